From an optimization exercise on the open Yosys and OpenROAD flow, aimed at small area; shortcuts taken in it are not production practice.
Function was checked by simulation only, so behaviour that the tests miss may differ from the original.
The runs stand in the order in which they began. Some may have run side by side, so a run need not build on the results above it, and the first need not be the original design.
The series may have gaps, and a smaller design here may also do less where the tests do not look.
Power is estimated from default activity; no workload was simulated.

===== run.sh =====
#!/bin/bash
# synth_recipe.tcl (not shown) runs the flow's synth.tcl, then flattens the netlist and writes it again
# the make line also repeats each setting of config.mk as NAME=value (left out here)
make -C /OpenROAD-flow-scripts/flow DESIGN_CONFIG=/design/flow/config.mk WORK_HOME=/design/flow/orfs CLKGATE_MAP_FILE= SYNTH_SCRIPT=/design/flow/synth_recipe.tcl finish

===== config.mk =====
export PLATFORM = sky130hd
export DESIGN_NAME = bn_top
export DESIGN_NICKNAME = bn_top
export VERILOG_FILES = /design/flow/design.v
export SDC_FILE = /design/flow/constraint.sdc
export NUM_CORES = 4
export LEC_CHECK = 0
export CAP_MARGIN = 20
export CORE_MARGIN = 2
export CORE_UTILIZATION = 40
export SLEW_MARGIN = 20

===== constraint.sdc =====
create_clock -name core_clock -period 15.0 [get_ports {clk_i}]
set_input_delay 3.0000 -clock core_clock [delete_from_list [all_inputs] [get_ports {clk_i}]]
set_output_delay 3.0000 -clock core_clock [all_outputs]
set_load 0.01 [all_outputs]

===== design.v =====
`timescale 1ns/10ps
`default_nettype none
package bn_data_pkg;
  typedef logic signed [16-1:0] bn_data_t;
  typedef struct packed {
    logic signed [16-1:0] gamma;
    logic signed [16-1:0] beta;
  } bn_param_t;
  typedef struct packed {
    bn_data_t             data;
    logic [3-1:0] idx;
    logic                 last;
  } bn_sample_t;
  typedef struct packed {
    logic signed [16-1:0] mean;
    logic [4:0]                   k;
  } bn_stats_t;
  typedef struct packed {
    bn_data_t data;
    logic     first;
  } bn_replay_t;
endpackage
`default_nettype wire
`timescale 1ns/10ps
`default_nettype none
package bn_ctrl_pkg;
  typedef enum logic {
    MODE_BYPASS = 1'b0,
    MODE_TRAIN  = 1'b1
  } bn_mode_e;
  typedef enum logic {
    ST_IDLE   = 1'b0,
    ST_GATHER = 1'b1
  } stats_state_e;
  typedef enum logic {
    RP_IDLE = 1'b0,
    RP_RUN  = 1'b1
  } replay_state_e;
endpackage
`default_nettype wire
`timescale 1ns/10ps
`default_nettype none
module bn_input_ctrl
(
  input  logic            clk_i,
  input  logic            rst_n_i,
  input  bn_data_pkg::bn_data_t   x_i,
  input  logic            x_valid_i,
  input  bn_ctrl_pkg::bn_mode_e   mode_i,
  input  bn_data_pkg::bn_param_t  param_i,
  input  logic            param_valid_i,
  output bn_data_pkg::bn_sample_t      train_o,
  output logic            train_valid_o,
  output bn_data_pkg::bn_data_t        bypass_o,
  output logic            bypass_valid_o,
  output bn_data_pkg::bn_param_t       param_o
);
  bn_ctrl_pkg::bn_mode_e             mode_q;
  logic [3-1:0] idx_q;
  logic                 is_train;
  assign is_train = (mode_i == bn_ctrl_pkg::MODE_TRAIN);
  always_ff @(posedge clk_i) begin
    if (!rst_n_i) begin
      mode_q         <= bn_ctrl_pkg::MODE_BYPASS;
      idx_q          <= '0;
      train_valid_o  <= 1'b0;
      bypass_valid_o <= 1'b0;
      param_o.gamma  <= 16'(1 << 8);
      param_o.beta   <= '0;
    end else begin
      mode_q         <= mode_i;
      train_valid_o  <= x_valid_i && is_train;
      bypass_valid_o <= x_valid_i && !is_train;
      if (x_valid_i && is_train) begin
        idx_q <= idx_q + 1'b1;
      end
      if (param_valid_i) begin
        param_o <= param_i;
      end
    end
  end
  always_ff @(posedge clk_i) begin
    train_o.data <= x_i;
    train_o.idx  <= idx_q;
    train_o.last <= (idx_q == 3'(8 - 1));
    bypass_o     <= x_i;
  end
endmodule
`default_nettype wire
`timescale 1ns/10ps
`default_nettype none
module batch_stats
(
  input  logic            clk_i,
  input  logic            rst_n_i,
  input  bn_data_pkg::bn_sample_t train_i,
  input  logic            train_valid_i,
  output bn_data_pkg::bn_stats_t       stats_o,
  output logic            stats_valid_o
);
  bn_ctrl_pkg::stats_state_e                 state_q;
  logic [3-1:0]         cnt_q;
  logic signed [19-1:0]  sum_q;
  bn_data_pkg::bn_data_t                     max_q;
  bn_data_pkg::bn_data_t                     min_q;
  logic                         restart;
  logic signed [19-1:0]  sum_nx;
  bn_data_pkg::bn_data_t                     max_nx;
  bn_data_pkg::bn_data_t                     min_nx;
  logic [16-1:0]        range;
  logic [4:0]                   lead;
  logic [4:0]                   k_nx;
  bn_data_pkg::bn_data_t                     mean_nx;
  always_comb begin
    restart = (state_q == bn_ctrl_pkg::ST_IDLE) || (train_i.idx == '0);
    if (restart) begin
      sum_nx = 19'(train_i.data);
      max_nx = train_i.data;
      min_nx = train_i.data;
    end else begin
      sum_nx = sum_q + 19'(train_i.data);
      max_nx = (train_i.data > max_q) ? train_i.data : max_q;
      min_nx = (train_i.data < min_q) ? train_i.data : min_q;
    end
    range = max_nx - min_nx;
    lead  = '0;
    for (int i = 0; i < 16; i++) begin
      if (range[i]) begin
        lead = 5'(i);
      end
    end
    if (lead >= 5'(2)) begin
      k_nx = lead - 5'(2);
    end else begin
      k_nx = '0;
    end
    mean_nx = sum_nx[19-1:3];
  end
  always_ff @(posedge clk_i) begin
    if (!rst_n_i) begin
      state_q       <= bn_ctrl_pkg::ST_IDLE;
      cnt_q         <= '0;
      stats_valid_o <= 1'b0;
    end else begin
      stats_valid_o <= train_valid_i && train_i.last;
      if (train_valid_i) begin
        cnt_q   <= cnt_q + 1'b1;
        state_q <= train_i.last ? bn_ctrl_pkg::ST_IDLE : bn_ctrl_pkg::ST_GATHER;
      end
    end
  end
  always_ff @(posedge clk_i) begin
    if (train_valid_i) begin
      sum_q <= sum_nx;
      max_q <= max_nx;
      min_q <= min_nx;
    end
    if (train_valid_i && train_i.last) begin
      stats_o.mean <= mean_nx;
      stats_o.k    <= k_nx;
    end
  end
endmodule
`default_nettype wire
`timescale 1ns/10ps
`default_nettype none
module sample_buffer
(
  input  logic            clk_i,
  input  logic            rst_n_i,
  input  bn_data_pkg::bn_sample_t train_i,
  input  logic            train_valid_i,
  output bn_data_pkg::bn_replay_t      replay_o,
  output logic            replay_valid_o
);
  bn_data_pkg::bn_data_t             mem_q [2][8];
  bn_ctrl_pkg::replay_state_e        state_q;
  logic                 fill_bank_q;
  logic                 rd_bank_q;
  logic [3-1:0] rd_idx_q;
  logic                 swap;
  assign swap = train_valid_i && train_i.last;
  always_ff @(posedge clk_i) begin
    if (train_valid_i) begin
      mem_q[fill_bank_q][train_i.idx] <= train_i.data;
    end
  end
  always_ff @(posedge clk_i) begin
    if (!rst_n_i) begin
      state_q        <= bn_ctrl_pkg::RP_IDLE;
      fill_bank_q    <= 1'b0;
      rd_bank_q      <= 1'b0;
      rd_idx_q       <= '0;
      replay_valid_o <= 1'b0;
    end else begin
      case (state_q)
        bn_ctrl_pkg::RP_IDLE: begin
          replay_valid_o <= swap;
          if (swap) begin
            rd_bank_q   <= fill_bank_q;
            fill_bank_q <= ~fill_bank_q;
            rd_idx_q    <= 3'(1);
            state_q     <= bn_ctrl_pkg::RP_RUN;
          end
        end
        bn_ctrl_pkg::RP_RUN: begin
          replay_valid_o <= 1'b1;
          rd_idx_q       <= rd_idx_q + 1'b1;
          if (rd_idx_q == 3'(8 - 1)) begin
            state_q <= bn_ctrl_pkg::RP_IDLE;
          end
        end
        default: state_q <= bn_ctrl_pkg::RP_IDLE;
      endcase
    end
  end
  always_ff @(posedge clk_i) begin
    if (state_q == bn_ctrl_pkg::RP_RUN) begin
      replay_o.data  <= mem_q[rd_bank_q][rd_idx_q];
      replay_o.first <= 1'b0;
    end else begin
      replay_o.data  <= mem_q[fill_bank_q][0];
      replay_o.first <= 1'b1;
    end
  end
endmodule
`default_nettype wire
`timescale 1ns/10ps
`default_nettype none
module bn_transform
(
  input  logic            clk_i,
  input  logic            rst_n_i,
  input  bn_data_pkg::bn_stats_t  stats_i,
  input  logic            stats_valid_i,
  input  bn_data_pkg::bn_replay_t replay_i,
  input  logic            replay_valid_i,
  input  bn_data_pkg::bn_data_t   bypass_i,
  input  logic            bypass_valid_i,
  input  bn_data_pkg::bn_param_t  param_i,
  output bn_data_pkg::bn_data_t        y_o,
  output logic            y_valid_o
);
  localparam logic signed [33:0] SAT_MAX = (34'sd1 <<< (16 - 1)) - 34'sd1;
  localparam logic signed [33:0] SAT_MIN = -(34'sd1 <<< (16 - 1));
  bn_data_pkg::bn_stats_t          stats_hold_q;
  bn_data_pkg::bn_stats_t          batch_stats_q;
  bn_data_pkg::bn_param_t          batch_param_q;
  bn_data_pkg::bn_stats_t          cur_stats;
  bn_data_pkg::bn_stats_t          use_stats;
  bn_data_pkg::bn_param_t          use_param;
  logic signed [16:0] diff;
  logic signed [32:0] prod;
  logic [5:0]         sh;
  logic signed [32:0] scaled;
  logic signed [33:0] acc;
  bn_data_pkg::bn_data_t           y_nx;
  always_comb begin
    cur_stats = stats_valid_i ? stats_i : stats_hold_q;
    use_stats = replay_i.first ? cur_stats : batch_stats_q;
    use_param = replay_i.first ? param_i : batch_param_q;
    diff   = $signed({replay_i.data[16-1], replay_i.data})
           - $signed({use_stats.mean[16-1], use_stats.mean});
    prod   = diff * $signed(use_param.gamma);
    sh     = 6'(8) + 6'(use_stats.k);
    scaled = prod >>> sh;
    acc    = 34'(scaled) + 34'($signed(use_param.beta));
    if (acc > SAT_MAX) begin
      y_nx = SAT_MAX[16-1:0];
    end else if (acc < SAT_MIN) begin
      y_nx = SAT_MIN[16-1:0];
    end else begin
      y_nx = acc[16-1:0];
    end
  end
  always_ff @(posedge clk_i) begin
    if (stats_valid_i) begin
      stats_hold_q <= stats_i;
    end
    if (replay_valid_i && replay_i.first) begin
      batch_stats_q <= cur_stats;
      batch_param_q <= param_i;
    end
    if (replay_valid_i) begin
      y_o <= y_nx;
    end else if (bypass_valid_i) begin
      y_o <= bypass_i;
    end
  end
  always_ff @(posedge clk_i) begin
    if (!rst_n_i) begin
      y_valid_o <= 1'b0;
    end else begin
      y_valid_o <= replay_valid_i || bypass_valid_i;
    end
  end
endmodule
`default_nettype wire
`timescale 1ns/10ps
`default_nettype none
module bn_top
(
  input  logic           clk_i,
  input  logic           rst_n_i,
  input  logic [15:0]    x_i,
  input  logic           x_valid_i,
  input  logic           mode_i,
  input  logic [31:0]    param_i,
  input  logic           param_valid_i,
  output logic [15:0]    y_o,
  output logic           y_valid_o
);
  bn_ctrl_pkg::bn_mode_e   mode;
  assign mode = bn_ctrl_pkg::bn_mode_e'(mode_i);
  bn_data_pkg::bn_sample_t train;
  logic       train_valid;
  bn_data_pkg::bn_data_t   bypass;
  logic       bypass_valid;
  bn_data_pkg::bn_param_t  param;
  bn_data_pkg::bn_stats_t  stats;
  logic       stats_valid;
  bn_data_pkg::bn_replay_t replay;
  logic       replay_valid;
  bn_input_ctrl u_input_ctrl (
    .clk_i          (clk_i),
    .rst_n_i        (rst_n_i),
    .x_i            (x_i),
    .x_valid_i      (x_valid_i),
    .mode_i         (mode),
    .param_i        (param_i),
    .param_valid_i  (param_valid_i),
    .train_o        (train),
    .train_valid_o  (train_valid),
    .bypass_o       (bypass),
    .bypass_valid_o (bypass_valid),
    .param_o        (param)
  );
  batch_stats u_batch_stats (
    .clk_i         (clk_i),
    .rst_n_i       (rst_n_i),
    .train_i       (train),
    .train_valid_i (train_valid),
    .stats_o       (stats),
    .stats_valid_o (stats_valid)
  );
  sample_buffer u_sample_buffer (
    .clk_i          (clk_i),
    .rst_n_i        (rst_n_i),
    .train_i        (train),
    .train_valid_i  (train_valid),
    .replay_o       (replay),
    .replay_valid_o (replay_valid)
  );
  bn_transform u_transform (
    .clk_i          (clk_i),
    .rst_n_i        (rst_n_i),
    .stats_i        (stats),
    .stats_valid_i  (stats_valid),
    .replay_i       (replay),
    .replay_valid_i (replay_valid),
    .bypass_i       (bypass),
    .bypass_valid_i (bypass_valid),
    .param_i        (param),
    .y_o            (y_o),
    .y_valid_o      (y_valid_o)
  );
endmodule
`default_nettype wire

==> qor.yml, run 1 <==
run_status:
  status: "timing/DRC/antenna clean"
power_and_ir_drop:
  leakage_nw: 16.3
  power.density_nw_per_um2: 189
  finalPower_mw: 7.62
  ir_drop_uv: 163
floorplan:
  start_util_pct: 40.5
  core_area_um2: 88800
  die_h_um: 304
  num_rows: 109
  io-pin-count: 70
  die-width_um: 304
  die_area_um2: 92400
clock_network:
  hold_buffers: 0
  clock_latency_ns: 0.67
  numCtsBuffers: 54
  cts_tree: "built"
  clk_pin_slew_worst_paths_ns: 0.06
  ctsLongestPathBuffers: 3
  htreeDepth: 2
  cts-root-buf: "clkbuf_16"
  cts_sinks: 503
route:
  detail-route-antenna-nets: 0
  first_iter_violations: 1945
  viasPerCell: 5.33
  routed_wl_mm: 92.1
  wire_per_inst_um: 20.4
  drcViolationCount: 0
  first_pass_iters: 6
  dr_total_vias: 24100
placed_design:
  post-place-ws_ns: 0.150
  io_buffers: 69
  place.gp.congestion: 0.922
  place_hpwl_mm: 68.5
timing:
  setup_viol: 0
  hold_viol: 0
  fin_crit_sh_pct: 95.2
  timing.hold.ws_ns: 0.375
  finClkSkew_ns: 0.103
  fmax_mhz: 70.0
  rsz0062_at_grt: "false"
  slew_viol_final: 0
  min_period_ns: 14.29
  finalWorstSetupSlack_ns: 0.714
  fin_tns_setup_ns: 0
  slew-limit-headroom_pct: 21.2
  worstMarginPinSlew_ns: 1.15
critical_path:
  critPathArrivalTime_ns: 14.66
  critPathMaxStageDelay_ns: 0.54
  startpoint_type: "register"
  cp.required_ns: 15.37
  critPathCaptureType: "register"
  cp_slowest_cell: "fa_1"
  worstSetupPathType: "reg -> reg"
  critPathMostFrequentCell: "fa_1"
  worstPathMaxFanout: 16
yosys:
  ys.flop_type: "edfxtp_1"
  synth_common_cells: "404 x inv_1, 397 x edfxtp_1, 318 x nor2_1, 280 x fa_1, 256 x nand2_1"
  netlist_instances: 3205
  yosysMostFrequentCell: "inv_1"
  avgSynthCellArea_um2: 11.2
  synth.distinct_cells: 101
  synth-edff-count: 397
  synth_top_area_share_pct: 33.1
  synth_area_leaders: "edfxtp_1 33%, fa_1 16%, ha_1 6.8%, dfxtp_1 5.9%, mux4_2 5.2%"
  ys_seq_area_share_pct: 39.0
  ys_warn_count: 4
  synth.largest_area_cell: "edfxtp_1"
  synth-async-reset-ratio_pct: 0
  syn_area_um2: 36000
  synth_seq_cells: 503
final_layout:
  fillerInstances: 8197
  drive_gt1_share_pct: 13.1
  regArea_um2: 14100
  multi_input_area_um2: 20100
  layout.nets: 3839
  utilization_pct: 45.5
  diodes: 0
  syn_to_final_growth_pct: 12.3
global_routing:
  grt_usage_pct: 20.2
  grt_pass1_vias: 24600
  grt.overflow.total: 0
  grt_pass1_wl_mm: 145
  grt_max_degree: 67
  antenna_found_initial: 1
job:
  maxCapViolCount: 0
min_path:
  hp-class: "reg -> reg"
==> cell type report <==
cell class | instances | area share, %
Clock buffer | 69 | 3.61
Clock inverter | 32 | 0.979
Inverter | 406 | 3.77
Multi-Input combinational cell | 2178 | 49.7
Sequential cell | 503 | 34.8
Tap cell | 1165 | 3.61
Timing Repair Buffer | 168 | 3.57
==> cells in the final DEF (no fill, tap or decap), types with 21 or more instances in the layout <==
| cell | count |
|---|---|
| nand2_1 | 256 |
| buf_4 | 98 |
| mux2i_1 | 128 |
| nand3_1 | 38 |
| a211oi_1 | 30 |
| nor2_1 | 318 |
| clkdlybuf4s50_1 | 68 |
| nand2b_1 | 21 |
| and2_1 | 29 |
| or3_1 | 21 |
| o21ai_0 | 95 |
| dfxtp_1 | 102 |
| inv_1 | 404 |
| a21o_1 | 40 |
| mux4_2 | 83 |
| ha_1 | 195 |
| mux2_2 | 69 |
| clkbuf_16 | 54 |
| nor3_1 | 37 |
| edfxtp_1 | 397 |
| xor2_1 | 27 |
| xnor2_1 | 69 |
| fa_1 | 280 |
| a21oi_1 | 131 |
==> power by group <==
group          internal (mW)  total [mW]  switching (mW)
Clock                  0.797        1.37           0.576
Sequential              1.52        1.53          0.0132
Combinational           1.90        4.72            2.81
==> logic make-up after synthesis <==
kind of cell / share of synthesized area (%)
simple gates: 10.5
buf+inv: 5.55
flops: 39.0
compound gates: 9.25
fa+ha+maj: 22.4
mux: 11.0
xor+xnor: 2.36
==> flip-flops by register name (all words and copies together) (netlist names), 3 cells and up, named ones only <==
| name | flops |
|---|---|
| u_batch_stats.max_q | 16 |
| u_batch_stats.min_q | 16 |
| u_batch_stats.stats_o | 21 |
| u_batch_stats.sum_q | 19 |
| u_input_ctrl.idx_q | 3 |
| u_input_ctrl.param_o | 32 |
| u_input_ctrl.train_o | 20 |
| u_sample_buffer.mem_q | 256 |
| u_sample_buffer.rd_idx_q | 3 |
| u_sample_buffer.replay_o | 17 |
| u_transform.batch_param_q | 32 |
| u_transform.batch_stats_q | 21 |
| u_transform.stats_hold_q | 21 |
| u_transform.y_o | 16 |
==> final timing paths <==
path | slack (ns) | to | start | depth (start not counted)
worst max-delay path | 0.71 | u_transform.y_o[3] | u_batch_stats.stats_valid_o | 49
worst min-delay path | 0.37 | u_input_ctrl.train_o[2] | u_input_ctrl.idx_q[1] | 0
worst max register to register | 0.71 | u_transform.y_o[3] | u_batch_stats.stats_valid_o | 49
worst min register to register | 0.37 | u_input_ctrl.train_o[2] | u_input_ctrl.idx_q[1] | 0
==> per-layer routing <==
metal / vias to the layer above / track usage (%) / share of wire, %
met1: 12000 / 28.1 / 45
met2: 603 / 33.4 / 47
met3: 113 / 2.95 / 5.4
li1: 11400 / - / -
met4: 0 / 4.77 / 1.9
met5: - / 0 / 0
==> worst max-delay path, delay by kind of cell (launching register included) <==
family	cells	cell delay (ns)
compound gates	21	4.88
xor+xnor	1	0.24
fa+ha+maj	9	4.11
buf+inv	4	0.39
flops	1	0.39
mux	5	1.49
simple gates	9	2.47
==> through the flow <==
stage	area, µm²	instances
after global placement	38400	4409
after global routing	40400	4521
final	40400	4521
after CTS	40200	4510
after floorplan	36000	3205
after detailed placement	38400	4409
==> repair_timing <==
item | in CTS | in global routing
setup buffers | 0 | 11
gates resized for setup | 0 | 16
endpoints found under the setup margin | 0 | 16
==> inputs of run 2 (changes only) <==
==> design.v (replaced) <==
`timescale 1ns/10ps
`default_nettype none
package bn_data_pkg;
  typedef logic signed [16-1:0] bn_data_t;
  typedef struct packed {
    logic signed [16-1:0] gamma;
    logic signed [16-1:0] beta;
  } bn_param_t;
  typedef struct packed {
    bn_data_t             data;
    logic [3-1:0] idx;
    logic                 last;
  } bn_sample_t;
  typedef struct packed {
    logic signed [16-1:0] mean;
    logic [4:0]                   k;
  } bn_stats_t;
  typedef struct packed {
    bn_data_t data;
    logic     first;
  } bn_replay_t;
endpackage
`default_nettype wire
`timescale 1ns/10ps
`default_nettype none
package bn_ctrl_pkg;
  typedef enum logic {
    MODE_BYPASS = 1'b0,
    MODE_TRAIN  = 1'b1
  } bn_mode_e;
  typedef enum logic {
    ST_IDLE   = 1'b0,
    ST_GATHER = 1'b1
  } stats_state_e;
  typedef enum logic {
    RP_IDLE = 1'b0,
    RP_RUN  = 1'b1
  } replay_state_e;
endpackage
`default_nettype wire
`timescale 1ns/10ps
`default_nettype none
module bn_mac (input wire [16:0] a, input wire [15:0] b, input wire [15:0] beta, output wire [16:0] q);
  wire one0 = b[0] ^ 1'b0;
  wire two0 = (b[1] & ~b[0] & ~1'b0) | (~b[1] & b[0] & 1'b0);
  wire neg0 = b[1];
  wire n1; bpp_c u1 (.one(one0), .ak(a[0]), .two(two0), .akm1(1'b0), .neg(neg0), .pp(n1));
  wire n2; bpp_c u2 (.one(one0), .ak(a[1]), .two(two0), .akm1(a[0]), .neg(neg0), .pp(n2));
  wire n3; bpp_c u3 (.one(one0), .ak(a[2]), .two(two0), .akm1(a[1]), .neg(neg0), .pp(n3));
  wire n4; bpp_c u4 (.one(one0), .ak(a[3]), .two(two0), .akm1(a[2]), .neg(neg0), .pp(n4));
  wire n5; bpp_c u5 (.one(one0), .ak(a[4]), .two(two0), .akm1(a[3]), .neg(neg0), .pp(n5));
  wire n6; bpp_c u6 (.one(one0), .ak(a[5]), .two(two0), .akm1(a[4]), .neg(neg0), .pp(n6));
  wire n7; bpp_c u7 (.one(one0), .ak(a[6]), .two(two0), .akm1(a[5]), .neg(neg0), .pp(n7));
  wire n8; bpp_c u8 (.one(one0), .ak(a[7]), .two(two0), .akm1(a[6]), .neg(neg0), .pp(n8));
  wire n9; bpp_c u9 (.one(one0), .ak(a[8]), .two(two0), .akm1(a[7]), .neg(neg0), .pp(n9));
  wire n10; bpp_c u10 (.one(one0), .ak(a[9]), .two(two0), .akm1(a[8]), .neg(neg0), .pp(n10));
  wire n11; bpp_c u11 (.one(one0), .ak(a[10]), .two(two0), .akm1(a[9]), .neg(neg0), .pp(n11));
  wire n12; bpp_c u12 (.one(one0), .ak(a[11]), .two(two0), .akm1(a[10]), .neg(neg0), .pp(n12));
  wire n13; bpp_c u13 (.one(one0), .ak(a[12]), .two(two0), .akm1(a[11]), .neg(neg0), .pp(n13));
  wire n14; bpp_c u14 (.one(one0), .ak(a[13]), .two(two0), .akm1(a[12]), .neg(neg0), .pp(n14));
  wire n15; bpp_c u15 (.one(one0), .ak(a[14]), .two(two0), .akm1(a[13]), .neg(neg0), .pp(n15));
  wire n16; bpp_c u16 (.one(one0), .ak(a[15]), .two(two0), .akm1(a[14]), .neg(neg0), .pp(n16));
  wire n17; bpp_c u17 (.one(one0), .ak(a[16]), .two(two0), .akm1(a[15]), .neg(neg0), .pp(n17));
  wire n18; bpp_cn u18 (.one(one0), .ak(a[16]), .two(two0), .akm1(a[16]), .neg(neg0), .pp(n18));
  wire one1 = b[2] ^ b[1];
  wire two1 = (b[3] & ~b[2] & ~b[1]) | (~b[3] & b[2] & b[1]);
  wire neg1 = b[3];
  wire n19; bpp_c u19 (.one(one1), .ak(a[0]), .two(two1), .akm1(1'b0), .neg(neg1), .pp(n19));
  wire n20; bpp_c u20 (.one(one1), .ak(a[1]), .two(two1), .akm1(a[0]), .neg(neg1), .pp(n20));
  wire n21; bpp_c u21 (.one(one1), .ak(a[2]), .two(two1), .akm1(a[1]), .neg(neg1), .pp(n21));
  wire n22; bpp_c u22 (.one(one1), .ak(a[3]), .two(two1), .akm1(a[2]), .neg(neg1), .pp(n22));
  wire n23; bpp_c u23 (.one(one1), .ak(a[4]), .two(two1), .akm1(a[3]), .neg(neg1), .pp(n23));
  wire n24; bpp_c u24 (.one(one1), .ak(a[5]), .two(two1), .akm1(a[4]), .neg(neg1), .pp(n24));
  wire n25; bpp_c u25 (.one(one1), .ak(a[6]), .two(two1), .akm1(a[5]), .neg(neg1), .pp(n25));
  wire n26; bpp_c u26 (.one(one1), .ak(a[7]), .two(two1), .akm1(a[6]), .neg(neg1), .pp(n26));
  wire n27; bpp_c u27 (.one(one1), .ak(a[8]), .two(two1), .akm1(a[7]), .neg(neg1), .pp(n27));
  wire n28; bpp_c u28 (.one(one1), .ak(a[9]), .two(two1), .akm1(a[8]), .neg(neg1), .pp(n28));
  wire n29; bpp_c u29 (.one(one1), .ak(a[10]), .two(two1), .akm1(a[9]), .neg(neg1), .pp(n29));
  wire n30; bpp_c u30 (.one(one1), .ak(a[11]), .two(two1), .akm1(a[10]), .neg(neg1), .pp(n30));
  wire n31; bpp_c u31 (.one(one1), .ak(a[12]), .two(two1), .akm1(a[11]), .neg(neg1), .pp(n31));
  wire n32; bpp_c u32 (.one(one1), .ak(a[13]), .two(two1), .akm1(a[12]), .neg(neg1), .pp(n32));
  wire n33; bpp_c u33 (.one(one1), .ak(a[14]), .two(two1), .akm1(a[13]), .neg(neg1), .pp(n33));
  wire n34; bpp_c u34 (.one(one1), .ak(a[15]), .two(two1), .akm1(a[14]), .neg(neg1), .pp(n34));
  wire n35; bpp_c u35 (.one(one1), .ak(a[16]), .two(two1), .akm1(a[15]), .neg(neg1), .pp(n35));
  wire n36; bpp_cn u36 (.one(one1), .ak(a[16]), .two(two1), .akm1(a[16]), .neg(neg1), .pp(n36));
  wire one2 = b[4] ^ b[3];
  wire two2 = (b[5] & ~b[4] & ~b[3]) | (~b[5] & b[4] & b[3]);
  wire neg2 = b[5];
  wire n37; bpp_c u37 (.one(one2), .ak(a[0]), .two(two2), .akm1(1'b0), .neg(neg2), .pp(n37));
  wire n38; bpp_c u38 (.one(one2), .ak(a[1]), .two(two2), .akm1(a[0]), .neg(neg2), .pp(n38));
  wire n39; bpp_c u39 (.one(one2), .ak(a[2]), .two(two2), .akm1(a[1]), .neg(neg2), .pp(n39));
  wire n40; bpp_c u40 (.one(one2), .ak(a[3]), .two(two2), .akm1(a[2]), .neg(neg2), .pp(n40));
  wire n41; bpp_c u41 (.one(one2), .ak(a[4]), .two(two2), .akm1(a[3]), .neg(neg2), .pp(n41));
  wire n42; bpp_c u42 (.one(one2), .ak(a[5]), .two(two2), .akm1(a[4]), .neg(neg2), .pp(n42));
  wire n43; bpp_c u43 (.one(one2), .ak(a[6]), .two(two2), .akm1(a[5]), .neg(neg2), .pp(n43));
  wire n44; bpp_c u44 (.one(one2), .ak(a[7]), .two(two2), .akm1(a[6]), .neg(neg2), .pp(n44));
  wire n45; bpp_c u45 (.one(one2), .ak(a[8]), .two(two2), .akm1(a[7]), .neg(neg2), .pp(n45));
  wire n46; bpp_c u46 (.one(one2), .ak(a[9]), .two(two2), .akm1(a[8]), .neg(neg2), .pp(n46));
  wire n47; bpp_c u47 (.one(one2), .ak(a[10]), .two(two2), .akm1(a[9]), .neg(neg2), .pp(n47));
  wire n48; bpp_c u48 (.one(one2), .ak(a[11]), .two(two2), .akm1(a[10]), .neg(neg2), .pp(n48));
  wire n49; bpp_c u49 (.one(one2), .ak(a[12]), .two(two2), .akm1(a[11]), .neg(neg2), .pp(n49));
  wire n50; bpp_c u50 (.one(one2), .ak(a[13]), .two(two2), .akm1(a[12]), .neg(neg2), .pp(n50));
  wire n51; bpp_c u51 (.one(one2), .ak(a[14]), .two(two2), .akm1(a[13]), .neg(neg2), .pp(n51));
  wire n52; bpp_c u52 (.one(one2), .ak(a[15]), .two(two2), .akm1(a[14]), .neg(neg2), .pp(n52));
  wire n53; bpp_c u53 (.one(one2), .ak(a[16]), .two(two2), .akm1(a[15]), .neg(neg2), .pp(n53));
  wire n54; bpp_cn u54 (.one(one2), .ak(a[16]), .two(two2), .akm1(a[16]), .neg(neg2), .pp(n54));
  wire one3 = b[6] ^ b[5];
  wire two3 = (b[7] & ~b[6] & ~b[5]) | (~b[7] & b[6] & b[5]);
  wire neg3 = b[7];
  wire n55; bpp_c u55 (.one(one3), .ak(a[0]), .two(two3), .akm1(1'b0), .neg(neg3), .pp(n55));
  wire n56; bpp_c u56 (.one(one3), .ak(a[1]), .two(two3), .akm1(a[0]), .neg(neg3), .pp(n56));
  wire n57; bpp_c u57 (.one(one3), .ak(a[2]), .two(two3), .akm1(a[1]), .neg(neg3), .pp(n57));
  wire n58; bpp_c u58 (.one(one3), .ak(a[3]), .two(two3), .akm1(a[2]), .neg(neg3), .pp(n58));
  wire n59; bpp_c u59 (.one(one3), .ak(a[4]), .two(two3), .akm1(a[3]), .neg(neg3), .pp(n59));
  wire n60; bpp_c u60 (.one(one3), .ak(a[5]), .two(two3), .akm1(a[4]), .neg(neg3), .pp(n60));
  wire n61; bpp_c u61 (.one(one3), .ak(a[6]), .two(two3), .akm1(a[5]), .neg(neg3), .pp(n61));
  wire n62; bpp_c u62 (.one(one3), .ak(a[7]), .two(two3), .akm1(a[6]), .neg(neg3), .pp(n62));
  wire n63; bpp_c u63 (.one(one3), .ak(a[8]), .two(two3), .akm1(a[7]), .neg(neg3), .pp(n63));
  wire n64; bpp_c u64 (.one(one3), .ak(a[9]), .two(two3), .akm1(a[8]), .neg(neg3), .pp(n64));
  wire n65; bpp_c u65 (.one(one3), .ak(a[10]), .two(two3), .akm1(a[9]), .neg(neg3), .pp(n65));
  wire n66; bpp_c u66 (.one(one3), .ak(a[11]), .two(two3), .akm1(a[10]), .neg(neg3), .pp(n66));
  wire n67; bpp_c u67 (.one(one3), .ak(a[12]), .two(two3), .akm1(a[11]), .neg(neg3), .pp(n67));
  wire n68; bpp_c u68 (.one(one3), .ak(a[13]), .two(two3), .akm1(a[12]), .neg(neg3), .pp(n68));
  wire n69; bpp_c u69 (.one(one3), .ak(a[14]), .two(two3), .akm1(a[13]), .neg(neg3), .pp(n69));
  wire n70; bpp_c u70 (.one(one3), .ak(a[15]), .two(two3), .akm1(a[14]), .neg(neg3), .pp(n70));
  wire n71; bpp_c u71 (.one(one3), .ak(a[16]), .two(two3), .akm1(a[15]), .neg(neg3), .pp(n71));
  wire n72; bpp_cn u72 (.one(one3), .ak(a[16]), .two(two3), .akm1(a[16]), .neg(neg3), .pp(n72));
  wire one4 = b[8] ^ b[7];
  wire two4 = (b[9] & ~b[8] & ~b[7]) | (~b[9] & b[8] & b[7]);
  wire neg4 = b[9];
  wire n73; bpp_c u73 (.one(one4), .ak(a[0]), .two(two4), .akm1(1'b0), .neg(neg4), .pp(n73));
  wire n74; bpp_c u74 (.one(one4), .ak(a[1]), .two(two4), .akm1(a[0]), .neg(neg4), .pp(n74));
  wire n75; bpp_c u75 (.one(one4), .ak(a[2]), .two(two4), .akm1(a[1]), .neg(neg4), .pp(n75));
  wire n76; bpp_c u76 (.one(one4), .ak(a[3]), .two(two4), .akm1(a[2]), .neg(neg4), .pp(n76));
  wire n77; bpp_c u77 (.one(one4), .ak(a[4]), .two(two4), .akm1(a[3]), .neg(neg4), .pp(n77));
  wire n78; bpp_c u78 (.one(one4), .ak(a[5]), .two(two4), .akm1(a[4]), .neg(neg4), .pp(n78));
  wire n79; bpp_c u79 (.one(one4), .ak(a[6]), .two(two4), .akm1(a[5]), .neg(neg4), .pp(n79));
  wire n80; bpp_c u80 (.one(one4), .ak(a[7]), .two(two4), .akm1(a[6]), .neg(neg4), .pp(n80));
  wire n81; bpp_c u81 (.one(one4), .ak(a[8]), .two(two4), .akm1(a[7]), .neg(neg4), .pp(n81));
  wire n82; bpp_c u82 (.one(one4), .ak(a[9]), .two(two4), .akm1(a[8]), .neg(neg4), .pp(n82));
  wire n83; bpp_c u83 (.one(one4), .ak(a[10]), .two(two4), .akm1(a[9]), .neg(neg4), .pp(n83));
  wire n84; bpp_c u84 (.one(one4), .ak(a[11]), .two(two4), .akm1(a[10]), .neg(neg4), .pp(n84));
  wire n85; bpp_c u85 (.one(one4), .ak(a[12]), .two(two4), .akm1(a[11]), .neg(neg4), .pp(n85));
  wire n86; bpp_c u86 (.one(one4), .ak(a[13]), .two(two4), .akm1(a[12]), .neg(neg4), .pp(n86));
  wire n87; bpp_c u87 (.one(one4), .ak(a[14]), .two(two4), .akm1(a[13]), .neg(neg4), .pp(n87));
  wire n88; bpp_c u88 (.one(one4), .ak(a[15]), .two(two4), .akm1(a[14]), .neg(neg4), .pp(n88));
  wire n89; bpp_c u89 (.one(one4), .ak(a[16]), .two(two4), .akm1(a[15]), .neg(neg4), .pp(n89));
  wire n90; bpp_cn u90 (.one(one4), .ak(a[16]), .two(two4), .akm1(a[16]), .neg(neg4), .pp(n90));
  wire one5 = b[10] ^ b[9];
  wire two5 = (b[11] & ~b[10] & ~b[9]) | (~b[11] & b[10] & b[9]);
  wire neg5 = b[11];
  wire n91; bpp_c u91 (.one(one5), .ak(a[0]), .two(two5), .akm1(1'b0), .neg(neg5), .pp(n91));
  wire n92; bpp_c u92 (.one(one5), .ak(a[1]), .two(two5), .akm1(a[0]), .neg(neg5), .pp(n92));
  wire n93; bpp_c u93 (.one(one5), .ak(a[2]), .two(two5), .akm1(a[1]), .neg(neg5), .pp(n93));
  wire n94; bpp_c u94 (.one(one5), .ak(a[3]), .two(two5), .akm1(a[2]), .neg(neg5), .pp(n94));
  wire n95; bpp_c u95 (.one(one5), .ak(a[4]), .two(two5), .akm1(a[3]), .neg(neg5), .pp(n95));
  wire n96; bpp_c u96 (.one(one5), .ak(a[5]), .two(two5), .akm1(a[4]), .neg(neg5), .pp(n96));
  wire n97; bpp_c u97 (.one(one5), .ak(a[6]), .two(two5), .akm1(a[5]), .neg(neg5), .pp(n97));
  wire n98; bpp_c u98 (.one(one5), .ak(a[7]), .two(two5), .akm1(a[6]), .neg(neg5), .pp(n98));
  wire n99; bpp_c u99 (.one(one5), .ak(a[8]), .two(two5), .akm1(a[7]), .neg(neg5), .pp(n99));
  wire n100; bpp_c u100 (.one(one5), .ak(a[9]), .two(two5), .akm1(a[8]), .neg(neg5), .pp(n100));
  wire n101; bpp_c u101 (.one(one5), .ak(a[10]), .two(two5), .akm1(a[9]), .neg(neg5), .pp(n101));
  wire n102; bpp_c u102 (.one(one5), .ak(a[11]), .two(two5), .akm1(a[10]), .neg(neg5), .pp(n102));
  wire n103; bpp_c u103 (.one(one5), .ak(a[12]), .two(two5), .akm1(a[11]), .neg(neg5), .pp(n103));
  wire n104; bpp_c u104 (.one(one5), .ak(a[13]), .two(two5), .akm1(a[12]), .neg(neg5), .pp(n104));
  wire n105; bpp_c u105 (.one(one5), .ak(a[14]), .two(two5), .akm1(a[13]), .neg(neg5), .pp(n105));
  wire n106; bpp_c u106 (.one(one5), .ak(a[15]), .two(two5), .akm1(a[14]), .neg(neg5), .pp(n106));
  wire n107; bpp_c u107 (.one(one5), .ak(a[16]), .two(two5), .akm1(a[15]), .neg(neg5), .pp(n107));
  wire n108; bpp_cn u108 (.one(one5), .ak(a[16]), .two(two5), .akm1(a[16]), .neg(neg5), .pp(n108));
  wire one6 = b[12] ^ b[11];
  wire two6 = (b[13] & ~b[12] & ~b[11]) | (~b[13] & b[12] & b[11]);
  wire neg6 = b[13];
  wire n109; bpp_c u109 (.one(one6), .ak(a[0]), .two(two6), .akm1(1'b0), .neg(neg6), .pp(n109));
  wire n110; bpp_c u110 (.one(one6), .ak(a[1]), .two(two6), .akm1(a[0]), .neg(neg6), .pp(n110));
  wire n111; bpp_c u111 (.one(one6), .ak(a[2]), .two(two6), .akm1(a[1]), .neg(neg6), .pp(n111));
  wire n112; bpp_c u112 (.one(one6), .ak(a[3]), .two(two6), .akm1(a[2]), .neg(neg6), .pp(n112));
  wire n113; bpp_c u113 (.one(one6), .ak(a[4]), .two(two6), .akm1(a[3]), .neg(neg6), .pp(n113));
  wire n114; bpp_c u114 (.one(one6), .ak(a[5]), .two(two6), .akm1(a[4]), .neg(neg6), .pp(n114));
  wire n115; bpp_c u115 (.one(one6), .ak(a[6]), .two(two6), .akm1(a[5]), .neg(neg6), .pp(n115));
  wire n116; bpp_c u116 (.one(one6), .ak(a[7]), .two(two6), .akm1(a[6]), .neg(neg6), .pp(n116));
  wire n117; bpp_c u117 (.one(one6), .ak(a[8]), .two(two6), .akm1(a[7]), .neg(neg6), .pp(n117));
  wire n118; bpp_c u118 (.one(one6), .ak(a[9]), .two(two6), .akm1(a[8]), .neg(neg6), .pp(n118));
  wire n119; bpp_c u119 (.one(one6), .ak(a[10]), .two(two6), .akm1(a[9]), .neg(neg6), .pp(n119));
  wire n120; bpp_c u120 (.one(one6), .ak(a[11]), .two(two6), .akm1(a[10]), .neg(neg6), .pp(n120));
  wire n121; bpp_c u121 (.one(one6), .ak(a[12]), .two(two6), .akm1(a[11]), .neg(neg6), .pp(n121));
  wire n122; bpp_c u122 (.one(one6), .ak(a[13]), .two(two6), .akm1(a[12]), .neg(neg6), .pp(n122));
  wire n123; bpp_c u123 (.one(one6), .ak(a[14]), .two(two6), .akm1(a[13]), .neg(neg6), .pp(n123));
  wire n124; bpp_c u124 (.one(one6), .ak(a[15]), .two(two6), .akm1(a[14]), .neg(neg6), .pp(n124));
  wire n125; bpp_c u125 (.one(one6), .ak(a[16]), .two(two6), .akm1(a[15]), .neg(neg6), .pp(n125));
  wire n126; bpp_cn u126 (.one(one6), .ak(a[16]), .two(two6), .akm1(a[16]), .neg(neg6), .pp(n126));
  wire one7 = b[14] ^ b[13];
  wire two7 = (b[15] & ~b[14] & ~b[13]) | (~b[15] & b[14] & b[13]);
  wire neg7 = b[15];
  wire n127; bpp_c u127 (.one(one7), .ak(a[0]), .two(two7), .akm1(1'b0), .neg(neg7), .pp(n127));
  wire n128; bpp_c u128 (.one(one7), .ak(a[1]), .two(two7), .akm1(a[0]), .neg(neg7), .pp(n128));
  wire n129; bpp_c u129 (.one(one7), .ak(a[2]), .two(two7), .akm1(a[1]), .neg(neg7), .pp(n129));
  wire n130; bpp_c u130 (.one(one7), .ak(a[3]), .two(two7), .akm1(a[2]), .neg(neg7), .pp(n130));
  wire n131; bpp_c u131 (.one(one7), .ak(a[4]), .two(two7), .akm1(a[3]), .neg(neg7), .pp(n131));
  wire n132; bpp_c u132 (.one(one7), .ak(a[5]), .two(two7), .akm1(a[4]), .neg(neg7), .pp(n132));
  wire n133; bpp_c u133 (.one(one7), .ak(a[6]), .two(two7), .akm1(a[5]), .neg(neg7), .pp(n133));
  wire n134; bpp_c u134 (.one(one7), .ak(a[7]), .two(two7), .akm1(a[6]), .neg(neg7), .pp(n134));
  wire n135; bpp_c u135 (.one(one7), .ak(a[8]), .two(two7), .akm1(a[7]), .neg(neg7), .pp(n135));
  wire n136; bpp_c u136 (.one(one7), .ak(a[9]), .two(two7), .akm1(a[8]), .neg(neg7), .pp(n136));
  wire n137; bpp_c u137 (.one(one7), .ak(a[10]), .two(two7), .akm1(a[9]), .neg(neg7), .pp(n137));
  wire n138; bpp_c u138 (.one(one7), .ak(a[11]), .two(two7), .akm1(a[10]), .neg(neg7), .pp(n138));
  wire n139; bpp_c u139 (.one(one7), .ak(a[12]), .two(two7), .akm1(a[11]), .neg(neg7), .pp(n139));
  wire n140; bpp_c u140 (.one(one7), .ak(a[13]), .two(two7), .akm1(a[12]), .neg(neg7), .pp(n140));
  wire n141; bpp_c u141 (.one(one7), .ak(a[14]), .two(two7), .akm1(a[13]), .neg(neg7), .pp(n141));
  wire n142; bpp_c u142 (.one(one7), .ak(a[15]), .two(two7), .akm1(a[14]), .neg(neg7), .pp(n142));
  wire n143; bpp_c u143 (.one(one7), .ak(a[16]), .two(two7), .akm1(a[15]), .neg(neg7), .pp(n143));
  wire n144; bpp_cn u144 (.one(one7), .ak(a[16]), .two(two7), .akm1(a[16]), .neg(neg7), .pp(n144));
  wire n145 = ~beta[15];
  wire n146 = ~n18;
  wire n147 = ~n35;
  wire n148 = ~n53;
  wire n149 = ~n71;
  wire n150 = ~n89;
  wire n151 = ~n107;
  wire n152 = ~n125;
  wire n153 = ~n143;
  wire n154 = ~beta[11];
  wire n155 = ~beta[12];
  wire n156 = ~beta[13];
  wire n157 = ~beta[14];
  wire n158, n159; ha_c u145 (.a(n11), .b(n27), .s(n158), .co(n159));
  wire n160, n161; ha_c u146 (.a(n12), .b(n28), .s(n160), .co(n161));
  wire n162, n163; fa_c u147 (.a(n13), .b(n29), .c(n45), .s(n162), .co(n163));
  wire n164, n165; ha_c u148 (.a(n61), .b(n77), .s(n164), .co(n165));
  wire n166, n167; fa_c u149 (.a(n14), .b(n30), .c(n46), .s(n166), .co(n167));
  wire n168, n169; ha_c u150 (.a(n62), .b(n78), .s(n168), .co(n169));
  wire n170, n171; fa_c u151 (.a(n15), .b(n31), .c(n47), .s(n170), .co(n171));
  wire n172, n173; fa_c u152 (.a(n63), .b(n79), .c(n95), .s(n172), .co(n173));
  wire n174, n175; ha_c u153 (.a(n111), .b(n127), .s(n174), .co(n175));
  wire n176, n177; fa_c u154 (.a(n16), .b(n32), .c(n48), .s(n176), .co(n177));
  wire n178, n179; fa_c u155 (.a(n64), .b(n80), .c(n96), .s(n178), .co(n179));
  wire n180, n181; ha_c u156 (.a(n112), .b(n128), .s(n180), .co(n181));
  wire n182, n183; fa_c u157 (.a(n17), .b(n33), .c(n49), .s(n182), .co(n183));
  wire n184, n185; fa_c u158 (.a(n65), .b(n81), .c(n97), .s(n184), .co(n185));
  wire n186, n187; ha_c u159 (.a(n113), .b(n129), .s(n186), .co(n187));
  wire n188, n189; fa_c u160 (.a(n34), .b(n50), .c(n66), .s(n188), .co(n189));
  wire n190, n191; fa_c u161 (.a(n82), .b(n98), .c(n114), .s(n190), .co(n191));
  wire n192, n193; ha_c u162 (.a(n130), .b(n146), .s(n192), .co(n193));
  wire n194, n195; fa_c u163 (.a(n51), .b(n67), .c(n83), .s(n194), .co(n195));
  wire n196, n197; fa_c u164 (.a(n99), .b(n115), .c(n131), .s(n196), .co(n197));
  wire n198, n199; ha_c u165 (.a(n18), .b(n147), .s(n198), .co(n199));
  wire n200, n201; fa_c u166 (.a(n36), .b(n52), .c(n68), .s(n200), .co(n201));
  wire n202, n203; fa_c u167 (.a(n84), .b(n100), .c(n116), .s(n202), .co(n203));
  wire n204, n205; ha_c u168 (.a(n132), .b(n35), .s(n204), .co(n205));
  wire n206, n207; fa_c u169 (.a(n69), .b(n85), .c(n101), .s(n206), .co(n207));
  wire n208, n209; ha_c u170 (.a(n117), .b(n133), .s(n208), .co(n209));
  wire n210, n211; fa_c u171 (.a(n54), .b(n70), .c(n86), .s(n210), .co(n211));
  wire n212, n213; fa_c u172 (.a(n102), .b(n118), .c(n134), .s(n212), .co(n213));
  wire n214, n215; fa_c u173 (.a(n87), .b(n103), .c(n119), .s(n214), .co(n215));
  wire n216, n217; fa_c u174 (.a(n72), .b(n88), .c(n104), .s(n216), .co(n217));
  wire n218, n219; ha_c u175 (.a(n7), .b(n23), .s(n218), .co(n219));
  wire n220, n221; ha_c u176 (.a(n8), .b(n24), .s(n220), .co(n221));
  wire n222, n223; fa_c u177 (.a(n9), .b(n25), .c(n41), .s(n222), .co(n223));
  wire n224, n225; ha_c u178 (.a(n57), .b(n73), .s(n224), .co(n225));
  wire n226, n227; fa_c u179 (.a(n10), .b(n26), .c(n42), .s(n226), .co(n227));
  wire n228, n229; ha_c u180 (.a(n58), .b(n74), .s(n228), .co(n229));
  wire n230, n231; fa_c u181 (.a(n43), .b(n59), .c(n75), .s(n230), .co(n231));
  wire n232, n233; fa_c u182 (.a(n91), .b(neg5), .c(n158), .s(n232), .co(n233));
  wire n234, n235; fa_c u183 (.a(n44), .b(n60), .c(n76), .s(n234), .co(n235));
  wire n236, n237; fa_c u184 (.a(n92), .b(n160), .c(n159), .s(n236), .co(n237));
  wire n238, n239; fa_c u185 (.a(n93), .b(n109), .c(neg6), .s(n238), .co(n239));
  wire n240, n241; fa_c u186 (.a(n162), .b(n164), .c(n161), .s(n240), .co(n241));
  wire n242, n243; fa_c u187 (.a(n94), .b(n110), .c(n166), .s(n242), .co(n243));
  wire n244, n245; fa_c u188 (.a(n168), .b(n163), .c(n165), .s(n244), .co(n245));
  wire n246, n247; fa_c u189 (.a(neg7), .b(n170), .c(n172), .s(n246), .co(n247));
  wire n248, n249; fa_c u190 (.a(n174), .b(n167), .c(n169), .s(n248), .co(n249));
  wire n250, n251; fa_c u191 (.a(n176), .b(n178), .c(n180), .s(n250), .co(n251));
  wire n252, n253; fa_c u192 (.a(n171), .b(n173), .c(n175), .s(n252), .co(n253));
  wire n254, n255; fa_c u193 (.a(n182), .b(n184), .c(n186), .s(n254), .co(n255));
  wire n256, n257; fa_c u194 (.a(n177), .b(n179), .c(n181), .s(n256), .co(n257));
  wire n258, n259; fa_c u195 (.a(n188), .b(n190), .c(n192), .s(n258), .co(n259));
  wire n260, n261; fa_c u196 (.a(n183), .b(n185), .c(n187), .s(n260), .co(n261));
  wire n262, n263; fa_c u197 (.a(n194), .b(n196), .c(n198), .s(n262), .co(n263));
  wire n264, n265; fa_c u198 (.a(n189), .b(n191), .c(n193), .s(n264), .co(n265));
  wire n266, n267; fa_c u199 (.a(n200), .b(n202), .c(n204), .s(n266), .co(n267));
  wire n268, n269; fa_c u200 (.a(n195), .b(n197), .c(n199), .s(n268), .co(n269));
  wire n270, n271; fa_c u201 (.a(n148), .b(n206), .c(n208), .s(n270), .co(n271));
  wire n272, n273; fa_c u202 (.a(n201), .b(n203), .c(n205), .s(n272), .co(n273));
  wire n274, n275; fa_c u203 (.a(beta[0]), .b(n53), .c(n210), .s(n274), .co(n275));
  wire n276, n277; fa_c u204 (.a(n212), .b(n207), .c(n209), .s(n276), .co(n277));
  wire n278, n279; fa_c u205 (.a(n135), .b(beta[1]), .c(n149), .s(n278), .co(n279));
  wire n280, n281; fa_c u206 (.a(n214), .b(n211), .c(n213), .s(n280), .co(n281));
  wire n282, n283; fa_c u207 (.a(n120), .b(n136), .c(beta[2]), .s(n282), .co(n283));
  wire n284, n285; fa_c u208 (.a(n71), .b(n216), .c(n215), .s(n284), .co(n285));
  wire n286, n287; fa_c u209 (.a(n105), .b(n121), .c(n137), .s(n286), .co(n287));
  wire n288, n289; fa_c u210 (.a(beta[3]), .b(n150), .c(n217), .s(n288), .co(n289));
  wire n290, n291; fa_c u211 (.a(n90), .b(n106), .c(n122), .s(n290), .co(n291));
  wire n292, n293; fa_c u212 (.a(n138), .b(beta[4]), .c(n89), .s(n292), .co(n293));
  wire n294, n295; fa_c u213 (.a(n123), .b(n139), .c(beta[5]), .s(n294), .co(n295));
  wire n296, n297; fa_c u214 (.a(n108), .b(n124), .c(n140), .s(n296), .co(n297));
  wire n298, n299; ha_c u215 (.a(n5), .b(n21), .s(n298), .co(n299));
  wire n300, n301; ha_c u216 (.a(n6), .b(n22), .s(n300), .co(n301));
  wire n302, n303; fa_c u217 (.a(n39), .b(n55), .c(neg3), .s(n302), .co(n303));
  wire n304, n305; fa_c u218 (.a(n40), .b(n56), .c(n220), .s(n304), .co(n305));
  wire n306, n307; fa_c u219 (.a(neg4), .b(n222), .c(n224), .s(n306), .co(n307));
  wire n308, n309; fa_c u220 (.a(n226), .b(n228), .c(n223), .s(n308), .co(n309));
  wire n310, n311; fa_c u221 (.a(n230), .b(n232), .c(n227), .s(n310), .co(n311));
  wire n312, n313; fa_c u222 (.a(n234), .b(n236), .c(n231), .s(n312), .co(n313));
  wire n314, n315; fa_c u223 (.a(n238), .b(n240), .c(n235), .s(n314), .co(n315));
  wire n316, n317; fa_c u224 (.a(n242), .b(n244), .c(n239), .s(n316), .co(n317));
  wire n318, n319; fa_c u225 (.a(n246), .b(n248), .c(n243), .s(n318), .co(n319));
  wire n320, n321; fa_c u226 (.a(n250), .b(n252), .c(n247), .s(n320), .co(n321));
  wire n322, n323; fa_c u227 (.a(n254), .b(n256), .c(n251), .s(n322), .co(n323));
  wire n324, n325; fa_c u228 (.a(n258), .b(n260), .c(n255), .s(n324), .co(n325));
  wire n326, n327; fa_c u229 (.a(n262), .b(n264), .c(n259), .s(n326), .co(n327));
  wire n328, n329; fa_c u230 (.a(n266), .b(n268), .c(n263), .s(n328), .co(n329));
  wire n330, n331; fa_c u231 (.a(n270), .b(n272), .c(n267), .s(n330), .co(n331));
  wire n332, n333; fa_c u232 (.a(n274), .b(n276), .c(n271), .s(n332), .co(n333));
  wire n334, n335; fa_c u233 (.a(n278), .b(n280), .c(n275), .s(n334), .co(n335));
  wire n336, n337; fa_c u234 (.a(n282), .b(n284), .c(n279), .s(n336), .co(n337));
  wire n338, n339; fa_c u235 (.a(n286), .b(n288), .c(n283), .s(n338), .co(n339));
  wire n340, n341; fa_c u236 (.a(n290), .b(n292), .c(n287), .s(n340), .co(n341));
  wire n342, n343; fa_c u237 (.a(n151), .b(n294), .c(n291), .s(n342), .co(n343));
  wire n344, n345; fa_c u238 (.a(beta[6]), .b(n107), .c(n296), .s(n344), .co(n345));
  wire n346, n347; fa_c u239 (.a(n141), .b(beta[7]), .c(n152), .s(n346), .co(n347));
  wire n348, n349; fa_c u240 (.a(n126), .b(n142), .c(beta[8]), .s(n348), .co(n349));
  wire n350, n351; ha_c u241 (.a(n3), .b(n19), .s(n350), .co(n351));
  wire n352, n353; ha_c u242 (.a(n4), .b(n20), .s(n352), .co(n353));
  wire n354, n355; fa_c u243 (.a(n37), .b(neg2), .c(n298), .s(n354), .co(n355));
  wire n356, n357; fa_c u244 (.a(n38), .b(n300), .c(n299), .s(n356), .co(n357));
  wire n358, n359; fa_c u245 (.a(n218), .b(n302), .c(n301), .s(n358), .co(n359));
  wire n360, n361; fa_c u246 (.a(n219), .b(n304), .c(n303), .s(n360), .co(n361));
  wire n362, n363; fa_c u247 (.a(n221), .b(n306), .c(n305), .s(n362), .co(n363));
  wire n364, n365; fa_c u248 (.a(n225), .b(n308), .c(n307), .s(n364), .co(n365));
  wire n366, n367; fa_c u249 (.a(n229), .b(n310), .c(n309), .s(n366), .co(n367));
  wire n368, n369; fa_c u250 (.a(n233), .b(n312), .c(n311), .s(n368), .co(n369));
  wire n370, n371; fa_c u251 (.a(n237), .b(n314), .c(n313), .s(n370), .co(n371));
  wire n372, n373; fa_c u252 (.a(n241), .b(n316), .c(n315), .s(n372), .co(n373));
  wire n374, n375; fa_c u253 (.a(n245), .b(n318), .c(n317), .s(n374), .co(n375));
  wire n376, n377; fa_c u254 (.a(n249), .b(n320), .c(n319), .s(n376), .co(n377));
  wire n378, n379; fa_c u255 (.a(n253), .b(n322), .c(n321), .s(n378), .co(n379));
  wire n380, n381; fa_c u256 (.a(n257), .b(n324), .c(n323), .s(n380), .co(n381));
  wire n382, n383; fa_c u257 (.a(n261), .b(n326), .c(n325), .s(n382), .co(n383));
  wire n384, n385; fa_c u258 (.a(n265), .b(n328), .c(n327), .s(n384), .co(n385));
  wire n386, n387; fa_c u259 (.a(n269), .b(n330), .c(n329), .s(n386), .co(n387));
  wire n388, n389; fa_c u260 (.a(n273), .b(n332), .c(n331), .s(n388), .co(n389));
  wire n390, n391; fa_c u261 (.a(n277), .b(n334), .c(n333), .s(n390), .co(n391));
  wire n392, n393; fa_c u262 (.a(n281), .b(n336), .c(n335), .s(n392), .co(n393));
  wire n394, n395; fa_c u263 (.a(n285), .b(n338), .c(n337), .s(n394), .co(n395));
  wire n396, n397; fa_c u264 (.a(n289), .b(n340), .c(n339), .s(n396), .co(n397));
  wire n398, n399; fa_c u265 (.a(n293), .b(n342), .c(n341), .s(n398), .co(n399));
  wire n400, n401; fa_c u266 (.a(n295), .b(n344), .c(n343), .s(n400), .co(n401));
  wire n402, n403; fa_c u267 (.a(n297), .b(n346), .c(n345), .s(n402), .co(n403));
  wire n404, n405; fa_c u268 (.a(n125), .b(n348), .c(n347), .s(n404), .co(n405));
  wire n406, n407; fa_c u269 (.a(beta[9]), .b(n153), .c(n349), .s(n406), .co(n407));
  wire n408, n409; fa_c u270 (.a(n144), .b(beta[10]), .c(n143), .s(n408), .co(n409));
  wire n410 = n1 & neg0;
  wire n411 = n2 & n410;
  wire n412; maj_c u271 (.a(neg1), .b(n350), .c(n411), .co(n412));
  wire n413; maj_c u272 (.a(n352), .b(n351), .c(n412), .co(n413));
  wire n414; maj_c u273 (.a(n354), .b(n353), .c(n413), .co(n414));
  wire n415; maj_c u274 (.a(n356), .b(n355), .c(n414), .co(n415));
  wire n416; maj_c u275 (.a(n358), .b(n357), .c(n415), .co(n416));
  wire n417; maj_c u276 (.a(n360), .b(n359), .c(n416), .co(n417));
  wire n418; maj_c u277 (.a(n362), .b(n361), .c(n417), .co(n418));
  wire n419; maj_c u278 (.a(n364), .b(n363), .c(n418), .co(n419));
  wire n420; maj_c u279 (.a(n366), .b(n365), .c(n419), .co(n420));
  wire n421; maj_c u280 (.a(n368), .b(n367), .c(n420), .co(n421));
  wire n422; maj_c u281 (.a(n370), .b(n369), .c(n421), .co(n422));
  wire n423; maj_c u282 (.a(n372), .b(n371), .c(n422), .co(n423));
  wire n424; maj_c u283 (.a(n374), .b(n373), .c(n423), .co(n424));
  wire n425; maj_c u284 (.a(n376), .b(n375), .c(n424), .co(n425));
  wire n426; maj_c u285 (.a(n378), .b(n377), .c(n425), .co(n426));
  wire n427; maj_c u286 (.a(n380), .b(n379), .c(n426), .co(n427));
  wire n428; maj_c u287 (.a(n382), .b(n381), .c(n427), .co(n428));
  wire n429; maj_c u288 (.a(n384), .b(n383), .c(n428), .co(n429));
  wire n430; maj_c u289 (.a(n386), .b(n385), .c(n429), .co(n430));
  wire n431, n432; ha_c u290 (.a(n388), .b(n387), .s(n431), .co(n432));
  wire n433; xor_c u291 (.a(n431), .b(n430), .y(n433));
  wire n434; ao_c u292 (.g(n432), .p(n431), .c(n430), .co(n434));
  wire n435, n436; ha_c u293 (.a(n390), .b(n389), .s(n435), .co(n436));
  wire n437; xor_c u294 (.a(n435), .b(n434), .y(n437));
  wire n438; ao_c u295 (.g(n436), .p(n435), .c(n434), .co(n438));
  wire n439, n440; ha_c u296 (.a(n392), .b(n391), .s(n439), .co(n440));
  wire n441; xor_c u297 (.a(n439), .b(n438), .y(n441));
  wire n442; ao_c u298 (.g(n440), .p(n439), .c(n438), .co(n442));
  wire n443, n444; ha_c u299 (.a(n394), .b(n393), .s(n443), .co(n444));
  wire n445; xor_c u300 (.a(n443), .b(n442), .y(n445));
  wire n446; ao_c u301 (.g(n444), .p(n443), .c(n442), .co(n446));
  wire n447, n448; ha_c u302 (.a(n396), .b(n395), .s(n447), .co(n448));
  wire n449; xor_c u303 (.a(n447), .b(n446), .y(n449));
  wire n450; ao_c u304 (.g(n448), .p(n447), .c(n446), .co(n450));
  wire n451, n452; ha_c u305 (.a(n398), .b(n397), .s(n451), .co(n452));
  wire n453; xor_c u306 (.a(n451), .b(n450), .y(n453));
  wire n454; ao_c u307 (.g(n452), .p(n451), .c(n450), .co(n454));
  wire n455, n456; ha_c u308 (.a(n400), .b(n399), .s(n455), .co(n456));
  wire n457; xor_c u309 (.a(n455), .b(n454), .y(n457));
  wire n458; ao_c u310 (.g(n456), .p(n455), .c(n454), .co(n458));
  wire n459, n460; ha_c u311 (.a(n402), .b(n401), .s(n459), .co(n460));
  wire n461; xor_c u312 (.a(n459), .b(n458), .y(n461));
  wire n462; ao_c u313 (.g(n460), .p(n459), .c(n458), .co(n462));
  wire n463, n464; ha_c u314 (.a(n404), .b(n403), .s(n463), .co(n464));
  wire n465; xor_c u315 (.a(n463), .b(n462), .y(n465));
  wire n466; ao_c u316 (.g(n464), .p(n463), .c(n462), .co(n466));
  wire n467, n468; ha_c u317 (.a(n406), .b(n405), .s(n467), .co(n468));
  wire n469; xor_c u318 (.a(n467), .b(n466), .y(n469));
  wire n470; ao_c u319 (.g(n468), .p(n467), .c(n466), .co(n470));
  wire n471, n472; ha_c u320 (.a(n408), .b(n407), .s(n471), .co(n472));
  wire n473; xor_c u321 (.a(n471), .b(n470), .y(n473));
  wire n474; ao_c u322 (.g(n472), .p(n471), .c(n470), .co(n474));
  wire n475, n476; ha_c u323 (.a(n154), .b(n409), .s(n475), .co(n476));
  wire n477; xor_c u324 (.a(n475), .b(n474), .y(n477));
  wire n478; ao_c u325 (.g(n476), .p(n475), .c(n474), .co(n478));
  wire n479, n480; ha_c u326 (.a(beta[11]), .b(n155), .s(n479), .co(n480));
  wire n481; xor_c u327 (.a(n479), .b(n478), .y(n481));
  wire n482; ao_c u328 (.g(n480), .p(n479), .c(n478), .co(n482));
  wire n483, n484; ha_c u329 (.a(beta[12]), .b(n156), .s(n483), .co(n484));
  wire n485; xor_c u330 (.a(n483), .b(n482), .y(n485));
  wire n486; ao_c u331 (.g(n484), .p(n483), .c(n482), .co(n486));
  wire n487, n488; ha_c u332 (.a(beta[13]), .b(n157), .s(n487), .co(n488));
  wire n489; xor_c u333 (.a(n487), .b(n486), .y(n489));
  wire n490; ao_c u334 (.g(n488), .p(n487), .c(n486), .co(n490));
  wire n491, n492; ha_c u335 (.a(n145), .b(beta[14]), .s(n491), .co(n492));
  wire n493; xor_c u336 (.a(n491), .b(n490), .y(n493));
  wire n494; ao_c u337 (.g(n492), .p(n491), .c(n490), .co(n494));
  wire n495, n496; ha_c u338 (.a(1'b1), .b(n494), .s(n495), .co(n496));
  assign q = {n495, n493, n489, n485, n481, n477, n473, n469, n465, n461, n457, n453, n449, n445, n441, n437, n433};
endmodule
module fa_c (input wire a, input wire b, input wire c, output wire s, output wire co);
  assign s  = a ^ b ^ c;
  assign co = (a & b) | (c & (a ^ b));
endmodule
module ha_c (input wire a, input wire b, output wire s, output wire co);
  assign s  = a ^ b;
  assign co = a & b;
endmodule
module maj_c (input wire a, input wire b, input wire c, output wire co);
  assign co = (a & b) | (c & (a ^ b));
endmodule
module bpp_c (input wire one, input wire ak, input wire two, input wire akm1, input wire neg, output wire pp);
  assign pp = ((one & ak) | (two & akm1)) ^ neg;
endmodule
module bpp_cn (input wire one, input wire ak, input wire two, input wire akm1, input wire neg, output wire pp);
  assign pp = ~(((one & ak) | (two & akm1)) ^ neg);
endmodule
module ao_c (input wire g, input wire p, input wire c, output wire co);
  assign co = g | (p & c);
endmodule
module xor_c (input wire a, input wire b, output wire y);
  assign y = a ^ b;
endmodule
`default_nettype wire
`timescale 1ns/10ps
`default_nettype none
module bn_top
(
  input  logic           clk_i,
  input  logic           rst_n_i,
  input  logic [15:0]    x_i,
  input  logic           x_valid_i,
  input  logic           mode_i,
  input  logic [31:0]    param_i,
  input  logic           param_valid_i,
  output logic [15:0]    y_o,
  output logic           y_valid_o
);
  logic [15:0] mem_q [8];
  logic [2:0]  idx_q;        
  logic [2:0]  rp_idx_q;     
  logic        rp_on_q;      
  logic        pv_q;         
  logic        byp_q;        
  logic [18:0] sum_q;
  logic [15:0] mx_q, mn_q;
  logic [15:0] mean_q;
  logic [3:0]  sh_q;               
  logic [15:0] gam_q, bet_q;       
  logic [15:0] bgam_q, bbet_q;     
  logic [16:0] p_q;
  logic train, restart, last, first;
  assign train   = x_valid_i && mode_i;
  assign restart = (idx_q == 3'd0);
  assign last    = train && (idx_q == 3'd7);
  assign first   = rp_on_q && (rp_idx_q == 3'd0);
  logic [7:0]  rsel;
  logic [15:0] rd;
  always_comb begin
    rd = '0;
    for (int i = 0; i < 8; i++) begin
      rsel[i] = (rp_idx_q == 3'(i));
      rd = rd | ({16{rsel[i]}} & mem_q[i]);
    end
  end
  always_ff @(posedge clk_i) begin
    for (int i = 0; i < 8; i++)
      if (x_valid_i && idx_q == 3'(i)) mem_q[i] <= x_i;
  end
  logic [18:0] sum_nx;
  logic        x_gt, x_lt;
  rc_add #(.W(19)) u_sum (
    .a  (sum_q & {19{!restart}}),
    .b  ({{3{x_i[15]}}, x_i}),
    .ci (1'b0),
    .s  (sum_nx)
  );
  rc_carry #(.W(16)) u_gt (
    .a  ({~x_i[15], x_i[14:0]}),
    .b  (~{~mx_q[15], mx_q[14:0]}),
    .ci (1'b0),
    .co (x_gt)
  );
  rc_carry #(.W(16)) u_lt (
    .a  ({~mn_q[15], mn_q[14:0]}),
    .b  (~{~x_i[15], x_i[14:0]}),
    .ci (1'b0),
    .co (x_lt)
  );
  always_ff @(posedge clk_i) begin
    if (train) sum_q <= sum_nx;
    if (train && (restart || x_gt)) mx_q <= x_i;
    if (train && (restart || x_lt)) mn_q <= x_i;
    if (last) mean_q <= sum_nx[18:3];
  end
  logic [15:0] range;
  logic [3:0]  sh_nx, sh;
  rc_add #(.W(16)) u_range (.a(mx_q), .b(~mn_q), .ci(1'b1), .s(range));
  always_comb begin
    sh_nx = 4'd13;
    for (int i = 3; i < 16; i++)
      if (range[i]) sh_nx = 4'(15 - i);
  end
  assign sh = first ? sh_nx : sh_q;
  logic [16:0] diff, dsh;
  rc_add #(.W(17)) u_diff (
    .a  ({rd[15], rd}),
    .b  (~{mean_q[15], mean_q}),
    .ci (1'b1),
    .s  (diff)
  );
  assign dsh = diff << sh;
  always_ff @(posedge clk_i) begin
    if (first) begin
      sh_q   <= sh_nx;
      bgam_q <= gam_q;
      bbet_q <= bet_q;
    end
    p_q <= dsh;
  end
  logic [16:0] acc;
  logic [15:0] y_nx;
  bn_mac u_mac (.a(p_q), .b(bgam_q), .beta(bbet_q), .q(acc));
  assign y_nx = (acc[16] != acc[15]) ? {acc[16], {15{!acc[16]}}} : acc[15:0];
  always_ff @(posedge clk_i) begin
    y_o <= pv_q ? y_nx : rd;
  end
  always_ff @(posedge clk_i) begin
    if (!rst_n_i) begin
      idx_q     <= '0;
      rp_idx_q  <= '0;
      rp_on_q   <= 1'b0;
      pv_q      <= 1'b0;
      byp_q     <= 1'b0;
      y_valid_o <= 1'b0;
      gam_q     <= 16'h0100;
      bet_q     <= '0;
    end else begin
      if (train) idx_q <= idx_q + 3'd1;
      if (rp_on_q) rp_idx_q <= rp_idx_q + 3'd1;
      rp_on_q   <= last || (rp_on_q && rp_idx_q != 3'd7);
      pv_q      <= rp_on_q;
      byp_q     <= x_valid_i && !mode_i;
      y_valid_o <= pv_q || byp_q;
      if (param_valid_i) begin
        gam_q <= param_i[31:16];
        bet_q <= param_i[15:0];
      end
    end
  end
endmodule
module rc_add #(parameter int W = 8)
(
  input  wire [W-1:0] a,
  input  wire [W-1:0] b,
  input  wire         ci,
  output wire [W-1:0] s
);
  wire [W:0] c;
  assign c[0] = ci;
  genvar i;
  generate for (i = 0; i < W; i++) begin : g_bit
    if (i == W-1) begin : g_top
      assign s[i] = a[i] ^ b[i] ^ c[i];
    end else begin : g_fa
      fa_c u_fa (.a(a[i]), .b(b[i]), .c(c[i]), .s(s[i]), .co(c[i+1]));
    end
  end endgenerate
endmodule
module rc_carry #(parameter int W = 8)
(
  input  wire [W-1:0] a,
  input  wire [W-1:0] b,
  input  wire         ci,
  output wire         co
);
  wire [W:0] c;
  assign c[0] = ci;
  genvar i;
  generate for (i = 0; i < W; i++) begin : g_bit
    maj_c u_maj (.a(a[i]), .b(b[i]), .c(c[i]), .co(c[i+1]));
  end endgenerate
  assign co = c[W];
endmodule
`default_nettype wire
--- a/config.mk
+++ b/config.mk
@@ -10,2 +10,3 @@
 export CORE_UTILIZATION = 40
 export SLEW_MARGIN = 20
+export SYNTH_HIERARCHICAL = 1
==> run 2 against run 1 <==
Global-route usage down 2.9 points. Sequential power down 37%. Maximum frequency up 33%. Critical path depth down 29. Setup slack better by 3.5 ns. Clock skew down 0.064 ns. Highest routed layer unchanged.
==> qor.yml, run 2 <==
global_routing:
  grt_pass1_wl_mm: 72.3  # -50%
  grtUsageMet1_pct: 24.4  # -3.6 points
  antenna_found_initial: 0  # -1
  grt_max_degree: 43  # -36%
  grt_usage_pct: 17.3  # -2.9 points
  grt.overflow.total: 0  # unchanged
  grt_pass1_vias: 12900  # -47%
  busiest_layer: "met2"
  grtUsageMet3_pct: 1.61  # -1.3 points
  grt_use_met2_pct: 28.9  # -4.6 points
critical_path:
  critPathLaunch: "x_i[0]"
  critPathCaptureType: "register"
  critPathArrivalTime_ns: 11.07  # -3.59 ns
  cp.required_ns: 15.32  # -0.05 ns
  worst-r2r-setup-slack_ns: 5.36  # +4.65 ns
  worstPathMaxFanout: 13  # -3
  critPathMostFrequentCell: "fa_1"
  timing.rr.start: "bgam_q[1]"
  startpoint_type: "input port"
  cp_slowest_cell: "clkdlybuf4s50_1"
  crit_chain: "clkdlybuf4s50_1 -> fa_1 -> fa_1 -> fa_1 -> fa_1 -> fa_1 -> fa_1 -> fa_1 -> fa_1 -> fa_1 -> fa_1 -> fa_1 -> fa_1 -> fa_1 -> fa_1 -> fa_1 -> fa_1 -> fa_1 -> fa_1 -> xor3_1"
  worstSetupPathType: "in -> reg"
  critPathMaxStageDelay_ns: 0.65  # +0.11 ns
power_and_ir_drop:
  ir_drop_uv: 95.0  # -42%
  finalPower_mw: 2.27  # -70%
  leakage_nw: 8.76  # -46%
  power.density_nw_per_um2: 99.6  # -47%
clock_network:
  post_cts_resized: 0  # unchanged
  post-cts-setup-buffers: 0  # unchanged
  cts-root-buf: "clkbuf_16"
  htreeDepth: 1  # -1
  cts_tree: "built"
  cts_sinks: 306  # -39%
  clock_latency_ns: 0.59  # -0.08 ns
  hold_buffers: 0  # unchanged
  ctsLongestPathBuffers: 3  # unchanged
  numCtsBuffers: 30  # -44%
  clk_pin_slew_worst_paths_ns: 0.06  # about the same
yosys:
  synth.largest_area_cell: "edfxtp_1"
  avgSynthCellArea_um2: 13.5  # +20%
  ys.flop_type: "edfxtp_1"
  syn_area_um2: 20000  # -44%
  synth_common_cells: "227 x edfxtp_1, 156 x fa_1, 144 x a22oi_2, 137 x xnor2_1, 99 x ha_1"
  synth.distinct_cells: 60  # -41%
  synth_seq_cells: 306  # -39%
  synth_top_area_share_pct: 34.0  # +0.86 points
  ys_seq_area_share_pct: 41.9  # +2.8 points
  synth-async-reset-ratio_pct: 0  # unchanged
  synth-edff-count: 227  # -43%
  ys_warn_count: 8  # +4
  netlist_instances: 1490  # -54%
  yosysMostFrequentCell: "edfxtp_1"
  synth_area_leaders: "edfxtp_1 34%, fa_1 16%, a22oi_2 9.0%, dfxtp_1 7.9%, ha_1 6.2%"
timing:
  finClkSkew_ns: 0.0393  # -0.0638 ns
  min_period_ns: 10.75  # -3.54 ns
  fin_crit_sh_pct: 71.7  # -24 points
  worstMarginPinSlew_ns: 1.05  # -0.0947 ns
  fin_tns_setup_ns: 0  # unchanged
  setup_viol: 0  # unchanged
  rsz0062_at_grt: "false"
  slew_viol_final: 0  # unchanged
  hold_viol: 0  # unchanged
  fmax_mhz: 93.0  # +33%
  slew-limit-headroom_pct: 29.6  # +8.4 points
min_path:
  hp-class: "reg -> reg"
  min_from: "bet_q[13]"
final_layout:
  largest_registers: "mem_q: 128 flops, sum_q: 19 flops, p_q: 17 flops"
  final_cell_mix: "227 x edfxtp_1, 156 x fa_1, 144 x a22oi_2"
  syn_to_final_growth_pct: 13.8
  layout.nets: 1905  # -50%
  layout.cells.most_common: "edfxtp_1"
  diodes: 0  # unchanged
  largest_reg_flops: 128  # -50%
  fin_area_um2: 22800  # -43%
  max_flop_register: "mem_q"
  drive_gt1_share_pct: 16.5  # +3.4 points
route:
  viasPerCell: 5.27  # -1.2%
  wire_per_inst_um: 19.5  # -4.5%
  first_iter_violations: 840  # -57%
  detail-route-antenna-nets: 0  # unchanged
  drcViolationCount: 0  # unchanged
  routed_wl_mm: 44.6  # -52%
  dr_total_vias: 12100  # -50%
  first_pass_iters: 7  # +1
floorplan:
  num_rows: 82  # -25%
  die_h_um: 228  # -25%
  core_area_um2: 49900  # -44%
  start_util_pct: 40.2  # -0.31 points
  die_area_um2: 51900  # -44%
  io-pin-count: 70  # unchanged
  die-width_um: 228  # -25%
run_status:
  status: "timing/DRC/antenna clean"
placed_design:
  dpl_cell_area_um2: 21800  # -43%
  place.gp.congestion: 0.840  # -8.9%
  io_buffers: 69  # unchanged
  place_hpwl_mm: 30.5  # -55%
job:
  maxCapViolCount: 0  # unchanged
run 2: path summary, 6_finish.rpt:
path                end  depth (start not counted)
max           sum_q[18]                         20
min          bbet_q[13]                          0
max reg2reg      y_o[2]                         42
min reg2reg  bbet_q[13]                          0
run 2: where the power goes:
part	internal, mW	leakage [nW]	switching (mW)
combinational	0.245	5.54	0.301
sequential	0.946	2.73	0.0121
clock	0.452	0.492	0.318
run 2: Yosys stat by module (local to each module, per instance), excerpt:
module	cell area, µm²	times used
bpp_cn	21.3	8
ao_c	7.51	16
ha_c	12.5	36
bn_top	11700	1
maj_c	20.0	51
bn_mac	384	1
fa_c	20.0	156
xor_c	8.76	16
bpp_c	21.3	136
run 2: kinds of logic after synthesis:
kind of cell	synth area share (%)
AO/OA/AOI/OAI	16.5
XOR/XNOR	7.74
adder cells (fa/ha/maj)	21.8
buffers and inverters	3.33
flip-flops	41.9
multiplexers	4.06
other	0.0749
AND/OR/NAND/NOR	4.68
run 2: critical path: cells and delay by family:
kind       cells  cell delay [ns]
buf+inv        1             0.65
fa+ha+maj     18             7.21
xor+xnor       1             0.21
run 2: area by class of cell:
type	count	area, µm²
clock buffer	39	816
clock inverter	16	196
fill	4538	27000
inverter	92	355
multi-input combinational	1044	11100
sequential	306	8400
tap	672	841
timing repair buffer	123	1090
run 2: routing by layer:
metal	vias to the layer above	part of all wire, %
li1	5625	-
met2	248	48
met3	40	3.7
met4	0	2.0
met5	-	0
met1	6162	46
run 2: stage by stage:
stage	hold WS (ns)	instances	utilization [%]	worst slack (ns)
detailed placement	0.418	2237	43.7	3.55
global route	0.441	2292	45.8	3.98
CTS	0.433	2292	45.7	4.18
global placement	0.412	2237	43.7	3.70
floorplan	0.405	1500	-	4.33
finish	0.430	2292	45.8	4.25
==> inputs of run 3 (changes only) <==
==> flow/run.sh (new file) <==
#!/bin/bash
# Standard ORFS layout with three changes: combinational cells upsized by
# synthesis start at drive strength 1, the clock tree has no dummy loads, and
# non-critical gates are downsized after global routing (RECOVER_POWER).
set -euo pipefail
export RESULTS=$PWD/orfs/results/${FLOW_PLATFORM:-sky130hd}/bn_top/base
bash standard.sh synth > synth.log 2>&1
openroad -no_init -exit flow/downsize.tcl > downsize.log 2>&1
bash standard.sh RECOVER_POWER=100 \
  "CTS_ARGS=-sink_clustering_enable -repair_clock_nets -dont_use_dummy_load" \
  finish > layout.log 2>&1
==> flow/downsize.tcl (new file) <==
# Set every combinational cell that synthesis upsized back to its smallest
# drive strength (_1); placement and timing repair upsize again where needed.
# Registers, tie cells and buffers are left alone.
set R $::env(RESULTS)
read_db $R/1_synth.odb
set db [ord::get_db]
set block [ord::get_db_block]
set n 0
foreach inst [$block getInsts] {
  set m [[$inst getMaster] getName]
  if {![regexp {^(sky130_fd_sc_hd__([a-z0-9]+))_([0-9]+)$} $m -> base kind sz]} { continue }
  if {$sz <= 1} { continue }
  if {[regexp {^(df|edf|sdf|dl|conb|tap|fill|decap|clk|buf|dlygate|probe|lpflow)} $kind]} { continue }
  set new [$db findMaster ${base}_1]
  if {$new eq "NULL" || $new eq ""} { continue }
  $inst swapMaster $new
  incr n
}
puts "downsized $n instances"
write_db $R/1_synth.odb
==> standard.sh (new file) <==
#!/bin/bash
# synth_recipe.tcl (not shown) runs the flow's synth.tcl, then flattens the netlist and writes it again
# the make line also repeats each setting of config.mk as NAME=value (left out here)
make -C /OpenROAD-flow-scripts/flow DESIGN_CONFIG=/design/flow/config.mk WORK_HOME=/design/flow/orfs CLKGATE_MAP_FILE= SYNTH_SCRIPT=/design/flow/synth_recipe.tcl "${@:-finish}"
removed: run.sh
==> run 3 against run 2 <==
Now fails the layout checks on max-capacitance violations, max-slew violations. Critical path depth rose by 20. Routed wire length decreased by 3.3%. Maximum frequency fell by 6.2%. Sequential share of layout area is 2.1 points higher. Die area shrank 3.8%. First-iteration DRC count grew 30%. Total power decreased by 5.8%.
==> qor.yml, run 3 <==
floorplan:
  num_rows: 80  # -2.4%
  die_area_um2: 49900  # -3.8%
  start_util_pct: 40.4  # +0.23 points
  die-width_um: 223  # -1.9%
  io-pin-count: 70  # unchanged
  core_area_um2: 47600  # -4.4%
  die_h_um: 223  # -1.9%
clock_network:
  cts_tree: "built"
  cts-root-buf: "clkbuf_16"
  ctsLongestPathBuffers: 3  # unchanged
  htreeDepth: 1  # unchanged
  clock_latency_ns: 0.57  # -0.02 ns
  post-cts-setup-buffers: 0  # unchanged
  post_cts_resized: 0  # unchanged
  hold_buffers: 0  # unchanged
  clk_pin_slew_worst_paths_ns: 0.06  # about the same
  numCtsBuffers: 31  # +3.3%
  cts_sinks: 306  # unchanged
critical_path:
  cp_slowest_cell: "o22ai_1"
  critPathCaptureType: "register"
  startpoint_type: "register"
  cp.required_ns: 15.41  # +0.09 ns
  critPathMostFrequentCell: "a21o_1"
  critPathMaxStageDelay_ns: 1.45  # +0.80 ns
  critPathArrivalTime_ns: 11.87  # +0.80 ns
  worstPathMaxFanout: 24  # +11
  worstSetupPathType: "reg -> reg"
route:
  dr_total_vias: 12100  # +0.60%
  detail-route-antenna-nets: 0  # unchanged
  wire_per_inst_um: 19.5  # +0.47%
  first_pass_iters: 5  # -2
  viasPerCell: 5.50  # +4.5%
  routed_wl_mm: 43.1  # -3.3%
  first_iter_violations: 1094  # +30%
  drcViolationCount: 0  # unchanged
timing:
  finClkSkew_ns: 0.0507  # +0.0114 ns
  rsz0062_at_grt: "false"
  slew-limit-headroom_pct: -28.6  # -58 points
  hold_viol: 0  # unchanged
  fmax_mhz: 87.3  # -6.2%
  fin_crit_sh_pct: 76.4  # +4.7 points
  finalWorstSetupSlack_ns: 3.54  # -0.711 ns
  setup_viol: 0  # unchanged
  min_period_ns: 11.46  # +0.711 ns
  worstMarginPinSlew_ns: 1.93  # +0.874 ns
  timing.hold.ws_ns: 0.410  # -0.0200 ns
  fin_tns_setup_ns: 0  # unchanged
  slew_viol_final: 120  # +120
run_status:
  so_faults: "max-capacitance violations, max-slew violations"
  status: "complete, but fails checks"
final_layout:
  max_flop_register: "mem_q"
  final_cell_mix: "227 x edfxtp_1, 156 x fa_1, 145 x a22oi_1"
  utilization_pct: 45.3  # -0.49 points
  layout.cells.most_common: "edfxtp_1"
  layout.nets: 1901  # -0.21%
  largest_reg_flops: 128  # unchanged
  drive_gt1_share_pct: 4.46  # -12 points
  largest_registers: "mem_q: 128 flops, sum_q: 19 flops, p_q: 17 flops"
  syn_to_final_growth_pct: 12.0
power_and_ir_drop:
  p_int_mw: 1.54  # -6.2%
  comb_power_share_pct: 24.8  # +0.8 points
  switching_power_uw: 599  # -5.0%
  clkPwrFrac_pct: 30.2  # -3.6 points
  leakage_nw: 8.50  # -3.0%
  ir_drop_uv: 95.8  # +0.79%
  p_sw_share_pct: 28.0  # +0.25 points
  power.density_nw_per_um2: 99.2  # -0.41%
  power_frac_seq_pct: 45.0  # +2.8 points
global_routing:
  antenna_found_initial: 1  # +1
  grt_pass1_vias: 12900  # +0.25%
  grt_usage_pct: 17.5  # +0.12 points
  grt.overflow.total: 0  # unchanged
  grt_max_degree: 43  # unchanged
  grt_pass1_wl_mm: 69.6  # -3.8%
placed_design:
  post-place-ws_ns: 3.53  # -0.0179 ns
  place.gp.congestion: 0.856  # +2.0%
  io_buffers: 69  # unchanged
  place_hpwl_mm: 29.4  # -3.7%
job:
  maxCapViolCount: 4  # +4
yosys:
  ys_warn_count: 8  # unchanged
  netlist_instances: 1490  # unchanged
  avgSynthCellArea_um2: 12.9  # -3.9%
  syn_area_um2: 19300  # -3.9%
min_path:
  hp-class: "reg -> reg"
## run 3: stage by stage
stage / instance area (µm²) / power, mW / cells
after floorplan: 19300 / 1.44 / 1500
after global placement: 20800 / 1.51 / 2175
after detailed placement: 20900 / 1.52 / 2175
after CTS: 21600 / 2.17 / 2206
after global routing: 21600 / 2.27 / 2207
final: 21600 / 2.14 / 2207
## run 3: critical path: cells and delay by family (launching register included)
family / cells / cell delay [ns]
buffers and inverters: 1 / 1.32
DFF: 1 / 0.31
xor gates and xnor gates: 1 / 0.31
AOI/OAI and AO/OA: 31 / 6.66
adders and majority gates: 5 / 2.48
and+or+nand+nor: 2 / 0.24
## run 3: worst paths after layout
| path | startpoint | end | slack [ns] | cells after the start |
|---|---|---|---|---|
| max | bgam_q[5] | y_o[3] | 3.54 | 40 |
| max reg2reg | bgam_q[5] | y_o[3] | 3.54 | 40 |
| min reg2reg | gam_q[8] | bgam_q[8] | 0.41 | 0 |
| min | gam_q[8] | bgam_q[8] | 0.41 | 0 |
## run 3: layout make-up
class | count | area (µm²)
Antenna cell | 1 | 2.50
Clock buffer | 31 | 776
Fill cell | 4365 | 26100
Inverter | 92 | 345
Multi-Input combinational cell | 1044 | 10300
Sequential cell | 306 | 8400
Tap cell | 615 | 769
Timing Repair Buffer | 118 | 1000
## run 3: power groups by stage
stage	Combinational (mW)	Clock, mW	Sequential, mW
floorplan	0.462	0	0.980
global placement	0.525	0	0.981
detailed placement	0.537	0	0.982
CTS	0.541	0.667	0.964
global route	0.603	0.698	0.967
finish	0.531	0.646	0.964
## run 3: metal layers
| layer | vias up | global-route usage (%) | routed length [µm] |
|---|---|---|---|
| li1 | 5605 | - | - |
| met2 | 331 | 28.4 | 20300 |
| met1 | 6141 | 24.6 | 19900 |
| met4 | 0 | 5.03 | 877 |
| met5 | - | 0 | 0 |
| met3 | 70 | 2.04 | 2050 |
==> inputs of run 4 (changes only) <==
--- a/design.v
+++ b/design.v
@@ -351,73 +351,92 @@
   wire n410 = n1 & neg0;
   wire n411 = n2 & n410;
-  wire n412; maj_c u271 (.a(neg1), .b(n350), .c(n411), .co(n412));
-  wire n413; maj_c u272 (.a(n352), .b(n351), .c(n412), .co(n413));
-  wire n414; maj_c u273 (.a(n354), .b(n353), .c(n413), .co(n414));
-  wire n415; maj_c u274 (.a(n356), .b(n355), .c(n414), .co(n415));
-  wire n416; maj_c u275 (.a(n358), .b(n357), .c(n415), .co(n416));
-  wire n417; maj_c u276 (.a(n360), .b(n359), .c(n416), .co(n417));
-  wire n418; maj_c u277 (.a(n362), .b(n361), .c(n417), .co(n418));
-  wire n419; maj_c u278 (.a(n364), .b(n363), .c(n418), .co(n419));
-  wire n420; maj_c u279 (.a(n366), .b(n365), .c(n419), .co(n420));
-  wire n421; maj_c u280 (.a(n368), .b(n367), .c(n420), .co(n421));
-  wire n422; maj_c u281 (.a(n370), .b(n369), .c(n421), .co(n422));
-  wire n423; maj_c u282 (.a(n372), .b(n371), .c(n422), .co(n423));
-  wire n424; maj_c u283 (.a(n374), .b(n373), .c(n423), .co(n424));
-  wire n425; maj_c u284 (.a(n376), .b(n375), .c(n424), .co(n425));
-  wire n426; maj_c u285 (.a(n378), .b(n377), .c(n425), .co(n426));
-  wire n427; maj_c u286 (.a(n380), .b(n379), .c(n426), .co(n427));
-  wire n428; maj_c u287 (.a(n382), .b(n381), .c(n427), .co(n428));
-  wire n429; maj_c u288 (.a(n384), .b(n383), .c(n428), .co(n429));
-  wire n430; maj_c u289 (.a(n386), .b(n385), .c(n429), .co(n430));
-  wire n431, n432; ha_c u290 (.a(n388), .b(n387), .s(n431), .co(n432));
-  wire n433; xor_c u291 (.a(n431), .b(n430), .y(n433));
-  wire n434; ao_c u292 (.g(n432), .p(n431), .c(n430), .co(n434));
-  wire n435, n436; ha_c u293 (.a(n390), .b(n389), .s(n435), .co(n436));
-  wire n437; xor_c u294 (.a(n435), .b(n434), .y(n437));
-  wire n438; ao_c u295 (.g(n436), .p(n435), .c(n434), .co(n438));
-  wire n439, n440; ha_c u296 (.a(n392), .b(n391), .s(n439), .co(n440));
-  wire n441; xor_c u297 (.a(n439), .b(n438), .y(n441));
-  wire n442; ao_c u298 (.g(n440), .p(n439), .c(n438), .co(n442));
-  wire n443, n444; ha_c u299 (.a(n394), .b(n393), .s(n443), .co(n444));
-  wire n445; xor_c u300 (.a(n443), .b(n442), .y(n445));
-  wire n446; ao_c u301 (.g(n444), .p(n443), .c(n442), .co(n446));
-  wire n447, n448; ha_c u302 (.a(n396), .b(n395), .s(n447), .co(n448));
-  wire n449; xor_c u303 (.a(n447), .b(n446), .y(n449));
-  wire n450; ao_c u304 (.g(n448), .p(n447), .c(n446), .co(n450));
-  wire n451, n452; ha_c u305 (.a(n398), .b(n397), .s(n451), .co(n452));
-  wire n453; xor_c u306 (.a(n451), .b(n450), .y(n453));
-  wire n454; ao_c u307 (.g(n452), .p(n451), .c(n450), .co(n454));
-  wire n455, n456; ha_c u308 (.a(n400), .b(n399), .s(n455), .co(n456));
-  wire n457; xor_c u309 (.a(n455), .b(n454), .y(n457));
-  wire n458; ao_c u310 (.g(n456), .p(n455), .c(n454), .co(n458));
-  wire n459, n460; ha_c u311 (.a(n402), .b(n401), .s(n459), .co(n460));
-  wire n461; xor_c u312 (.a(n459), .b(n458), .y(n461));
-  wire n462; ao_c u313 (.g(n460), .p(n459), .c(n458), .co(n462));
-  wire n463, n464; ha_c u314 (.a(n404), .b(n403), .s(n463), .co(n464));
-  wire n465; xor_c u315 (.a(n463), .b(n462), .y(n465));
-  wire n466; ao_c u316 (.g(n464), .p(n463), .c(n462), .co(n466));
-  wire n467, n468; ha_c u317 (.a(n406), .b(n405), .s(n467), .co(n468));
-  wire n469; xor_c u318 (.a(n467), .b(n466), .y(n469));
-  wire n470; ao_c u319 (.g(n468), .p(n467), .c(n466), .co(n470));
-  wire n471, n472; ha_c u320 (.a(n408), .b(n407), .s(n471), .co(n472));
-  wire n473; xor_c u321 (.a(n471), .b(n470), .y(n473));
-  wire n474; ao_c u322 (.g(n472), .p(n471), .c(n470), .co(n474));
-  wire n475, n476; ha_c u323 (.a(n154), .b(n409), .s(n475), .co(n476));
-  wire n477; xor_c u324 (.a(n475), .b(n474), .y(n477));
-  wire n478; ao_c u325 (.g(n476), .p(n475), .c(n474), .co(n478));
-  wire n479, n480; ha_c u326 (.a(beta[11]), .b(n155), .s(n479), .co(n480));
-  wire n481; xor_c u327 (.a(n479), .b(n478), .y(n481));
-  wire n482; ao_c u328 (.g(n480), .p(n479), .c(n478), .co(n482));
-  wire n483, n484; ha_c u329 (.a(beta[12]), .b(n156), .s(n483), .co(n484));
-  wire n485; xor_c u330 (.a(n483), .b(n482), .y(n485));
-  wire n486; ao_c u331 (.g(n484), .p(n483), .c(n482), .co(n486));
-  wire n487, n488; ha_c u332 (.a(beta[13]), .b(n157), .s(n487), .co(n488));
-  wire n489; xor_c u333 (.a(n487), .b(n486), .y(n489));
-  wire n490; ao_c u334 (.g(n488), .p(n487), .c(n486), .co(n490));
-  wire n491, n492; ha_c u335 (.a(n145), .b(beta[14]), .s(n491), .co(n492));
-  wire n493; xor_c u336 (.a(n491), .b(n490), .y(n493));
-  wire n494; ao_c u337 (.g(n492), .p(n491), .c(n490), .co(n494));
-  wire n495, n496; ha_c u338 (.a(1'b1), .b(n494), .s(n495), .co(n496));
-  assign q = {n495, n493, n489, n485, n481, n477, n473, n469, n465, n461, n457, n453, n449, n445, n441, n437, n433};
+  wire n412; or_c u271 (.a(neg1), .b(n350), .y(n412));
+  wire n413 = (neg1 & n350) | (n411 & n412);
+  wire n414; or_c u272 (.a(n352), .b(n351), .y(n414));
+  wire n415 = (n352 & n351) | (n413 & n414);
+  wire n416; or_c u273 (.a(n354), .b(n353), .y(n416));
+  wire n417 = (n354 & n353) | (n415 & n416);
+  wire n418; or_c u274 (.a(n356), .b(n355), .y(n418));
+  wire n419 = (n356 & n355) | (n417 & n418);
+  wire n420; or_c u275 (.a(n358), .b(n357), .y(n420));
+  wire n421 = (n358 & n357) | (n419 & n420);
+  wire n422; or_c u276 (.a(n360), .b(n359), .y(n422));
+  wire n423 = (n360 & n359) | (n421 & n422);
+  wire n424; or_c u277 (.a(n362), .b(n361), .y(n424));
+  wire n425 = (n362 & n361) | (n423 & n424);
+  wire n426; or_c u278 (.a(n364), .b(n363), .y(n426));
+  wire n427 = (n364 & n363) | (n425 & n426);
+  wire n428; or_c u279 (.a(n366), .b(n365), .y(n428));
+  wire n429 = (n366 & n365) | (n427 & n428);
+  wire n430; or_c u280 (.a(n368), .b(n367), .y(n430));
+  wire n431 = (n368 & n367) | (n429 & n430);
+  wire n432; or_c u281 (.a(n370), .b(n369), .y(n432));
+  wire n433 = (n370 & n369) | (n431 & n432);
+  wire n434; or_c u282 (.a(n372), .b(n371), .y(n434));
+  wire n435 = (n372 & n371) | (n433 & n434);
+  wire n436; or_c u283 (.a(n374), .b(n373), .y(n436));
+  wire n437 = (n374 & n373) | (n435 & n436);
+  wire n438; or_c u284 (.a(n376), .b(n375), .y(n438));
+  wire n439 = (n376 & n375) | (n437 & n438);
+  wire n440; or_c u285 (.a(n378), .b(n377), .y(n440));
+  wire n441 = (n378 & n377) | (n439 & n440);
+  wire n442; or_c u286 (.a(n380), .b(n379), .y(n442));
+  wire n443 = (n380 & n379) | (n441 & n442);
+  wire n444; or_c u287 (.a(n382), .b(n381), .y(n444));
+  wire n445 = (n382 & n381) | (n443 & n444);
+  wire n446; or_c u288 (.a(n384), .b(n383), .y(n446));
+  wire n447 = (n384 & n383) | (n445 & n446);
+  wire n448; or_c u289 (.a(n386), .b(n385), .y(n448));
+  wire n449 = (n386 & n385) | (n447 & n448);
+  wire n450, n451; ha_c u290 (.a(n388), .b(n387), .s(n450), .co(n451));
+  wire n452; xor_c u291 (.a(n450), .b(n449), .y(n452));
+  wire n453; ao_c u292 (.g(n451), .p(n450), .c(n449), .co(n453));
+  wire n454, n455; ha_c u293 (.a(n390), .b(n389), .s(n454), .co(n455));
+  wire n456; xor_c u294 (.a(n454), .b(n453), .y(n456));
+  wire n457; ao_c u295 (.g(n455), .p(n454), .c(n453), .co(n457));
+  wire n458, n459; ha_c u296 (.a(n392), .b(n391), .s(n458), .co(n459));
+  wire n460; xor_c u297 (.a(n458), .b(n457), .y(n460));
+  wire n461; ao_c u298 (.g(n459), .p(n458), .c(n457), .co(n461));
+  wire n462, n463; ha_c u299 (.a(n394), .b(n393), .s(n462), .co(n463));
+  wire n464; xor_c u300 (.a(n462), .b(n461), .y(n464));
+  wire n465; ao_c u301 (.g(n463), .p(n462), .c(n461), .co(n465));
+  wire n466, n467; ha_c u302 (.a(n396), .b(n395), .s(n466), .co(n467));
+  wire n468; xor_c u303 (.a(n466), .b(n465), .y(n468));
+  wire n469; ao_c u304 (.g(n467), .p(n466), .c(n465), .co(n469));
+  wire n470, n471; ha_c u305 (.a(n398), .b(n397), .s(n470), .co(n471));
+  wire n472; xor_c u306 (.a(n470), .b(n469), .y(n472));
+  wire n473; ao_c u307 (.g(n471), .p(n470), .c(n469), .co(n473));
+  wire n474, n475; ha_c u308 (.a(n400), .b(n399), .s(n474), .co(n475));
+  wire n476; xor_c u309 (.a(n474), .b(n473), .y(n476));
+  wire n477; ao_c u310 (.g(n475), .p(n474), .c(n473), .co(n477));
+  wire n478, n479; ha_c u311 (.a(n402), .b(n401), .s(n478), .co(n479));
+  wire n480; xor_c u312 (.a(n478), .b(n477), .y(n480));
+  wire n481; ao_c u313 (.g(n479), .p(n478), .c(n477), .co(n481));
+  wire n482, n483; ha_c u314 (.a(n404), .b(n403), .s(n482), .co(n483));
+  wire n484; xor_c u315 (.a(n482), .b(n481), .y(n484));
+  wire n485; ao_c u316 (.g(n483), .p(n482), .c(n481), .co(n485));
+  wire n486, n487; ha_c u317 (.a(n406), .b(n405), .s(n486), .co(n487));
+  wire n488; xor_c u318 (.a(n486), .b(n485), .y(n488));
+  wire n489; ao_c u319 (.g(n487), .p(n486), .c(n485), .co(n489));
+  wire n490, n491; ha_c u320 (.a(n408), .b(n407), .s(n490), .co(n491));
+  wire n492; xor_c u321 (.a(n490), .b(n489), .y(n492));
+  wire n493; ao_c u322 (.g(n491), .p(n490), .c(n489), .co(n493));
+  wire n494, n495; ha_c u323 (.a(n154), .b(n409), .s(n494), .co(n495));
+  wire n496; xor_c u324 (.a(n494), .b(n493), .y(n496));
+  wire n497; ao_c u325 (.g(n495), .p(n494), .c(n493), .co(n497));
+  wire n498, n499; ha_c u326 (.a(beta[11]), .b(n155), .s(n498), .co(n499));
+  wire n500; xor_c u327 (.a(n498), .b(n497), .y(n500));
+  wire n501; ao_c u328 (.g(n499), .p(n498), .c(n497), .co(n501));
+  wire n502, n503; ha_c u329 (.a(beta[12]), .b(n156), .s(n502), .co(n503));
+  wire n504; xor_c u330 (.a(n502), .b(n501), .y(n504));
+  wire n505; ao_c u331 (.g(n503), .p(n502), .c(n501), .co(n505));
+  wire n506, n507; ha_c u332 (.a(beta[13]), .b(n157), .s(n506), .co(n507));
+  wire n508; xor_c u333 (.a(n506), .b(n505), .y(n508));
+  wire n509; ao_c u334 (.g(n507), .p(n506), .c(n505), .co(n509));
+  wire n510, n511; ha_c u335 (.a(n145), .b(beta[14]), .s(n510), .co(n511));
+  wire n512; xor_c u336 (.a(n510), .b(n509), .y(n512));
+  wire n513; ao_c u337 (.g(n511), .p(n510), .c(n509), .co(n513));
+  wire n514, n515; ha_c u338 (.a(1'b1), .b(n513), .s(n514), .co(n515));
+  assign q = {n514, n512, n508, n504, n500, n496, n492, n488, n484, n480, n476, n472, n468, n464, n460, n456, n452};
 endmodule
 module fa_c (input wire a, input wire b, input wire c, output wire s, output wire co);
@@ -429,6 +448,6 @@
   assign co = a & b;
 endmodule
-module maj_c (input wire a, input wire b, input wire c, output wire co);
-  assign co = (a & b) | (c & (a ^ b));
+module or_c (input wire a, input wire b, output wire y);
+  assign y = a | b;
 endmodule
 module bpp_c (input wire one, input wire ak, input wire two, input wire akm1, input wire neg, output wire pp);
@@ -466,5 +485,5 @@
   logic        byp_q;        
   logic [18:0] sum_q;
-  logic [15:0] mx_q, mn_q;
+  logic [15:0] mxn_q, mn_q;
   logic [15:0] mean_q;
   logic [3:0]  sh_q;               
@@ -491,5 +510,7 @@
   end
   logic [18:0] sum_nx;
+  logic [15:0] xn;
   logic        x_gt, x_lt;
+  assign xn = ~x_i;
   rc_add #(.W(19)) u_sum (
     .a  (sum_q & {19{!restart}}),
@@ -500,5 +521,5 @@
   rc_carry #(.W(16)) u_gt (
     .a  ({~x_i[15], x_i[14:0]}),
-    .b  (~{~mx_q[15], mx_q[14:0]}),
+    .b  ({~mxn_q[15], mxn_q[14:0]}),
     .ci (1'b0),
     .co (x_gt)
@@ -506,5 +527,5 @@
   rc_carry #(.W(16)) u_lt (
     .a  ({~mn_q[15], mn_q[14:0]}),
-    .b  (~{~x_i[15], x_i[14:0]}),
+    .b  ({~xn[15], xn[14:0]}),
     .ci (1'b0),
     .co (x_lt)
@@ -512,11 +533,12 @@
   always_ff @(posedge clk_i) begin
     if (train) sum_q <= sum_nx;
-    if (train && (restart || x_gt)) mx_q <= x_i;
+    if (train && (restart || x_gt)) mxn_q <= xn;
     if (train && (restart || x_lt)) mn_q <= x_i;
     if (last) mean_q <= sum_nx[18:3];
   end
-  logic [15:0] range;
+  logic [15:0] rsum, range;
   logic [3:0]  sh_nx, sh;
-  rc_add #(.W(16)) u_range (.a(mx_q), .b(~mn_q), .ci(1'b1), .s(range));
+  rc_add #(.W(16)) u_range (.a(mxn_q), .b(mn_q), .ci(1'b0), .s(rsum));
+  assign range = ~rsum;
   always_comb begin
     sh_nx = 4'd13;
@@ -525,12 +547,13 @@
   end
   assign sh = first ? sh_nx : sh_q;
-  logic [16:0] diff, dsh;
+  logic [16:0] ndiff, diff, dsh;
   rc_add #(.W(17)) u_diff (
-    .a  ({rd[15], rd}),
-    .b  (~{mean_q[15], mean_q}),
-    .ci (1'b1),
-    .s  (diff)
+    .a  ({mean_q[15], mean_q}),
+    .b  (~{rd[15], rd}),
+    .ci (1'b0),
+    .s  (ndiff)
   );
-  assign dsh = diff << sh;
+  assign diff = ~ndiff;
+  assign dsh  = diff << sh;
   always_ff @(posedge clk_i) begin
     if (first) begin
@@ -598,8 +621,10 @@
 );
   wire [W:0] c;
+  wire [W-1:0] o;
   assign c[0] = ci;
   genvar i;
   generate for (i = 0; i < W; i++) begin : g_bit
-    maj_c u_maj (.a(a[i]), .b(b[i]), .c(c[i]), .co(c[i+1]));
+    or_c u_or (.a(a[i]), .b(b[i]), .y(o[i]));
+    assign c[i+1] = (a[i] & b[i]) | (c[i] & o[i]);
   end endgenerate
   assign co = c[W];
==> flow/run.sh (replaced) <==
#!/bin/bash
# Standard ORFS layout with these changes: combinational cells that synthesis
# upsized start at drive strength 1 (placement repair upsizes where needed),
# the clock tree uses clkbuf_4 and no dummy loads, and port buffers are buf_1.
set -euo pipefail
export RESULTS=$PWD/orfs/results/${FLOW_PLATFORM:-sky130hd}/bn_top/base
bash standard.sh synth > synth.log 2>&1
openroad -no_init -exit flow/downsize.tcl > downsize.log 2>&1
bash standard.sh \
  "CTS_ARGS=-sink_clustering_enable -repair_clock_nets -dont_use_dummy_load -buf_list sky130_fd_sc_hd__clkbuf_4" \
  "BUFFER_PORTS_ARGS=-buffer_cell sky130_fd_sc_hd__buf_1" \
  finish > layout.log 2>&1
--- a/config.mk
+++ b/config.mk
@@ -8,5 +8,5 @@
 export CAP_MARGIN = 20
 export CORE_MARGIN = 2
-export CORE_UTILIZATION = 40
+export CORE_UTILIZATION = 50
 export SLEW_MARGIN = 20
 export SYNTH_HIERARCHICAL = 1
==> run 4 against run 3 <==
Highest routed layer unchanged. Core utilization rose by 9.7 points. Clock power fell by 19%. Largest power group is now combinational cells. Final cell count down 2.8%. Sequential cell count unchanged. Sequential power rose by 3.1%. The run now finishes clean. Non-clock buffer count grew 4.
==> qor.yml, run 4 <==
power_and_ir_drop:
  p_int_mw: 1.64  # +6.1%
  power.density_nw_per_um2: 125  # +26%
  comb_power_share_pct: 40.9  # +16 points
  p_sw_share_pct: 36.3  # +8.3 points
  switching_power_uw: 932  # +56%
  power_frac_seq_pct: 38.7  # -6.3 points
  leakage_nw: 7.52  # -11%
  clkPwrFrac_pct: 20.4  # -9.8 points
  ir_drop_uv: 119  # +24%
final_layout:
  largest_registers: "mem_q: 128 flops, sum_q: 19 flops, p_q: 17 flops"
  drive_gt1_share_pct: 8.46  # +4.0 points
  layout.nets: 1890  # -0.58%
  layout.cells.most_common: "edfxtp_1"
  instances_no_fill: 2146  # -2.8%
  max_flop_register: "mem_q"
  syn_to_final_growth_pct: 8.80
  utilization_pct: 55.0  # +9.7 points
  final_cell_mix: "227 x edfxtp_1, 157 x a22oi_1, 156 x fa_1"
  largest_reg_flops: 128  # unchanged
clock_network:
  numCtsBuffers: 78  # +150%
  hold_buffers: 0  # unchanged
  post-cts-setup-buffers: 0  # unchanged
  clk_pin_slew_worst_paths_ns: 0.06  # about the same
  post_cts_resized: 0  # unchanged
  clock_latency_ns: 0.77  # +0.20 ns
  cts_sinks: 306  # unchanged
  ctsLongestPathBuffers: 3  # unchanged
  cts-root-buf: "clkbuf_4"
  cts_tree: "built"
  htreeDepth: 3  # +2
critical_path:
  startpoint_type: "input port"
  cp.required_ns: 15.40  # about the same
  critPathCaptureType: "register"
  worst-r2r-setup-slack_ns: 5.82  # +2.28 ns
  critPathArrivalTime_ns: 10.60  # -1.27 ns
  worstPathMaxFanout: 13  # -46%
  worstSetupPathType: "in -> reg"
route:
  first_pass_iters: 6  # +1
  viasPerCell: 5.95  # +8.0%
  wire_per_inst_um: 21.9  # +12%
  detail-route-antenna-nets: 0  # unchanged
  routed_wl_mm: 47.0  # +9.0%
  first_iter_violations: 1319  # +21%
  drcViolationCount: 0  # unchanged
  dr_total_vias: 12800  # +5.1%
global_routing:
  grt_pass1_vias: 12900  # -0.46%
  grt.overflow.total: 0  # unchanged
  grt_usage_pct: 24.8  # +7.3 points
  grt_pass1_wl_mm: 73.7  # +5.9%
  antenna_found_initial: 3  # +2
  grt_max_degree: 36  # -16%
placed_design:
  io_buffers: 69  # unchanged
  place_hpwl_mm: 32.1  # +9.2%
  place.gp.congestion: 0.862  # +0.69%
  dp_cells: 2063  # -5.1%
  post-place-ws_ns: 4.11  # +0.574 ns
timing:
  fin_crit_sh_pct: 68.0  # -8.4 points
  slew_viol_final: 0  # -100%
  fin_tns_setup_ns: 0  # unchanged
  min_period_ns: 10.20  # -1.26 ns
  fmax_mhz: 98.1  # +12%
  slew-limit-headroom_pct: 24.6  # +53 points
  hold_viol: 0  # unchanged
  worstMarginPinSlew_ns: 1.13  # -0.798 ns
  timing.hold.ws_ns: 0.428  # +0.0183 ns
  setup_viol: 0  # unchanged
  finalWorstSetupSlack_ns: 4.80  # +1.26 ns
  finClkSkew_ns: 0.166  # +0.116 ns
  rsz0062_at_grt: "false"
floorplan:
  die_area_um2: 39500  # -21%
  core_area_um2: 37500  # -21%
  io-pin-count: 70  # unchanged
  die_h_um: 199  # -11%
  num_rows: 71  # -11%
  die-width_um: 199  # -11%
  start_util_pct: 50.5  # +10 points
run_status:
  status: "timing/DRC/antenna clean"
job:
  maxCapViolCount: 0  # -4
yosys:
  syn_area_um2: 18900  # -1.7%
  avgSynthCellArea_um2: 12.8  # -0.92%
  netlist_instances: 1479  # -0.74%
  ys_warn_count: 8  # unchanged
min_path:
  hp-class: "reg -> reg"
[run 4: cell types whose count changed in the layout (fill, tap and decap cells not counted), moves of 19 or more]
cell,previous run,this run
a21o_1,67,20
buf_1,0,68
clkbuf_16,31,0
clkbuf_4,0,79
clkdlybuf4s50_1,33,0
dlygate4sd3_1,35,0
ha_1,99,48
inv_1,92,49
nand2_1,26,60
nor2_1,61,42
or2_1,1,51
[run 4: path summary, 6_finish.rpt]
check / to / startpoint / depth (start not counted)
max: mean_q[15] / x_i[0] / 21
min: bbet_q[11] / bet_q[11] / 0
max reg2reg: p_q[15] / mxn_q[0] / 21
min reg2reg: bbet_q[11] / bet_q[11] / 0
[run 4: power by group through the flow]
stage / clock network [mW] / logic [mW] / registers [mW]
6_report: 0.523 / 1.05 / 0.994
5_1_grt: 0.582 / 1.18 / 0.998
4_1_cts: 0.544 / 1.05 / 0.993
3_5_place_dp: 0 / 1.04 / 1.01
3_3_place_gp: 0 / 1.02 / 1.01
2_1_floorplan: 0 / 0.910 / 0.995
[run 4: layer usage]
metal  share of wire (%)  vias up  global-route usage [%]
met2                  44      481                    36.4
met4                 1.8        0                    7.27
met5                   0        -                       0
li1                    -     5795                       -
met1                  47     6420                    37.4
met3                 7.3       65                    4.65
[run 4: cell type report]
class	instances	area (µm²)
well taps	511	639
repair buffers	122	658
fillers	3307	16900
inverters	50	188
clock buffers	78	586
flip-flops and latches	306	8400
diodes	4	10.0
multi-input cells	1075	10100
[run 4: metrics by stage]
step / total power, mW / cell area, µm²
floorplan: 1.91 / 19000
global placement: 2.03 / 20000
detailed placement: 2.05 / 20000
CTS: 2.58 / 20600
global route: 2.76 / 20600
finish: 2.57 / 20600
[run 4: worst max-delay path: stages]
cell and delay [ns]:
buf_1 0.07, buf_4 0.17, fa_1 0.41, fa_1 0.43, fa_1 0.40, fa_1 0.40, fa_1 0.40, fa_1 0.39
fa_1 0.40, fa_1 0.39, fa_1 0.39, fa_1 0.39, fa_1 0.39, fa_1 0.39, fa_1 0.39, fa_1 0.39
fa_1 0.39, fa_1 0.39, fa_1 0.39, fa_1 0.39, xor3_1 0.22
==> inputs of run 5 (changes only) <==
--- a/design.v
+++ b/design.v
@@ -389,54 +389,22 @@
   wire n448; or_c u289 (.a(n386), .b(n385), .y(n448));
   wire n449 = (n386 & n385) | (n447 & n448);
-  wire n450, n451; ha_c u290 (.a(n388), .b(n387), .s(n450), .co(n451));
-  wire n452; xor_c u291 (.a(n450), .b(n449), .y(n452));
-  wire n453; ao_c u292 (.g(n451), .p(n450), .c(n449), .co(n453));
-  wire n454, n455; ha_c u293 (.a(n390), .b(n389), .s(n454), .co(n455));
-  wire n456; xor_c u294 (.a(n454), .b(n453), .y(n456));
-  wire n457; ao_c u295 (.g(n455), .p(n454), .c(n453), .co(n457));
-  wire n458, n459; ha_c u296 (.a(n392), .b(n391), .s(n458), .co(n459));
-  wire n460; xor_c u297 (.a(n458), .b(n457), .y(n460));
-  wire n461; ao_c u298 (.g(n459), .p(n458), .c(n457), .co(n461));
-  wire n462, n463; ha_c u299 (.a(n394), .b(n393), .s(n462), .co(n463));
-  wire n464; xor_c u300 (.a(n462), .b(n461), .y(n464));
-  wire n465; ao_c u301 (.g(n463), .p(n462), .c(n461), .co(n465));
-  wire n466, n467; ha_c u302 (.a(n396), .b(n395), .s(n466), .co(n467));
-  wire n468; xor_c u303 (.a(n466), .b(n465), .y(n468));
-  wire n469; ao_c u304 (.g(n467), .p(n466), .c(n465), .co(n469));
-  wire n470, n471; ha_c u305 (.a(n398), .b(n397), .s(n470), .co(n471));
-  wire n472; xor_c u306 (.a(n470), .b(n469), .y(n472));
-  wire n473; ao_c u307 (.g(n471), .p(n470), .c(n469), .co(n473));
-  wire n474, n475; ha_c u308 (.a(n400), .b(n399), .s(n474), .co(n475));
-  wire n476; xor_c u309 (.a(n474), .b(n473), .y(n476));
-  wire n477; ao_c u310 (.g(n475), .p(n474), .c(n473), .co(n477));
-  wire n478, n479; ha_c u311 (.a(n402), .b(n401), .s(n478), .co(n479));
-  wire n480; xor_c u312 (.a(n478), .b(n477), .y(n480));
-  wire n481; ao_c u313 (.g(n479), .p(n478), .c(n477), .co(n481));
-  wire n482, n483; ha_c u314 (.a(n404), .b(n403), .s(n482), .co(n483));
-  wire n484; xor_c u315 (.a(n482), .b(n481), .y(n484));
-  wire n485; ao_c u316 (.g(n483), .p(n482), .c(n481), .co(n485));
-  wire n486, n487; ha_c u317 (.a(n406), .b(n405), .s(n486), .co(n487));
-  wire n488; xor_c u318 (.a(n486), .b(n485), .y(n488));
-  wire n489; ao_c u319 (.g(n487), .p(n486), .c(n485), .co(n489));
-  wire n490, n491; ha_c u320 (.a(n408), .b(n407), .s(n490), .co(n491));
-  wire n492; xor_c u321 (.a(n490), .b(n489), .y(n492));
-  wire n493; ao_c u322 (.g(n491), .p(n490), .c(n489), .co(n493));
-  wire n494, n495; ha_c u323 (.a(n154), .b(n409), .s(n494), .co(n495));
-  wire n496; xor_c u324 (.a(n494), .b(n493), .y(n496));
-  wire n497; ao_c u325 (.g(n495), .p(n494), .c(n493), .co(n497));
-  wire n498, n499; ha_c u326 (.a(beta[11]), .b(n155), .s(n498), .co(n499));
-  wire n500; xor_c u327 (.a(n498), .b(n497), .y(n500));
-  wire n501; ao_c u328 (.g(n499), .p(n498), .c(n497), .co(n501));
-  wire n502, n503; ha_c u329 (.a(beta[12]), .b(n156), .s(n502), .co(n503));
-  wire n504; xor_c u330 (.a(n502), .b(n501), .y(n504));
-  wire n505; ao_c u331 (.g(n503), .p(n502), .c(n501), .co(n505));
-  wire n506, n507; ha_c u332 (.a(beta[13]), .b(n157), .s(n506), .co(n507));
-  wire n508; xor_c u333 (.a(n506), .b(n505), .y(n508));
-  wire n509; ao_c u334 (.g(n507), .p(n506), .c(n505), .co(n509));
-  wire n510, n511; ha_c u335 (.a(n145), .b(beta[14]), .s(n510), .co(n511));
-  wire n512; xor_c u336 (.a(n510), .b(n509), .y(n512));
-  wire n513; ao_c u337 (.g(n511), .p(n510), .c(n509), .co(n513));
-  wire n514, n515; ha_c u338 (.a(1'b1), .b(n513), .s(n514), .co(n515));
-  assign q = {n514, n512, n508, n504, n500, n496, n492, n488, n484, n480, n476, n472, n468, n464, n460, n456, n452};
+  wire n450, n451; fa_c u290 (.a(n388), .b(n387), .c(n449), .s(n450), .co(n451));
+  wire n452, n453; fa_c u291 (.a(n390), .b(n389), .c(n451), .s(n452), .co(n453));
+  wire n454, n455; fa_c u292 (.a(n392), .b(n391), .c(n453), .s(n454), .co(n455));
+  wire n456, n457; fa_c u293 (.a(n394), .b(n393), .c(n455), .s(n456), .co(n457));
+  wire n458, n459; fa_c u294 (.a(n396), .b(n395), .c(n457), .s(n458), .co(n459));
+  wire n460, n461; fa_c u295 (.a(n398), .b(n397), .c(n459), .s(n460), .co(n461));
+  wire n462, n463; fa_c u296 (.a(n400), .b(n399), .c(n461), .s(n462), .co(n463));
+  wire n464, n465; fa_c u297 (.a(n402), .b(n401), .c(n463), .s(n464), .co(n465));
+  wire n466, n467; fa_c u298 (.a(n404), .b(n403), .c(n465), .s(n466), .co(n467));
+  wire n468, n469; fa_c u299 (.a(n406), .b(n405), .c(n467), .s(n468), .co(n469));
+  wire n470, n471; fa_c u300 (.a(n408), .b(n407), .c(n469), .s(n470), .co(n471));
+  wire n472, n473; fa_c u301 (.a(n154), .b(n409), .c(n471), .s(n472), .co(n473));
+  wire n474, n475; fa_c u302 (.a(beta[11]), .b(n155), .c(n473), .s(n474), .co(n475));
+  wire n476, n477; fa_c u303 (.a(beta[12]), .b(n156), .c(n475), .s(n476), .co(n477));
+  wire n478, n479; fa_c u304 (.a(beta[13]), .b(n157), .c(n477), .s(n478), .co(n479));
+  wire n480, n481; fa_c u305 (.a(n145), .b(beta[14]), .c(n479), .s(n480), .co(n481));
+  wire n482, n483; ha_c u306 (.a(1'b1), .b(n481), .s(n482), .co(n483));
+  assign q = {n482, n480, n478, n476, n474, n472, n470, n468, n466, n464, n462, n460, n458, n456, n454, n452, n450};
 endmodule
 module fa_c (input wire a, input wire b, input wire c, output wire s, output wire co);
==> flow/run.sh (replaced) <==
#!/bin/bash
# Standard ORFS layout with these changes: combinational cells that synthesis
# upsized start at drive strength 1 (placement repair upsizes where needed),
# the clock tree uses clkbuf_4 in clusters of at most 9 sinks and no dummy
# loads, and port buffers are buf_1.
set -euo pipefail
export RESULTS=$PWD/orfs/results/${FLOW_PLATFORM:-sky130hd}/bn_top/base
bash standard.sh synth > synth.log 2>&1
openroad -no_init -exit flow/downsize.tcl > downsize.log 2>&1
bash standard.sh \
  "CTS_ARGS=-sink_clustering_enable -repair_clock_nets -dont_use_dummy_load -buf_list sky130_fd_sc_hd__clkbuf_4 -sink_clustering_size 9 -sink_clustering_max_diameter 40" \
  "BUFFER_PORTS_ARGS=-buffer_cell sky130_fd_sc_hd__buf_1" \
  finish > layout.log 2>&1
==> run 5 against run 4 <==
Register-to-register slack worse by 3.7 ns. Global-route usage down 0.33 points. Largest cell class unchanged. Critical path depth up 13. Critical path type is now reg -> reg. Cell area down 2.5%. Largest power group is now registers. Still clean on timing, DRC and antenna. Critical endpoint is now y_o[11].
==> qor.yml, run 5 <==
power_and_ir_drop:
  ir_drop_uv: 139  # +17%
  power.density_nw_per_um2: 119  # -4.7%
  finalPower_mw: 2.39  # -7.0%
  leakage_nw: 7.12  # -5.3%
final_layout:
  layout.cells.most_common: "edfxtp_1"
  drive_gt1_share_pct: 6.04  # -2.4 points
  syn_to_final_growth_pct: 6.89
  final_cell_mix: "227 x edfxtp_1, 172 x fa_1, 157 x a22oi_1"
  multi_input_area_um2: 9980  # -1.6%
  regArea_um2: 8400  # about the same
  fin_area_um2: 20100  # -2.5%
  fillerInstances: 3246  # -1.8%
  utilization_pct: 53.9  # -1.1 points
  max_flop_register: "mem_q"
  largest_registers: "mem_q: 128 flops, sum_q: 19 flops, p_q: 17 flops"
  layout.nets: 1816  # -3.9%
  largest_reg_flops: 128  # unchanged
timing:
  worstMarginPinSlew_ns: 1.08  # -0.0506 ns
  min_period_ns: 12.89  # +2.69 ns
  timing.hold.ws_ns: 0.434  # +0.00619 ns
  fmax_mhz: 77.6  # -21%
  hold_viol: 0  # unchanged
  slew_viol_final: 0  # unchanged
  slew-limit-headroom_pct: 28.0  # +3.4 points
  finClkSkew_ns: 0.122  # -0.0446 ns
  fin_tns_setup_ns: 0  # unchanged
  fin_crit_sh_pct: 85.9  # +18 points
  setup_viol: 0  # unchanged
  rsz0062_at_grt: "false"
global_routing:
  grt.overflow.total: 0  # unchanged
  grt_pass1_wl_mm: 72.6  # -1.4%
  grt_pass1_vias: 12500  # -3.0%
  grt_usage_pct: 24.5  # -0.33 points
  antenna_found_initial: 1  # -2
  grt_max_degree: 43  # +19%
clock_network:
  cts_tree: "built"
  cts-root-buf: "clkbuf_4"
  post_cts_resized: 0  # unchanged
  clk_pin_slew_worst_paths_ns: 0.09  # +0.03 ns
  post-cts-setup-buffers: 0  # unchanged
  htreeDepth: 2  # -1
  cts_sinks: 306  # unchanged
  ctsLongestPathBuffers: 3  # unchanged
  numCtsBuffers: 46  # -41%
  clock_latency_ns: 0.74  # -0.03 ns
  hold_buffers: 0  # unchanged
floorplan:
  die_h_um: 198  # -0.36%
  start_util_pct: 50.4  # -0.13 points
  num_rows: 71  # unchanged
  die-width_um: 198  # -0.36%
  io-pin-count: 70  # unchanged
  die_area_um2: 39200  # -0.72%
  core_area_um2: 37300  # -0.47%
route:
  viasPerCell: 6.03  # +1.4%
  first_iter_violations: 1145  # -13%
  detail-route-antenna-nets: 0  # unchanged
  routed_wl_mm: 46.3  # -1.4%
  drcViolationCount: 0  # unchanged
  wire_per_inst_um: 22.8  # +4.1%
  first_pass_iters: 6  # unchanged
  dr_total_vias: 12200  # -4.0%
critical_path:
  cpLargestDelayFamily: "adder cells"
  startpoint_type: "register"
  critPathCaptureType: "register"
  critPathMaxStageDelay_ns: 1.16  # +0.73 ns
  critPathArrivalTime_ns: 13.47  # +2.87 ns
  path_buf_inv: 1  # -1
  cp.required_ns: 15.58  # +0.18 ns
  worstPathMaxFanout: 30  # +17
  worstSetupPathType: "reg -> reg"
  critPathMostFrequentCell: "fa_1"
  cp_slowest_cell: "fa_1"
run_status:
  status: "timing/DRC/antenna clean"
job:
  maxCapViolCount: 0  # unchanged
yosys:
  ys_warn_count: 8  # unchanged
  netlist_instances: 1447  # -2.2%
  avgSynthCellArea_um2: 13.0  # +1.5%
  syn_area_um2: 18800  # -0.74%
placed_design:
  dpl_cell_area_um2: 19700  # -1.4%
  io_buffers: 69  # unchanged
  place.gp.congestion: 0.855  # -0.89%
  place_hpwl_mm: 33.1  # +3.2%
min_path:
  hp-class: "reg -> reg"
## run 5: changes by cell type in the layout (fill, tap and decap cells not counted), moves of 11 or more
cell / change
clkbuf_4: -33
ha_1: -16
buf_4: -11
a21o_1: -16
fa_1: +16
xor2_1: -13
## run 5: report_power, final
part           switching, mW  internal, mW
Combinational          0.534         0.449
Clock                  0.268         0.140
Sequential            0.0465         0.949
Total                  0.848          1.54
## run 5: layout make-up
class                      count  area share [%]
sequential                   306            41.8
clock buffer                  46            1.72
tap                          474            2.95
antenna                        1          0.0124
inverter                      50           0.934
multi-input combinational   1043            49.6
timing repair buffer         112            2.98
## run 5: stage by stage
step	setup WS (ns)	cells
after global routing	1.61	2032
final	2.11	2032
after floorplan	2.27	1458
after detailed placement	1.77	1984
after CTS	1.80	2030
after global placement	2.11	1983
## run 5: metal layers
layer  global-route usage (%)  routed length (µm)  vias up
li1                         -                   -     5555
met1                     36.8               21500     6218
met2                     37.5               21000      405
met3                     3.39                2870       71
met4                     6.35                 902        0
met5                        0                   0        -
## run 5: final timing paths
path | startpoint | to | slack [ns] | cells past startpoint
worst max-delay path | bgam_q[3] | y_o[11] | 2.11 | 34
worst min register to register | byp_q | y_valid_o | 0.43 | 1
worst min-delay path | byp_q | y_valid_o | 0.43 | 1
worst max register to register | bgam_q[3] | y_o[11] | 2.11 | 34
==> inputs of run 6 (changes only) <==
--- a/design.v
+++ b/design.v
@@ -45,5 +45,5 @@
   wire two0 = (b[1] & ~b[0] & ~1'b0) | (~b[1] & b[0] & 1'b0);
   wire neg0 = b[1];
-  wire n1; bpp_c u1 (.one(one0), .ak(a[0]), .two(two0), .akm1(1'b0), .neg(neg0), .pp(n1));
+  wire n1; bpp0_c u1 (.one(one0), .ak(a[0]), .neg(neg0), .pp(n1));
   wire n2; bpp_c u2 (.one(one0), .ak(a[1]), .two(two0), .akm1(a[0]), .neg(neg0), .pp(n2));
   wire n3; bpp_c u3 (.one(one0), .ak(a[2]), .two(two0), .akm1(a[1]), .neg(neg0), .pp(n3));
@@ -66,5 +66,5 @@
   wire two1 = (b[3] & ~b[2] & ~b[1]) | (~b[3] & b[2] & b[1]);
   wire neg1 = b[3];
-  wire n19; bpp_c u19 (.one(one1), .ak(a[0]), .two(two1), .akm1(1'b0), .neg(neg1), .pp(n19));
+  wire n19; bpp0_c u19 (.one(one1), .ak(a[0]), .neg(neg1), .pp(n19));
   wire n20; bpp_c u20 (.one(one1), .ak(a[1]), .two(two1), .akm1(a[0]), .neg(neg1), .pp(n20));
   wire n21; bpp_c u21 (.one(one1), .ak(a[2]), .two(two1), .akm1(a[1]), .neg(neg1), .pp(n21));
@@ -87,5 +87,5 @@
   wire two2 = (b[5] & ~b[4] & ~b[3]) | (~b[5] & b[4] & b[3]);
   wire neg2 = b[5];
-  wire n37; bpp_c u37 (.one(one2), .ak(a[0]), .two(two2), .akm1(1'b0), .neg(neg2), .pp(n37));
+  wire n37; bpp0_c u37 (.one(one2), .ak(a[0]), .neg(neg2), .pp(n37));
   wire n38; bpp_c u38 (.one(one2), .ak(a[1]), .two(two2), .akm1(a[0]), .neg(neg2), .pp(n38));
   wire n39; bpp_c u39 (.one(one2), .ak(a[2]), .two(two2), .akm1(a[1]), .neg(neg2), .pp(n39));
@@ -108,5 +108,5 @@
   wire two3 = (b[7] & ~b[6] & ~b[5]) | (~b[7] & b[6] & b[5]);
   wire neg3 = b[7];
-  wire n55; bpp_c u55 (.one(one3), .ak(a[0]), .two(two3), .akm1(1'b0), .neg(neg3), .pp(n55));
+  wire n55; bpp0_c u55 (.one(one3), .ak(a[0]), .neg(neg3), .pp(n55));
   wire n56; bpp_c u56 (.one(one3), .ak(a[1]), .two(two3), .akm1(a[0]), .neg(neg3), .pp(n56));
   wire n57; bpp_c u57 (.one(one3), .ak(a[2]), .two(two3), .akm1(a[1]), .neg(neg3), .pp(n57));
@@ -129,5 +129,5 @@
   wire two4 = (b[9] & ~b[8] & ~b[7]) | (~b[9] & b[8] & b[7]);
   wire neg4 = b[9];
-  wire n73; bpp_c u73 (.one(one4), .ak(a[0]), .two(two4), .akm1(1'b0), .neg(neg4), .pp(n73));
+  wire n73; bpp0_c u73 (.one(one4), .ak(a[0]), .neg(neg4), .pp(n73));
   wire n74; bpp_c u74 (.one(one4), .ak(a[1]), .two(two4), .akm1(a[0]), .neg(neg4), .pp(n74));
   wire n75; bpp_c u75 (.one(one4), .ak(a[2]), .two(two4), .akm1(a[1]), .neg(neg4), .pp(n75));
@@ -150,5 +150,5 @@
   wire two5 = (b[11] & ~b[10] & ~b[9]) | (~b[11] & b[10] & b[9]);
   wire neg5 = b[11];
-  wire n91; bpp_c u91 (.one(one5), .ak(a[0]), .two(two5), .akm1(1'b0), .neg(neg5), .pp(n91));
+  wire n91; bpp0_c u91 (.one(one5), .ak(a[0]), .neg(neg5), .pp(n91));
   wire n92; bpp_c u92 (.one(one5), .ak(a[1]), .two(two5), .akm1(a[0]), .neg(neg5), .pp(n92));
   wire n93; bpp_c u93 (.one(one5), .ak(a[2]), .two(two5), .akm1(a[1]), .neg(neg5), .pp(n93));
@@ -171,5 +171,5 @@
   wire two6 = (b[13] & ~b[12] & ~b[11]) | (~b[13] & b[12] & b[11]);
   wire neg6 = b[13];
-  wire n109; bpp_c u109 (.one(one6), .ak(a[0]), .two(two6), .akm1(1'b0), .neg(neg6), .pp(n109));
+  wire n109; bpp0_c u109 (.one(one6), .ak(a[0]), .neg(neg6), .pp(n109));
   wire n110; bpp_c u110 (.one(one6), .ak(a[1]), .two(two6), .akm1(a[0]), .neg(neg6), .pp(n110));
   wire n111; bpp_c u111 (.one(one6), .ak(a[2]), .two(two6), .akm1(a[1]), .neg(neg6), .pp(n111));
@@ -192,5 +192,5 @@
   wire two7 = (b[15] & ~b[14] & ~b[13]) | (~b[15] & b[14] & b[13]);
   wire neg7 = b[15];
-  wire n127; bpp_c u127 (.one(one7), .ak(a[0]), .two(two7), .akm1(1'b0), .neg(neg7), .pp(n127));
+  wire n127; bpp0_c u127 (.one(one7), .ak(a[0]), .neg(neg7), .pp(n127));
   wire n128; bpp_c u128 (.one(one7), .ak(a[1]), .two(two7), .akm1(a[0]), .neg(neg7), .pp(n128));
   wire n129; bpp_c u129 (.one(one7), .ak(a[2]), .two(two7), .akm1(a[1]), .neg(neg7), .pp(n129));
@@ -405,5 +405,5 @@
   wire n478, n479; fa_c u304 (.a(beta[13]), .b(n157), .c(n477), .s(n478), .co(n479));
   wire n480, n481; fa_c u305 (.a(n145), .b(beta[14]), .c(n479), .s(n480), .co(n481));
-  wire n482, n483; ha_c u306 (.a(1'b1), .b(n481), .s(n482), .co(n483));
+  wire n482 = ~n481;
   assign q = {n482, n480, n478, n476, n474, n472, n470, n468, n466, n464, n462, n460, n458, n456, n454, n452, n450};
 endmodule
@@ -422,13 +422,10 @@
   assign pp = ((one & ak) | (two & akm1)) ^ neg;
 endmodule
+module bpp0_c (input wire one, input wire ak, input wire neg, output wire pp);
+  assign pp = (one & ak) ^ neg;
+endmodule
 module bpp_cn (input wire one, input wire ak, input wire two, input wire akm1, input wire neg, output wire pp);
   assign pp = ~(((one & ak) | (two & akm1)) ^ neg);
 endmodule
-module ao_c (input wire g, input wire p, input wire c, output wire co);
-  assign co = g | (p & c);
-endmodule
-module xor_c (input wire a, input wire b, output wire y);
-  assign y = a ^ b;
-endmodule
 `default_nettype wire
 `timescale 1ns/10ps
@@ -484,5 +481,4 @@
     .a  (sum_q & {19{!restart}}),
     .b  ({{3{x_i[15]}}, x_i}),
-    .ci (1'b0),
     .s  (sum_nx)
   );
@@ -490,5 +486,4 @@
     .a  ({~x_i[15], x_i[14:0]}),
     .b  ({~mxn_q[15], mxn_q[14:0]}),
-    .ci (1'b0),
     .co (x_gt)
   );
@@ -496,5 +491,4 @@
     .a  ({~mn_q[15], mn_q[14:0]}),
     .b  ({~xn[15], xn[14:0]}),
-    .ci (1'b0),
     .co (x_lt)
   );
@@ -507,5 +501,5 @@
   logic [15:0] rsum, range;
   logic [3:0]  sh_nx, sh;
-  rc_add #(.W(16)) u_range (.a(mxn_q), .b(mn_q), .ci(1'b0), .s(rsum));
+  rc_add #(.W(16)) u_range (.a(mxn_q), .b(mn_q), .s(rsum));
   assign range = ~rsum;
   always_comb begin
@@ -519,5 +513,4 @@
     .a  ({mean_q[15], mean_q}),
     .b  (~{rd[15], rd}),
-    .ci (1'b0),
     .s  (ndiff)
   );
@@ -567,13 +560,13 @@
   input  wire [W-1:0] a,
   input  wire [W-1:0] b,
-  input  wire         ci,
   output wire [W-1:0] s
 );
   wire [W:0] c;
-  assign c[0] = ci;
   genvar i;
   generate for (i = 0; i < W; i++) begin : g_bit
     if (i == W-1) begin : g_top
       assign s[i] = a[i] ^ b[i] ^ c[i];
+    end else if (i == 0) begin : g_ha
+      ha_c u_ha (.a(a[i]), .b(b[i]), .s(s[i]), .co(c[i+1]));
     end else begin : g_fa
       fa_c u_fa (.a(a[i]), .b(b[i]), .c(c[i]), .s(s[i]), .co(c[i+1]));
@@ -585,10 +578,9 @@
   input  wire [W-1:0] a,
   input  wire [W-1:0] b,
-  input  wire         ci,
   output wire         co
 );
   wire [W:0] c;
   wire [W-1:0] o;
-  assign c[0] = ci;
+  assign c[0] = 1'b0;
   genvar i;
   generate for (i = 0; i < W; i++) begin : g_bit
==> run 6 against run 5 <==
Still clean on timing, DRC and antenna. Final cell count shrank 1.1%. Routed wire length shrank 2.0%. Sequential share of layout area grew 0.30 points. Sequential cell count unchanged. Clock power barely moved. Synthesized area down 0.43%. Combinational power is 7% higher. Critical path type unchanged. Critical endpoint is now y_o[9].
==> qor.yml, run 6 <==
run_status:
  status: "timing/DRC/antenna clean"
clock_network:
  htreeDepth: 2  # unchanged
  clock_latency_ns: 0.77  # +0.03 ns
  cts-root-buf: "clkbuf_4"
  cts_tree: "built"
  cts_sinks: 306  # unchanged
  numCtsBuffers: 46  # unchanged
  ctsLongestPathBuffers: 3  # unchanged
  post-cts-setup-buffers: 0  # unchanged
  hold_buffers: 0  # unchanged
  clk_pin_slew_worst_paths_ns: 0.10  # about the same
  post_cts_resized: 0  # unchanged
final_layout:
  layout.cells.most_common: "edfxtp_1"
  largest_registers: "mem_q: 128 flops, sum_q: 19 flops, p_q: 17 flops"
  fillerInstances: 3172  # -2.3%
  layout.nets: 1798  # -0.99%
  max_flop_register: "mem_q"
  final_cell_mix: "227 x edfxtp_1, 169 x fa_1, 150 x a22oi_1"
  drive_gt1_share_pct: 6.10  # +0.067 points
  syn_to_final_growth_pct: 6.57
  largest_reg_flops: 128  # unchanged
  fin_area_um2: 20000  # -0.72%
  utilization_pct: 54.3  # +0.38 points
placed_design:
  place_hpwl_mm: 32.2  # -2.9%
  place.gp.congestion: 0.887  # +3.8%
  dpl_cell_area_um2: 19600  # -0.62%
  io_buffers: 69  # unchanged
critical_path:
  critPathCaptureType: "register"
  critPathArrivalTime_ns: 13.33  # -0.14 ns
  critPathMaxStageDelay_ns: 1.17  # about the same
  worstPathMaxFanout: 30  # unchanged
  worstSetupPathType: "reg -> reg"
  critPathMostFrequentCell: "fa_1"
  cp_slowest_cell: "fa_1"
  startpoint_type: "register"
  cp.required_ns: 15.56  # -0.02 ns
global_routing:
  grt_pass1_vias: 12500  # -0.23%
  grt.overflow.total: 0  # unchanged
  grt_max_degree: 43  # unchanged
  grt_pass1_wl_mm: 71.6  # -1.4%
  antenna_found_initial: 1  # unchanged
  grt_usage_pct: 24.0  # -0.47 points
timing:
  slew_viol_final: 0  # unchanged
  timing.hold.ws_ns: 0.431  # -0.00371 ns
  fin_crit_sh_pct: 85.1  # -0.82 points
  slew-limit-headroom_pct: 26.8  # -1.2 points
  rsz0062_at_grt: "false"
  finClkSkew_ns: 0.184  # +0.0626 ns
  fmax_mhz: 78.3  # +0.96%
  min_period_ns: 12.76  # -0.122 ns
  fin_tns_setup_ns: 0  # unchanged
  hold_viol: 0  # unchanged
  worstMarginPinSlew_ns: 1.10  # +0.0170 ns
  setup_viol: 0  # unchanged
power_and_ir_drop:
  leakage_nw: 7.16  # +0.59%
  power.density_nw_per_um2: 123  # +3.7%
  ir_drop_uv: 129  # -7.0%
route:
  detail-route-antenna-nets: 0  # unchanged
  first_pass_iters: 7  # +1
  first_iter_violations: 1178  # +2.9%
  viasPerCell: 6.03  # about the same
  wire_per_inst_um: 22.6  # -0.85%
  dr_total_vias: 12100  # -1.2%
  routed_wl_mm: 45.4  # -2.0%
  drcViolationCount: 0  # unchanged
floorplan:
  die_h_um: 198  # -0.21%
  core_area_um2: 36800  # -1.4%
  die_area_um2: 39000  # -0.42%
  io-pin-count: 70  # unchanged
  die-width_um: 198  # -0.21%
  num_rows: 70  # -1.4%
  start_util_pct: 50.9  # +0.50 points
yosys:
  syn_area_um2: 18700  # -0.43%
  ys_warn_count: 8  # unchanged
  netlist_instances: 1443  # -0.28%
  avgSynthCellArea_um2: 13.0  # -0.15%
job:
  maxCapViolCount: 0  # unchanged
min_path:
  hp-class: "reg -> reg"
[run 6: final timing paths]
path,start,to,slack (ns),cells past startpoint
hold reg to reg,gam_q[7],bgam_q[7],0.43,0
setup reg to reg,bgam_q[9],y_o[9],2.24,33
hold / removal,gam_q[7],bgam_q[7],0.43,0
setup / recovery,bgam_q[9],y_o[9],2.24,33
[run 6: area by class of cell]
| cell class | count | area (µm²) | share of cell area (%) |
|---|---|---|---|
| clock buffer | 46 | 345 | 1.73 |
| multi-input combinational | 1022 | 9840 | 49.3 |
| antenna | 1 | 2.50 | 0.0125 |
| timing repair buffer | 110 | 577 | 2.89 |
| inverter | 56 | 210 | 1.05 |
| sequential | 306 | 8400 | 42.1 |
| tap | 468 | 586 | 2.93 |
[run 6: layer usage]
layer | part of all wire [%] | GRT usage (%)
met1 | 47 | 36.0
met3 | 6.2 | 3.81
met5 | 0 | 0
met4 | 1.7 | 5.60
met2 | 45 | 36.7
[run 6: stage by stage]
stage | std cells | total power [mW] | setup WS (ns)
final | 2009 | 2.46 | 2.24
after floorplan | 1443 | 1.89 | 2.75
after global placement | 1960 | 2.05 | 2.07
after CTS | 2008 | 2.48 | 2.27
after detailed placement | 1962 | 2.07 | 2.32
after global routing | 2009 | 2.64 | 1.63
[run 6: worst max-delay path: cells and delay by family, from the launching register on]
kind | cells | cell delay, ns
AOI/OAI and AO/OA | 7 | 1.61
xor gates and xnor gates | 1 | 0.30
buffers and inverters | 1 | 0.28
and+or+nand+nor | 3 | 0.34
DFF | 1 | 0.88
adders and majority gates | 20 | 9.04
muxes | 1 | 0.21
[run 6: power by group]
part	switching (mW)	internal (mW)	leakage [nW]	total [mW]
sequential	0.0524	0.950	2.73	1.00
clock	0.269	0.140	0.212	0.409
combinational	0.563	0.483	4.22	1.05
==> inputs of run 7 (changes only) <==
--- a/design.v
+++ b/design.v
@@ -478,7 +478,7 @@
   logic        x_gt, x_lt;
   assign xn = ~x_i;
-  rc_add #(.W(19)) u_sum (
+  acc_add u_sum (
     .a  (sum_q & {19{!restart}}),
-    .b  ({{3{x_i[15]}}, x_i}),
+    .b  ({xn[15], x_i[14:0]}),
     .s  (sum_nx)
   );
@@ -497,5 +497,5 @@
     if (train && (restart || x_gt)) mxn_q <= xn;
     if (train && (restart || x_lt)) mn_q <= x_i;
-    if (last) mean_q <= sum_nx[18:3];
+    if (last) mean_q <= {~sum_nx[18], sum_nx[17:3]};
   end
   logic [15:0] rsum, range;
@@ -574,4 +574,37 @@
   end endgenerate
 endmodule
+module acc_add
+(
+  input  wire [18:0] a,
+  input  wire [15:0] b,
+  output wire [18:0] s
+);
+  wire [15:0] lo;
+  wire [2:0]  c;
+  wire        c16;
+  rc_add_co #(.W(16)) u_lo (.a(a[15:0]), .b(b), .s(lo), .co(c16));
+  ha_c u_h0 (.a(a[16]), .b(c16), .s(s[16]), .co(c[0]));
+  ha_c u_h1 (.a(a[17]), .b(c[0]), .s(s[17]), .co(c[1]));
+  assign s[18] = a[18] ^ c[1];
+  assign s[15:0] = lo;
+endmodule
+module rc_add_co #(parameter int W = 8)
+(
+  input  wire [W-1:0] a,
+  input  wire [W-1:0] b,
+  output wire [W-1:0] s,
+  output wire         co
+);
+  wire [W:0] c;
+  genvar i;
+  generate for (i = 0; i < W; i++) begin : g_bit
+    if (i == 0) begin : g_ha
+      ha_c u_ha (.a(a[i]), .b(b[i]), .s(s[i]), .co(c[i+1]));
+    end else begin : g_fa
+      fa_c u_fa (.a(a[i]), .b(b[i]), .c(c[i]), .s(s[i]), .co(c[i+1]));
+    end
+  end endgenerate
+  assign co = c[W];
+endmodule
 module rc_carry #(parameter int W = 8)
 (
--- a/config.mk
+++ b/config.mk
@@ -8,5 +8,5 @@
 export CAP_MARGIN = 20
 export CORE_MARGIN = 2
-export CORE_UTILIZATION = 50
+export CORE_UTILIZATION = 65
 export SLEW_MARGIN = 20
 export SYNTH_HIERARCHICAL = 1
==> run 7 against run 6 <==
Global-route usage rose by 6.2 points. Synthesized area barely moved. Routed wire length fell by 2.1%.
==> qor.yml, run 7 <==
timing:
  fin_crit_sh_pct: 85.7  # +0.56 points
  setup_viol: 0  # unchanged
  finClkSkew_ns: 0.137  # -0.0469 ns
  worstMarginPinSlew_ns: 1.12  # +0.0224 ns
  fmax_mhz: 77.8  # -0.65%
  hold_viol: 0  # unchanged
  rsz0062_at_grt: "false"
  slew-limit-headroom_pct: 25.4  # -1.4 points
  min_period_ns: 12.85  # +0.0837 ns
  slew_viol_final: 0  # unchanged
  fin_tns_setup_ns: 0  # unchanged
critical_path:
  critPathArrivalTime_ns: 13.34  # about the same
  critPathMaxStageDelay_ns: 1.17  # about the same
  worstPathMaxFanout: 30  # unchanged
  r2r_end: "y_o[1]"
  critPathCaptureType: "register"
  cpLargestDelayFamily: "adder cells"
  critPathMostFrequentCell: "fa_1"
  startpoint_type: "register"
  worstSetupPathType: "reg -> reg"
  path_buf_inv: 1  # unchanged
  r2r_cells: 34  # +3.0%
  cp.required_ns: 15.49  # -0.07 ns
  cp-endpoint: "y_o[1]"
  worst-r2r-setup-slack_ns: 2.15  # -0.08 ns
  path_depth: 34  # +3.0%
  cp_slowest_cell: "fa_1"
  critPathLaunch: "bgam_q[3]"
  timing.rr.start: "bgam_q[3]"
floorplan:
  io-pin-count: 70  # unchanged
  die_h_um: 174  # -12%
  num_rows: 62  # -11%
  core_area_um2: 28500  # -22%
  die-width_um: 174  # -12%
  die_area_um2: 30200  # -23%
  start_util_pct: 65.6  # +15 points
power_and_ir_drop:
  p_sw_share_pct: 34.9  # -1.1 points
  ir_drop_uv: 117  # -9.7%
  power_frac_seq_pct: 42.4  # +1.6 points
  clkPwrFrac_pct: 16.4  # -0.2 points
  switching_power_uw: 826  # -6.7%
  power.density_nw_per_um2: 120  # -2.8%
  leakage_nw: 7.14  # -0.25%
  comb_power_share_pct: 41.3  # -1.3 points
  p_int_mw: 1.54  # -1.9%
  finalPower_mw: 2.37  # -3.6%
final_layout:
  syn_to_final_growth_pct: 5.66
  utilization_pct: 69.3  # +15 points
  max_flop_register: "mem_q"
  layout.cells.most_common: "edfxtp_1"
  drive_gt1_share_pct: 5.66  # -0.45 points
  largest_registers: "mem_q: 128 flops, sum_q: 19 flops, p_q: 17 flops"
  layout.nets: 1796  # -0.11%
  final_cell_mix: "227 x edfxtp_1, 167 x fa_1, 143 x a22oi_1"
  largest_reg_flops: 128  # unchanged
  instances_no_fill: 1923  # -4.3%
clock_network:
  post-cts-setup-buffers: 0  # unchanged
  cts_sinks: 306  # unchanged
  post_cts_resized: 0  # unchanged
  ctsLongestPathBuffers: 3  # unchanged
  clk_pin_slew_worst_paths_ns: 0.09  # about the same
  htreeDepth: 2  # unchanged
  cts-root-buf: "clkbuf_4"
  numCtsBuffers: 44  # -4.3%
  hold_buffers: 0  # unchanged
  clock_latency_ns: 0.70  # -0.07 ns
  cts_tree: "built"
route:
  first_pass_iters: 9  # +2
  dr_total_vias: 12400  # +2.8%
  first_iter_violations: 1369  # +16%
  detail-route-antenna-nets: 0  # unchanged
  routed_wl_mm: 44.5  # -2.1%
  drcViolationCount: 0  # unchanged
  viasPerCell: 6.47  # +7.4%
  wire_per_inst_um: 23.1  # +2.3%
yosys:
  ys_warn_count: 8  # unchanged
  syn_area_um2: 18700  # about the same
  avgSynthCellArea_um2: 13.0  # about the same
  netlist_instances: 1443  # unchanged
global_routing:
  grt_pass1_vias: 12700  # +1.9%
  grt_usage_pct: 30.2  # +6.2 points
  grt_pass1_wl_mm: 70.4  # -1.6%
  grt.overflow.total: 0  # unchanged
  grt_max_degree: 43  # unchanged
  antenna_found_initial: 2  # +1
placed_design:
  io_buffers: 69  # unchanged
  place_hpwl_mm: 31.2  # -3.0%
  place.gp.congestion: 0.939  # +5.9%
  dp_cells: 1877  # -4.3%
run_status:
  status: "timing/DRC/antenna clean"
min_path:
  min_from: "bet_q[12]"
  hp-class: "reg -> reg"
job:
  maxCapViolCount: 0  # unchanged
run 7: worst register-to-register path, delay by kind of cell (launching register included):
family	cells	cell delay, ns
adder cells (fa/ha/maj)	20	8.98
AO/OA/AOI/OAI	7	1.97
AND/OR/NAND/NOR	4	0.63
buffers and inverters	1	0.37
flip-flops	1	0.32
XOR/XNOR	1	0.30
multiplexers	1	0.18
run 7: area by class of cell:
type | count | area, µm²
sequential | 306 | 8400
timing repair buffer | 108 | 562
inverter | 59 | 221
clock buffer | 44 | 330
fill | 2148 | 8760
antenna | 1 | 2.50
tap | 384 | 480
multi-input combinational | 1021 | 9790
run 7: worst min path at each step:
stage,to,slack (ns),cells after the start
floorplan,y_valid_o,0.41,1
global placement,bgam_q[11],0.41,0
detailed placement,bgam_q[10],0.42,0
CTS,bbet_q[12],0.43,0
global route,bbet_q[12],0.44,0
finish,bbet_q[12],0.43,0
run 7: power by group through the flow:
stage | Clock [mW] | Sequential, mW | Combinational (mW)
final | 0.387 | 1.00 | 0.977
after global routing | 0.431 | 1.01 | 1.10
after CTS | 0.399 | 1.00 | 0.976
after detailed placement | 0 | 1.02 | 0.968
after global placement | 0 | 1.02 | 0.933
after floorplan | 0 | 0.998 | 0.871
run 7: metrics by stage:
step           cell area [µm²]  hold slack [ns]  setup slack, ns
2_1_floorplan            18700            0.405             2.75
3_3_place_gp             19400            0.411             2.03
3_5_place_dp             19400            0.417             2.07
4_1_cts                  19800            0.428             2.08
5_1_grt                  19800            0.443             1.64
6_report                 19800            0.427             2.15
run 7: metal layers:
| layer | up-vias | track usage, % | part of all wire [%] |
|---|---|---|---|
| met5 | - | 0 | 0 |
| met4 | 0 | 10.6 | 3.1 |
| met3 | 111 | 5.31 | 7.8 |
| met2 | 568 | 46.3 | 46 |
| met1 | 6235 | 44.1 | 43 |
| li1 | 5528 | - | - |
==> inputs of run 8 (changes only) <==
--- a/config.mk
+++ b/config.mk
@@ -8,5 +8,5 @@
 export CAP_MARGIN = 20
 export CORE_MARGIN = 2
-export CORE_UTILIZATION = 65
+export CORE_UTILIZATION = 75
 export SLEW_MARGIN = 20
 export SYNTH_HIERARCHICAL = 1
==> run 8 against run 7 <==
First-iteration DRC count up 26%. Sequential cell count unchanged. Clock power about the same. Combinational power up 5%. Largest cell class unchanged. Highest routed layer unchanged. Routed wire length up 0.97%. Still clean on timing, DRC and antenna. Sequential power about the same. Largest power group is now combinational cells.
==> qor.yml, run 8 <==
run_status:
  status: "timing/DRC/antenna clean"
floorplan:
  die_area_um2: 26200  # -13%
  io-pin-count: 70  # unchanged
  core_area_um2: 24400  # -15%
  die_h_um: 162  # -6.7%
  start_util_pct: 76.8  # +11 points
  num_rows: 57  # -8.1%
  die-width_um: 162  # -6.7%
min_path:
  holdPathStages: 0  # unchanged
  min_from: "gam_q[12]"
  hp-class: "reg -> reg"
  min_to: "bgam_q[12]"
timing:
  timing.hold.ws_ns: 0.433  # +0.00558 ns
  hold_viol: 0  # unchanged
  slew_viol_final: 0  # unchanged
  slew-limit-headroom_pct: 21.2  # -4.2 points
  worstMarginPinSlew_ns: 1.18  # +0.0624 ns
  fin_tns_setup_ns: 0  # unchanged
  rsz0062_at_grt: "false"
  finClkSkew_ns: 0.108  # -0.0297 ns
  min_period_ns: 13.12  # +0.274 ns
  fmax_mhz: 76.2  # -2.1%
  setup_viol: 0  # unchanged
  fin_crit_sh_pct: 87.5  # +1.8 points
final_layout:
  syn_to_final_growth_pct: 5.15
  drive_gt1_share_pct: 5.48  # -0.18 points
  layout.cells.most_common: "edfxtp_1"
  final_cell_mix: "227 x edfxtp_1, 167 x fa_1, 143 x a22oi_1"
  largest_registers: "mem_q: 128 flops, sum_q: 19 flops, p_q: 17 flops"
  fin_area_um2: 19700  # -0.48%
  fillerInstances: 1501  # -30%
  max_flop_register: "mem_q"
  utilization_pct: 80.7  # +11 points
  largest_reg_flops: 128  # unchanged
  layout.nets: 1792  # -0.22%
  instances_no_fill: 1859  # -3.3%
clock_network:
  clock_latency_ns: 0.69  # about the same
  cts_tree: "built"
  clk_pin_slew_worst_paths_ns: 0.10  # about the same
  cts_sinks: 306  # unchanged
  post-cts-setup-buffers: 0  # unchanged
  cts-root-buf: "clkbuf_4"
  hold_buffers: 0  # unchanged
  htreeDepth: 2  # unchanged
  numCtsBuffers: 43  # -2.3%
  post_cts_resized: 0  # unchanged
  ctsLongestPathBuffers: 3  # unchanged
job:
  maxCapViolCount: 0  # unchanged
yosys:
  netlist_instances: 1443  # unchanged
  avgSynthCellArea_um2: 13.0  # unchanged
  syn_area_um2: 18700  # unchanged
  ys_warn_count: 8  # unchanged
placed_design:
  place.gp.congestion: 0.987  # +5.0%
  place_hpwl_mm: 31.3  # +0.38%
  dpl_cell_area_um2: 19300  # -0.47%
  io_buffers: 69  # unchanged
  dp_cells: 1814  # -3.4%
critical_path:
  cp_slowest_cell: "fa_1"
  critPathMaxStageDelay_ns: 1.20  # +0.03 ns
  critPathLaunch: "bgam_q[5]"
  worstPathMaxFanout: 30  # unchanged
  r2r_end: "y_o[1]"
  worstSetupPathType: "reg -> reg"
  critPathArrivalTime_ns: 13.66  # +0.32 ns
  r2r_cells: 33  # -2.9%
  critPathCaptureType: "register"
  cp.required_ns: 15.53  # +0.04 ns
  worst-r2r-setup-slack_ns: 1.88  # -0.27 ns
  startpoint_type: "register"
  timing.rr.start: "bgam_q[5]"
  critPathMostFrequentCell: "fa_1"
route:
  first_pass_iters: 9  # unchanged
  detail-route-antenna-nets: 0  # unchanged
  routed_wl_mm: 44.9  # +0.97%
  dr_total_vias: 12800  # +2.9%
  drcViolationCount: 0  # unchanged
  first_iter_violations: 1728  # +26%
  viasPerCell: 6.89  # +6.5%
  wire_per_inst_um: 24.2  # +4.4%
global_routing:
  grt_pass1_wl_mm: 70.7  # +0.35%
  grt.overflow.total: 0  # unchanged
  antenna_found_initial: 1  # -1
  grt_pass1_vias: 13000  # +2.5%
  grt_usage_pct: 35.4  # +5.2 points
  grt_max_degree: 36  # -16%
power_and_ir_drop:
  ir_drop_uv: 109  # -6.2%
  leakage_nw: 7.12  # -0.28%
  power.density_nw_per_um2: 123  # +2.6%
[run 8: layer usage]
| metal | vias up | track usage [%] | routed length [µm] |
|---|---|---|---|
| met2 | 847 | 54.8 | 21000 |
| met5 | - | 0 | 0 |
| met4 | 0 | 11.5 | 1240 |
| met3 | 112 | 8.45 | 5370 |
| li1 | 5509 | - | - |
| met1 | 6341 | 50.4 | 17300 |
[run 8: worst max-delay path by stage]
stage                   to  slack, ns  cells past startpoint
floorplan           y_o[1]       2.75                     36
global placement    y_o[2]       2.08                     31
detailed placement  y_o[0]       1.59                     33
CTS                 y_o[1]       1.65                     33
global route        y_o[1]       1.33                     33
finish              y_o[1]       1.88                     33
[run 8: where the power goes]
part,internal (mW),switching (mW),total (mW),leakage (nW)
clock,0.132,0.257,0.389,0.198
sequential,0.948,0.0536,1.00,2.73
combinational,0.472,0.555,1.03,4.19
total,1.55,0.866,2.42,7.12
[run 8: stage by stage]
step	total power [mW]	setup WS (ns)
after floorplan	1.87	2.75
final	2.42	1.88
after global routing	2.56	1.33
after detailed placement	2.02	1.59
after global placement	1.97	2.08
after CTS	2.40	1.65
[run 8: area by class of cell]
class / count / area (µm²) / share of cell area, %
diodes: 1 / 2.50 / 0.0127
multi-input cells: 1021 / 9800 / 49.8
inverters: 59 / 221 / 1.12
flip-flops and latches: 306 / 8400 / 42.7
well taps: 324 / 405 / 2.06
repair buffers: 105 / 538 / 2.73
clock buffers: 43 / 323 / 1.64
[run 8: worst max-delay path: cells and delay by family (launching register included)]
kind	cells	cell delay (ns)
flops	1	0.67
compound gates	7	1.92
simple gates	3	0.47
fa+ha+maj	20	9.18
buf+inv	1	0.28
xor+xnor	1	0.36
mux	1	0.18

[static timing again, ports no longer ideal]
In the flow no input, the clock included, has a driving cell. The finished layouts below were timed again as built, in two steps.
Step 1: set_driving_cell puts a clkbuf_16 on clk_i and a buf_2 on each other input, an assumption about the parent block.
Step 2 moves the port delays by t, midway between the first and last clock arrival at a register: inputs arrive t later, outputs are due t later. That takes back most of the time a late clock gives input paths.
a / b / c = ideal ports / drivers / drivers and shift; a / b = the first two.
run | t, ns | setup slack, ns | worst hold slack (ns) | latest minus earliest clock arrival (ns) | worst register clock-pin slew, ns
run 1 | 0.683 | 0.714 / 0.714 / 0.714 | 0.375 / 0.375 / 0.375 | 0.103 / 0.103 | 0.07 / 0.07
run 2 | 0.617 | 4.250 / 4.263 / 3.645 | 0.430 / 0.430 / 0.430 | 0.039 / 0.039 | 0.07 / 0.07
run 3 | 0.603 | 3.539 / 3.539 / 3.539 | 0.410 / 0.410 / 0.410 | 0.055 / 0.055 | 0.06 / 0.06
run 4 | 0.742 | 4.801 / 4.834 / 4.092 | 0.428 / 0.428 / 0.428 | 0.166 / 0.166 | 0.07 / 0.07
run 5 | 0.736 | 2.113 / 2.113 / 2.113 | 0.434 / 0.434 / 0.434 | 0.122 / 0.123 | 0.10 / 0.10
run 6 | 0.726 | 2.235 / 2.235 / 2.235 | 0.431 / 0.431 / 0.431 | 0.185 / 0.185 | 0.10 / 0.10
run 7 | 0.679 | 2.152 / 2.152 / 2.152 | 0.427 / 0.427 / 0.427 | 0.143 / 0.142 | 0.10 / 0.10
run 8 | 0.688 | 1.878 / 1.878 / 1.878 | 0.433 / 0.433 / 0.433 | 0.122 / 0.123 | 0.11 / 0.11
The setup slack of run 4, which loses most, moves by +0.033 ns with the drivers and by -0.709 ns with both steps.
